Source: an optimization exercise on an open RTL-to-GDS flow (aim: small area, a short achievable clock period and few clock cycles per item). Production flows keep margins and buffers that such runs may drop. The RTL was checked by simulation tests, not by an equivalence proof against the original design. Order is by start time. A run may have started before the one above it ended, and the first run may already hold edits. Some runs may be left out. An edit can pass the tests and still lose a function that they never use.

==> design.v <==
package lkdv_pkg;
	localparam int unsigned LKDV_MAX_NEIGHBOURS = 8;
	localparam int unsigned CNT_W      = 4;
	localparam int unsigned COORD_W    = 16;
	localparam int unsigned SQ_W       = 32;
	localparam int unsigned ROOT_W     = 16;
	localparam int unsigned DRIVE_W    = 15;
	localparam int unsigned QUO_W      = 15;
	localparam int unsigned PROD_W     = DRIVE_W + COORD_W;
	localparam int unsigned SQRT_STEPS = 16;
	localparam int unsigned DIV_STEPS  = 15;
	typedef enum logic {
		REG_REACH = 1'b0,
		REG_DRIVE = 1'b1
	} reg_idx_t;
	typedef struct packed {
		logic                       found;
		logic signed [COORD_W-1:0]  held_x;
		logic signed [COORD_W-1:0]  held_y;
		logic [CNT_W-1:0]           held_index;
		logic [SQ_W-1:0]            held_sq;
	} frame_t;
endpackage
import lkdv_pkg::*;
module lkdv_arith (
	input  logic [SQ_W-1:0] a,
	input  logic [SQ_W-1:0] b,
	input  logic [SQ_W-1:0] c,
	output logic            ge,
	output logic [SQ_W-1:0] diff
);
	logic [SQ_W-1:0] sum;
	logic [SQ_W:0]   delta;
	assign sum   = b + c;
	assign delta = {1'b0, a} - {1'b0, sum};
	assign ge    = ~delta[SQ_W];
	assign diff  = delta[SQ_W-1:0];
endmodule
import lkdv_pkg::*;
module lkdv_qualify #(
	parameter int unsigned MAX_NEIGHBOURS = LKDV_MAX_NEIGHBOURS
) (
	input  logic                      clk,
	input  logic                      arst_n,
	input  logic                      in_valid,
	output logic                      in_stall,
	input  logic signed [COORD_W-1:0] offset_x,
	input  logic signed [COORD_W-1:0] offset_y,
	input  logic                      present,
	input  logic                      frame_end,
	input  logic [COORD_W-1:0]        reach_threshold,
	output lkdv_pkg::frame_t          frame,
	output logic                      frame_valid,
	input  logic                      frame_take
);
	typedef enum logic [2:0] {
		ST_IDLE,
		ST_SQX,
		ST_SQY,
		ST_CMP,
		ST_DONE
	} state_t;
	state_t                    state_q;
	logic                      found_q;
	logic signed [COORD_W-1:0] hx_q;
	logic signed [COORD_W-1:0] hy_q;
	logic [CNT_W-1:0]          hidx_q;
	logic [SQ_W-1:0]           hsq_q;
	logic [CNT_W-1:0]          cnt_q;
	logic signed [COORD_W-1:0] x_q;
	logic signed [COORD_W-1:0] y_q;
	logic [CNT_W-1:0]          idx_q;
	logic [COORD_W-1:0]        th_q;
	logic                      last_q;
	logic [SQ_W-1:0]           acc_q;
	logic [COORD_W-1:0]        mul_op;
	logic [COORD_W-1:0]        mag_x;
	logic [COORD_W-1:0]        mag_y;
	logic [SQ_W-1:0]           prod;
	logic                      accept;
	logic                      scan;
	assign in_stall    = (state_q != ST_IDLE);
	assign accept      = in_valid && (state_q == ST_IDLE);
	assign scan        = (cnt_q < MAX_NEIGHBOURS);
	assign frame_valid = (state_q == ST_DONE);
	assign frame       = {found_q, hx_q, hy_q, hidx_q, hsq_q};
	assign mag_x = x_q[COORD_W-1] ? (~x_q + 1'b1) : x_q;
	assign mag_y = y_q[COORD_W-1] ? (~y_q + 1'b1) : y_q;
	always_comb begin
		unique case (state_q)
			ST_SQX:  mul_op = mag_x;
			ST_SQY:  mul_op = mag_y;
			default: mul_op = th_q;
		endcase
	end
	assign prod = {{(SQ_W-COORD_W){1'b0}}, mul_op} * {{(SQ_W-COORD_W){1'b0}}, mul_op};
	always_ff @(posedge clk or negedge arst_n) begin
		if (!arst_n) begin
			state_q <= ST_IDLE;
			found_q <= 1'b0;
			hx_q    <= '0;
			hy_q    <= '0;
			hidx_q  <= '0;
			hsq_q   <= '0;
			cnt_q   <= '0;
			x_q     <= '0;
			y_q     <= '0;
			idx_q   <= '0;
			th_q    <= '0;
			last_q  <= 1'b0;
			acc_q   <= '0;
		end else begin
			unique case (state_q)
				ST_IDLE: begin
					if (accept) begin
						x_q    <= offset_x;
						y_q    <= offset_y;
						idx_q  <= cnt_q;
						th_q   <= reach_threshold;
						last_q <= frame_end;
						if (scan) begin
							cnt_q <= cnt_q + 1'b1;
						end
						if (scan && present && !found_q) begin
							state_q <= ST_SQX;
						end else if (frame_end) begin
							state_q <= ST_DONE;
						end
					end
				end
				ST_SQX: begin
					acc_q   <= prod;
					state_q <= ST_SQY;
				end
				ST_SQY: begin
					acc_q   <= acc_q + prod;
					state_q <= ST_CMP;
				end
				ST_CMP: begin
					if (acc_q > prod) begin
						found_q <= 1'b1;
						hx_q    <= x_q;
						hy_q    <= y_q;
						hidx_q  <= idx_q;
						hsq_q   <= acc_q;
					end
					state_q <= last_q ? ST_DONE : ST_IDLE;
				end
				ST_DONE: begin
					if (frame_take) begin
						found_q <= 1'b0;
						hx_q    <= '0;
						hy_q    <= '0;
						hidx_q  <= '0;
						hsq_q   <= '0;
						cnt_q   <= '0;
						state_q <= ST_IDLE;
					end
				end
				default: state_q <= ST_IDLE;
			endcase
		end
	end
endmodule
import lkdv_pkg::*;
module lkdv_scale (
	input  logic                      clk,
	input  logic                      arst_n,
	input  lkdv_pkg::frame_t          frame,
	input  logic                      frame_valid,
	output logic                      frame_take,
	input  logic [DRIVE_W-1:0]        drive_gain,
	output logic                      out_valid,
	input  logic                      out_stall,
	output logic signed [COORD_W-1:0] drive_x,
	output logic signed [COORD_W-1:0] drive_y,
	output logic                      has_signal,
	output logic [CNT_W-1:0]          chosen_index
);
	typedef enum logic [2:0] {
		S_IDLE,
		S_SQRT,
		S_MULX,
		S_DIVX,
		S_MULY,
		S_DIVY,
		S_OUT
	} state_t;
	state_t                    state_q;
	lkdv_pkg::frame_t          fr_q;
	logic [DRIVE_W-1:0]        md_q;
	logic [SQ_W-1:0]           rem_q;
	logic [SQ_W-1:0]           res_q;
	logic [SQ_W-1:0]           bit_q;
	logic [QUO_W-1:0]          dvd_q;
	logic [QUO_W-1:0]          quo_q;
	logic [CNT_W-1:0]          step_q;
	logic [COORD_W-1:0]        drvx_q;
	logic [COORD_W-1:0]        drvy_q;
	logic                      out_valid_q;
	logic signed [COORD_W-1:0] drive_x_q;
	logic signed [COORD_W-1:0] drive_y_q;
	logic                      has_signal_q;
	logic [CNT_W-1:0]          chosen_index_q;
	logic [SQ_W-1:0]           op_a;
	logic [SQ_W-1:0]           op_b;
	logic [SQ_W-1:0]           op_c;
	logic                      ge;
	logic [SQ_W-1:0]           diff;
	logic [COORD_W-1:0]        mag;
	logic [COORD_W-1:0]        mag_hx;
	logic [COORD_W-1:0]        mag_hy;
	logic [PROD_W-1:0]         prod;
	logic [QUO_W-1:0]          quo_next;
	logic [COORD_W-1:0]        quo_ext;
	logic                      neg;
	logic [COORD_W-1:0]        quo_signed;
	logic                      out_free;
	lkdv_arith u_arith (
		.a    (op_a),
		.b    (op_b),
		.c    (op_c),
		.ge   (ge),
		.diff (diff)
	);
	always_comb begin
		if (state_q == S_SQRT) begin
			op_a = rem_q;
			op_b = res_q;
			op_c = bit_q;
		end else begin
			op_a = {{(SQ_W-ROOT_W-1){1'b0}}, rem_q[ROOT_W-1:0], dvd_q[QUO_W-1]};
			op_b = {{(SQ_W-ROOT_W){1'b0}}, res_q[ROOT_W-1:0]};
			op_c = '0;
		end
	end
	assign mag_hx = fr_q.held_x[COORD_W-1] ? (~fr_q.held_x + 1'b1) : fr_q.held_x;
	assign mag_hy = fr_q.held_y[COORD_W-1] ? (~fr_q.held_y + 1'b1) : fr_q.held_y;
	assign mag    = (state_q == S_MULX) ? mag_hx : mag_hy;
	assign prod   = {{(PROD_W-DRIVE_W){1'b0}}, md_q} * {{(PROD_W-COORD_W){1'b0}}, mag};
	assign quo_next   = {quo_q[QUO_W-2:0], ge};
	assign quo_ext    = {1'b0, quo_next};
	assign neg        = (state_q == S_DIVX) ? fr_q.held_x[COORD_W-1] : fr_q.held_y[COORD_W-1];
	assign quo_signed = neg ? (~quo_ext + 1'b1) : quo_ext;
	assign frame_take = (state_q == S_IDLE) && frame_valid;
	assign out_free   = !out_valid_q || !out_stall;
	always_ff @(posedge clk or negedge arst_n) begin
		if (!arst_n) begin
			state_q        <= S_IDLE;
			fr_q           <= '0;
			md_q           <= '0;
			rem_q          <= '0;
			res_q          <= '0;
			bit_q          <= '0;
			dvd_q          <= '0;
			quo_q          <= '0;
			step_q         <= '0;
			drvx_q         <= '0;
			drvy_q         <= '0;
			out_valid_q    <= 1'b0;
			drive_x_q      <= '0;
			drive_y_q      <= '0;
			has_signal_q   <= 1'b0;
			chosen_index_q <= '0;
		end else begin
			if (state_q == S_OUT && out_free) begin
				out_valid_q <= 1'b1;
			end else if (!out_stall) begin
				out_valid_q <= 1'b0;
			end
			unique case (state_q)
				S_IDLE: begin
					if (frame_valid) begin
						fr_q    <= frame;
						md_q    <= drive_gain;
						rem_q   <= frame.held_sq;
						res_q   <= '0;
						bit_q   <= {2'b01, {(SQ_W-2){1'b0}}};
						step_q  <= '0;
						state_q <= frame.found ? S_SQRT : S_OUT;
					end
				end
				S_SQRT: begin
					if (ge) begin
						rem_q <= diff;
						res_q <= (res_q >> 1) + bit_q;
					end else begin
						res_q <= res_q >> 1;
					end
					bit_q  <= bit_q >> 2;
					step_q <= step_q + 1'b1;
					if (step_q == SQRT_STEPS - 1) begin
						state_q <= S_MULX;
					end
				end
				S_MULX, S_MULY: begin
					rem_q   <= {{(SQ_W-ROOT_W){1'b0}}, prod[PROD_W-1:QUO_W]};
					dvd_q   <= prod[QUO_W-1:0];
					quo_q   <= '0;
					step_q  <= '0;
					state_q <= (state_q == S_MULX) ? S_DIVX : S_DIVY;
				end
				S_DIVX, S_DIVY: begin
					rem_q  <= ge ? diff : op_a;
					quo_q  <= quo_next;
					dvd_q  <= {dvd_q[QUO_W-2:0], 1'b0};
					step_q <= step_q + 1'b1;
					if (step_q == DIV_STEPS - 1) begin
						if (state_q == S_DIVX) begin
							drvx_q  <= quo_signed;
							state_q <= S_MULY;
						end else begin
							drvy_q  <= quo_signed;
							state_q <= S_OUT;
						end
					end
				end
				S_OUT: begin
					if (out_free) begin
						drive_x_q      <= fr_q.found ? drvx_q : '0;
						drive_y_q      <= fr_q.found ? drvy_q : '0;
						has_signal_q   <= fr_q.found;
						chosen_index_q <= fr_q.found ? fr_q.held_index : '0;
						state_q        <= S_IDLE;
					end
				end
				default: state_q <= S_IDLE;
			endcase
		end
	end
	assign out_valid    = out_valid_q;
	assign drive_x      = drive_x_q;
	assign drive_y      = drive_y_q;
	assign has_signal   = has_signal_q;
	assign chosen_index = chosen_index_q;
endmodule
import lkdv_pkg::*;
module link_keeping_drive_vector #(
	parameter int unsigned MAX_NEIGHBOURS = LKDV_MAX_NEIGHBOURS
) (
	input  logic                      clk,
	input  logic                      arst_n,
	input  logic                      psel,
	input  logic                      penable,
	input  logic                      pwrite,
	input  logic [2:0]                paddr,
	input  logic [31:0]               pwdata,
	output logic [31:0]               prdata,
	output logic                      pready,
	input  logic                      in_valid,
	output logic                      in_stall,
	input  logic signed [COORD_W-1:0] offset_x,
	input  logic signed [COORD_W-1:0] offset_y,
	input  logic                      present,
	input  logic                      frame_end,
	output logic                      out_valid,
	input  logic                      out_stall,
	output logic signed [COORD_W-1:0] drive_x,
	output logic signed [COORD_W-1:0] drive_y,
	output logic                      has_signal,
	output logic [CNT_W-1:0]          chosen_index
);
	logic [COORD_W-1:0] reach_q;
	logic [DRIVE_W-1:0] maxd_q;
	logic               reg_sel;
	lkdv_pkg::frame_t   frame;
	logic               frame_valid;
	logic               frame_take;
	assign reg_sel = paddr[2];
	assign pready  = 1'b1;
	always_ff @(posedge clk or negedge arst_n) begin
		if (!arst_n) begin
			reach_q <= '0;
			maxd_q  <= '0;
		end else if (psel && penable && pwrite) begin
			unique case (reg_sel)
				REG_REACH: reach_q <= pwdata[COORD_W-1:0];
				REG_DRIVE: maxd_q  <= pwdata[DRIVE_W-1:0];
				default:   reach_q <= reach_q;
			endcase
		end
	end
	always_comb begin
		unique case (reg_sel)
			REG_REACH: prdata = {{(32-COORD_W){1'b0}}, reach_q};
			REG_DRIVE: prdata = {{(32-DRIVE_W){1'b0}}, maxd_q};
			default:   prdata = '0;
		endcase
	end
	lkdv_qualify #(
		.MAX_NEIGHBOURS (MAX_NEIGHBOURS)
	) u_qualify (
		.clk             (clk),
		.arst_n          (arst_n),
		.in_valid        (in_valid),
		.in_stall        (in_stall),
		.offset_x        (offset_x),
		.offset_y        (offset_y),
		.present         (present),
		.frame_end       (frame_end),
		.reach_threshold (reach_q),
		.frame           (frame),
		.frame_valid     (frame_valid),
		.frame_take      (frame_take)
	);
	lkdv_scale u_scale (
		.clk          (clk),
		.arst_n       (arst_n),
		.frame        (frame),
		.frame_valid  (frame_valid),
		.frame_take   (frame_take),
		.drive_gain   (maxd_q),
		.out_valid    (out_valid),
		.out_stall    (out_stall),
		.drive_x      (drive_x),
		.drive_y      (drive_y),
		.has_signal   (has_signal),
		.chosen_index (chosen_index)
	);
endmodule
==> run.sh <==
#!/bin/bash
# synth_recipe.tcl (not shown) runs the flow's synth.tcl, then flattens the netlist and writes it again
# the make line also repeats each setting of config.mk as NAME=value (left out here)
make -C /OpenROAD-flow-scripts/flow DESIGN_CONFIG=/design/flow/config.mk WORK_HOME=/design/flow/orfs CLKGATE_MAP_FILE= SYNTH_SCRIPT=/design/flow/synth_recipe.tcl finish
==> config.mk <==
export PLATFORM = sky130hd
export DESIGN_NAME = link_keeping_drive_vector
export DESIGN_NICKNAME = link_keeping_drive_vector
export VERILOG_FILES = /design/flow/design.v
export SDC_FILE = /design/flow/constraint.sdc
export NUM_CORES = 4
export LEC_CHECK = 0
export CAP_MARGIN = 20
export CORE_MARGIN = 2
export CORE_UTILIZATION = 40
export PLACE_DENSITY = 0.6
export SLEW_MARGIN = 20
==> constraint.sdc <==
create_clock -name core_clock -period 11.0 [get_ports {clk}]
set_input_delay 2.2000 -clock core_clock [delete_from_list [all_inputs] [get_ports {clk}]]
set_output_delay 2.2000 -clock core_clock [all_outputs]
set_load 0.01 [all_outputs]
==> results of run 1 <==
==> through the flow <==
stage / util / cells / instance area, um^2 / setup slack [ps] / hold slack, ps
after detailed placement: 0.430 / 6029 / 43600 / 193 / 449
final: 0.448 / 6124 / 45500 / 535 / 462
after CTS: 0.447 / 6119 / 45300 / 153 / 467
after global routing: 0.448 / 6124 / 45500 / 4.25 / 484
after global placement: 0.430 / 6029 / 43600 / 273 / 447
after floorplan: - / 4676 / 40800 / 1100 / 439
==> per-layer routing <==
metal  vias to the layer above  share of wire  GRT usage
met5                         -              0          0
met4                         0          0.022     0.0485
met3                       136          0.042     0.0229
met2                       634           0.46      0.335
met1                     15800           0.48      0.291
li1                      15500              -          -
==> worst register-to-register path: cells and delay by family, from the launching register on <==
kind / cells / cell delay [ps]
flip-flops: 1 / 450
adder cells (fa/ha/maj): 8 / 3800
AND/OR/NAND/NOR: 9 / 2410
AO/OA/AOI/OAI: 11 / 2190
buffers and inverters: 11 / 1560
==> how the worst max path moves through the flow <==
| stage | startpoint | slack [ps] | endpoint | cells past startpoint |
|---|---|---|---|---|
| CTS | u_qualify.y_q[0] | 150 | u_qualify.hsq_q[16] | 40 |
| detailed placement | u_qualify.y_q[0] | 190 | u_qualify.hsq_q[16] | 40 |
| floorplan | u_qualify.y_q[0] | 1100 | u_qualify.hsq_q[22] | 41 |
| global placement | u_qualify.y_q[0] | 270 | u_qualify.hsq_q[31] | 40 |
| global route | u_qualify.y_q[1] | 4 | u_qualify.hsq_q[30] | 41 |
| finish | u_qualify.state_q[0] | 530 | u_qualify.found_q | 39 |
==> layout by cell type, fill, tap and decap left out, drive strengths merged, types with 55 or more instances in the layout <==
cell,n
mux2i,94
xnor2,135
clkbuf,70
o21ai,204
nor2,308
nand2,801
and2,114
mux2,87
buf,110
a21oi,225
ha,325
fa,342
xor2,84
inv,560
nand3,84
and3,55
clkdlybuf4s50,111
dfrtp,430
a21o,69
==> cells by family after synthesis <==
| kind of cell | Yosys count | synth area share |
|---|---|---|
| DFF | 430 | 0.264 |
| muxes | 181 | 0.0471 |
| adders and majority gates | 667 | 0.268 |
| other | 2 | 0.000184 |
| buffers and inverters | 793 | 0.0762 |
| xor gates and xnor gates | 219 | 0.0470 |
| AOI/OAI and AO/OA | 820 | 0.130 |
| and+or+nand+nor | 1549 | 0.168 |
==> registers in the layout, indices dropped and copies added, names as in the netlist, 14 cells and up <==
signal	count
maxd_q	15
reach_q	16
u_qualify.acc_q	32
u_qualify.hsq_q	32
u_qualify.hx_q	16
u_qualify.hy_q	16
u_qualify.th_q	16
u_qualify.x_q	16
u_qualify.y_q	16
u_scale.bit_q	16
u_scale.drive_x_q	16
u_scale.drive_y_q	16
u_scale.drvx_q	16
u_scale.drvy_q	16
u_scale.dvd_q	15
u_scale.fr_q	37
u_scale.md_q	15
u_scale.quo_q	14
u_scale.rem_q	32
u_scale.res_q	32
==> repair_timing <==
item / CTS / global route
endpoints found under the hold margin: 0 / 0
setup buffers: 0 / 3
gates resized for setup: 0 / 18
setup endpoints to repair: 0 / 71
==> layout make-up <==
class                   instances  area share
clock buffers                  69      0.0311
inverters                     561      0.0465
flip-flops and latches        430       0.237
multi-input cells            3453       0.597
clock inverters                21     0.00679
repair buffers                222      0.0447
well taps                    1368      0.0376
==> summary.txt, run 1 <==
Outcome
  • Status: finished clean

Timing
  • Worst Tran Pin Value: 1080 ps
  • Final period utilization: 0.951
  • Final Hold Viols: 0
  • Setup Total Neg Slack: 0 ps
  • Relative slew slack: 0.279
  • Fin crit period: 10,470 ps
  • Unrepaired setup endpoints after global routing: false
  • Final slew viol count: 0
  • Finish-stage setup viols: 0
  • Final clock skew: 25.1 ps
  • Peak Freq: 0.0956 GHz

Detailed routing
  • DRT iter0 DRCs: 2,272
  • Vias/cell: 5.24
  • Routed Antenna Nets: 0
  • Detailed-route via count: 32,100
  • Wire per inst: 17.1 um
  • TritonRoute pass-1 iters: 6
  • DRC viols: 0
  • Routed wire length: 105,000 um

Min path
  • Hold worst-path end: u_scale.drive_x_q[5]
  • Worst min path class: reg2reg
  • Hold_sp: u_scale.drive_x_q[5]
  • Hold Path Cell Cnt: 2

Floorplan
  • Core footprint: 101,000 um^2
  • Io pins: 148
  • Die area: 105,000 um^2
  • Die H: 323 um
  • Die width: 323 um
  • FP Rows: 117
  • Starting Density: 0.402

Final layout
  • Syn-to-layout area delta: 11.6%
  • Seq. cell area: 10,800 um^2
  • Diode count: 0
  • Share of layout cells above drive strength 1: 0.0742
  • Number of fill cells: 9,988
  • # nets final: 5,461
  • Multi-input gate area: 27,100 um^2

Logic synthesis
  • Area leader, netlist: dfrtp_1
  • Post-synth top flop: dfrtp_1
  • Syn. warnings: 3
  • EDFF count, synth: 0
  • Async S/R FF share, synth: 1.00
  • Post-synthesis cell type count: 91
  • Number of synthesized register bits: 430
  • Top post-synthesis cells by count: 801 x nand2_1, 557 x inv_1, 430 x dfrtp_1
  • Area contributors post-synth: dfrtp_1 26%, fa_1 17%, ha_1 10%
  • Mapped Area: 40,800 um^2
  • Register area share after synthesis: 0.264
  • Post-Synthesis Cells: 4,661
  • Synth top area share: 0.264
  • Syn avg cell area: 8.75 um^2
  • Cell with the most instances after synthesis: nand2_1

Setup path
  • Buf+Inv Stages, Crit Path: 11
  • Critical path arrival: 10,980 ps
  • CP Class: reg2reg
  • R2R setup slack: 530 ps
  • Worst path slowest cell: nor2_1
  • Most frequent CP cell: fa_1
  • Crit path max-delay family: adder cells
  • Element type at the critical path end: flip-flop
  • WP data required: 11,510 ps
  • Reg2reg path depth: 39
  • Maximum fanout along the worst path: 18
  • End of the worst register-to-register path: u_qualify.found_q
  • Reg2reg start: u_qualify.state_q[0]
  • Startpoint types: flip-flop
  • Worst path max stage delay: 750 ps

Global routing
  • Overflow after GRT: 0
  • Pin count of the biggest net entering global routing: 156
  • Number of global-route vias before repair: 32,400
  • GRT Util Overall: 0.205
  • First-pass GRT wire length: 174,000 um
  • Initial antenna violation count: 0

Placed design
  • DP HPWL: 79,900 um
  • Placer congestion estimate: 0.884
  • Port bufs: 112

Clock tree
  • Clock tree sinks: 430
  • CTS Buf Count: 50
  • Max Root-Sink Buffers: 3
  • Worst-Skew Late Latency: 620 ps
  • H-tree depth: 2
  • Clk Tree Root Cell: clkbuf_16
  • Clock-pin slew on the worst setup and hold paths: 60 ps
  • TritonCTS clock tree: done
  • Hold_buf cts: 0

Run
  • Max-Cap Viols: 0
Testbench counts, summed over its fixed seeds: cycles 193,822, frames 4,096.
Power of run 1 is left out: the tool's default activity adds up to more than one toggle a clock period on the data nets, which glitch-free logic cannot reach.
==> run 2: changes to the inputs <==
==> design.v (replaced) <==
package lkdv_pkg;
	localparam int unsigned LKDV_MAX_NEIGHBOURS = 8;
	localparam int unsigned CNT_W      = 4;
	localparam int unsigned COORD_W    = 16;
	localparam int unsigned SQ_W       = 32;
	localparam int unsigned ROOT_W     = 16;
	localparam int unsigned DRIVE_W    = 15;
	localparam int unsigned QUO_W      = 15;
	localparam int unsigned PROD_W     = DRIVE_W + COORD_W;
	localparam int unsigned SQRT_STEPS = 16;
	localparam int unsigned DIV_STEPS  = 15;
	typedef enum logic {
		REG_REACH = 1'b0,
		REG_DRIVE = 1'b1
	} reg_idx_t;
	typedef struct packed {
		logic                       found;
		logic signed [COORD_W-1:0]  held_x;
		logic signed [COORD_W-1:0]  held_y;
		logic [CNT_W-1:0]           held_index;
		logic [SQ_W-1:0]            held_sq;
	} frame_t;
endpackage
module lkdv_arith (
	input  logic [31:0] acc,
	input  logic [15:0] rx,
	input  logic [15:0] ry,
	input  logic [15:0] pmask,
	output logic [31:0] acc_next
);
	logic [15:0] px;
	logic [15:0] py;
	logic        hx, lx, hy, ly;
	assign px = rx & pmask;
	assign py = ry & pmask;
	assign hx = rx[15];
	assign lx = rx[14];
	assign hy = ry[15];
	assign ly = ry[14];
	assign acc_next = {acc[27:0], hx & lx, hx & ~lx, 1'b0, lx}
	                + {12'd0, hx ? px : 16'd0, hy & ly, hy & ~ly, 1'b0, ly}
	                + {13'd0, lx ? px : 16'd0, 3'd0}
	                + {12'd0, hy ? py : 16'd0, 4'd0}
	                + {13'd0, ly ? py : 16'd0, 3'd0};
endmodule
module lkdv_qualify (
	input  logic        clk,
	input  logic        arst_n,
	input  logic        in_valid,
	output logic        in_stall,
	input  logic [15:0] offset_x,
	input  logic [15:0] offset_y,
	input  logic        present,
	input  logic        frame_end,
	input  logic [15:0] reach,
	input  logic        reach_wr,
	output logic        f_valid,
	input  logic        f_take,
	output logic        f_found,
	output logic [31:0] f_sq,
	output logic [15:0] f_mx,
	output logic [15:0] f_my,
	output logic        f_sx,
	output logic        f_sy,
	output logic [2:0]  f_idx
);
	logic        busy_q;      
	logic        cmp_q;       
	logic        r2run_q;     
	logic        r2pend_q;    
	logic        last_q;      
	logic        done_q;      
	logic        found_q;
	logic [3:0]  cnt_q;
	logic [2:0]  step_q;
	logic [15:0] rx_q;
	logic [15:0] ry_q;
	logic        sx_q;
	logic        sy_q;
	logic [2:0]  idx_q;
	logic [31:0] acc_q;
	logic [31:0] r2_q;
	logic [31:0] acc_next;
	logic [15:0] pmask;
	logic        accept;
	logic        examine;
	logic        beyond;
	always_comb begin
		case (step_q)
			3'd0: pmask = 16'h0000;
			3'd1: pmask = 16'h0003;
			3'd2: pmask = 16'h000f;
			3'd3: pmask = 16'h003f;
			3'd4: pmask = 16'h00ff;
			3'd5: pmask = 16'h03ff;
			3'd6: pmask = 16'h0fff;
			default: pmask = 16'h3fff;
		endcase
	end
	lkdv_arith u_sq (
		.acc      (acc_q),
		.rx       (rx_q),
		.ry       (ry_q),
		.pmask    (pmask),
		.acc_next (acc_next)
	);
	assign in_stall = busy_q || cmp_q || done_q || r2pend_q;
	assign accept   = in_valid && !in_stall;
	assign examine  = !cnt_q[3] && present && !found_q;
	assign beyond   = acc_q > r2_q;
	assign f_valid = done_q;
	assign f_found = found_q;
	assign f_sq    = acc_q;
	assign f_mx    = rx_q;
	assign f_my    = ry_q;
	assign f_sx    = sx_q;
	assign f_sy    = sy_q;
	assign f_idx   = idx_q;
	always_ff @(posedge clk or negedge arst_n) begin
		if (!arst_n) begin
			busy_q   <= 1'b0;
			cmp_q    <= 1'b0;
			r2run_q  <= 1'b0;
			r2pend_q <= 1'b0;
			last_q   <= 1'b0;
			done_q   <= 1'b0;
			found_q  <= 1'b0;
			cnt_q    <= 4'd0;
			step_q   <= 3'd0;
			r2_q     <= 32'd0;
		end else begin
			if (reach_wr)
				r2pend_q <= 1'b1;
			if (busy_q) begin
				step_q <= step_q + 3'd1;
				if (step_q == 3'd7) begin
					busy_q <= 1'b0;
					if (r2run_q) begin
						r2_q    <= acc_next;
						r2run_q <= 1'b0;
					end else begin
						cmp_q <= 1'b1;
					end
				end
			end else if (cmp_q) begin
				cmp_q <= 1'b0;
				if (beyond)
					found_q <= 1'b1;
				if (last_q)
					done_q <= 1'b1;
			end else if (r2pend_q && !reach_wr) begin
				r2pend_q <= 1'b0;
				r2run_q  <= 1'b1;
				busy_q   <= 1'b1;
				step_q   <= 3'd0;
			end else if (done_q) begin
				if (f_take) begin
					done_q  <= 1'b0;
					found_q <= 1'b0;
				end
			end else if (accept) begin
				if (!cnt_q[3])
					cnt_q <= cnt_q + 4'd1;
				if (frame_end)
					cnt_q <= 4'd0;
				last_q <= frame_end;
				if (examine) begin
					busy_q <= 1'b1;
					step_q <= 3'd0;
				end else if (frame_end) begin
					done_q <= 1'b1;
				end
			end
		end
	end
	always_ff @(posedge clk) begin
		if (busy_q) begin
			acc_q <= acc_next;
			rx_q  <= {rx_q[13:0], rx_q[15:14]};
			ry_q  <= {ry_q[13:0], ry_q[15:14]};
		end else if (!cmp_q && !done_q && r2pend_q && !reach_wr) begin
			acc_q <= 32'd0;
			rx_q  <= reach;
			ry_q  <= 16'd0;
		end else if (!cmp_q && !done_q && !r2pend_q && accept && examine) begin
			acc_q <= 32'd0;
			rx_q  <= offset_x[15] ? (~offset_x + 16'd1) : offset_x;
			ry_q  <= offset_y[15] ? (~offset_y + 16'd1) : offset_y;
			sx_q  <= offset_x[15];
			sy_q  <= offset_y[15];
			idx_q <= cnt_q[2:0];
		end
	end
endmodule
module lkdv_scale (
	input  logic        clk,
	input  logic        arst_n,
	input  logic        f_valid,
	output logic        f_take,
	input  logic        f_found,
	input  logic [31:0] f_sq,
	input  logic [15:0] f_mx,
	input  logic [15:0] f_my,
	input  logic        f_sx,
	input  logic        f_sy,
	input  logic [2:0]  f_idx,
	input  logic [14:0] gain,
	output logic        out_valid,
	input  logic        out_stall,
	output logic [15:0] drive_x,
	output logic [15:0] drive_y,
	output logic        has_signal,
	output logic [3:0]  chosen_index
);
	logic        b_run_q;
	logic        b_done_q;
	logic [3:0]  b_step_q;
	logic        b_found_q;
	logic [31:0] b_sq_q;
	logic [15:0] b_root_q;
	logic [16:0] b_rem_q;
	logic [31:0] b_px_q;
	logic [31:0] b_py_q;
	logic        b_sx_q;
	logic        b_sy_q;
	logic [2:0]  b_idx_q;
	logic        c_run_q;
	logic        c_out_q;
	logic [3:0]  c_step_q;
	logic        c_found_q;
	logic [31:0] c_dx_q;
	logic [31:0] c_dy_q;
	logic [15:0] c_root_q;
	logic        c_sx_q;
	logic        c_sy_q;
	logic [2:0]  c_idx_q;
	logic        b_free;
	logic        c_take;
	logic        c_free;
	logic [18:0] sq_t;
	logic [16:0] mx_s;
	logic [16:0] my_s;
	logic [17:0] dx_t;
	logic [17:0] dy_t;
	logic [15:0] qx;
	logic [15:0] qy;
	assign sq_t = {b_rem_q, b_sq_q[31:30]} - {1'b0, b_root_q, 2'b01};
	assign mx_s = {1'b0, b_px_q[31:16]} + (b_px_q[0] ? {2'b0, gain} : 17'd0);
	assign my_s = {1'b0, b_py_q[31:16]} + (b_py_q[0] ? {2'b0, gain} : 17'd0);
	assign dx_t = {c_dx_q[31:14]} - {2'b0, c_root_q};
	assign dy_t = {c_dy_q[31:14]} - {2'b0, c_root_q};
	assign c_free = !c_run_q && (!c_out_q || !out_stall);
	assign c_take = b_done_q && c_free;
	assign b_free = !b_run_q && (!b_done_q || c_take);
	assign f_take = f_valid && b_free;
	always_ff @(posedge clk or negedge arst_n) begin
		if (!arst_n) begin
			b_run_q  <= 1'b0;
			b_done_q <= 1'b0;
			b_step_q <= 4'd0;
			c_run_q  <= 1'b0;
			c_out_q  <= 1'b0;
			c_step_q <= 4'd0;
		end else begin
			if (b_run_q) begin
				b_step_q <= b_step_q + 4'd1;
				if (b_step_q == 4'd15) begin
					b_run_q  <= 1'b0;
					b_done_q <= 1'b1;
				end
			end else if (f_take) begin
				b_run_q  <= f_found;
				b_done_q <= !f_found;
				b_step_q <= 4'd0;
			end else if (c_take) begin
				b_done_q <= 1'b0;
			end
			if (c_run_q) begin
				c_step_q <= c_step_q + 4'd1;
				if (c_step_q == 4'd14) begin
					c_run_q <= 1'b0;
					c_out_q <= 1'b1;
				end
			end else if (c_take) begin
				c_run_q  <= b_found_q;
				c_out_q  <= !b_found_q;
				c_step_q <= 4'd0;
			end else if (c_out_q && !out_stall) begin
				c_out_q <= 1'b0;
			end
		end
	end
	always_ff @(posedge clk) begin
		if (b_run_q) begin
			b_sq_q <= {b_sq_q[29:0], 2'b00};
			if (!sq_t[18]) begin
				b_rem_q  <= sq_t[16:0];
				b_root_q <= {b_root_q[14:0], 1'b1};
			end else begin
				b_rem_q  <= {b_rem_q[14:0], b_sq_q[31:30]};
				b_root_q <= {b_root_q[14:0], 1'b0};
			end
			b_px_q <= {mx_s, b_px_q[15:1]};
			b_py_q <= {my_s, b_py_q[15:1]};
		end else if (f_take) begin
			b_found_q <= f_found;
			b_sq_q    <= f_sq;
			b_rem_q   <= 17'd0;
			b_root_q  <= 16'd0;
			b_px_q    <= {16'd0, f_mx};
			b_py_q    <= {16'd0, f_my};
			b_sx_q    <= f_sx;
			b_sy_q    <= f_sy;
			b_idx_q   <= f_idx;
		end
		if (c_run_q) begin
			c_dx_q <= {dx_t[17] ? c_dx_q[30:14] : dx_t[16:0], c_dx_q[13:0], !dx_t[17]};
			c_dy_q <= {dy_t[17] ? c_dy_q[30:14] : dy_t[16:0], c_dy_q[13:0], !dy_t[17]};
		end else if (c_take) begin
			c_found_q <= b_found_q;
			c_dx_q    <= b_found_q ? b_px_q : 32'd0;
			c_dy_q    <= b_found_q ? b_py_q : 32'd0;
			c_root_q  <= b_root_q;
			c_sx_q    <= b_sx_q;
			c_sy_q    <= b_sy_q;
			c_idx_q   <= b_found_q ? b_idx_q : 3'd0;
		end
	end
	assign qx = {1'b0, c_dx_q[14:0]};
	assign qy = {1'b0, c_dy_q[14:0]};
	assign out_valid    = c_out_q;
	assign drive_x      = c_sx_q ? (~qx + 16'd1) : qx;
	assign drive_y      = c_sy_q ? (~qy + 16'd1) : qy;
	assign has_signal   = c_found_q;
	assign chosen_index = {1'b0, c_idx_q};
endmodule
module link_keeping_drive_vector (
	input  logic        clk,
	input  logic        arst_n,
	input  logic        psel,
	input  logic        penable,
	input  logic        pwrite,
	input  logic [2:0]  paddr,
	input  logic [31:0] pwdata,
	output logic [31:0] prdata,
	output logic        pready,
	input  logic        in_valid,
	output logic        in_stall,
	input  logic signed [15:0] offset_x,
	input  logic signed [15:0] offset_y,
	input  logic        present,
	input  logic        frame_end,
	output logic        out_valid,
	input  logic        out_stall,
	output logic signed [15:0] drive_x,
	output logic signed [15:0] drive_y,
	output logic        has_signal,
	output logic [3:0]  chosen_index
);
	logic [15:0] reach_q;
	logic [14:0] gain_q;
	logic        wr;
	logic        f_valid;
	logic        f_take;
	logic        f_found;
	logic [31:0] f_sq;
	logic [15:0] f_mx;
	logic [15:0] f_my;
	logic        f_sx;
	logic        f_sy;
	logic [2:0]  f_idx;
	assign pready = 1'b1;
	assign wr     = psel && penable && pwrite;
	always_ff @(posedge clk or negedge arst_n) begin
		if (!arst_n) begin
			reach_q <= 16'd0;
			gain_q  <= 15'd0;
		end else if (wr) begin
			if (paddr[2])
				gain_q  <= pwdata[14:0];
			else
				reach_q <= pwdata[15:0];
		end
	end
	assign prdata = paddr[2] ? {17'd0, gain_q} : {16'd0, reach_q};
	lkdv_qualify u_qualify (
		.clk       (clk),
		.arst_n    (arst_n),
		.in_valid  (in_valid),
		.in_stall  (in_stall),
		.offset_x  (offset_x),
		.offset_y  (offset_y),
		.present   (present),
		.frame_end (frame_end),
		.reach     (reach_q),
		.reach_wr  (wr && !paddr[2]),
		.f_valid   (f_valid),
		.f_take    (f_take),
		.f_found   (f_found),
		.f_sq      (f_sq),
		.f_mx      (f_mx),
		.f_my      (f_my),
		.f_sx      (f_sx),
		.f_sy      (f_sy),
		.f_idx     (f_idx)
	);
	lkdv_scale u_scale (
		.clk          (clk),
		.arst_n       (arst_n),
		.f_valid      (f_valid),
		.f_take       (f_take),
		.f_found      (f_found),
		.f_sq         (f_sq),
		.f_mx         (f_mx),
		.f_my         (f_my),
		.f_sx         (f_sx),
		.f_sy         (f_sy),
		.f_idx        (f_idx),
		.gain         (gain_q),
		.out_valid    (out_valid),
		.out_stall    (out_stall),
		.drive_x      (drive_x),
		.drive_y      (drive_y),
		.has_signal   (has_signal),
		.chosen_index (chosen_index)
	);
endmodule
==> run 2 against run 1 <==
Compared with the run above: sequential share of layout area is 16 points higher; cell area is 40% lower; synthesized area is 41% lower; non-clock buffer count is 92 lower; die area is 41% lower; worst setup slack better by 4200 ps; largest cell class unchanged.
==> summary.txt, run 2 <==
Min path
  • Worst min path class: reg2reg
  • Hold worst-path end: u_scale.b_idx_q[0]
  • Hold Path Cell Cnt: 0
  • Hold_sp: u_qualify.idx_q[0]

Floorplan
  • FP Rows: 89
  • Io pins: 148
  • Core footprint: 59,100 um^2
  • Die area: 61,900 um^2
  • Die H: 249 um
  • Starting Density: 0.405
  • Die width: 249 um

Logic synthesis
  • Area leader, netlist: edfxtp_1
  • Post-synthesis mux area share: 0.0577
  • Area contributors post-synth: edfxtp_1 36%, dfrtp_1 9.3%, ha_1 7.7%
  • Top post-synthesis cells by count: 288 x edfxtp_1, 245 x nand2_1, 160 x inv_1, 160 x o21ai_0, 150 x nor2_1
  • Async S/R FF share, synth: 0.235
  • Cell with the most instances after synthesis: edfxtp_1
  • EDFF count, synth: 288
  • Post-Synthesis Cells: 2,322
  • Largest family of logic cells by synthesized area: simple AND/OR/NAND/NOR gates
  • Synth top area share: 0.361
  • Simple-gate share of the synthesized area: 0.144
  • Mapped Area: 24,000 um^2
  • Post-synthesis adder-cell area fraction: 0.116
  • Xor/xnor share of the synthesized area: 0.0493
  • Compound-Gate Fraction of Synth Area: 0.132
  • Syn. warnings: 3
  • Register area share after synthesis: 0.455
  • Number of synthesized register bits: 379
  • Post-synthesis cell type count: 73
  • Post-synth top flop: edfxtp_1
  • Syn avg cell area: 10.3 um^2

Detailed routing
  • Vias/cell: 5.44
  • Wire per inst: 18.8 um
  • Routed Antenna Nets: 0
  • Detailed-route via count: 17,500
  • DRC viols: 0
  • Routed wire length: 60,400 um
  • DRT iter0 DRCs: 1,197
  • TritonRoute pass-1 iters: 7

Setup path
  • CP cell instances: inv_1, ha_1, or3_1, o21ai_1, a21boi_0, and3_1, fa_1, fa_1, inv_1, fa_1, inv_1, ha_1, a21oi_1, nor2b_1, o21ai_0, a211o_1, o21ai_1, a31oi_1, xnor2_1, and2_1
  • CP Class: reg2reg
  • Element type at the critical path end: flip-flop
  • Startpoint types: flip-flop
  • Reg2reg start: u_qualify.step_q[0]
  • End of the worst register-to-register path: u_qualify.acc_q[29]
  • Critical path arrival: 6580 ps
  • Worst path max stage delay: 650 ps
  • Worst path slowest cell: a21boi_0
  • WP data required: 11,330 ps
  • Buf+Inv Stages, Crit Path: 3
  • R2R setup slack: 4750 ps
  • Reg2reg path depth: 20
  • Maximum fanout along the worst path: 9
  • Crit path max-delay family: adder cells

Clock tree
  • Setup bufs post-CTS: 0
  • Clk Tree Root Cell: clkbuf_16
  • CTS Buf Count: 44
  • TritonCTS clock tree: done
  • Hold_buf cts: 0
  • Post-CTS resize count: 0
  • H-tree depth: 2
  • Max Root-Sink Buffers: 3
  • Worst-Skew Late Latency: 590 ps
  • Clock-pin slew on the worst setup and hold paths: 60 ps
  • Clock tree sinks: 379

Timing
  • Unrepaired setup endpoints after global routing: false
  • Final period utilization: 0.568
  • Setup Total Neg Slack: 0 ps
  • Finish-stage setup viols: 0
  • Worst Tran Pin Value: 1020 ps
  • Final Hold Viols: 0
  • Final slew viol count: 0
  • Relative slew slack: 0.315
  • Fin crit period: 6250 ps
  • Final clock skew: 25.7 ps
  • Peak Freq: 0.160 GHz

Global routing
  • GRT Util Overall: 0.193
  • Overflow after GRT: 0
  • Pin count of the biggest net entering global routing: 90
  • First-pass GRT wire length: 95,200 um
  • Number of global-route vias before repair: 17,200
  • Initial antenna violation count: 0

Final layout
  • Share of layout cells above drive strength 1: 0.0852
  • Commonest non-fill, non-tap cell in the layout: edfxtp_1
  • Commonest non-fill, non-tap cells in the layout: 288 x edfxtp_1, 243 x nand2_1, 160 x o21ai_0
  • # nets final: 2,675
  • Syn-to-layout area delta: 13.9%

Placed design
  • Port bufs: 111
  • Placer congestion estimate: 0.884
  • DP HPWL: 44,100 um

Run
  • Max-Cap Viols: 0

Outcome
  • Status: finished clean
[run 2: cell types whose count changed in the layout (fill, tap and decap cells not counted), sizes merged, moves of 50 or more]
cell and change:
buf -89, mux2i -66, edfxtp +288, a21oi -119, and2 -50, xnor2 -64
ha -178, nand2 -556, fa -295, inv -401, nor2 -158, dfrtp -341
[run 2: final cells by class]
type | count | area, um^2
diodes | 2 | 5.00
clock buffers | 57 | 1210
clock inverters | 25 | 285
fillers | 5492 | 31800
inverters | 161 | 604
multi-input cells | 1689 | 12000
flip-flops and latches | 379 | 10900
well taps | 773 | 967
repair buffers | 130 | 1270
[run 2: worst max-delay path by stage]
stage                             start             endpoint  slack [ps]  cells past startpoint
CTS                            paddr[2]           prdata[15]        4310                      3
global placement               paddr[2]           prdata[15]        4350                      3
detailed placement             paddr[2]           prdata[15]        4330                      3
global route        u_qualify.step_q[0]  u_qualify.acc_q[21]        4330                     22
floorplan                     out_stall    u_scale.b_px_q[0]        4920                      6
finish              u_qualify.step_q[0]  u_qualify.acc_q[29]        4750                     20
[run 2: routing by layer]
| layer | wire length, um | share of wire | GRT usage | vias up |
|---|---|---|---|---|
| met1 | 27300 | 0.45 | 0.259 | 8623 |
| met5 | 0 | 0 | 0 | - |
| met4 | 1650 | 0.027 | 0.0570 | 0 |
| met2 | 28800 | 0.48 | 0.323 | 319 |
| met3 | 2650 | 0.044 | 0.0296 | 98 |
| li1 | - | - | - | 8464 |
[run 2: stage by stage]
stage	worst slack (ps)	instance area (um^2)	hold WS [ps]	util	std cells
final	4750	27300	417	0.462	3216
after global routing	4330	27300	426	0.462	3214
after CTS	4310	27300	419	0.461	3213
after detailed placement	4330	25800	406	0.436	3131
after global placement	4350	25800	403	0.436	3131
after floorplan	4920	24000	400	-	2338
[run 2: worst reg2reg max path, cell delays in order, from the launching register on]
cell and delay, ps:
dfrtp_1 410, inv_1 90, ha_1 240, or3_1 400
o21ai_1 390, a21boi_0 650, and3_1 280, fa_1 460
fa_1 550, inv_1 60, fa_1 500, inv_1 40
ha_1 400, a21oi_1 110, nor2b_1 110, o21ai_0 80
a211o_1 270, o21ai_1 390, a31oi_1 220, xnor2_1 190
and2_1 170
[run 2: logic make-up after synthesis]
logic type      Yosys count
other cells               2
simple gates            720
xor+xnor                134
buf+inv                 270
mux                     126
compound gates          497
fa+ha+maj               194
flops                   379
Testbench counts for the RTL of run 2, summed over its fixed seeds: cycles 79,617, frames 4,096.
Power of run 2 is not shown: the default activity estimate is doubtful for this run.
==> run 3: changes to the inputs <==
--- a/design.v
+++ b/design.v
@@ -22,26 +22,38 @@
 	} frame_t;
 endpackage
 module lkdv_arith (
-	input  logic [31:0] acc,
+	input  logic [31:0] acc_s,
+	input  logic [31:0] acc_c,
 	input  logic [15:0] rx,
 	input  logic [15:0] ry,
 	input  logic [15:0] pmask,
-	output logic [31:0] acc_next
+	output logic [31:0] nxt_s,
+	output logic [31:0] nxt_c
 );
-	logic [15:0] px;
-	logic [15:0] py;
+	logic [15:0] px, py;
 	logic        hx, lx, hy, ly;
+	logic [31:0] o1, o2, o3, o4, o5, o6;
+	logic [31:0] s1, c1, s2, c2, s3, c3;
 	assign px = rx & pmask;
 	assign py = ry & pmask;
 	assign hx = rx[15];
 	assign lx = rx[14];
 	assign hy = ry[15];
 	assign ly = ry[14];
-	assign acc_next = {acc[27:0], hx & lx, hx & ~lx, 1'b0, lx}
-	                + {12'd0, hx ? px : 16'd0, hy & ly, hy & ~ly, 1'b0, ly}
-	                + {13'd0, lx ? px : 16'd0, 3'd0}
-	                + {12'd0, hy ? py : 16'd0, 4'd0}
-	                + {13'd0, ly ? py : 16'd0, 3'd0};
+	assign o1 = {acc_s[27:0], hx & lx, hx & ~lx, 1'b0, lx};
+	assign o2 = {acc_c[27:0], hy & ly, hy & ~ly, 1'b0, ly};
+	assign o3 = {12'd0, hx ? px : 16'd0, 4'd0};
+	assign o4 = {13'd0, lx ? px : 16'd0, 3'd0};
+	assign o5 = {12'd0, hy ? py : 16'd0, 4'd0};
+	assign o6 = {13'd0, ly ? py : 16'd0, 3'd0};
+	assign s1 = o1 ^ o2 ^ o3;
+	assign c1 = {((o1[30:0] & o2[30:0]) | (o1[30:0] & o3[30:0]) | (o2[30:0] & o3[30:0])), 1'b0};
+	assign s2 = o4 ^ o5 ^ o6;
+	assign c2 = {((o4[30:0] & o5[30:0]) | (o4[30:0] & o6[30:0]) | (o5[30:0] & o6[30:0])), 1'b0};
+	assign s3 = s1 ^ c1 ^ s2;
+	assign c3 = {((s1[30:0] & c1[30:0]) | (s1[30:0] & s2[30:0]) | (c1[30:0] & s2[30:0])), 1'b0};
+	assign nxt_s = s3 ^ c3 ^ c2;
+	assign nxt_c = {((s3[30:0] & c3[30:0]) | (s3[30:0] & c2[30:0]) | (c3[30:0] & c2[30:0])), 1'b0};
 endmodule
 module lkdv_qualify (
 	input  logic        clk,
@@ -65,94 +77,97 @@
 	output logic [2:0]  f_idx
 );
 	logic        busy_q;      
-	logic        cmp_q;       
+	logic        res_q;       
+	logic        chk_q;       
 	logic        r2run_q;     
 	logic        r2pend_q;    
 	logic        last_q;      
 	logic        done_q;      
 	logic        found_q;
 	logic [3:0]  cnt_q;
-	logic [2:0]  step_q;
+	logic [6:0]  pm_q;        
 	logic [15:0] rx_q;
 	logic [15:0] ry_q;
 	logic        sx_q;
 	logic        sy_q;
 	logic [2:0]  idx_q;
-	logic [31:0] acc_q;
+	logic [31:0] acc_s_q;
+	logic [31:0] acc_c_q;
 	logic [31:0] r2_q;
-	logic [31:0] acc_next;
+	logic [31:0] nxt_s;
+	logic [31:0] nxt_c;
+	logic [31:0] sum;
 	logic [15:0] pmask;
 	logic        accept;
 	logic        examine;
-	logic        beyond;
-	always_comb begin
-		case (step_q)
-			3'd0: pmask = 16'h0000;
-			3'd1: pmask = 16'h0003;
-			3'd2: pmask = 16'h000f;
-			3'd3: pmask = 16'h003f;
-			3'd4: pmask = 16'h00ff;
-			3'd5: pmask = 16'h03ff;
-			3'd6: pmask = 16'h0fff;
-			default: pmask = 16'h3fff;
-		endcase
-	end
+	logic        found;
+	logic        start;
+	assign pmask = {2'b00, pm_q[6], pm_q[6], pm_q[5], pm_q[5], pm_q[4], pm_q[4],
+	                pm_q[3], pm_q[3], pm_q[2], pm_q[2], pm_q[1], pm_q[1],
+	                pm_q[0], pm_q[0]};
 	lkdv_arith u_sq (
-		.acc      (acc_q),
-		.rx       (rx_q),
-		.ry       (ry_q),
-		.pmask    (pmask),
-		.acc_next (acc_next)
+		.acc_s (acc_s_q),
+		.acc_c (acc_c_q),
+		.rx    (rx_q),
+		.ry    (ry_q),
+		.pmask (pmask),
+		.nxt_s (nxt_s),
+		.nxt_c (nxt_c)
 	);
-	assign in_stall = busy_q || cmp_q || done_q || r2pend_q;
+	assign sum = acc_s_q + acc_c_q
+	           + (sx_q ? {15'd0, rx_q, 1'b1} : 32'd0)
+	           + (sy_q ? {15'd0, ry_q, 1'b1} : 32'd0);
+	assign found    = found_q || (chk_q && (acc_s_q > r2_q));
+	assign in_stall = busy_q || res_q || done_q || r2pend_q || (chk_q && last_q);
 	assign accept   = in_valid && !in_stall;
-	assign examine  = !cnt_q[3] && present && !found_q;
-	assign beyond   = acc_q > r2_q;
+	assign examine  = !cnt_q[3] && present && !found;
+	assign start    = r2pend_q && !reach_wr && !busy_q && !res_q && !done_q;
 	assign f_valid = done_q;
 	assign f_found = found_q;
-	assign f_sq    = acc_q;
-	assign f_mx    = rx_q;
-	assign f_my    = ry_q;
+	assign f_sq    = acc_s_q;
+	assign f_mx    = rx_q + {15'd0, sx_q};
+	assign f_my    = ry_q + {15'd0, sy_q};
 	assign f_sx    = sx_q;
 	assign f_sy    = sy_q;
 	assign f_idx   = idx_q;
 	always_ff @(posedge clk or negedge arst_n) begin
 		if (!arst_n) begin
 			busy_q   <= 1'b0;
-			cmp_q    <= 1'b0;
+			res_q    <= 1'b0;
+			chk_q    <= 1'b0;
 			r2run_q  <= 1'b0;
 			r2pend_q <= 1'b0;
 			last_q   <= 1'b0;
 			done_q   <= 1'b0;
 			found_q  <= 1'b0;
 			cnt_q    <= 4'd0;
-			step_q   <= 3'd0;
 			r2_q     <= 32'd0;
 		end else begin
+			chk_q <= 1'b0;
 			if (reach_wr)
 				r2pend_q <= 1'b1;
+			if (chk_q) begin
+				found_q <= found;
+				if (last_q)
+					done_q <= 1'b1;
+			end
 			if (busy_q) begin
-				step_q <= step_q + 3'd1;
-				if (step_q == 3'd7) begin
+				if (pm_q[6]) begin
 					busy_q <= 1'b0;
-					if (r2run_q) begin
-						r2_q    <= acc_next;
-						r2run_q <= 1'b0;
-					end else begin
-						cmp_q <= 1'b1;
-					end
+					res_q  <= 1'b1;
 				end
-			end else if (cmp_q) begin
-				cmp_q <= 1'b0;
-				if (beyond)
-					found_q <= 1'b1;
-				if (last_q)
-					done_q <= 1'b1;
-			end else if (r2pend_q && !reach_wr) begin
+			end else if (res_q) begin
+				res_q <= 1'b0;
+				if (r2run_q) begin
+					r2_q    <= sum;
+					r2run_q <= 1'b0;
+				end else begin
+					chk_q <= 1'b1;
+				end
+			end else if (start) begin
 				r2pend_q <= 1'b0;
 				r2run_q  <= 1'b1;
 				busy_q   <= 1'b1;
-				step_q   <= 3'd0;
 			end else if (done_q) begin
 				if (f_take) begin
 					done_q  <= 1'b0;
@@ -166,7 +181,6 @@
 				last_q <= frame_end;
 				if (examine) begin
 					busy_q <= 1'b1;
-					step_q <= 3'd0;
 				end else if (frame_end) begin
 					done_q <= 1'b1;
 				end
@@ -175,20 +189,31 @@
 	end
 	always_ff @(posedge clk) begin
 		if (busy_q) begin
-			acc_q <= acc_next;
-			rx_q  <= {rx_q[13:0], rx_q[15:14]};
-			ry_q  <= {ry_q[13:0], ry_q[15:14]};
-		end else if (!cmp_q && !done_q && r2pend_q && !reach_wr) begin
-			acc_q <= 32'd0;
-			rx_q  <= reach;
-			ry_q  <= 16'd0;
-		end else if (!cmp_q && !done_q && !r2pend_q && accept && examine) begin
-			acc_q <= 32'd0;
-			rx_q  <= offset_x[15] ? (~offset_x + 16'd1) : offset_x;
-			ry_q  <= offset_y[15] ? (~offset_y + 16'd1) : offset_y;
-			sx_q  <= offset_x[15];
-			sy_q  <= offset_y[15];
-			idx_q <= cnt_q[2:0];
+			acc_s_q <= nxt_s;
+			acc_c_q <= nxt_c;
+			rx_q    <= {rx_q[13:0], rx_q[15:14]};
+			ry_q    <= {ry_q[13:0], ry_q[15:14]};
+			pm_q    <= {pm_q[5:0], 1'b1};
+		end else if (res_q) begin
+			acc_s_q <= sum;
+			acc_c_q <= 32'd0;
+		end else if (start) begin
+			acc_s_q <= 32'd0;
+			acc_c_q <= 32'd0;
+			pm_q    <= 7'd0;
+			rx_q    <= reach;
+			ry_q    <= 16'd0;
+			sx_q    <= 1'b0;
+			sy_q    <= 1'b0;
+		end else if (!done_q && accept && examine) begin
+			acc_s_q <= 32'd0;
+			acc_c_q <= 32'd0;
+			pm_q    <= 7'd0;
+			rx_q    <= offset_x ^ {16{offset_x[15]}};
+			ry_q    <= offset_y ^ {16{offset_y[15]}};
+			sx_q    <= offset_x[15];
+			sy_q    <= offset_y[15];
+			idx_q   <= cnt_q[2:0];
 		end
 	end
 endmodule
==> run 3 against run 2 <==
Compared with the run above: critical path type is now in2out; first-iteration DRC count rose by 47%; critical path depth down 17; final cell count up 20%.
==> summary.txt, run 3 <==
Setup path
  • Element type at the critical path end: primary output
  • CP Class: in2out
  • Maximum fanout along the worst path: 18
  • Critical path arrival: 4270 ps
  • Startpoint types: input pin
  • WP data required: 8800 ps

Logic synthesis
  • Cell with the most instances after synthesis: edfxtp_1
  • Synth top area share: 0.340
  • Register area share after synthesis: 0.419
  • Area contributors post-synth: edfxtp_1 34%, ha_1 9.0%, dfrtp_1 7.7%
  • Number of synthesized register bits: 411
  • Syn avg cell area: 10.0 um^2
  • Syn. warnings: 3
  • Post-synthesis cell type count: 80
  • Top post-synthesis cells by count: 321 x edfxtp_1, 301 x nand2_1, 238 x inv_1
  • Area leader, netlist: edfxtp_1
  • Mapped Area: 28,300 um^2
  • EDFF count, synth: 321
  • Post-synth top flop: edfxtp_1
  • Async S/R FF share, synth: 0.212
  • Post-Synthesis Cells: 2,835

Floorplan
  • FP Rows: 97
  • Die H: 270 um
  • Core footprint: 70,100 um^2
  • Die area: 73,000 um^2
  • Starting Density: 0.404
  • Die width: 270 um
  • Io pins: 148

Timing
  • Final period utilization: 0.588
  • Setup Total Neg Slack: 0 ps
  • Worst Tran Pin Value: 1060 ps
  • Finish-stage setup viols: 0
  • Final Hold Viols: 0
  • Final clock skew: 25.4 ps
  • Final slew viol count: 0
  • Unrepaired setup endpoints after global routing: false
  • Peak Freq: 0.155 GHz
  • Relative slew slack: 0.290
  • Fin crit period: 6470 ps

Global routing
  • Pin count of the biggest net entering global routing: 80
  • Initial antenna violation count: 1
  • GRT Util Overall: 0.212
  • Overflow after GRT: 0
  • First-pass GRT wire length: 123,000 um
  • Number of global-route vias before repair: 21,300

Min path
  • Worst min path class: reg2reg

Detailed routing
  • Vias/cell: 5.54
  • DRT iter0 DRCs: 1,765
  • DRC viols: 0
  • Detailed-route via count: 21,400
  • Wire per inst: 20.1 um
  • Routed Antenna Nets: 0
  • TritonRoute pass-1 iters: 5
  • Routed wire length: 77,800 um

Clock tree
  • Setup bufs post-CTS: 0
  • Clock-pin slew on the worst setup and hold paths: 60 ps
  • Hold_buf cts: 0
  • Post-CTS resize count: 0
  • Worst-Skew Late Latency: 600 ps
  • H-tree depth: 2
  • Clk Tree Root Cell: clkbuf_16
  • CTS Buf Count: 48
  • TritonCTS clock tree: done
  • Max Root-Sink Buffers: 3
  • Clock tree sinks: 411

Final layout
  • Share of layout cells above drive strength 1: 0.0622
  • Commonest non-fill, non-tap cells in the layout: 321 x edfxtp_1, 299 x nand2_1, 237 x inv_1
  • Syn-to-layout area delta: 12.3%
  • Commonest non-fill, non-tap cell in the layout: edfxtp_1
  • # nets final: 3,252

Placed design
  • Port bufs: 111
  • DP HPWL: 56,900 um
  • Placer congestion estimate: 0.871

Outcome
  • Status: finished clean

Run
  • Max-Cap Viols: 0
run 3: final timing paths:
path                                     from               endpoint  slack (ps)  cells after the start
hold / removal             u_qualify.idx_q[2]     u_scale.b_idx_q[2]         420                      0
hold reg to reg            u_qualify.idx_q[2]     u_scale.b_idx_q[2]         420                      0
setup reg to reg               u_qualify.sy_q  u_qualify.acc_s_q[30]        5610                     16
setup / recovery                     paddr[2]             prdata[10]        4530                      3
max in group asynchronous              arst_n        u_scale.b_run_q        8100                      2
min in group asynchronous              arst_n     u_qualify.r2_q[15]        1530                      1
run 3: final cells by class:
| class | instances | area [um^2] |
|---|---|---|
| diodes | 1 | 2.50 |
| clock buffers | 66 | 1370 |
| clock inverters | 22 | 171 |
| fillers | 6709 | 38300 |
| inverters | 238 | 893 |
| multi-input cells | 2058 | 15100 |
| flip-flops and latches | 411 | 11900 |
| well taps | 940 | 1180 |
| repair buffers | 131 | 1280 |
run 3: per-stage QoR:
| step | setup slack (ps) | instances | util | cell area, um^2 | hold WS, ps |
|---|---|---|---|---|---|
| detailed placement | 4510 | 3777 | 0.431 | 30300 | 406 |
| global placement | 4550 | 3776 | 0.431 | 30300 | 404 |
| global route | 4470 | 3866 | 0.454 | 31800 | 418 |
| floorplan | 4820 | 2851 | - | 28400 | 400 |
| finish | 4530 | 3867 | 0.454 | 31800 | 417 |
| CTS | 4510 | 3865 | 0.453 | 31800 | 419 |
run 3: logic make-up (layout without fill, tap and decap cells):
kind of cell / Yosys count / count (layout) / synth area share
xor+xnor: 156 / 156 / 0.0482
other cells: 2 / 19 / 0.000265
buf+inv: 382 / 457 / 0.0537
mux: 84 / 84 / 0.0323
compound gates: 593 / 593 / 0.137
simple gates: 919 / 919 / 0.160
fa+ha+maj: 288 / 288 / 0.150
flops: 411 / 411 / 0.419
run 3: metal layers:
metal  global-route usage  share of wire  up-vias
met3               0.0245          0.049      107
met1                0.291           0.45    10600
met4               0.0618          0.026        0
met2                0.353           0.48      565
met5                    0              0        -
li1                     -              -    10100
run 3: worst max-delay path, stage by stage:
cell	delay [ps]
clkdlybuf4s50_1	1140
mux2_2	430
clkdlybuf4s50_1	480
Testbench counts for the RTL of run 3, summed over its fixed seeds: cycles 79,879, frames 4,096.
Power of run 3 is not shown: the default activity estimate is doubtful for this run.
==> run 4: changes to the inputs <==
--- a/design.v
+++ b/design.v
@@ -250,6 +250,7 @@
 	logic        b_sy_q;
 	logic [2:0]  b_idx_q;
 	logic        c_run_q;
+	logic        c_neg_q;
 	logic        c_out_q;
 	logic [3:0]  c_step_q;
 	logic        c_found_q;
@@ -274,7 +275,7 @@
 	assign my_s = {1'b0, b_py_q[31:16]} + (b_py_q[0] ? {2'b0, gain} : 17'd0);
 	assign dx_t = {c_dx_q[31:14]} - {2'b0, c_root_q};
 	assign dy_t = {c_dy_q[31:14]} - {2'b0, c_root_q};
-	assign c_free = !c_run_q && (!c_out_q || !out_stall);
+	assign c_free = !c_run_q && !c_neg_q && (!c_out_q || !out_stall);
 	assign c_take = b_done_q && c_free;
 	assign b_free = !b_run_q && (!b_done_q || c_take);
 	assign f_take = f_valid && b_free;
@@ -284,9 +285,11 @@
 			b_done_q <= 1'b0;
 			b_step_q <= 4'd0;
 			c_run_q  <= 1'b0;
+			c_neg_q  <= 1'b0;
 			c_out_q  <= 1'b0;
 			c_step_q <= 4'd0;
 		end else begin
+			c_neg_q <= 1'b0;
 			if (b_run_q) begin
 				b_step_q <= b_step_q + 4'd1;
 				if (b_step_q == 4'd15) begin
@@ -304,8 +307,10 @@
 				c_step_q <= c_step_q + 4'd1;
 				if (c_step_q == 4'd14) begin
 					c_run_q <= 1'b0;
-					c_out_q <= 1'b1;
+					c_neg_q <= 1'b1;
 				end
+			end else if (c_neg_q) begin
+				c_out_q <= 1'b1;
 			end else if (c_take) begin
 				c_run_q  <= b_found_q;
 				c_out_q  <= !b_found_q;
@@ -341,6 +346,9 @@
 		if (c_run_q) begin
 			c_dx_q <= {dx_t[17] ? c_dx_q[30:14] : dx_t[16:0], c_dx_q[13:0], !dx_t[17]};
 			c_dy_q <= {dy_t[17] ? c_dy_q[30:14] : dy_t[16:0], c_dy_q[13:0], !dy_t[17]};
+		end else if (c_neg_q) begin
+			c_dx_q[15:0] <= c_sx_q ? (~qx + 16'd1) : qx;
+			c_dy_q[15:0] <= c_sy_q ? (~qy + 16'd1) : qy;
 		end else if (c_take) begin
 			c_found_q <= b_found_q;
 			c_dx_q    <= b_found_q ? b_px_q : 32'd0;
@@ -354,8 +362,8 @@
 	assign qx = {1'b0, c_dx_q[14:0]};
 	assign qy = {1'b0, c_dy_q[14:0]};
 	assign out_valid    = c_out_q;
-	assign drive_x      = c_sx_q ? (~qx + 16'd1) : qx;
-	assign drive_y      = c_sy_q ? (~qy + 16'd1) : qy;
+	assign drive_x      = c_dx_q[15:0];
+	assign drive_y      = c_dy_q[15:0];
 	assign has_signal   = c_found_q;
 	assign chosen_index = {1'b0, c_idx_q};
 endmodule
@@ -385,6 +393,7 @@
 	logic [15:0] reach_q;
 	logic [14:0] gain_q;
 	logic        wr;
+	logic [15:0] rd_q;
 	logic        f_valid;
 	logic        f_take;
 	logic        f_found;
@@ -407,7 +416,10 @@
 				reach_q <= pwdata[15:0];
 		end
 	end
-	assign prdata = paddr[2] ? {17'd0, gain_q} : {16'd0, reach_q};
+	always_ff @(posedge clk) begin
+		rd_q <= paddr[2] ? {1'b0, gain_q} : reach_q;
+	end
+	assign prdata = {16'd0, rd_q};
 	lkdv_qualify u_qualify (
 		.clk       (clk),
 		.arst_n    (arst_n),
==> run 4 against run 3 <==
Compared with the run above: still clean on timing, DRC and antenna; hold slack worse by 15 ps; non-clock buffer count is 1 higher; clock skew is 2.2 ps lower; final cell count is 2.5% lower; sequential share of layout area is 1.2 points higher; global-route usage is 1.1 points lower; cell area is 0.24% lower; critical path depth is 12 higher; core utilization is 0.11 points lower; critical endpoint is now u_qualify.acc_s_q[29].
==> summary.txt, run 4 <==
Outcome
  • Status: finished clean

Run
  • Max-Cap Viols: 0

Logic synthesis
  • Register area share after synthesis: 0.431
  • Async S/R FF share, synth: 0.206
  • Syn avg cell area: 10.3 um^2
  • Area contributors post-synth: edfxtp_1 34%, ha_1 9.0%, dfrtp_1 7.8%
  • Synth top area share: 0.340
  • Post-Synthesis Cells: 2,750
  • Cell with the most instances after synthesis: edfxtp_1
  • Number of synthesized register bits: 428
  • EDFF count, synth: 321
  • Area leader, netlist: edfxtp_1
  • Post-synthesis cell type count: 80
  • Post-synth top flop: edfxtp_1
  • Mapped Area: 28,400 um^2
  • Syn. warnings: 3
  • Top post-synthesis cells by count: 321 x edfxtp_1, 285 x nand2_1, 235 x inv_1

Setup path
  • Critical path arrival: 5670 ps
  • Worst path slowest cell: edfxtp_1
  • Reg2reg path depth: 15
  • R2R setup slack: 5780 ps
  • WP data required: 11,450 ps
  • Reg2reg start: u_qualify.rx_q[14]
  • Startpoint types: flip-flop
  • Element type at the critical path end: flip-flop
  • Crit path max-delay family: simple AND/OR/NAND/NOR gates
  • CP Class: reg2reg
  • End of the worst register-to-register path: u_qualify.acc_s_q[29]
  • Maximum fanout along the worst path: 21
  • Buf+Inv Stages, Crit Path: 2
  • Worst path max stage delay: 780 ps
  • Critical path depth: 15
  • CP cell instances: and2_1, fa_1, inv_1, fa_1, inv_1, ha_1, nand4_1, nor2_1, nand4_1, o32ai_1, nor2_1, a31oi_1, a211oi_1, or4b_1, nand3_1

Final layout
  • Multi-input gate area: 14,500 um^2
  • Number of fill cells: 6,703
  • Commonest non-fill, non-tap cell in the layout: edfxtp_1
  • Share of layout cells above drive strength 1: 0.0718
  • Seq. cell area: 12,200 um^2
  • Commonest non-fill, non-tap cells in the layout: 321 x edfxtp_1, 284 x nand2_1, 234 x inv_1
  • Syn-to-layout area delta: 12.0%
  • # nets final: 3,152

Timing
  • Setup Total Neg Slack: 0 ps
  • Relative slew slack: 0.282
  • Finish-stage setup viols: 0
  • Unrepaired setup endpoints after global routing: false
  • Worst Tran Pin Value: 1080 ps
  • Peak Freq: 0.192 GHz
  • Final clock skew: 23.2 ps
  • Final period utilization: 0.474
  • Fin crit period: 5220 ps
  • Final slew viol count: 0
  • Final Hold Viols: 0

Detailed routing
  • DRC viols: 0
  • Wire per inst: 19.7 um
  • Detailed-route via count: 20,300
  • TritonRoute pass-1 iters: 6
  • Routed wire length: 74,100 um
  • DRT iter0 DRCs: 1,558
  • Vias/cell: 5.39
  • Routed Antenna Nets: 0

Global routing
  • Grt peak-use layer: met2
  • GRT Util Overall: 0.201
  • Overflow after GRT: 0
  • Global Route met3 Usage: 0.0284
  • Pin count of the biggest net entering global routing: 121
  • Initial antenna violation count: 4
  • Met2 GRT Util: 0.337
  • First-pass GRT wire length: 116,000 um
  • Met1 Use GR: 0.273
  • Number of global-route vias before repair: 20,500

Clock tree
  • Setup bufs post-CTS: 0
  • Clock-pin slew on the worst setup and hold paths: 60 ps
  • CTS Buf Count: 49
  • Post-CTS resize count: 0
  • Clock tree sinks: 428
  • Worst-Skew Late Latency: 590 ps
  • Max Root-Sink Buffers: 3
  • Clk Tree Root Cell: clkbuf_16
  • H-tree depth: 2
  • Hold_buf cts: 0
  • TritonCTS clock tree: done

Floorplan
  • Io pins: 148
  • Starting Density: 0.404
  • Die width: 270 um
  • FP Rows: 97
  • Die area: 73,000 um^2
  • Die H: 270 um
  • Core footprint: 70,100 um^2

Min path
  • Hold worst-path end: u_scale.b_idx_q[1]
  • Hold Path Cell Cnt: 0
  • Hold_sp: u_qualify.idx_q[1]
  • Worst min path class: reg2reg

Placed design
  • Placer congestion estimate: 0.897
  • Port bufs: 111
  • DP HPWL: 54,200 um
## run 4: cell count changes in the layout (fill, tap and decap cells not counted), sizes merged, moves of 19 or more
cell | previous run | this run
and2 | 111 | 138
nor3 | 47 | 28
a22o | 48 | 24
nand3 | 83 | 60
nor2 | 146 | 108
a22oi | 2 | 26
nand4 | 34 | 14
## run 4: stage by stage
stage	worst slack (ps)	instance area (um^2)	std cells	util	hold WS [ps]
floorplan	4790	28400	2766	-	400
global placement	4460	30100	3677	0.429	403
detailed placement	4390	30100	3677	0.429	405
CTS	5010	31700	3768	0.453	400
global route	5480	31700	3768	0.453	407
finish	5780	31800	3771	0.453	402
## run 4: cell type report
| cell class | instances | area share |
|---|---|---|
| Multi-Input combinational cell | 1941 | 0.457 |
| Sequential cell | 428 | 0.385 |
| Clock buffer | 68 | 0.0444 |
| Timing Repair Buffer | 132 | 0.0398 |
| Tap cell | 940 | 0.0370 |
| Inverter | 236 | 0.0279 |
| Clock inverter | 23 | 0.00808 |
| Antenna cell | 3 | 0.000236 |
## run 4: cell families (layout without fill, tap and decap cells)
family | Yosys count | count (layout) | synth area share
and+or+nand+nor | 806 | 806 | 0.141
xor gates and xnor gates | 169 | 169 | 0.0531
adders and majority gates | 288 | 288 | 0.150
buffers and inverters | 397 | 459 | 0.0598
other | 2 | 21 | 0.000265
DFF | 428 | 428 | 0.431
muxes | 102 | 102 | 0.0391
AOI/OAI and AO/OA | 558 | 558 | 0.126
## run 4: routing by layer
metal | vias up | wire length (um) | part of all wire
met5 | - | 26 | 0.00035
met1 | 10100 | 33100 | 0.45
li1 | 9673 | - | -
met2 | 467 | 35500 | 0.48
met4 | 4 | 1510 | 0.020
met3 | 92 | 3950 | 0.053
## run 4: how the worst max path moves through the flow
stage	startpoint	end	slack [ps]
4_1_cts	paddr[2]	u_qualify.ry_q[1]	5010
5_1_grt	out_stall	u_scale.c_dx_q[6]	5480
3_5_place_dp	paddr[2]	u_qualify.pm_q[6]	4390
3_3_place_gp	paddr[2]	u_qualify.pm_q[6]	4460
2_1_floorplan	out_stall	u_scale.b_px_q[0]	4790
6_report	u_qualify.rx_q[14]	u_qualify.acc_s_q[29]	5780
Testbench counts for the RTL of run 4, summed over its fixed seeds: cycles 80,013, frames 4,096.
Power of run 4 is not shown: the default activity estimate is doubtful for this run.
==> run 5: changes to the inputs <==
--- a/design.v
+++ b/design.v
@@ -21,6 +21,16 @@
 		logic [SQ_W-1:0]            held_sq;
 	} frame_t;
 endpackage
+module lkdv_csa (
+	input  logic [31:0] a,
+	input  logic [31:0] b,
+	input  logic [31:0] c,
+	output logic [31:0] s,
+	output logic [31:0] k
+);
+	assign s = a ^ b ^ c;
+	assign k = {(a[30:0] & b[30:0]) | (a[30:0] & c[30:0]) | (b[30:0] & c[30:0]), 1'b0};
+endmodule
 module lkdv_arith (
 	input  logic [31:0] acc_s,
 	input  logic [31:0] acc_c,
@@ -31,29 +41,36 @@
 	output logic [31:0] nxt_c
 );
 	logic [15:0] px, py;
-	logic        hx, lx, hy, ly;
-	logic [31:0] o1, o2, o3, o4, o5, o6;
-	logic [31:0] s1, c1, s2, c2, s3, c3;
-	assign px = rx & pmask;
-	assign py = ry & pmask;
-	assign hx = rx[15];
-	assign lx = rx[14];
-	assign hy = ry[15];
-	assign ly = ry[14];
-	assign o1 = {acc_s[27:0], hx & lx, hx & ~lx, 1'b0, lx};
-	assign o2 = {acc_c[27:0], hy & ly, hy & ~ly, 1'b0, ly};
-	assign o3 = {12'd0, hx ? px : 16'd0, 4'd0};
-	assign o4 = {13'd0, lx ? px : 16'd0, 3'd0};
-	assign o5 = {12'd0, hy ? py : 16'd0, 4'd0};
-	assign o6 = {13'd0, ly ? py : 16'd0, 3'd0};
-	assign s1 = o1 ^ o2 ^ o3;
-	assign c1 = {((o1[30:0] & o2[30:0]) | (o1[30:0] & o3[30:0]) | (o2[30:0] & o3[30:0])), 1'b0};
-	assign s2 = o4 ^ o5 ^ o6;
-	assign c2 = {((o4[30:0] & o5[30:0]) | (o4[30:0] & o6[30:0]) | (o5[30:0] & o6[30:0])), 1'b0};
-	assign s3 = s1 ^ c1 ^ s2;
-	assign c3 = {((s1[30:0] & c1[30:0]) | (s1[30:0] & s2[30:0]) | (c1[30:0] & s2[30:0])), 1'b0};
-	assign nxt_s = s3 ^ c3 ^ c2;
-	assign nxt_c = {((s3[30:0] & c3[30:0]) | (s3[30:0] & c2[30:0]) | (c3[30:0] & c2[30:0])), 1'b0};
+	logic [3:0]  bx, by;
+	logic [7:0]  bx2, by2;
+	logic [31:0] o [10];
+	logic [31:0] s1a, k1a, s1b, k1b, s1c, k1c;
+	logic [31:0] s2a, k2a, s2b, k2b;
+	logic [31:0] s3, k3, s4, k4;
+	assign px  = rx & pmask;
+	assign py  = ry & pmask;
+	assign bx  = rx[15:12];
+	assign by  = ry[15:12];
+	assign bx2 = {4'd0, bx} * {4'd0, bx};
+	assign by2 = {4'd0, by} * {4'd0, by};
+	assign o[0] = {acc_s[23:0], bx2};
+	assign o[1] = {acc_c[23:0], by2};
+	assign o[2] = {11'd0, bx[0] ? px : 16'd0, 5'd0};
+	assign o[3] = {10'd0, bx[1] ? px : 16'd0, 6'd0};
+	assign o[4] = {9'd0,  bx[2] ? px : 16'd0, 7'd0};
+	assign o[5] = {8'd0,  bx[3] ? px : 16'd0, 8'd0};
+	assign o[6] = {11'd0, by[0] ? py : 16'd0, 5'd0};
+	assign o[7] = {10'd0, by[1] ? py : 16'd0, 6'd0};
+	assign o[8] = {9'd0,  by[2] ? py : 16'd0, 7'd0};
+	assign o[9] = {8'd0,  by[3] ? py : 16'd0, 8'd0};
+	lkdv_csa u1a (.a(o[2]), .b(o[3]), .c(o[4]), .s(s1a), .k(k1a));
+	lkdv_csa u1b (.a(o[6]), .b(o[7]), .c(o[8]), .s(s1b), .k(k1b));
+	lkdv_csa u1c (.a(o[0]), .b(o[1]), .c(o[5]), .s(s1c), .k(k1c));
+	lkdv_csa u2a (.a(s1a),  .b(k1a),  .c(s1b),  .s(s2a), .k(k2a));
+	lkdv_csa u2b (.a(k1b),  .b(s1c),  .c(k1c),  .s(s2b), .k(k2b));
+	lkdv_csa u3  (.a(s2a),  .b(k2a),  .c(s2b),  .s(s3),  .k(k3));
+	lkdv_csa u4  (.a(s3),   .b(k3),   .c(k2b),  .s(s4),  .k(k4));
+	lkdv_csa u5  (.a(s4),   .b(k4),   .c(o[9]), .s(nxt_s), .k(nxt_c));
 endmodule
 module lkdv_qualify (
 	input  logic        clk,
@@ -85,7 +102,7 @@
 	logic        done_q;      
 	logic        found_q;
 	logic [3:0]  cnt_q;
-	logic [6:0]  pm_q;        
+	logic [2:0]  pm_q;        
 	logic [15:0] rx_q;
 	logic [15:0] ry_q;
 	logic        sx_q;
@@ -102,9 +119,7 @@
 	logic        examine;
 	logic        found;
 	logic        start;
-	assign pmask = {2'b00, pm_q[6], pm_q[6], pm_q[5], pm_q[5], pm_q[4], pm_q[4],
-	                pm_q[3], pm_q[3], pm_q[2], pm_q[2], pm_q[1], pm_q[1],
-	                pm_q[0], pm_q[0]};
+	assign pmask = {4'd0, {4{pm_q[2]}}, {4{pm_q[1]}}, {4{pm_q[0]}}};
 	lkdv_arith u_sq (
 		.acc_s (acc_s_q),
 		.acc_c (acc_c_q),
@@ -152,7 +167,7 @@
 					done_q <= 1'b1;
 			end
 			if (busy_q) begin
-				if (pm_q[6]) begin
+				if (pm_q[2]) begin
 					busy_q <= 1'b0;
 					res_q  <= 1'b1;
 				end
@@ -191,16 +206,16 @@
 		if (busy_q) begin
 			acc_s_q <= nxt_s;
 			acc_c_q <= nxt_c;
-			rx_q    <= {rx_q[13:0], rx_q[15:14]};
-			ry_q    <= {ry_q[13:0], ry_q[15:14]};
-			pm_q    <= {pm_q[5:0], 1'b1};
+			rx_q    <= {rx_q[11:0], rx_q[15:12]};
+			ry_q    <= {ry_q[11:0], ry_q[15:12]};
+			pm_q    <= {pm_q[1:0], 1'b1};
 		end else if (res_q) begin
 			acc_s_q <= sum;
 			acc_c_q <= 32'd0;
 		end else if (start) begin
 			acc_s_q <= 32'd0;
 			acc_c_q <= 32'd0;
-			pm_q    <= 7'd0;
+			pm_q    <= 3'd0;
 			rx_q    <= reach;
 			ry_q    <= 16'd0;
 			sx_q    <= 1'b0;
@@ -208,7 +223,7 @@
 		end else if (!done_q && accept && examine) begin
 			acc_s_q <= 32'd0;
 			acc_c_q <= 32'd0;
-			pm_q    <= 7'd0;
+			pm_q    <= 3'd0;
 			rx_q    <= offset_x ^ {16{offset_x[15]}};
 			ry_q    <= offset_y ^ {16{offset_y[15]}};
 			sx_q    <= offset_x[15];
@@ -250,7 +265,6 @@
 	logic        b_sy_q;
 	logic [2:0]  b_idx_q;
 	logic        c_run_q;
-	logic        c_neg_q;
 	logic        c_out_q;
 	logic [3:0]  c_step_q;
 	logic        c_found_q;
@@ -268,14 +282,16 @@
 	logic [16:0] my_s;
 	logic [17:0] dx_t;
 	logic [17:0] dy_t;
-	logic [15:0] qx;
-	logic [15:0] qy;
+	logic        sq0_ge;
+	logic [14:0] nqx;
+	logic [14:0] nqy;
 	assign sq_t = {b_rem_q, b_sq_q[31:30]} - {1'b0, b_root_q, 2'b01};
 	assign mx_s = {1'b0, b_px_q[31:16]} + (b_px_q[0] ? {2'b0, gain} : 17'd0);
 	assign my_s = {1'b0, b_py_q[31:16]} + (b_py_q[0] ? {2'b0, gain} : 17'd0);
 	assign dx_t = {c_dx_q[31:14]} - {2'b0, c_root_q};
 	assign dy_t = {c_dy_q[31:14]} - {2'b0, c_root_q};
-	assign c_free = !c_run_q && !c_neg_q && (!c_out_q || !out_stall);
+	assign sq0_ge = f_sq[31:30] != 2'd0;
+	assign c_free = !c_run_q && (!c_out_q || !out_stall);
 	assign c_take = b_done_q && c_free;
 	assign b_free = !b_run_q && (!b_done_q || c_take);
 	assign f_take = f_valid && b_free;
@@ -285,14 +301,12 @@
 			b_done_q <= 1'b0;
 			b_step_q <= 4'd0;
 			c_run_q  <= 1'b0;
-			c_neg_q  <= 1'b0;
 			c_out_q  <= 1'b0;
 			c_step_q <= 4'd0;
 		end else begin
-			c_neg_q <= 1'b0;
 			if (b_run_q) begin
 				b_step_q <= b_step_q + 4'd1;
-				if (b_step_q == 4'd15) begin
+				if (b_step_q == 4'd14) begin
 					b_run_q  <= 1'b0;
 					b_done_q <= 1'b1;
 				end
@@ -307,10 +321,8 @@
 				c_step_q <= c_step_q + 4'd1;
 				if (c_step_q == 4'd14) begin
 					c_run_q <= 1'b0;
-					c_neg_q <= 1'b1;
+					c_out_q <= 1'b1;
 				end
-			end else if (c_neg_q) begin
-				c_out_q <= 1'b1;
 			end else if (c_take) begin
 				c_run_q  <= b_found_q;
 				c_out_q  <= !b_found_q;
@@ -334,21 +346,23 @@
 			b_py_q <= {my_s, b_py_q[15:1]};
 		end else if (f_take) begin
 			b_found_q <= f_found;
-			b_sq_q    <= f_sq;
-			b_rem_q   <= 17'd0;
-			b_root_q  <= 16'd0;
-			b_px_q    <= {16'd0, f_mx};
-			b_py_q    <= {16'd0, f_my};
+			b_sq_q    <= {f_sq[29:0], 2'b00};
+			b_rem_q   <= {15'd0, sq0_ge ? f_sq[31:30] - 2'd1 : f_sq[31:30]};
+			b_root_q  <= {15'd0, sq0_ge};
+			b_px_q    <= {2'd0, f_mx[0] ? gain : 15'd0, f_mx[15:1]};
+			b_py_q    <= {2'd0, f_my[0] ? gain : 15'd0, f_my[15:1]};
 			b_sx_q    <= f_sx;
 			b_sy_q    <= f_sy;
 			b_idx_q   <= f_idx;
 		end
-		if (c_run_q) begin
+		if (c_run_q && c_step_q == 4'd14) begin
+			c_dx_q[15:0] <= c_sx_q ? (dx_t[17] ? {nqx, 1'b0} : {1'b1, ~c_dx_q[13:0], 1'b1})
+			                       : {1'b0, c_dx_q[13:0], !dx_t[17]};
+			c_dy_q[15:0] <= c_sy_q ? (dy_t[17] ? {nqy, 1'b0} : {1'b1, ~c_dy_q[13:0], 1'b1})
+			                       : {1'b0, c_dy_q[13:0], !dy_t[17]};
+		end else if (c_run_q) begin
 			c_dx_q <= {dx_t[17] ? c_dx_q[30:14] : dx_t[16:0], c_dx_q[13:0], !dx_t[17]};
 			c_dy_q <= {dy_t[17] ? c_dy_q[30:14] : dy_t[16:0], c_dy_q[13:0], !dy_t[17]};
-		end else if (c_neg_q) begin
-			c_dx_q[15:0] <= c_sx_q ? (~qx + 16'd1) : qx;
-			c_dy_q[15:0] <= c_sy_q ? (~qy + 16'd1) : qy;
 		end else if (c_take) begin
 			c_found_q <= b_found_q;
 			c_dx_q    <= b_found_q ? b_px_q : 32'd0;
@@ -359,8 +373,8 @@
 			c_idx_q   <= b_found_q ? b_idx_q : 3'd0;
 		end
 	end
-	assign qx = {1'b0, c_dx_q[14:0]};
-	assign qy = {1'b0, c_dy_q[14:0]};
+	assign nqx = {1'b1, ~c_dx_q[13:0]} + 15'd1;
+	assign nqy = {1'b1, ~c_dy_q[13:0]} + 15'd1;
 	assign out_valid    = c_out_q;
 	assign drive_x      = c_dx_q[15:0];
 	assign drive_y      = c_dy_q[15:0];
==> run 5 against run 4 <==
Compared with the run above: worst setup slack got worse by 190 ps; register-to-register slack got worse by 170 ps; hold slack improved by 17 ps; critical path type is now in2reg; global-route usage increased by 1.9 points; clock skew increased by 8.0 ps; non-clock buffer count increased by 3.
==> summary.txt, run 5 <==
Placed design
  • Placer congestion estimate: 0.883
  • DP HPWL: 63,500 um
  • Port bufs: 111

Global routing
  • Overflow after GRT: 0
  • Pin count of the biggest net entering global routing: 79
  • Met2 GRT Util: 0.358
  • First-pass GRT wire length: 133,000 um
  • Met1 Use GR: 0.288
  • Global Route met3 Usage: 0.0459
  • Grt peak-use layer: met2
  • Number of global-route vias before repair: 22,900
  • Initial antenna violation count: 5
  • GRT Util Overall: 0.220

Logic synthesis
  • Area leader, netlist: edfxtp_1
  • Number of synthesized register bits: 420
  • Top post-synthesis cells by count: 316 x edfxtp_1, 271 x inv_1, 261 x nand2_1
  • Async S/R FF share, synth: 0.207
  • Mapped Area: 30,600 um^2
  • Register area share after synthesis: 0.392
  • Post-synthesis cell type count: 84
  • Post-synth top flop: edfxtp_1
  • Synth top area share: 0.310
  • Area contributors post-synth: edfxtp_1 31%, ha_1 10%, fa_1 8.4%
  • Post-Synthesis Cells: 3,000
  • EDFF count, synth: 316
  • Cell with the most instances after synthesis: edfxtp_1
  • Syn. warnings: 6
  • Syn avg cell area: 10.2 um^2

Clock tree
  • Clock tree sinks: 420
  • TritonCTS clock tree: done
  • Clock-pin slew on the worst setup and hold paths: 60 ps
  • Clk Tree Root Cell: clkbuf_16
  • Max Root-Sink Buffers: 3
  • CTS Buf Count: 51
  • Worst-Skew Late Latency: 620 ps
  • Hold_buf cts: 0
  • Post-CTS resize count: 0
  • Setup bufs post-CTS: 0
  • H-tree depth: 2

Timing
  • Final period utilization: 0.492
  • Final clock skew: 31.2 ps
  • Final Hold Viols: 0
  • Final slew viol count: 0
  • Unrepaired setup endpoints after global routing: false
  • Fin crit period: 5410 ps
  • Peak Freq: 0.185 GHz
  • Worst Tran Pin Value: 1080 ps
  • Relative slew slack: 0.277
  • Finish-stage setup viols: 0
  • Setup Total Neg Slack: 0 ps

Floorplan
  • FP Rows: 101
  • Die H: 281 um
  • Io pins: 148
  • Core footprint: 75,800 um^2
  • Starting Density: 0.404
  • Die width: 281 um
  • Die area: 78,800 um^2

Setup path
  • End of the worst register-to-register path: u_qualify.acc_s_q[8]
  • Maximum fanout along the worst path: 41
  • Critical path arrival: 5640 ps
  • Reg2reg path depth: 15
  • WP data required: 11,230 ps
  • Startpoint types: input pin
  • Reg2reg start: u_qualify.ry_q[14]
  • R2R setup slack: 5610 ps
  • Element type at the critical path end: flip-flop
  • CP Class: in2reg

Detailed routing
  • Detailed-route via count: 22,800
  • DRC viols: 0
  • Routed wire length: 86,800 um
  • TritonRoute pass-1 iters: 7
  • Routed Antenna Nets: 0
  • Wire per inst: 21.5 um
  • Vias/cell: 5.66
  • DRT iter0 DRCs: 1,758

Min path
  • Hold_sp: u_qualify.idx_q[2]
  • Hold Path Cell Cnt: 0
  • Hold worst-path end: u_scale.b_idx_q[2]
  • Worst min path class: reg2reg

Final layout
  • Syn-to-layout area delta: 10.8%
  • Commonest non-fill, non-tap cell in the layout: edfxtp_1
  • Number of fill cells: 7,085
  • Diode count: 0
  • # nets final: 3,466
  • Commonest non-fill, non-tap cells in the layout: 316 x edfxtp_1, 268 x inv_1, 260 x nand2_1
  • Post-layout util: 0.448
  • Share of layout cells above drive strength 1: 0.0760

Outcome
  • Status: finished clean

Run
  • Max-Cap Viols: 0
-- run 5: cell count changes in the layout (fill, tap and decap cells not counted), moves of 33 or more --
| cell | delta |
|---|---|
| and2_1 | -34 |
| nand3_1 | +52 |
| nor2_1 | +33 |
| ha_1 | +46 |
| fa_1 | +44 |
| inv_1 | +34 |
-- run 5: stage by stage --
| step | hold WS [ps] | setup WS (ps) | cells | cell area [um^2] |
|---|---|---|---|---|
| 6_report | 419 | 5590 | 4032 | 33900 |
| 5_1_grt | 426 | 5420 | 4032 | 33900 |
| 4_1_cts | 420 | 5560 | 4030 | 33900 |
| 3_5_place_dp | 406 | 4940 | 3935 | 32300 |
| 3_3_place_gp | 407 | 4970 | 3935 | 32300 |
| 2_1_floorplan | 400 | 5320 | 3016 | 30700 |
-- run 5: worst max-delay path by stage --
stage / start / end / slack [ps]
finish: paddr[2] / u_qualify.acc_c_q[28] / 5590
global route: paddr[2] / u_qualify.acc_s_q[25] / 5420
CTS: paddr[2] / u_qualify.acc_s_q[24] / 5560
detailed placement: paddr[2] / u_qualify.acc_s_q[24] / 4940
global placement: paddr[2] / u_qualify.acc_s_q[30] / 4970
floorplan: out_stall / u_scale.b_px_q[0] / 5320
-- run 5: logic make-up after synthesis --
group                    after synthesis  synth area share
AO/OA/AOI/OAI                        561             0.122
XOR/XNOR                             152            0.0440
other                                  2          0.000245
AND/OR/NAND/NOR                      894             0.145
flip-flops                           420             0.392
buffers and inverters                464            0.0644
adder cells (fa/ha/maj)              378             0.186
multiplexers                         129            0.0461
-- run 5: worst max-delay path, cell delays in order --
cell and delay, ps:
clkdlybuf4s50_1 1130, nand4b_1 220, buf_4 290, nand3_1 210, o21ai_0 350, or3_2 580, buf_4 570
-- run 5: cell type report --
type | count | area [um^2] | share of cell area
clock buffers | 71 | 1410 | 0.0416
clock inverters | 24 | 200 | 0.00590
inverters | 272 | 1020 | 0.0302
multi-input cells | 2132 | 16700 | 0.494
flip-flops and latches | 420 | 12000 | 0.354
well taps | 978 | 1220 | 0.0361
repair buffers | 135 | 1310 | 0.0387
-- run 5: layer usage --
metal,part of all wire,up-vias
met5,0.00053,-
met2,0.46,802
met3,0.074,180
met4,0.038,8
li1,-,10600
met1,0.42,11300
Testbench counts for the RTL of run 5, summed over its fixed seeds: cycles 68,821, frames 4,096.
Power of run 5 is not shown: default switching activity piles up to over one toggle a cycle in this logic, so the estimate is an artifact.
==> run 6: changes to the inputs <==
--- a/design.v
+++ b/design.v
@@ -72,6 +72,18 @@
 	lkdv_csa u4  (.a(s3),   .b(k3),   .c(k2b),  .s(s4),  .k(k4));
 	lkdv_csa u5  (.a(s4),   .b(k4),   .c(o[9]), .s(nxt_s), .k(nxt_c));
 endmodule
+module lkdv_csa4 (
+	input  logic [31:0] a,
+	input  logic [31:0] b,
+	input  logic [31:0] c,
+	input  logic [31:0] d,
+	output logic [31:0] s,
+	output logic [31:0] k
+);
+	logic [31:0] s1, k1;
+	lkdv_csa u_a (.a(a),  .b(b),  .c(c), .s(s1), .k(k1));
+	lkdv_csa u_b (.a(s1), .b(k1), .c(d), .s(s),  .k(k));
+endmodule
 module lkdv_qualify (
 	input  logic        clk,
 	input  logic        arst_n,
@@ -93,16 +105,18 @@
 	output logic        f_sy,
 	output logic [2:0]  f_idx
 );
-	logic        busy_q;      
-	logic        res_q;       
-	logic        chk_q;       
-	logic        r2run_q;     
-	logic        r2pend_q;    
-	logic        last_q;      
-	logic        done_q;      
-	logic        found_q;
-	logic [3:0]  cnt_q;
-	logic [2:0]  pm_q;        
+	logic        busy_q, busy_n;      
+	logic        res1_q, res1_n;      
+	logic        res2_q, res2_n;      
+	logic        chk_q, chk_n;        
+	logic        r2run_q, r2run_n;    
+	logic        r2pend_q, r2pend_n;  
+	logic        last_q, last_n;      
+	logic        done_q, done_n;      
+	logic        found_q, found_n;
+	logic [3:0]  cnt_q, cnt_n;
+	logic        stall_q;
+	logic [2:0]  pm_q;                
 	logic [15:0] rx_q;
 	logic [15:0] ry_q;
 	logic        sx_q;
@@ -113,12 +127,17 @@
 	logic [31:0] r2_q;
 	logic [31:0] nxt_s;
 	logic [31:0] nxt_c;
+	logic [31:0] cor_s;
+	logic [31:0] cor_c;
+	logic [31:0] cor_x;
+	logic [31:0] cor_y;
 	logic [31:0] sum;
 	logic [15:0] pmask;
 	logic        accept;
 	logic        examine;
 	logic        found;
 	logic        start;
+	logic        load;
 	assign pmask = {4'd0, {4{pm_q[2]}}, {4{pm_q[1]}}, {4{pm_q[0]}}};
 	lkdv_arith u_sq (
 		.acc_s (acc_s_q),
@@ -129,14 +148,23 @@
 		.nxt_s (nxt_s),
 		.nxt_c (nxt_c)
 	);
-	assign sum = acc_s_q + acc_c_q
-	           + (sx_q ? {15'd0, rx_q, 1'b1} : 32'd0)
-	           + (sy_q ? {15'd0, ry_q, 1'b1} : 32'd0);
+	assign cor_x = sx_q ? {15'd0, rx_q, 1'b1} : 32'd0;
+	assign cor_y = sy_q ? {15'd0, ry_q, 1'b1} : 32'd0;
+	lkdv_csa4 u_cor (
+		.a (acc_s_q),
+		.b (acc_c_q),
+		.c (cor_x),
+		.d (cor_y),
+		.s (cor_s),
+		.k (cor_c)
+	);
+	assign sum = acc_s_q + acc_c_q;
 	assign found    = found_q || (chk_q && (acc_s_q > r2_q));
-	assign in_stall = busy_q || res_q || done_q || r2pend_q || (chk_q && last_q);
-	assign accept   = in_valid && !in_stall;
+	assign in_stall = stall_q;
+	assign accept   = in_valid && !stall_q;
 	assign examine  = !cnt_q[3] && present && !found;
-	assign start    = r2pend_q && !reach_wr && !busy_q && !res_q && !done_q;
+	assign start    = r2pend_q && !busy_q && !res1_q && !res2_q && !done_q;
+	assign load     = !busy_q && !res1_q && !res2_q && !start && !done_q && accept && examine;
 	assign f_valid = done_q;
 	assign f_found = found_q;
 	assign f_sq    = acc_s_q;
@@ -145,10 +173,62 @@
 	assign f_sx    = sx_q;
 	assign f_sy    = sy_q;
 	assign f_idx   = idx_q;
+	always_comb begin
+		busy_n   = busy_q;
+		res1_n   = res1_q;
+		res2_n   = res2_q;
+		chk_n    = 1'b0;
+		r2run_n  = r2run_q;
+		r2pend_n = r2pend_q || reach_wr;
+		last_n   = last_q;
+		done_n   = done_q;
+		found_n  = found_q;
+		cnt_n    = cnt_q;
+		if (chk_q) begin
+			found_n = found;
+			if (last_q)
+				done_n = 1'b1;
+		end
+		if (busy_q) begin
+			if (pm_q[2]) begin
+				busy_n = 1'b0;
+				res1_n = 1'b1;
+			end
+		end else if (res1_q) begin
+			res1_n = 1'b0;
+			res2_n = 1'b1;
+		end else if (res2_q) begin
+			res2_n = 1'b0;
+			if (r2run_q)
+				r2run_n = 1'b0;
+			else
+				chk_n = 1'b1;
+		end else if (start) begin
+			r2pend_n = reach_wr;
+			r2run_n  = 1'b1;
+			busy_n   = 1'b1;
+		end else if (done_q) begin
+			if (f_take) begin
+				done_n  = 1'b0;
+				found_n = 1'b0;
+			end
+		end else if (accept) begin
+			if (!cnt_q[3])
+				cnt_n = cnt_q + 4'd1;
+			if (frame_end)
+				cnt_n = 4'd0;
+			last_n = frame_end;
+			if (examine)
+				busy_n = 1'b1;
+			else if (frame_end)
+				done_n = 1'b1;
+		end
+	end
 	always_ff @(posedge clk or negedge arst_n) begin
 		if (!arst_n) begin
 			busy_q   <= 1'b0;
-			res_q    <= 1'b0;
+			res1_q   <= 1'b0;
+			res2_q   <= 1'b0;
 			chk_q    <= 1'b0;
 			r2run_q  <= 1'b0;
 			r2pend_q <= 1'b0;
@@ -156,50 +236,22 @@
 			done_q   <= 1'b0;
 			found_q  <= 1'b0;
 			cnt_q    <= 4'd0;
+			stall_q  <= 1'b0;
 			r2_q     <= 32'd0;
 		end else begin
-			chk_q <= 1'b0;
-			if (reach_wr)
-				r2pend_q <= 1'b1;
-			if (chk_q) begin
-				found_q <= found;
-				if (last_q)
-					done_q <= 1'b1;
-			end
-			if (busy_q) begin
-				if (pm_q[2]) begin
-					busy_q <= 1'b0;
-					res_q  <= 1'b1;
-				end
-			end else if (res_q) begin
-				res_q <= 1'b0;
-				if (r2run_q) begin
-					r2_q    <= sum;
-					r2run_q <= 1'b0;
-				end else begin
-					chk_q <= 1'b1;
-				end
-			end else if (start) begin
-				r2pend_q <= 1'b0;
-				r2run_q  <= 1'b1;
-				busy_q   <= 1'b1;
-			end else if (done_q) begin
-				if (f_take) begin
-					done_q  <= 1'b0;
-					found_q <= 1'b0;
-				end
-			end else if (accept) begin
-				if (!cnt_q[3])
-					cnt_q <= cnt_q + 4'd1;
-				if (frame_end)
-					cnt_q <= 4'd0;
-				last_q <= frame_end;
-				if (examine) begin
-					busy_q <= 1'b1;
-				end else if (frame_end) begin
-					done_q <= 1'b1;
-				end
-			end
+			busy_q   <= busy_n;
+			res1_q   <= res1_n;
+			res2_q   <= res2_n;
+			chk_q    <= chk_n;
+			r2run_q  <= r2run_n;
+			r2pend_q <= r2pend_n;
+			last_q   <= last_n;
+			done_q   <= done_n;
+			found_q  <= found_n;
+			cnt_q    <= cnt_n;
+			stall_q  <= busy_n || res1_n || res2_n || done_n || r2pend_n || (chk_n && last_n);
+			if (res2_q && r2run_q)
+				r2_q <= sum;
 		end
 	end
 	always_ff @(posedge clk) begin
@@ -209,9 +261,11 @@
 			rx_q    <= {rx_q[11:0], rx_q[15:12]};
 			ry_q    <= {ry_q[11:0], ry_q[15:12]};
 			pm_q    <= {pm_q[1:0], 1'b1};
-		end else if (res_q) begin
+		end else if (res1_q) begin
+			acc_s_q <= cor_s;
+			acc_c_q <= cor_c;
+		end else if (res2_q) begin
 			acc_s_q <= sum;
-			acc_c_q <= 32'd0;
 		end else if (start) begin
 			acc_s_q <= 32'd0;
 			acc_c_q <= 32'd0;
@@ -220,7 +274,7 @@
 			ry_q    <= 16'd0;
 			sx_q    <= 1'b0;
 			sy_q    <= 1'b0;
-		end else if (!done_q && accept && examine) begin
+		end else if (load) begin
 			acc_s_q <= 32'd0;
 			acc_c_q <= 32'd0;
 			pm_q    <= 3'd0;
@@ -265,7 +319,7 @@
 	logic        b_sy_q;
 	logic [2:0]  b_idx_q;
 	logic        c_run_q;
-	logic        c_out_q;
+	logic        c_wait_q;
 	logic [3:0]  c_step_q;
 	logic        c_found_q;
 	logic [31:0] c_dx_q;
@@ -274,9 +328,20 @@
 	logic        c_sx_q;
 	logic        c_sy_q;
 	logic [2:0]  c_idx_q;
+	logic        o_valid_q;
+	logic [15:0] o_x_q;
+	logic [15:0] o_y_q;
+	logic        o_sig_q;
+	logic [2:0]  o_idx_q;
 	logic        b_free;
 	logic        c_take;
 	logic        c_free;
+	logic        o_free;
+	logic        c_last;
+	logic        c_zero;
+	logic        c_fin;
+	logic [15:0] res_x;
+	logic [15:0] res_y;
 	logic [18:0] sq_t;
 	logic [16:0] mx_s;
 	logic [16:0] my_s;
@@ -291,7 +356,11 @@
 	assign dx_t = {c_dx_q[31:14]} - {2'b0, c_root_q};
 	assign dy_t = {c_dy_q[31:14]} - {2'b0, c_root_q};
 	assign sq0_ge = f_sq[31:30] != 2'd0;
-	assign c_free = !c_run_q && (!c_out_q || !out_stall);
+	assign c_free = !c_run_q && !c_wait_q;
+	assign o_free = !o_valid_q || !out_stall;
+	assign c_last = c_run_q && (c_step_q == 4'd14);
+	assign c_zero = c_take && !b_found_q;
+	assign c_fin  = c_last || c_zero || c_wait_q;
 	assign c_take = b_done_q && c_free;
 	assign b_free = !b_run_q && (!b_done_q || c_take);
 	assign f_take = f_valid && b_free;
@@ -301,8 +370,9 @@
 			b_done_q <= 1'b0;
 			b_step_q <= 4'd0;
 			c_run_q  <= 1'b0;
-			c_out_q  <= 1'b0;
+			c_wait_q <= 1'b0;
 			c_step_q <= 4'd0;
+			o_valid_q <= 1'b0;
 		end else begin
 			if (b_run_q) begin
 				b_step_q <= b_step_q + 4'd1;
@@ -319,16 +389,19 @@
 			end
 			if (c_run_q) begin
 				c_step_q <= c_step_q + 4'd1;
-				if (c_step_q == 4'd14) begin
+				if (c_step_q == 4'd14)
 					c_run_q <= 1'b0;
-					c_out_q <= 1'b1;
-				end
 			end else if (c_take) begin
 				c_run_q  <= b_found_q;
-				c_out_q  <= !b_found_q;
 				c_step_q <= 4'd0;
-			end else if (c_out_q && !out_stall) begin
-				c_out_q <= 1'b0;
+			end
+			if (c_fin) begin
+				c_wait_q <= !o_free;
+			end
+			if (c_fin && o_free) begin
+				o_valid_q <= 1'b1;
+			end else if (!out_stall) begin
+				o_valid_q <= 1'b0;
 			end
 		end
 	end
@@ -355,11 +428,9 @@
 			b_sy_q    <= f_sy;
 			b_idx_q   <= f_idx;
 		end
-		if (c_run_q && c_step_q == 4'd14) begin
-			c_dx_q[15:0] <= c_sx_q ? (dx_t[17] ? {nqx, 1'b0} : {1'b1, ~c_dx_q[13:0], 1'b1})
-			                       : {1'b0, c_dx_q[13:0], !dx_t[17]};
-			c_dy_q[15:0] <= c_sy_q ? (dy_t[17] ? {nqy, 1'b0} : {1'b1, ~c_dy_q[13:0], 1'b1})
-			                       : {1'b0, c_dy_q[13:0], !dy_t[17]};
+		if (c_last) begin
+			c_dx_q[15:0] <= res_x;
+			c_dy_q[15:0] <= res_y;
 		end else if (c_run_q) begin
 			c_dx_q <= {dx_t[17] ? c_dx_q[30:14] : dx_t[16:0], c_dx_q[13:0], !dx_t[17]};
 			c_dy_q <= {dy_t[17] ? c_dy_q[30:14] : dy_t[16:0], c_dy_q[13:0], !dy_t[17]};
@@ -375,11 +446,35 @@
 	end
 	assign nqx = {1'b1, ~c_dx_q[13:0]} + 15'd1;
 	assign nqy = {1'b1, ~c_dy_q[13:0]} + 15'd1;
-	assign out_valid    = c_out_q;
-	assign drive_x      = c_dx_q[15:0];
-	assign drive_y      = c_dy_q[15:0];
-	assign has_signal   = c_found_q;
-	assign chosen_index = {1'b0, c_idx_q};
+	assign res_x = c_sx_q ? (dx_t[17] ? {nqx, 1'b0} : {1'b1, ~c_dx_q[13:0], 1'b1})
+	                      : {1'b0, c_dx_q[13:0], !dx_t[17]};
+	assign res_y = c_sy_q ? (dy_t[17] ? {nqy, 1'b0} : {1'b1, ~c_dy_q[13:0], 1'b1})
+	                      : {1'b0, c_dy_q[13:0], !dy_t[17]};
+	always_ff @(posedge clk) begin
+		if (c_fin && o_free) begin
+			if (c_last) begin
+				o_x_q   <= res_x;
+				o_y_q   <= res_y;
+				o_sig_q <= 1'b1;
+				o_idx_q <= c_idx_q;
+			end else if (c_wait_q) begin
+				o_x_q   <= c_dx_q[15:0];
+				o_y_q   <= c_dy_q[15:0];
+				o_sig_q <= c_found_q;
+				o_idx_q <= c_idx_q;
+			end else begin
+				o_x_q   <= 16'd0;
+				o_y_q   <= 16'd0;
+				o_sig_q <= 1'b0;
+				o_idx_q <= 3'd0;
+			end
+		end
+	end
+	assign out_valid    = o_valid_q;
+	assign drive_x      = o_x_q;
+	assign drive_y      = o_y_q;
+	assign has_signal   = o_sig_q;
+	assign chosen_index = {1'b0, o_idx_q};
 endmodule
 module link_keeping_drive_vector (
 	input  logic        clk,
==> run 6 against run 5 <==
Compared with the run above: still clean on timing, DRC and antenna; synthesized cell count rose by 3.5%; hold slack worse by 1.8 ps; global-route usage decreased by 0.30 points; non-clock buffer count up 8; clock-buffer cell count decreased by 4; routed wire length grew 3.6%; clock skew rose by 8.6 ps; first-iteration DRC count rose by 10%; die area up 5.6%; sequential cell count increased by 44; fmax up 5.6%; worst setup slack improved by 290 ps.
==> summary.txt, run 6 <==
Outcome
  • Status: finished clean

Logic synthesis
  • Syn avg cell area: 10.4 um^2
  • Area leader, netlist: edfxtp_1
  • Post-synthesis mux area share: 0.0391
  • Syn. warnings: 6
  • Post-synthesis cell type count: 78
  • Compound-Gate Fraction of Synth Area: 0.129
  • Async S/R FF share, synth: 0.194
  • EDFF count, synth: 357
  • Cell with the most instances after synthesis: edfxtp_1
  • Synth top area share: 0.331
  • Post-synthesis adder-cell area fraction: 0.182
  • Number of synthesized register bits: 464
  • Largest family of logic cells by synthesized area: adder cells
  • Post-Synthesis Cells: 3,105
  • Area contributors post-synth: edfxtp_1 33%, fa_1 9.4%, ha_1 8.8%
  • Register area share after synthesis: 0.411
  • Top post-synthesis cells by count: 357 x edfxtp_1, 304 x nand2_1, 246 x inv_1
  • Xor/xnor share of the synthesized area: 0.0468
  • Simple-gate share of the synthesized area: 0.141
  • Mapped Area: 32,400 um^2
  • Post-synth top flop: edfxtp_1

Floorplan
  • FP Rows: 104
  • Die H: 289 um
  • Die area: 83,200 um^2
  • Core footprint: 80,300 um^2
  • Io pins: 148
  • Die width: 289 um
  • Starting Density: 0.403

Final layout
  • Design area: 36,400 um^2
  • Share of layout cells above drive strength 1: 0.0758
  • Seq. cell area: 13,300 um^2
  • Number of fill cells: 7,594
  • Multi-input gate area: 17,500 um^2
  • Syn-to-layout area delta: 12.4%
  • # nets final: 3,601
  • Commonest non-fill, non-tap cell in the layout: edfxtp_1
  • Commonest non-fill, non-tap cells in the layout: 357 x edfxtp_1, 304 x nand2_1, 243 x inv_1

Timing
  • Final period utilization: 0.466
  • Relative slew slack: 0.248
  • Peak Freq: 0.195 GHz
  • Finish-stage setup viols: 0
  • Final slew viol count: 0
  • Worst setup margin: 5880 ps
  • Fin crit period: 5120 ps
  • Unrepaired setup endpoints after global routing: false
  • Setup Total Neg Slack: 0 ps
  • Worst Tran Pin Value: 1120 ps
  • Hold slack: 417 ps
  • Final clock skew: 39.8 ps
  • Final Hold Viols: 0

Detailed routing
  • DRC viols: 0
  • Wire per inst: 21.2 um
  • DRT iter0 DRCs: 1,939
  • Detailed-route via count: 23,600
  • TritonRoute pass-1 iters: 5
  • Routed Antenna Nets: 0
  • Routed wire length: 89,900 um
  • Vias/cell: 5.54

Placed design
  • DP HPWL: 65,000 um
  • Post-Place Worst Slack: 5840 ps
  • Placer congestion estimate: 0.893
  • Placed cell area: 34,400 um^2
  • Port bufs: 111

Run
  • Max-Cap Viols: 0

Setup path
  • Element type at the critical path end: flip-flop
  • Maximum fanout along the worst path: 20
  • CP Class: reg2reg
  • Worst path max stage delay: 970 ps
  • Most frequent CP cell: fa_1
  • CP cell instances: nor2b_1, and2_1, ha_1, a21o_1, a21oi_1, nor2b_1, o31a_1, ha_1, inv_1, fa_1, fa_1, fa_1, inv_1, fa_1, nand2_1, o21ai_0
  • WP data required: 11,340 ps
  • Buf+Inv Stages, Crit Path: 2
  • R2R setup slack: 5880 ps
  • Worst path slowest cell: edfxtp_1
  • Critical path arrival: 5460 ps
  • Crit path max-delay family: adder cells
  • Startpoint types: flip-flop

Global routing
  • GRT Util Overall: 0.217
  • First-pass GRT wire length: 138,000 um
  • Initial antenna violation count: 2
  • Overflow after GRT: 0
  • Pin count of the biggest net entering global routing: 92
  • Number of global-route vias before repair: 23,200

Clock tree
  • Setup bufs post-CTS: 0
  • Worst-Skew Late Latency: 630 ps
  • Hold_buf cts: 0
  • CTS Buf Count: 54
  • Post-CTS resize count: 0
  • Clk Tree Root Cell: clkbuf_16
  • TritonCTS clock tree: done
  • Max Root-Sink Buffers: 3
  • Clock-pin slew on the worst setup and hold paths: 60 ps
  • H-tree depth: 2
  • Clock tree sinks: 464

Min path
  • Worst min path class: reg2reg
[run 6: cell count changes in the layout (fill, tap and decap cells not counted), moves of 18 or more]
cell | previous run | this run
nand2_1 | 260 | 304
ha_1 | 249 | 227
a22oi_1 | 0 | 40
nor3_1 | 39 | 21
and2_1 | 104 | 79
xor2_1 | 43 | 68
and3_1 | 93 | 125
fa_1 | 129 | 152
edfxtp_1 | 316 | 357
inv_1 | 268 | 243
o21ai_0 | 164 | 206
nand3_1 | 111 | 72
[run 6: per-layer routing]
metal / vias to the layer above / wire length [um] / GRT usage
met4: 0 / 2720 / 0.0711
met5: - / 0 / 0
met2: 623 / 41500 / 0.345
met1: 11700 / 40400 / 0.301
li1: 11100 / - / -
met3: 119 / 5340 / 0.0383
[run 6: path summary, 6_finish.rpt]
check / start / to / depth (start not counted)
min in group asynchronous: arst_n / u_qualify.r2_q[14] / 1
max in group asynchronous: arst_n / u_scale.b_run_q / 2
worst min register to register: u_qualify.idx_q[2] / u_scale.b_idx_q[2] / 0
worst max-delay path: u_qualify.ry_q[14] / u_qualify.acc_s_q[8] / 16
worst max register to register: u_qualify.ry_q[14] / u_qualify.acc_s_q[8] / 16
worst min-delay path: u_qualify.idx_q[2] / u_scale.b_idx_q[2] / 0
[run 6: final cells by class]
type | instances | share of cell area
repair buffers | 143 | 0.0382
clock inverters | 34 | 0.0127
inverters | 247 | 0.0256
diodes | 1 | 0.0000688
well taps | 1060 | 0.0364
multi-input cells | 2236 | 0.481
flip-flops and latches | 464 | 0.366
clock buffers | 67 | 0.0398
[run 6: cell families after synthesis]
logic type      count (synthesis)
flops                         464
mux                           115
xor+xnor                      173
buf+inv                       421
other cells                     2
fa+ha+maj                     379
compound gates                639
simple gates                  912
[run 6: metrics by stage]
stage,util,std cells
after floorplan,-,3121
after global placement,0.429,4148
after detailed placement,0.429,4148
after CTS,0.453,4249
after global routing,0.453,4251
final,0.453,4252
Testbench counts for the RTL of run 6, summed over its fixed seeds: cycles 70,400, frames 4,096.
Power of run 6 is not shown: the default activity estimate is doubtful for this run.
==> run 7: changes to the inputs <==
--- a/design.v
+++ b/design.v
@@ -34,55 +34,40 @@
 module lkdv_arith (
 	input  logic [31:0] acc_s,
 	input  logic [31:0] acc_c,
-	input  logic [15:0] rx,
-	input  logic [15:0] ry,
-	input  logic [15:0] pmask,
+	input  logic [17:0] mx,
+	input  logic [17:0] my,
+	input  logic [14:0] pmask,
 	output logic [31:0] nxt_s,
 	output logic [31:0] nxt_c
-);
-	logic [15:0] px, py;
-	logic [3:0]  bx, by;
-	logic [7:0]  bx2, by2;
-	logic [31:0] o [10];
-	logic [31:0] s1a, k1a, s1b, k1b, s1c, k1c;
+)
+;
+	logic [14:0] px, py;
+	logic [2:0]  bx, by;
+	logic [18:0] tx, ty;
+	logic [31:0] o0, o1, o2, o3, o4, o5, o6, o7;
+	logic [31:0] s1a, k1a, s1b, k1b;
 	logic [31:0] s2a, k2a, s2b, k2b;
-	logic [31:0] s3, k3, s4, k4;
-	assign px  = rx & pmask;
-	assign py  = ry & pmask;
-	assign bx  = rx[15:12];
-	assign by  = ry[15:12];
-	assign bx2 = {4'd0, bx} * {4'd0, bx};
-	assign by2 = {4'd0, by} * {4'd0, by};
-	assign o[0] = {acc_s[23:0], bx2};
-	assign o[1] = {acc_c[23:0], by2};
-	assign o[2] = {11'd0, bx[0] ? px : 16'd0, 5'd0};
-	assign o[3] = {10'd0, bx[1] ? px : 16'd0, 6'd0};
-	assign o[4] = {9'd0,  bx[2] ? px : 16'd0, 7'd0};
-	assign o[5] = {8'd0,  bx[3] ? px : 16'd0, 8'd0};
-	assign o[6] = {11'd0, by[0] ? py : 16'd0, 5'd0};
-	assign o[7] = {10'd0, by[1] ? py : 16'd0, 6'd0};
-	assign o[8] = {9'd0,  by[2] ? py : 16'd0, 7'd0};
-	assign o[9] = {8'd0,  by[3] ? py : 16'd0, 8'd0};
-	lkdv_csa u1a (.a(o[2]), .b(o[3]), .c(o[4]), .s(s1a), .k(k1a));
-	lkdv_csa u1b (.a(o[6]), .b(o[7]), .c(o[8]), .s(s1b), .k(k1b));
-	lkdv_csa u1c (.a(o[0]), .b(o[1]), .c(o[5]), .s(s1c), .k(k1c));
-	lkdv_csa u2a (.a(s1a),  .b(k1a),  .c(s1b),  .s(s2a), .k(k2a));
-	lkdv_csa u2b (.a(k1b),  .b(s1c),  .c(k1c),  .s(s2b), .k(k2b));
-	lkdv_csa u3  (.a(s2a),  .b(k2a),  .c(s2b),  .s(s3),  .k(k3));
-	lkdv_csa u4  (.a(s3),   .b(k3),   .c(k2b),  .s(s4),  .k(k4));
-	lkdv_csa u5  (.a(s4),   .b(k4),   .c(o[9]), .s(nxt_s), .k(nxt_c));
-endmodule
-module lkdv_csa4 (
-	input  logic [31:0] a,
-	input  logic [31:0] b,
-	input  logic [31:0] c,
-	input  logic [31:0] d,
-	output logic [31:0] s,
-	output logic [31:0] k
-);
-	logic [31:0] s1, k1;
-	lkdv_csa u_a (.a(a),  .b(b),  .c(c), .s(s1), .k(k1));
-	lkdv_csa u_b (.a(s1), .b(k1), .c(d), .s(s),  .k(k));
+	logic [31:0] s3, k3;
+	assign px = mx[14:0] & pmask;
+	assign py = my[14:0] & pmask;
+	assign bx = mx[17:15];
+	assign by = my[17:15];
+	assign tx = {px, 1'b0, bx};
+	assign ty = {py, 1'b0, by};
+	assign o0 = {acc_s[25:0], 6'd0};
+	assign o1 = {acc_c[25:0], 6'd0};
+	assign o2 = {13'd0, bx[0] ? tx : 19'd0};
+	assign o3 = {12'd0, bx[1] ? tx : 19'd0, 1'b0};
+	assign o4 = {11'd0, bx[2] ? tx : 19'd0, 2'b0};
+	assign o5 = {13'd0, by[0] ? ty : 19'd0};
+	assign o6 = {12'd0, by[1] ? ty : 19'd0, 1'b0};
+	assign o7 = {11'd0, by[2] ? ty : 19'd0, 2'b0};
+	lkdv_csa u1a (.a(o2),  .b(o3),  .c(o4),  .s(s1a), .k(k1a));
+	lkdv_csa u1b (.a(o5),  .b(o6),  .c(o7),  .s(s1b), .k(k1b));
+	lkdv_csa u2a (.a(s1a), .b(k1a), .c(s1b), .s(s2a), .k(k2a));
+	lkdv_csa u2b (.a(k1b), .b(o0),  .c(o1),  .s(s2b), .k(k2b));
+	lkdv_csa u3  (.a(s2a), .b(k2a), .c(s2b), .s(s3),  .k(k3));
+	lkdv_csa u4  (.a(s3),  .b(k3),  .c(k2b), .s(nxt_s), .k(nxt_c));
 endmodule
 module lkdv_qualify (
 	input  logic        clk,
@@ -106,7 +91,6 @@
 	output logic [2:0]  f_idx
 );
 	logic        busy_q, busy_n;      
-	logic        res1_q, res1_n;      
 	logic        res2_q, res2_n;      
 	logic        chk_q, chk_n;        
 	logic        r2run_q, r2run_n;    
@@ -116,9 +100,9 @@
 	logic        found_q, found_n;
 	logic [3:0]  cnt_q, cnt_n;
 	logic        stall_q;
-	logic [2:0]  pm_q;                
-	logic [15:0] rx_q;
-	logic [15:0] ry_q;
+	logic [4:0]  pm_q;                
+	logic [17:0] rx_q;
+	logic [17:0] ry_q;
 	logic        sx_q;
 	logic        sy_q;
 	logic [2:0]  idx_q;
@@ -127,55 +111,40 @@
 	logic [31:0] r2_q;
 	logic [31:0] nxt_s;
 	logic [31:0] nxt_c;
-	logic [31:0] cor_s;
-	logic [31:0] cor_c;
-	logic [31:0] cor_x;
-	logic [31:0] cor_y;
 	logic [31:0] sum;
-	logic [15:0] pmask;
+	logic [14:0] pmask;
 	logic        accept;
 	logic        examine;
 	logic        found;
 	logic        start;
 	logic        load;
-	assign pmask = {4'd0, {4{pm_q[2]}}, {4{pm_q[1]}}, {4{pm_q[0]}}};
+	assign pmask = {{3{pm_q[4]}}, {3{pm_q[3]}}, {3{pm_q[2]}}, {3{pm_q[1]}}, {3{pm_q[0]}}};
 	lkdv_arith u_sq (
 		.acc_s (acc_s_q),
 		.acc_c (acc_c_q),
-		.rx    (rx_q),
-		.ry    (ry_q),
+		.mx    (rx_q),
+		.my    (ry_q),
 		.pmask (pmask),
 		.nxt_s (nxt_s),
 		.nxt_c (nxt_c)
 	);
-	assign cor_x = sx_q ? {15'd0, rx_q, 1'b1} : 32'd0;
-	assign cor_y = sy_q ? {15'd0, ry_q, 1'b1} : 32'd0;
-	lkdv_csa4 u_cor (
-		.a (acc_s_q),
-		.b (acc_c_q),
-		.c (cor_x),
-		.d (cor_y),
-		.s (cor_s),
-		.k (cor_c)
-	);
 	assign sum = acc_s_q + acc_c_q;
 	assign found    = found_q || (chk_q && (acc_s_q > r2_q));
 	assign in_stall = stall_q;
 	assign accept   = in_valid && !stall_q;
 	assign examine  = !cnt_q[3] && present && !found;
-	assign start    = r2pend_q && !busy_q && !res1_q && !res2_q && !done_q;
-	assign load     = !busy_q && !res1_q && !res2_q && !start && !done_q && accept && examine;
+	assign start    = r2pend_q && !busy_q && !res2_q && !done_q;
+	assign load     = !busy_q && !res2_q && !start && !done_q && accept && examine;
 	assign f_valid = done_q;
 	assign f_found = found_q;
 	assign f_sq    = acc_s_q;
-	assign f_mx    = rx_q + {15'd0, sx_q};
-	assign f_my    = ry_q + {15'd0, sy_q};
+	assign f_mx    = rx_q[15:0];
+	assign f_my    = ry_q[15:0];
 	assign f_sx    = sx_q;
 	assign f_sy    = sy_q;
 	assign f_idx   = idx_q;
 	always_comb begin
 		busy_n   = busy_q;
-		res1_n   = res1_q;
 		res2_n   = res2_q;
 		chk_n    = 1'b0;
 		r2run_n  = r2run_q;
@@ -190,13 +159,10 @@
 				done_n = 1'b1;
 		end
 		if (busy_q) begin
-			if (pm_q[2]) begin
+			if (pm_q[4]) begin
 				busy_n = 1'b0;
-				res1_n = 1'b1;
+				res2_n = 1'b1;
 			end
-		end else if (res1_q) begin
-			res1_n = 1'b0;
-			res2_n = 1'b1;
 		end else if (res2_q) begin
 			res2_n = 1'b0;
 			if (r2run_q)
@@ -227,7 +193,6 @@
 	always_ff @(posedge clk or negedge arst_n) begin
 		if (!arst_n) begin
 			busy_q   <= 1'b0;
-			res1_q   <= 1'b0;
 			res2_q   <= 1'b0;
 			chk_q    <= 1'b0;
 			r2run_q  <= 1'b0;
@@ -240,7 +205,6 @@
 			r2_q     <= 32'd0;
 		end else begin
 			busy_q   <= busy_n;
-			res1_q   <= res1_n;
 			res2_q   <= res2_n;
 			chk_q    <= chk_n;
 			r2run_q  <= r2run_n;
@@ -249,7 +213,7 @@
 			done_q   <= done_n;
 			found_q  <= found_n;
 			cnt_q    <= cnt_n;
-			stall_q  <= busy_n || res1_n || res2_n || done_n || r2pend_n || (chk_n && last_n);
+			stall_q  <= busy_n || res2_n || done_n || r2pend_n || (chk_n && last_n);
 			if (res2_q && r2run_q)
 				r2_q <= sum;
 		end
@@ -258,28 +222,25 @@
 		if (busy_q) begin
 			acc_s_q <= nxt_s;
 			acc_c_q <= nxt_c;
-			rx_q    <= {rx_q[11:0], rx_q[15:12]};
-			ry_q    <= {ry_q[11:0], ry_q[15:12]};
-			pm_q    <= {pm_q[1:0], 1'b1};
-		end else if (res1_q) begin
-			acc_s_q <= cor_s;
-			acc_c_q <= cor_c;
+			rx_q    <= {rx_q[14:0], rx_q[17:15]};
+			ry_q    <= {ry_q[14:0], ry_q[17:15]};
+			pm_q    <= {pm_q[3:0], 1'b1};
 		end else if (res2_q) begin
 			acc_s_q <= sum;
 		end else if (start) begin
 			acc_s_q <= 32'd0;
 			acc_c_q <= 32'd0;
-			pm_q    <= 3'd0;
-			rx_q    <= reach;
-			ry_q    <= 16'd0;
+			pm_q    <= 5'd0;
+			rx_q    <= {2'd0, reach};
+			ry_q    <= 18'd0;
 			sx_q    <= 1'b0;
 			sy_q    <= 1'b0;
 		end else if (load) begin
 			acc_s_q <= 32'd0;
 			acc_c_q <= 32'd0;
-			pm_q    <= 3'd0;
-			rx_q    <= offset_x ^ {16{offset_x[15]}};
-			ry_q    <= offset_y ^ {16{offset_y[15]}};
+			pm_q    <= 5'd0;
+			rx_q    <= {2'd0, offset_x[15] ? 16'd0 - offset_x : offset_x};
+			ry_q    <= {2'd0, offset_y[15] ? 16'd0 - offset_y : offset_y};
 			sx_q    <= offset_x[15];
 			sy_q    <= offset_y[15];
 			idx_q   <= cnt_q[2:0];
@@ -502,7 +463,7 @@
 	logic [15:0] reach_q;
 	logic [14:0] gain_q;
 	logic        wr;
-	logic [15:0] rd_q;
+	logic        sel_q;
 	logic        f_valid;
 	logic        f_take;
 	logic        f_found;
@@ -526,9 +487,9 @@
 		end
 	end
 	always_ff @(posedge clk) begin
-		rd_q <= paddr[2] ? {1'b0, gain_q} : reach_q;
+		sel_q <= paddr[2];
 	end
-	assign prdata = {16'd0, rd_q};
+	assign prdata = sel_q ? {17'd0, gain_q} : {16'd0, reach_q};
 	lkdv_qualify u_qualify (
 		.clk       (clk),
 		.arst_n    (arst_n),
==> run 7 against run 6 <==
Compared with the run above: still clean; worst setup slack got worse by 51 ps; die area fell by 9.6%; critical path depth fell by 9; routed wire length fell by 11%; hold slack improved by 13 ps; fmax fell by 0.99%; global-route usage fell by 0.48 points.
==> summary.txt, run 7 <==
Outcome
  • Status: finished clean

Setup path
  • Element type at the critical path end: flip-flop
  • WP data required: 11,210 ps
  • Critical path arrival: 5380 ps
  • Maximum fanout along the worst path: 40
  • Startpoint types: input pin
  • CP Class: in2reg

Global routing
  • GRT Util Overall: 0.212
  • First-pass GRT wire length: 124,000 um
  • Pin count of the biggest net entering global routing: 93
  • Overflow after GRT: 0
  • Initial antenna violation count: 4
  • Number of global-route vias before repair: 21,100

Detailed routing
  • Detailed-route via count: 21,300
  • DRC viols: 0
  • DRT iter0 DRCs: 1,948
  • Top sig layer: met5
  • TritonRoute pass-1 iters: 6
  • DR WL met2: 36,000 um
  • Wire per inst: 20.7 um
  • Vias/cell: 5.52
  • Met3 WL: 5380 um
  • DRT met1 WL: 36,500 um
  • Routed wire length: 79,700 um
  • Routed Antenna Nets: 0

Timing
  • Setup Total Neg Slack: 0 ps
  • Relative slew slack: 0.269
  • Peak Freq: 0.193 GHz
  • Final period utilization: 0.470
  • Fin crit period: 5170 ps
  • Final clock skew: 35.4 ps
  • Unrepaired setup endpoints after global routing: false
  • Hold slack: 431 ps
  • Worst Tran Pin Value: 1100 ps
  • Final Hold Viols: 0
  • Final slew viol count: 0
  • Finish-stage setup viols: 0

Logic synthesis
  • Largest family of logic cells by synthesized area: adder cells
  • Area leader, netlist: edfxtp_1
  • Post-synthesis mux area share: 0.0450
  • Post-synthesis cell type count: 79
  • Mapped Area: 29,200 um^2
  • Cell with the most instances after synthesis: edfxtp_1
  • Syn avg cell area: 10.5 um^2
  • Number of synthesized register bits: 451
  • Xor/xnor share of the synthesized area: 0.0440
  • Compound-Gate Fraction of Synth Area: 0.129
  • Register area share after synthesis: 0.447
  • Post-synthesis adder-cell area fraction: 0.143
  • Simple-gate share of the synthesized area: 0.137
  • Post-synth top flop: edfxtp_1
  • EDFF count, synth: 360
  • Async S/R FF share, synth: 0.197
  • Area contributors post-synth: edfxtp_1 37%, dfrtp_1 7.6%, ha_1 7.4%
  • Top post-synthesis cells by count: 360 x edfxtp_1, 289 x nand2_1, 263 x inv_1
  • Synth top area share: 0.370
  • Syn. warnings: 3
  • Post-Synthesis Cells: 2,780

Final layout
  • Commonest non-fill, non-tap cell in the layout: edfxtp_1
  • Number of fill cells: 6,706
  • Syn-to-layout area delta: 12.9%
  • # nets final: 3,202
  • Seq. cell area: 13,100 um^2
  • Design area: 33,000 um^2
  • Share of layout cells above drive strength 1: 0.0864
  • Commonest non-fill, non-tap cells in the layout: 360 x edfxtp_1, 288 x nand2_1, 262 x inv_1
  • Multi-input gate area: 14,700 um^2
  • Diode count: 0
  • Post-layout util: 0.454

Floorplan
  • Die width: 274 um
  • Die H: 274 um
  • Io pins: 148
  • FP Rows: 99
  • Core footprint: 72,700 um^2
  • Starting Density: 0.402
  • Die area: 75,300 um^2

Placed design
  • Placed cell area: 31,300 um^2
  • Port bufs: 111
  • DP HPWL: 58,700 um
  • Placer congestion estimate: 0.953

Clock tree
  • Clock-pin slew on the worst setup and hold paths: 60 ps
  • Setup bufs post-CTS: 0
  • Hold_buf cts: 0
  • CTS Buf Count: 51
  • H-tree depth: 2
  • Post-CTS resize count: 0
  • Clk Tree Root Cell: clkbuf_16
  • Max Root-Sink Buffers: 3
  • Clock tree sinks: 451
  • TritonCTS clock tree: done
  • Worst-Skew Late Latency: 610 ps

Run
  • Max-Cap Viols: 0

Min path
  • Worst min path class: reg2reg
-- run 7: metrics by stage --
stage | setup WS (ps) | std cells
finish | 5830 | 3851
CTS | 5860 | 3850
floorplan | 4370 | 2796
detailed placement | 5230 | 3757
global placement | 5330 | 3757
global route | 5650 | 3851
-- run 7: final timing paths --
check / from / slack, ps / endpoint / cells after the start
max in group asynchronous: arst_n / 8100 / u_scale.b_run_q / 2
setup / recovery: in_valid / 5830 / u_qualify.rx_q[1] / 7
min in group asynchronous: arst_n / 1560 / u_qualify.r2_q[14] / 1
setup reg to reg: u_qualify.acc_s_q[31] / 6180 / u_qualify.rx_q[1] / 11
hold reg to reg: u_scale.b_sy_q / 430 / u_scale.c_sy_q / 0
hold / removal: u_scale.b_sy_q / 430 / u_scale.c_sy_q / 0
-- run 7: cell type report --
cell class              count  share of cell area
multi-input cells        1944               0.444
flip-flops and latches    451               0.397
inverters                 263              0.0300
clock buffers              69              0.0425
well taps                 959              0.0364
repair buffers            141              0.0410
clock inverters            24             0.00914
-- run 7: worst max-delay path, cell delays in order --
cell	delay, ps
clkdlybuf4s50_1	570
nand2b_1	150
or3_1	460
nor2_1	390
nor2_1	200
nand2_2	700
buf_4	670
-- run 7: cells by family after synthesis --
| logic type | Yosys count |
|---|---|
| multiplexers | 118 |
| buffers and inverters | 401 |
| AO/OA/AOI/OAI | 581 |
| adder cells (fa/ha/maj) | 274 |
| other | 2 |
| XOR/XNOR | 146 |
| AND/OR/NAND/NOR | 807 |
| flip-flops | 451 |
-- run 7: routing by layer --
layer	vias up	global-route usage
met2	673	0.335
met3	103	0.0369
li1	9948	-
met1	10500	0.303
met5	-	0
met4	2	0.0508
Testbench counts for the RTL of run 7, summed over its fixed seeds: cycles 72,321, frames 4,096.
Power of run 7 is not shown: the default activity estimate is doubtful for this run.
==> run 8: changes to the inputs <==
--- a/config.mk
+++ b/config.mk
@@ -8,5 +8,6 @@
 export CAP_MARGIN = 20
 export CORE_MARGIN = 2
 export CORE_UTILIZATION = 40
+export CTS_BUF_LIST = sky130_fd_sc_hd__clkbuf_8
 export PLACE_DENSITY = 0.6
 export SLEW_MARGIN = 20
==> run 8 against run 7 <==
Compared with the run above: first-iteration DRC count shrank 5.1%; clock-buffer cell count grew 22; global-route usage grew 0.16 points; via count grew 0.52%; largest cell class unchanged; synthesized area is the same; die area is the same; sequential share of layout area grew 0.16 points; sequential cell count is the same; critical endpoint unchanged; register-to-register slack lost 30 ps; still clean; fmax grew 1.1%; core utilization shrank 0.18 points.
==> summary.txt, run 8 <==
Global routing
  • GRT Util Overall: 0.214
  • Pin count of the biggest net entering global routing: 93
  • Number of global-route vias before repair: 21,500
  • Overflow after GRT: 0
  • Initial antenna violation count: 3
  • First-pass GRT wire length: 124,000 um

Clock tree
  • Clock tree sinks: 451
  • Hold_buf cts: 0
  • Post-CTS resize count: 0
  • CTS Buf Count: 81
  • Clk Tree Root Cell: clkbuf_8
  • Clock-pin slew on the worst setup and hold paths: 60 ps
  • H-tree depth: 3
  • Worst-Skew Late Latency: 670 ps
  • Setup bufs post-CTS: 0
  • Max Root-Sink Buffers: 3
  • TritonCTS clock tree: done

Logic synthesis
  • Area leader, netlist: edfxtp_1
  • Register area share after synthesis: 0.447
  • Post-synth top flop: edfxtp_1
  • Top post-synthesis cells by count: 360 x edfxtp_1, 289 x nand2_1, 263 x inv_1
  • Mapped Area: 29,200 um^2
  • EDFF count, synth: 360
  • Syn. warnings: 3
  • Post-Synthesis Cells: 2,780
  • Area contributors post-synth: edfxtp_1 37%, dfrtp_1 7.6%, ha_1 7.4%
  • Post-synthesis cell type count: 79
  • Cell with the most instances after synthesis: edfxtp_1
  • Async S/R FF share, synth: 0.197
  • Synth top area share: 0.370
  • Syn avg cell area: 10.5 um^2
  • Number of synthesized register bits: 451

Run
  • Max-Cap Viols: 0

Min path
  • Hold_sp: u_qualify.sx_q
  • Hold Path Cell Cnt: 0
  • Hold worst-path end: u_scale.b_sx_q
  • Worst min path class: reg2reg

Setup path
  • Startpoint types: input pin
  • R2R setup slack: 6150 ps
  • Reg2reg start: u_qualify.acc_s_q[31]
  • End of the worst register-to-register path: u_qualify.rx_q[1]
  • Maximum fanout along the worst path: 40
  • Critical path arrival: 5400 ps
  • WP data required: 11,280 ps
  • CP Class: in2reg
  • Reg2reg path depth: 11
  • Element type at the critical path end: flip-flop

Timing
  • Final Hold Viols: 0
  • Unrepaired setup endpoints after global routing: false
  • Final slew viol count: 0
  • Fin crit period: 5110 ps
  • Peak Freq: 0.196 GHz
  • Setup Total Neg Slack: 0 ps
  • Final period utilization: 0.465
  • Worst Tran Pin Value: 1090 ps
  • Finish-stage setup viols: 0
  • Relative slew slack: 0.273
  • Final clock skew: 37.4 ps

Floorplan
  • Die area: 75,300 um^2
  • Io pins: 148
  • Core footprint: 72,700 um^2
  • Starting Density: 0.402
  • FP Rows: 99
  • Die width: 274 um
  • Die H: 274 um

Detailed routing
  • Routed wire length: 79,900 um
  • Vias/cell: 5.47
  • TritonRoute pass-1 iters: 5
  • Detailed-route via count: 21,400
  • Routed Antenna Nets: 0
  • DRT iter0 DRCs: 1,849
  • Wire per inst: 20.5 um
  • DRC viols: 0

Final layout
  • Commonest non-fill, non-tap cells in the layout: 360 x edfxtp_1, 288 x nand2_1, 286 x inv_1
  • # nets final: 3,232
  • Syn-to-layout area delta: 12.5%
  • Commonest non-fill, non-tap cell in the layout: edfxtp_1
  • Share of layout cells above drive strength 1: 0.0958

Placed design
  • Port bufs: 111
  • Placer congestion estimate: 0.953
  • DP HPWL: 58,700 um

Outcome
  • Status: finished clean
run 8: cell counts after synthesis:
Identical to the previous run, type by type.
run 8: critical path, stage by stage:
cell and delay, ps:
clkdlybuf4s50_1 560, nand2b_1 150, or3_1 460, nor2_1 390
nor2_1 210, nand2_2 710, buf_4 670
run 8: routing by layer:
layer | GRT usage | part of all wire | vias to the layer above
met5 | 0 | 0.00016 | -
met4 | 0.0631 | 0.022 | 2
met3 | 0.0405 | 0.072 | 106
met1 | 0.301 | 0.45 | 10500
met2 | 0.334 | 0.45 | 720
li1 | - | - | 10000
run 8: metrics by stage:
stage          std cells  cell area, um^2  hold WS [ps]  utilization  setup slack, ps
2_1_floorplan       2796            29300           400            -             4370
3_3_place_gp        3757            31300           402        0.430             5330
3_5_place_dp        3757            31300           405        0.430             5230
4_1_cts             3903            32800           414        0.452             5970
5_1_grt             3905            32900           417        0.452             5730
6_report            3905            32900           415        0.452             5890
run 8: cells by family (layout without fill, tap and decap cells):
family | Yosys count | after routing | synth area share
mux | 118 | 118 | 0.0450
compound gates | 581 | 581 | 0.129
flops | 451 | 451 | 0.447
buf+inv | 401 | 550 | 0.0547
simple gates | 807 | 807 | 0.137
other cells | 2 | 19 | 0.000257
xor+xnor | 146 | 146 | 0.0440
fa+ha+maj | 274 | 274 | 0.143
run 8: worst max-delay path by stage:
| stage | startpoint | slack (ps) | to |
|---|---|---|---|
| after floorplan | present | 4370 | u_qualify.acc_s_q[10] |
| after global placement | in_valid | 5330 | u_qualify.rx_q[3] |
| after detailed placement | in_valid | 5230 | u_qualify.rx_q[2] |
| after CTS | in_valid | 5970 | u_qualify.rx_q[2] |
| after global routing | in_valid | 5730 | u_qualify.rx_q[1] |
| final | in_valid | 5890 | u_qualify.rx_q[1] |
run 8: area by class of cell:
cell class	count	area, um^2
Antenna cell	1	2.50
Clock inverter	55	322
Sequential cell	451	13100
Multi-Input combinational cell	1944	14700
Timing Repair Buffer	141	1350
Tap cell	959	1200
Fill cell	6724	39800
Clock buffer	91	1250
Inverter	263	990
Power of run 8 is not shown: the default activity estimate is doubtful for this run.
==> run 9: changes to the inputs <==
--- a/design.v
+++ b/design.v
@@ -100,6 +100,7 @@
 	logic        found_q, found_n;
 	logic [3:0]  cnt_q, cnt_n;
 	logic        stall_q;
+	logic        ldok_q;              
 	logic [4:0]  pm_q;                
 	logic [17:0] rx_q;
 	logic [17:0] ry_q;
@@ -134,7 +135,7 @@
 	assign accept   = in_valid && !stall_q;
 	assign examine  = !cnt_q[3] && present && !found;
 	assign start    = r2pend_q && !busy_q && !res2_q && !done_q;
-	assign load     = !busy_q && !res2_q && !start && !done_q && accept && examine;
+	assign load     = in_valid && present && ldok_q && !(chk_q && (acc_s_q > r2_q));
 	assign f_valid = done_q;
 	assign f_found = found_q;
 	assign f_sq    = acc_s_q;
@@ -202,6 +203,7 @@
 			found_q  <= 1'b0;
 			cnt_q    <= 4'd0;
 			stall_q  <= 1'b0;
+			ldok_q   <= 1'b1;
 			r2_q     <= 32'd0;
 		end else begin
 			busy_q   <= busy_n;
@@ -214,6 +216,8 @@
 			found_q  <= found_n;
 			cnt_q    <= cnt_n;
 			stall_q  <= busy_n || res2_n || done_n || r2pend_n || (chk_n && last_n);
+			ldok_q   <= !(busy_n || res2_n || done_n || r2pend_n || (chk_n && last_n))
+			            && !cnt_n[3] && !found_n;
 			if (res2_q && r2run_q)
 				r2_q <= sum;
 		end
@@ -463,7 +467,7 @@
 	logic [15:0] reach_q;
 	logic [14:0] gain_q;
 	logic        wr;
-	logic        sel_q;
+	logic [15:0] rd_q;
 	logic        f_valid;
 	logic        f_take;
 	logic        f_found;
@@ -487,9 +491,9 @@
 		end
 	end
 	always_ff @(posedge clk) begin
-		sel_q <= paddr[2];
+		rd_q <= paddr[2] ? {1'b0, gain_q} : reach_q;
 	end
-	assign prdata = sel_q ? {17'd0, gain_q} : {16'd0, reach_q};
+	assign prdata = {16'd0, rd_q};
 	lkdv_qualify u_qualify (
 		.clk       (clk),
 		.arst_n    (arst_n),
--- a/config.mk
+++ b/config.mk
@@ -8,6 +8,5 @@
 export CAP_MARGIN = 20
 export CORE_MARGIN = 2
 export CORE_UTILIZATION = 40
-export CTS_BUF_LIST = sky130_fd_sc_hd__clkbuf_8
 export PLACE_DENSITY = 0.6
 export SLEW_MARGIN = 20
==> run 9 against run 8 <==
Compared with the run above: still clean on timing, DRC and antenna; hold slack better by 7.9 ps; global-route usage rose by 0.18 points; clock skew shrank 8.4 ps; synthesized area grew 3.3%; via count is 4.3% higher; critical path depth is 5 higher; sequential share of layout area shrank 0.65 points; first-iteration DRC count rose by 2.9%; register-to-register slack better by 520 ps; fmax increased by 18%; final cell count grew 1.6%; clock-buffer cell count decreased by 25.
==> summary.txt, run 9 <==
Clock tree
  • Worst-Skew Late Latency: 630 ps
  • Post-CTS resize count: 0
  • Clk Tree Root Cell: clkbuf_16
  • H-tree depth: 2
  • TritonCTS clock tree: done
  • CTS Buf Count: 54
  • Hold_buf cts: 0
  • Clock tree sinks: 467
  • Setup bufs post-CTS: 0
  • Clock-pin slew on the worst setup and hold paths: 60 ps
  • Max Root-Sink Buffers: 3

Final layout
  • Share of layout cells above drive strength 1: 0.0941
  • Commonest non-fill, non-tap cells in the layout: 360 x edfxtp_1, 284 x nand2_1, 258 x inv_1
  • Design area: 34,200 um^2
  • Finished Layout Cells: 3,967
  • # nets final: 3,302
  • Syn-to-layout area delta: 13.4%
  • Number of fill cells: 6,861
  • Commonest non-fill, non-tap cell in the layout: edfxtp_1
  • Diode count: 0

Floorplan
  • Die H: 279 um
  • Starting Density: 0.405
  • Io pins: 148
  • Core footprint: 74,600 um^2
  • Die width: 279 um
  • Die area: 77,700 um^2
  • FP Rows: 100

Detailed routing
  • Routed Antenna Nets: 0
  • TritonRoute pass-1 iters: 6
  • Routed wire length: 84,400 um
  • DRC viols: 0
  • DRT iter0 DRCs: 1,902
  • Detailed-route via count: 22,300
  • Wire per inst: 21.3 um
  • Vias/cell: 5.62

Setup path
  • Maximum fanout along the worst path: 16
  • Critical path depth: 12
  • Crit path max-delay family: compound AO/OA/AOI/OAI gates
  • Element type at the critical path end: flip-flop
  • Worst path max stage delay: 950 ps
  • CP cell instances: nand2_1, inv_1, ha_1, a21o_1, a21o_1, a2111oi_0, nor3_1, nand3b_1, and3_1, o31ai_1, nor3b_1, nor3_1
  • Critical path arrival: 4670 ps
  • Startpoint types: flip-flop
  • WP data required: 11,340 ps
  • Worst path slowest cell: a2111oi_0
  • Buf+Inv Stages, Crit Path: 1
  • CP Class: reg2reg
  • Reg2reg path depth: 12
  • R2R setup slack: 6670 ps

Min path
  • Worst min path class: reg2reg
  • Hold Path Cell Cnt: 0

Timing
  • Final clock skew: 29.0 ps
  • Final period utilization: 0.394
  • Worst Tran Pin Value: 1060 ps
  • Final slew viol count: 0
  • Peak Freq: 0.231 GHz
  • Unrepaired setup endpoints after global routing: false
  • Fin crit period: 4330 ps
  • Finish-stage setup viols: 0
  • Final Hold Viols: 0
  • Relative slew slack: 0.274
  • Setup Total Neg Slack: 0 ps

Global routing
  • Number of global-route vias before repair: 22,100
  • Overflow after GRT: 0
  • First-pass GRT wire length: 131,000 um
  • GRT Util Overall: 0.216
  • Pin count of the biggest net entering global routing: 100
  • Initial antenna violation count: 3

Logic synthesis
  • Top post-synthesis cells by count: 360 x edfxtp_1, 285 x nand2_1, 260 x inv_1
  • Synth top area share: 0.358
  • Register area share after synthesis: 0.444
  • Cell with the most instances after synthesis: edfxtp_1
  • Area leader, netlist: edfxtp_1
  • EDFF count, synth: 360
  • Area contributors post-synth: edfxtp_1 36%, dfrtp_1 7.4%, ha_1 7.2%
  • Syn. warnings: 3
  • Post-synthesis cell type count: 84
  • Async S/R FF share, synth: 0.193
  • Number of synthesized register bits: 467
  • Syn avg cell area: 10.4 um^2
  • Mapped Area: 30,200 um^2
  • Post-synth top flop: edfxtp_1
  • Post-Synthesis Cells: 2,890

Placed design
  • Placed cell area: 32,100 um^2
  • DP HPWL: 61,600 um
  • Placer congestion estimate: 0.890
  • Placed cells: 3,862
  • Port bufs: 111

Outcome
  • Status: finished clean

Run
  • Max-Cap Viols: 0
[run 9: cell types whose count changed after synthesis, moves of 11 or more]
cell and delta:
mux2i_1 +21, nor3_1 +18, xor2_1 -16, dfxtp_1 +15, nand3_1 +15, o21ai_0 -15, a21oi_1 +13, nor2_1 +12
o21a_1 +11
[run 9: logic make-up (layout without fill, tap and decap cells)]
| logic type | after synthesis | count (layout) | share of synthesized area |
|---|---|---|---|
| AO/OA/AOI/OAI | 599 | 599 | 0.130 |
| adder cells (fa/ha/maj) | 274 | 274 | 0.138 |
| XOR/XNOR | 125 | 125 | 0.0363 |
| other | 2 | 18 | 0.000249 |
| multiplexers | 148 | 148 | 0.0539 |
| flip-flops | 467 | 467 | 0.444 |
| AND/OR/NAND/NOR | 870 | 870 | 0.143 |
| buffers and inverters | 405 | 497 | 0.0541 |
[run 9: worst paths after layout]
| path | startpoint | to |
|---|---|---|
| setup / recovery | u_scale.b_py_q[0] | u_scale.b_py_q[30] |
| hold / removal | u_qualify.idx_q[1] | u_scale.b_idx_q[1] |
| setup reg to reg | u_scale.b_py_q[0] | u_scale.b_py_q[30] |
| hold reg to reg | u_qualify.idx_q[1] | u_scale.b_idx_q[1] |
| max in group asynchronous | arst_n | u_scale.b_run_q |
| min in group asynchronous | arst_n | u_qualify.r2_q[20] |
[run 9: through the flow]
step | utilization | hold WS (ps) | setup slack [ps]
after global placement | 0.431 | 407 | 6100
after CTS | 0.458 | 423 | 6680
final | 0.459 | 423 | 6670
after global routing | 0.459 | 439 | 6430
after detailed placement | 0.431 | 410 | 6060
after floorplan | - | 400 | 6130
[run 9: routing by layer]
layer  wire length (um)  track usage  vias to the layer above
met3               4860       0.0254                      142
met4               2710       0.0726                        2
met1              37900        0.304                    11100
met5                  8            0                        -
li1                   -            -                    10400
met2              38900        0.345                      660
[run 9: final cells by class]
type                    instances  area [um^2]  area share
clock inverters                36          414      0.0121
multi-input cells            2034        15300       0.446
well taps                     969         1210      0.0354
flip-flops and latches        467        13400       0.392
clock buffers                  66         1630      0.0476
repair buffers                135         1330      0.0388
inverters                     260          978      0.0286
[run 9: worst register-to-register path, stage by stage, from the launching register on]
cell and delay [ps]:
edfxtp_1 830, nand2_1 230, inv_1 120, ha_1 230, a21o_1 190, a21o_1 220
a2111oi_0 950, nor3_1 220, nand3b_1 280, and3_1 190, o31ai_1 290, nor3b_1 230
nor3_1 70
Testbench counts for the RTL of run 9, summed over its fixed seeds: cycles 72,321, frames 4,096.
Power of run 9 is not shown: the default activity estimate is doubtful for this run.
==> run 10: changes to the inputs <==
--- a/design.v
+++ b/design.v
@@ -69,6 +69,17 @@
 	lkdv_csa u3  (.a(s2a), .b(k2a), .c(s2b), .s(s3),  .k(k3));
 	lkdv_csa u4  (.a(s3),  .b(k3),  .c(k2b), .s(nxt_s), .k(nxt_c));
 endmodule
+module lkdv_mag (
+	input  logic [15:0] v,
+	output logic [15:0] m
+);
+	logic [15:0] p1, p2, p4, p8;
+	assign p1 = v;
+	assign p2 = p1 | {p1[14:0], 1'b0};
+	assign p4 = p2 | {p2[13:0], 2'b0};
+	assign p8 = p4 | {p4[11:0], 4'b0};
+	assign m = v ^ ({16{v[15]}} & {(p8[14:0] | {p8[6:0], 8'b0}), 1'b0});
+endmodule
 module lkdv_qualify (
 	input  logic        clk,
 	input  logic        arst_n,
@@ -81,6 +92,7 @@
 	input  logic [15:0] reach,
 	input  logic        reach_wr,
 	output logic        f_valid,
+	output logic        f_end,
 	input  logic        f_take,
 	output logic        f_found,
 	output logic [31:0] f_sq,
@@ -96,8 +108,9 @@
 	logic        r2run_q, r2run_n;    
 	logic        r2pend_q, r2pend_n;  
 	logic        last_q, last_n;      
-	logic        done_q, done_n;      
-	logic        found_q, found_n;
+	logic        tok_q, tok_n;        
+	logic        tokf_q, tokf_n;      
+	logic        found_q, found_n;    
 	logic [3:0]  cnt_q, cnt_n;
 	logic        stall_q;
 	logic        ldok_q;              
@@ -117,6 +130,9 @@
 	logic        accept;
 	logic        examine;
 	logic        found;
+	logic        beyond;
+	logic [15:0] mag_x;
+	logic [15:0] mag_y;
 	logic        start;
 	logic        load;
 	assign pmask = {{3{pm_q[4]}}, {3{pm_q[3]}}, {3{pm_q[2]}}, {3{pm_q[1]}}, {3{pm_q[0]}}};
@@ -130,14 +146,18 @@
 		.nxt_c (nxt_c)
 	);
 	assign sum = acc_s_q + acc_c_q;
-	assign found    = found_q || (chk_q && (acc_s_q > r2_q));
+	assign beyond   = chk_q && (acc_s_q > r2_q);
+	lkdv_mag u_mag_x (.v(offset_x), .m(mag_x));
+	lkdv_mag u_mag_y (.v(offset_y), .m(mag_y));
+	assign found    = found_q || beyond;
 	assign in_stall = stall_q;
 	assign accept   = in_valid && !stall_q;
 	assign examine  = !cnt_q[3] && present && !found;
-	assign start    = r2pend_q && !busy_q && !res2_q && !done_q;
-	assign load     = in_valid && present && ldok_q && !(chk_q && (acc_s_q > r2_q));
-	assign f_valid = done_q;
-	assign f_found = found_q;
+	assign start    = r2pend_q && !busy_q && !res2_q && !tok_q;
+	assign load     = in_valid && present && ldok_q;
+	assign f_valid = tok_q;
+	assign f_found = tokf_q;
+	assign f_end   = accept && frame_end;
 	assign f_sq    = acc_s_q;
 	assign f_mx    = rx_q[15:0];
 	assign f_my    = ry_q[15:0];
@@ -151,13 +171,21 @@
 		r2run_n  = r2run_q;
 		r2pend_n = r2pend_q || reach_wr;
 		last_n   = last_q;
-		done_n   = done_q;
+		tok_n    = tok_q && !f_take;
+		tokf_n   = tokf_q;
 		found_n  = found_q;
 		cnt_n    = cnt_q;
 		if (chk_q) begin
-			found_n = found;
+			if (beyond) begin
+				tok_n   = 1'b1;
+				tokf_n  = 1'b1;
+				found_n = 1'b1;
+			end else if (last_q) begin
+				tok_n  = 1'b1;
+				tokf_n = 1'b0;
+			end
 			if (last_q)
-				done_n = 1'b1;
+				found_n = 1'b0;
 		end
 		if (busy_q) begin
 			if (pm_q[4]) begin
@@ -174,21 +202,21 @@
 			r2pend_n = reach_wr;
 			r2run_n  = 1'b1;
 			busy_n   = 1'b1;
-		end else if (done_q) begin
-			if (f_take) begin
-				done_n  = 1'b0;
-				found_n = 1'b0;
-			end
 		end else if (accept) begin
 			if (!cnt_q[3])
 				cnt_n = cnt_q + 4'd1;
 			if (frame_end)
 				cnt_n = 4'd0;
 			last_n = frame_end;
-			if (examine)
+			if (examine) begin
 				busy_n = 1'b1;
-			else if (frame_end)
-				done_n = 1'b1;
+			end else if (frame_end) begin
+				if (!found) begin
+					tok_n  = 1'b1;
+					tokf_n = 1'b0;
+				end
+				found_n = 1'b0;
+			end
 		end
 	end
 	always_ff @(posedge clk or negedge arst_n) begin
@@ -197,14 +225,14 @@
 			res2_q   <= 1'b0;
 			chk_q    <= 1'b0;
 			r2run_q  <= 1'b0;
-			r2pend_q <= 1'b0;
+			r2pend_q <= 1'b1;    
 			last_q   <= 1'b0;
-			done_q   <= 1'b0;
+			tok_q    <= 1'b0;
+			tokf_q   <= 1'b0;
 			found_q  <= 1'b0;
 			cnt_q    <= 4'd0;
-			stall_q  <= 1'b0;
-			ldok_q   <= 1'b1;
-			r2_q     <= 32'd0;
+			stall_q  <= 1'b1;
+			ldok_q   <= 1'b0;
 		end else begin
 			busy_q   <= busy_n;
 			res2_q   <= res2_n;
@@ -212,17 +240,20 @@
 			r2run_q  <= r2run_n;
 			r2pend_q <= r2pend_n;
 			last_q   <= last_n;
-			done_q   <= done_n;
+			tok_q    <= tok_n;
+			tokf_q   <= tokf_n;
 			found_q  <= found_n;
 			cnt_q    <= cnt_n;
-			stall_q  <= busy_n || res2_n || done_n || r2pend_n || (chk_n && last_n);
-			ldok_q   <= !(busy_n || res2_n || done_n || r2pend_n || (chk_n && last_n))
+			stall_q  <= busy_n || res2_n || r2pend_n || chk_n || (tok_n && !found_n);
+			ldok_q   <= !(busy_n || res2_n || r2pend_n || chk_n || (tok_n && !found_n))
 			            && !cnt_n[3] && !found_n;
-			if (res2_q && r2run_q)
-				r2_q <= sum;
 		end
 	end
 	always_ff @(posedge clk) begin
+		if (res2_q && r2run_q)
+			r2_q <= sum;
+	end
+	always_ff @(posedge clk) begin
 		if (busy_q) begin
 			acc_s_q <= nxt_s;
 			acc_c_q <= nxt_c;
@@ -232,19 +263,19 @@
 		end else if (res2_q) begin
 			acc_s_q <= sum;
 		end else if (start) begin
-			acc_s_q <= 32'd0;
+			acc_s_q <= {31'd0, reach[15]};
 			acc_c_q <= 32'd0;
-			pm_q    <= 5'd0;
-			rx_q    <= {2'd0, reach};
+			pm_q    <= 5'd1;
+			rx_q    <= {reach[14:0], 2'd0, reach[15]};
 			ry_q    <= 18'd0;
 			sx_q    <= 1'b0;
 			sy_q    <= 1'b0;
 		end else if (load) begin
-			acc_s_q <= 32'd0;
-			acc_c_q <= 32'd0;
-			pm_q    <= 5'd0;
-			rx_q    <= {2'd0, offset_x[15] ? 16'd0 - offset_x : offset_x};
-			ry_q    <= {2'd0, offset_y[15] ? 16'd0 - offset_y : offset_y};
+			acc_s_q <= {31'd0, mag_x[15]};
+			acc_c_q <= {31'd0, mag_y[15]};
+			pm_q    <= 5'd1;
+			rx_q    <= {mag_x[14:0], 2'd0, mag_x[15]};
+			ry_q    <= {mag_y[14:0], 2'd0, mag_y[15]};
 			sx_q    <= offset_x[15];
 			sy_q    <= offset_y[15];
 			idx_q   <= cnt_q[2:0];
@@ -255,6 +286,7 @@
 	input  logic        clk,
 	input  logic        arst_n,
 	input  logic        f_valid,
+	input  logic        f_end,
 	output logic        f_take,
 	input  logic        f_found,
 	input  logic [31:0] f_sq,
@@ -294,6 +326,8 @@
 	logic        c_sy_q;
 	logic [2:0]  c_idx_q;
 	logic        o_valid_q;
+	logic [2:0]  ends_q;          
+	logic        o_load;
 	logic [15:0] o_x_q;
 	logic [15:0] o_y_q;
 	logic        o_sig_q;
@@ -308,6 +342,8 @@
 	logic [15:0] res_x;
 	logic [15:0] res_y;
 	logic [18:0] sq_t;
+	logic [16:0] mx_a;
+	logic [16:0] my_a;
 	logic [16:0] mx_s;
 	logic [16:0] my_s;
 	logic [17:0] dx_t;
@@ -316,8 +352,10 @@
 	logic [14:0] nqx;
 	logic [14:0] nqy;
 	assign sq_t = {b_rem_q, b_sq_q[31:30]} - {1'b0, b_root_q, 2'b01};
-	assign mx_s = {1'b0, b_px_q[31:16]} + (b_px_q[0] ? {2'b0, gain} : 17'd0);
-	assign my_s = {1'b0, b_py_q[31:16]} + (b_py_q[0] ? {2'b0, gain} : 17'd0);
+	assign mx_a = {1'b0, b_px_q[31:16]} + {2'b0, gain};
+	assign my_a = {1'b0, b_py_q[31:16]} + {2'b0, gain};
+	assign mx_s = b_px_q[0] ? mx_a : {1'b0, b_px_q[31:16]};
+	assign my_s = b_py_q[0] ? my_a : {1'b0, b_py_q[31:16]};
 	assign dx_t = {c_dx_q[31:14]} - {2'b0, c_root_q};
 	assign dy_t = {c_dy_q[31:14]} - {2'b0, c_root_q};
 	assign sq0_ge = f_sq[31:30] != 2'd0;
@@ -326,6 +364,7 @@
 	assign c_last = c_run_q && (c_step_q == 4'd14);
 	assign c_zero = c_take && !b_found_q;
 	assign c_fin  = c_last || c_zero || c_wait_q;
+	assign o_load = c_fin && o_free && (ends_q != 3'd0);
 	assign c_take = b_done_q && c_free;
 	assign b_free = !b_run_q && (!b_done_q || c_take);
 	assign f_take = f_valid && b_free;
@@ -338,6 +377,7 @@
 			c_wait_q <= 1'b0;
 			c_step_q <= 4'd0;
 			o_valid_q <= 1'b0;
+			ends_q    <= 3'd0;
 		end else begin
 			if (b_run_q) begin
 				b_step_q <= b_step_q + 4'd1;
@@ -361,9 +401,10 @@
 				c_step_q <= 4'd0;
 			end
 			if (c_fin) begin
-				c_wait_q <= !o_free;
+				c_wait_q <= !o_load;
 			end
-			if (c_fin && o_free) begin
+			ends_q <= ends_q + {2'd0, f_end} - {2'd0, o_load};
+			if (o_load) begin
 				o_valid_q <= 1'b1;
 			end else if (!out_stall) begin
 				o_valid_q <= 1'b0;
@@ -416,7 +457,7 @@
 	assign res_y = c_sy_q ? (dy_t[17] ? {nqy, 1'b0} : {1'b1, ~c_dy_q[13:0], 1'b1})
 	                      : {1'b0, c_dy_q[13:0], !dy_t[17]};
 	always_ff @(posedge clk) begin
-		if (c_fin && o_free) begin
+		if (o_load) begin
 			if (c_last) begin
 				o_x_q   <= res_x;
 				o_y_q   <= res_y;
@@ -469,6 +510,7 @@
 	logic        wr;
 	logic [15:0] rd_q;
 	logic        f_valid;
+	logic        f_end;
 	logic        f_take;
 	logic        f_found;
 	logic [31:0] f_sq;
@@ -506,6 +548,7 @@
 		.reach     (reach_q),
 		.reach_wr  (wr && !paddr[2]),
 		.f_valid   (f_valid),
+		.f_end     (f_end),
 		.f_take    (f_take),
 		.f_found   (f_found),
 		.f_sq      (f_sq),
@@ -519,6 +562,7 @@
 		.clk          (clk),
 		.arst_n       (arst_n),
 		.f_valid      (f_valid),
+		.f_end        (f_end),
 		.f_take       (f_take),
 		.f_found      (f_found),
 		.f_sq         (f_sq),
==> run 10 against run 9 <==
Compared with the run above: hold slack lost 2.1 ps; sequential cell count up 4; clock-buffer cell count rose by 17; critical path depth down 3; non-clock buffer count is 2 lower; clock skew down 9.4 ps; final cell count decreased by 2.3%; global-route usage barely moved; die area decreased by 0.28%; critical endpoint is now u_qualify.ry_q[17].
==> summary.txt, run 10 <==
Floorplan
  • Die H: 278 um
  • Io pins: 148
  • FP Rows: 100
  • Die width: 278 um
  • Die area: 77,500 um^2
  • Starting Density: 0.404
  • Core footprint: 74,400 um^2

Detailed routing
  • Wire per inst: 21.5 um
  • Detailed-route via count: 21,800
  • Routed Antenna Nets: 0
  • DRT iter0 DRCs: 1,840
  • TritonRoute pass-1 iters: 5
  • DRC viols: 0
  • Vias/cell: 5.64
  • Routed wire length: 83,400 um

Global routing
  • Pin count of the biggest net entering global routing: 70
  • Overflow after GRT: 0
  • Initial antenna violation count: 2
  • First-pass GRT wire length: 129,000 um
  • GRT Util Overall: 0.215
  • Number of global-route vias before repair: 21,600

Logic synthesis
  • Area leader, netlist: edfxtp_1
  • Async S/R FF share, synth: 0.132
  • Post-synthesis cell type count: 93
  • Number of synthesized register bits: 471
  • Post-synth top flop: edfxtp_1
  • EDFF count, synth: 392
  • Synth top area share: 0.391
  • Area contributors post-synth: edfxtp_1 39%, ha_1 7.2%, fa_1 6.8%
  • Register area share after synthesis: 0.454
  • Syn. warnings: 3
  • Cell with the most instances after synthesis: edfxtp_1
  • Post-Synthesis Cells: 2,792
  • Top post-synthesis cells by count: 392 x edfxtp_1, 270 x inv_1, 223 x nand2_1
  • Syn avg cell area: 10.8 um^2
  • Mapped Area: 30,100 um^2

Clock tree
  • TritonCTS clock tree: done
  • Hold_buf cts: 0
  • Clk Tree Root Cell: clkbuf_16
  • Worst-Skew Late Latency: 620 ps
  • Clock-pin slew on the worst setup and hold paths: 60 ps
  • Clock tree sinks: 471
  • Post-CTS resize count: 0
  • H-tree depth: 2
  • Setup bufs post-CTS: 0
  • Max Root-Sink Buffers: 3
  • CTS Buf Count: 53

Placed design
  • DP HPWL: 61,200 um
  • Placer congestion estimate: 0.919
  • Post-Place Worst Slack: 5760 ps
  • Port bufs: 111

Timing
  • Relative slew slack: 0.277
  • Final period utilization: 0.419
  • Final Hold Viols: 0
  • Worst setup margin: 6390 ps
  • Unrepaired setup endpoints after global routing: false
  • Final clock skew: 19.6 ps
  • Finish-stage setup viols: 0
  • Fin crit period: 4610 ps
  • Worst Tran Pin Value: 1080 ps
  • Peak Freq: 0.217 GHz
  • Final slew viol count: 0
  • Setup Total Neg Slack: 0 ps

Setup path
  • Startpoint types: input pin
  • Reg2reg start: u_scale.c_root_q[1]
  • End of the worst register-to-register path: u_scale.c_dy_q[20]
  • Worst path max stage delay: 620 ps
  • Critical path arrival: 4960 ps
  • WP data required: 11,350 ps
  • Critical path startpoint: offset_y[0]
  • End of the critical path: u_qualify.ry_q[17]
  • Element type at the critical path end: flip-flop
  • CP Class: in2reg
  • Maximum fanout along the worst path: 5
  • Reg2reg path depth: 11
  • CP cell instances: clkdlybuf4s50_1, or4_4, nor4_4, nand2b_2, or4_4, or4_4, nand2_1, xor2_1, o31ai_1
  • R2R setup slack: 6630 ps
  • Worst path slowest cell: or4_4
  • Most frequent CP cell: or4_4

Outcome
  • Status: finished clean

Final layout
  • Commonest non-fill, non-tap cells in the layout: 392 x edfxtp_1, 269 x inv_1, 222 x nand2_1
  • Diode count: 0
  • Share of layout cells above drive strength 1: 0.0880
  • Syn-to-layout area delta: 12.7%
  • Commonest non-fill, non-tap cell in the layout: edfxtp_1
  • # nets final: 3,215
  • Post-layout util: 0.456

Min path
  • Hold_sp: u_qualify.idx_q[0]
  • Worst min path class: reg2reg

Run
  • Max-Cap Viols: 0
==> run 10: cell count changes after synthesis, moves of 12 or more <==
cell | before | now
edfxtp_1 | 360 | 392
o21a_1 | 30 | 9
mux2_2 | 116 | 99
dfrtp_1 | 89 | 60
nand2_1 | 285 | 223
and2_1 | 85 | 73
a22o_1 | 30 | 57
o21ai_0 | 202 | 185
a31oi_1 | 13 | 28
==> run 10: stage by stage <==
step	cell area, um^2	std cells	hold WS [ps]
after floorplan	30200	2808	400
after global placement	32100	3776	404
after detailed placement	32100	3776	405
after CTS	33900	3876	423
after global routing	33900	3877	432
final	33900	3877	421
==> run 10: critical path, delay by kind of cell <==
family	cells	cell delay (ps)
compound gates	1	80
xor+xnor	1	160
buf+inv	1	560
simple gates	6	1970
==> run 10: layout make-up <==
| cell class | count | area [um^2] |
|---|---|---|
| fill | 6769 | 40500 |
| multi-input combinational | 1933 | 14900 |
| sequential | 471 | 13700 |
| clock buffer | 83 | 1630 |
| timing repair buffer | 133 | 1280 |
| tap | 969 | 1210 |
| inverter | 271 | 1020 |
| clock inverter | 17 | 169 |
==> run 10: worst min path at each step <==
stage | end | slack (ps) | depth (start not counted)
after floorplan | u_scale.b_idx_q[0] | 400 | 0
after global placement | u_scale.b_idx_q[2] | 400 | 0
after detailed placement | u_scale.b_idx_q[2] | 400 | 0
after CTS | u_scale.b_idx_q[0] | 420 | 0
after global routing | u_scale.b_idx_q[0] | 430 | 0
final | u_scale.b_idx_q[0] | 420 | 0
==> run 10: logic make-up after synthesis <==
family / Yosys count / synth area share
and+or+nand+nor: 771 / 0.130
adders and majority gates: 276 / 0.140
DFF: 471 / 0.454
AOI/OAI and AO/OA: 593 / 0.132
muxes: 136 / 0.0502
xor gates and xnor gates: 139 / 0.0404
other: 2 / 0.000249
buffers and inverters: 404 / 0.0535
==> run 10: metal layers <==
metal	vias to the layer above	track usage	part of all wire
li1	10200	-	-
met2	680	0.349	0.47
met3	143	0.0303	0.058
met1	10900	0.300	0.45
met5	-	0	0.00041
met4	4	0.0625	0.027
Testbench counts for the RTL of run 10, summed over its fixed seeds: cycles 70,559, frames 4,096.
Power of run 10 is not shown: the default activity estimate is doubtful for this run.
==> run 11: changes to the inputs <==
==> design.v: back to that of run 9 <==
--- a/config.mk
+++ b/config.mk
@@ -8,5 +8,8 @@
 export CAP_MARGIN = 20
 export CORE_MARGIN = 2
 export CORE_UTILIZATION = 40
+export CTS_BUF_LIST = sky130_fd_sc_hd__clkbuf_16
+export CTS_CLUSTER_DIAMETER = 100
+export CTS_CLUSTER_SIZE = 24
 export PLACE_DENSITY = 0.6
 export SLEW_MARGIN = 20
==> run 11 against run 10 <==
Compared with the run above: first-iteration DRC count is 8.4% higher; final cell count is 0.93% higher; sequential share of layout area is 0.26 points higher; critical endpoint is now u_qualify.rx_q[13]; via count is 1.1% higher; worst setup slack better by 270 ps; hold slack better by 2.4 ps; register-to-register slack better by 100 ps; core utilization is 1.2 points lower.
==> summary.txt, run 11 <==
Timing
  • Peak Freq: 0.230 GHz
  • Unrepaired setup endpoints after global routing: false
  • Worst Tran Pin Value: 1040 ps
  • Finish-stage setup viols: 0
  • Final clock skew: 29.9 ps
  • Final slew viol count: 0
  • Hold slack: 423 ps
  • Final Hold Viols: 0
  • Final period utilization: 0.395
  • Setup Total Neg Slack: 0 ps
  • Relative slew slack: 0.306
  • Fin crit period: 4340 ps

Clock tree
  • CTS Buf Count: 27
  • Clock-pin slew on the worst setup and hold paths: 90 ps
  • Clk Tree Root Cell: clkbuf_16
  • Hold_buf cts: 0
  • Post-CTS resize count: 0
  • Max Root-Sink Buffers: 3
  • TritonCTS clock tree: done
  • Setup bufs post-CTS: 0
  • H-tree depth: 1
  • Clock tree sinks: 467
  • Worst-Skew Late Latency: 610 ps

Logic synthesis
  • Synth top area share: 0.358
  • Post-Synthesis Cells: 2,890
  • Area leader, netlist: edfxtp_1
  • Post-synth top flop: edfxtp_1
  • Top post-synthesis cells by count: 360 x edfxtp_1, 285 x nand2_1, 260 x inv_1
  • Syn avg cell area: 10.4 um^2
  • Syn. warnings: 3
  • Async S/R FF share, synth: 0.193
  • Post-synthesis mux area share: 0.0539
  • Area contributors post-synth: edfxtp_1 36%, dfrtp_1 7.4%, ha_1 7.2%
  • Simple-gate share of the synthesized area: 0.143
  • Cell with the most instances after synthesis: edfxtp_1
  • Xor/xnor share of the synthesized area: 0.0363
  • Register area share after synthesis: 0.444
  • Largest family of logic cells by synthesized area: simple AND/OR/NAND/NOR gates
  • Post-synthesis cell type count: 84
  • Number of synthesized register bits: 467
  • Post-synthesis adder-cell area fraction: 0.138
  • Mapped Area: 30,200 um^2
  • Compound-Gate Fraction of Synth Area: 0.130
  • EDFF count, synth: 360

Setup path
  • Critical path arrival: 4650 ps
  • R2R setup slack: 6730 ps
  • Worst path slowest cell: clkdlybuf4s50_1
  • Worst path max stage delay: 510 ps
  • Reg2reg path depth: 13
  • Startpoint types: input pin
  • Reg2reg start: u_scale.b_py_q[0]
  • CP Class: in2reg
  • Element type at the critical path end: flip-flop
  • Maximum fanout along the worst path: 3
  • End of the worst register-to-register path: u_scale.b_py_q[29]
  • Most frequent CP cell: or3_1
  • Critical path startpoint: offset_x[3]
  • CP cell instances: clkdlybuf4s50_1, or3_1, nor3_1, nand3_1, or3_1, or3_1, nand2_1, xnor2_1, mux2i_1, o21ai_0
  • WP data required: 11,310 ps

Min path
  • Worst min path class: reg2reg
  • Hold worst-path end: u_scale.b_idx_q[2]
  • Hold_sp: u_qualify.idx_q[2]
  • Hold Path Cell Cnt: 0

Floorplan
  • Io pins: 148
  • Die area: 77,700 um^2
  • Core footprint: 74,600 um^2
  • FP Rows: 100
  • Starting Density: 0.405
  • Die H: 279 um
  • Die width: 279 um

Detailed routing
  • DRC viols: 0
  • Wire per inst: 21.3 um
  • DRT iter0 DRCs: 1,994
  • Routed wire length: 83,400 um
  • Vias/cell: 5.64
  • TritonRoute pass-1 iters: 6
  • Routed Antenna Nets: 0
  • Detailed-route via count: 22,100

Placed design
  • DP HPWL: 61,600 um
  • Placer congestion estimate: 0.890
  • Placed cells: 3,862
  • Port bufs: 111
  • Placed cell area: 32,100 um^2

Global routing
  • Overflow after GRT: 0
  • GRT Util Overall: 0.213
  • Initial antenna violation count: 2
  • Number of global-route vias before repair: 21,800
  • Pin count of the biggest net entering global routing: 100
  • First-pass GRT wire length: 130,000 um

Final layout
  • Design area: 33,100 um^2
  • # nets final: 3,275
  • Share of layout cells above drive strength 1: 0.0751
  • Syn-to-layout area delta: 9.52%
  • Diode count: 0
  • Commonest non-fill, non-tap cell in the layout: edfxtp_1
  • Number of fill cells: 6,984
  • Finished Layout Cells: 3,913
  • Commonest non-fill, non-tap cells in the layout: 360 x edfxtp_1, 284 x nand2_1, 265 x inv_1

Outcome
  • Status: finished clean

Run
  • Max-Cap Viols: 0
run 11: changes by cell type after synthesis, moves of 17 or more:
| cell | delta |
|---|---|
| a22o_1 | -27 |
| mux2_2 | +17 |
| o21a_1 | +21 |
| dfrtp_1 | +29 |
| nand2_1 | +62 |
| edfxtp_1 | -32 |
| o21ai_0 | +17 |
run 11: stage by stage:
| stage | util | setup WS (ps) |
|---|---|---|
| final | 0.443 | 6660 |
| after global placement | 0.431 | 6100 |
| after CTS | 0.442 | 6700 |
| after global routing | 0.443 | 6440 |
| after floorplan | - | 6130 |
| after detailed placement | 0.431 | 6060 |
run 11: area by class of cell:
cell class / instances / area (um^2) / area share
clock inverter: 21 / 189 / 0.00571
tap: 969 / 1210 / 0.0367
inverter: 260 / 978 / 0.0296
sequential: 467 / 13400 / 0.406
timing repair buffer: 135 / 1330 / 0.0402
multi-input combinational: 2034 / 15300 / 0.462
clock buffer: 27 / 676 / 0.0204
run 11: kinds of logic (layout without fill, tap and decap cells):
family / count (synthesis) / after routing
AO/OA/AOI/OAI: 599 / 599
XOR/XNOR: 125 / 125
adder cells (fa/ha/maj): 274 / 274
buffers and inverters: 405 / 443
flip-flops: 467 / 467
multiplexers: 148 / 148
other: 2 / 18
AND/OR/NAND/NOR: 870 / 870
run 11: worst max path at each step:
stage          slack (ps)               endpoint  cells past startpoint
2_1_floorplan        6130  u_qualify.acc_c_q[10]                      3
3_3_place_gp         6100     u_qualify.rx_q[13]                     10
3_5_place_dp         6060     u_qualify.rx_q[13]                     10
4_1_cts              6700     u_qualify.rx_q[13]                     10
5_1_grt              6440     u_scale.b_py_q[30]                     12
6_report             6660     u_qualify.rx_q[13]                     10
run 11: routing by layer:
layer  track usage  wire length (um)  vias to the layer above
met5             0                 8                        -
met4        0.0583              2480                        2
met3        0.0201              4480                      115
met2         0.345             38700                      654
met1         0.304             37700                    11000
li1              -                 -                    10300
run 11: critical path: cells and delay by family:
kind	cells	cell delay (ps)
simple gates	6	1630
buf+inv	1	510
mux	1	130
xor+xnor	1	90
compound gates	1	90
Testbench counts for the RTL of run 11, summed over its fixed seeds: cycles 72,321, frames 4,096.
Power of run 11 is not shown: the default activity estimate is doubtful for this run.
==> run 12: changes to the inputs <==
--- a/config.mk
+++ b/config.mk
@@ -7,9 +7,9 @@
 export LEC_CHECK = 0
 export CAP_MARGIN = 20
 export CORE_MARGIN = 2
-export CORE_UTILIZATION = 40
+export CORE_UTILIZATION = 55
 export CTS_BUF_LIST = sky130_fd_sc_hd__clkbuf_16
 export CTS_CLUSTER_DIAMETER = 100
 export CTS_CLUSTER_SIZE = 24
-export PLACE_DENSITY = 0.6
+export PLACE_DENSITY = 0.75
 export SLEW_MARGIN = 20
==> run 12 against run 11 <==
Compared with the run above: clock-buffer cell count did not move; die area fell by 27%; core utilization rose by 16 points; sequential cell count did not move; routed wire length fell by 6.6%; largest cell class unchanged; via count rose by 1.2%; cell area fell by 1.3%; hold slack improved by 22 ps; global-route usage rose by 6.2 points; still clean on timing, DRC and antenna; sequential share of layout area rose by 0.54 points; highest routed layer is now met4; fmax fell by 1.4%.
==> summary.txt, run 12 <==
Setup path
  • Reg2reg start: u_scale.b_py_q[0]
  • Maximum fanout along the worst path: 3
  • WP data required: 11,440 ps
  • Buf+Inv Stages, Crit Path: 1
  • CP cell instances: clkdlybuf4s50_1, or3_1, nor3_1, nand3_1, or3_1, or3_1, nor4b_1, a211oi_1, a21oi_1
  • Worst path slowest cell: clkdlybuf4s50_1
  • Reg2reg path depth: 13
  • Startpoint types: input pin
  • Most frequent CP cell: or3_1
  • End of the worst register-to-register path: u_scale.b_py_q[29]
  • CP Class: in2reg
  • Critical path arrival: 4840 ps
  • R2R setup slack: 6770 ps
  • Element type at the critical path end: flip-flop
  • Worst path max stage delay: 530 ps
  • Crit path max-delay family: simple AND/OR/NAND/NOR gates

Floorplan
  • FP Rows: 85
  • Die width: 238 um
  • Die area: 56,800 um^2
  • Die H: 238 um
  • Core footprint: 54,000 um^2
  • Starting Density: 0.559
  • Io pins: 148

Logic synthesis
  • Top post-synthesis cells by count: 360 x edfxtp_1, 285 x nand2_1, 260 x inv_1
  • Mapped Area: 30,200 um^2
  • Async S/R FF share, synth: 0.193
  • Area contributors post-synth: edfxtp_1 36%, dfrtp_1 7.4%, ha_1 7.2%
  • Post-synthesis cell type count: 84
  • Register area share after synthesis: 0.444
  • Syn avg cell area: 10.4 um^2
  • Synth top area share: 0.358
  • Area leader, netlist: edfxtp_1
  • Post-Synthesis Cells: 2,890
  • Post-synth top flop: edfxtp_1
  • Cell with the most instances after synthesis: edfxtp_1
  • EDFF count, synth: 360
  • Number of synthesized register bits: 467
  • Syn. warnings: 3

Timing
  • Finish-stage setup viols: 0
  • Final slew viol count: 0
  • Setup Total Neg Slack: 0 ps
  • Fin crit period: 4400 ps
  • Relative slew slack: 0.266
  • Worst Tran Pin Value: 1100 ps
  • Final clock skew: 28.1 ps
  • Final Hold Viols: 0
  • Unrepaired setup endpoints after global routing: false
  • Final period utilization: 0.400
  • Peak Freq: 0.227 GHz

Detailed routing
  • Routed wire length: 77,800 um
  • DRC viols: 0
  • DRT iter0 DRCs: 2,193
  • Vias/cell: 6.15
  • Detailed-route via count: 22,400
  • Wire per inst: 21.4 um
  • Routed Antenna Nets: 0
  • TritonRoute pass-1 iters: 7

Final layout
  • Seq. cell area: 13,400 um^2
  • Commonest non-fill, non-tap cell in the layout: edfxtp_1
  • Syn-to-layout area delta: 8.09%
  • Number of fill cells: 4,417
  • Multi-input gate area: 15,300 um^2
  • Share of layout cells above drive strength 1: 0.0721
  • Commonest non-fill, non-tap cells in the layout: 360 x edfxtp_1, 285 x nand2_1, 270 x inv_1
  • Diode count: 0
  • Design area: 32,600 um^2
  • # nets final: 3,272

Placed design
  • DP HPWL: 57,100 um
  • Placer congestion estimate: 0.930
  • Port bufs: 111
  • Placed cell area: 31,800 um^2

Clock tree
  • TritonCTS clock tree: done
  • Clock tree sinks: 467
  • Clk Tree Root Cell: clkbuf_16
  • Max Root-Sink Buffers: 3
  • Post-CTS resize count: 0
  • Clock-pin slew on the worst setup and hold paths: 100 ps
  • Hold_buf cts: 0
  • Setup bufs post-CTS: 0
  • H-tree depth: 1
  • CTS Buf Count: 25
  • Worst-Skew Late Latency: 600 ps

Min path
  • Hold_sp: u_qualify.idx_q[0]
  • Hold Path Cell Cnt: 0
  • Worst min path class: reg2reg
  • Hold worst-path end: u_scale.b_idx_q[0]

Global routing
  • Pin count of the biggest net entering global routing: 103
  • First-pass GRT wire length: 123,000 um
  • Initial antenna violation count: 0
  • Overflow after GRT: 0
  • Number of global-route vias before repair: 22,100
  • GRT Util Overall: 0.275

Outcome
  • Status: finished clean

Run
  • Max-Cap Viols: 0
[run 12: worst register-to-register path, stage by stage (launching register included)]
cell      delay [ps]
edfxtp_1         830
and2_1           240
ha_1             200
inv_1             70
fa_1             430
nor2b_1          140
o21ai_0          180
a21boi_0         320
o21ai_0          230
a211oi_1         490
nor4_1           120
o31ai_1          450
xor2_1           120
a21o_1           190
[run 12: worst max path at each step]
stage,start,to,slack (ps),cells after the start
finish,offset_x[3],u_qualify.rx_q[15],6600,9
global route,offset_x[3],u_qualify.rx_q[15],6450,9
CTS,offset_x[3],u_qualify.rx_q[13],6670,10
detailed placement,offset_x[3],u_qualify.rx_q[13],6050,10
global placement,offset_x[3],u_qualify.rx_q[13],6100,10
floorplan,in_valid,u_qualify.acc_c_q[10],6130,3
[run 12: final cells by class]
| cell class | count | area share |
|---|---|---|
| multi-input combinational | 2034 | 0.468 |
| sequential | 467 | 0.411 |
| timing repair buffer | 134 | 0.0403 |
| clock buffer | 27 | 0.0207 |
| clock inverter | 18 | 0.00353 |
| tap | 696 | 0.0267 |
| inverter | 260 | 0.0300 |
[run 12: cell families after synthesis]
| group | Yosys count | synth area share |
|---|---|---|
| simple gates | 870 | 0.143 |
| compound gates | 599 | 0.130 |
| flops | 467 | 0.444 |
| buf+inv | 405 | 0.0541 |
| fa+ha+maj | 274 | 0.138 |
| mux | 148 | 0.0539 |
| xor+xnor | 125 | 0.0363 |
| other cells | 2 | 0.000249 |
[run 12: layer usage]
metal  track usage  vias up  wire (um)
met3        0.0309      121       5800
met1         0.390    11000      33200
met5             0        -          0
li1              -    10300          -
met2         0.450      896      36700
met4        0.0759        0       2130
[run 12: stage by stage]
stage	cells	setup slack [ps]	util	hold slack [ps]
finish	3636	6600	0.604	445
CTS	3634	6670	0.603	441
detailed placement	3589	6050	0.588	415
global placement	3589	6100	0.588	407
global route	3636	6450	0.604	444
floorplan	2906	6130	-	400
Power of run 12 is not shown: the default activity estimate is doubtful for this run.
==> run 13: changes to the inputs <==
--- a/design.v
+++ b/design.v
@@ -36,32 +36,33 @@
 	input  logic [31:0] acc_c,
 	input  logic [17:0] mx,
 	input  logic [17:0] my,
+	input  logic        sx,
+	input  logic        sy,
 	input  logic [14:0] pmask,
 	output logic [31:0] nxt_s,
 	output logic [31:0] nxt_c
-)
-;
+);
 	logic [14:0] px, py;
 	logic [2:0]  bx, by;
-	logic [18:0] tx, ty;
+	logic [31:0] tx, ty;
 	logic [31:0] o0, o1, o2, o3, o4, o5, o6, o7;
 	logic [31:0] s1a, k1a, s1b, k1b;
 	logic [31:0] s2a, k2a, s2b, k2b;
 	logic [31:0] s3, k3;
-	assign px = mx[14:0] & pmask;
-	assign py = my[14:0] & pmask;
+	assign px = (mx[14:0] & pmask) | ({15{sx}} & ~pmask);
+	assign py = (my[14:0] & pmask) | ({15{sy}} & ~pmask);
 	assign bx = mx[17:15];
 	assign by = my[17:15];
-	assign tx = {px, 1'b0, bx};
-	assign ty = {py, 1'b0, by};
+	assign tx = {{13{sx}}, px, 1'b0, bx};
+	assign ty = {{13{sy}}, py, 1'b0, by};
 	assign o0 = {acc_s[25:0], 6'd0};
 	assign o1 = {acc_c[25:0], 6'd0};
-	assign o2 = {13'd0, bx[0] ? tx : 19'd0};
-	assign o3 = {12'd0, bx[1] ? tx : 19'd0, 1'b0};
-	assign o4 = {11'd0, bx[2] ? tx : 19'd0, 2'b0};
-	assign o5 = {13'd0, by[0] ? ty : 19'd0};
-	assign o6 = {12'd0, by[1] ? ty : 19'd0, 1'b0};
-	assign o7 = {11'd0, by[2] ? ty : 19'd0, 2'b0};
+	assign o2 = bx[0] ? tx : 32'd0;
+	assign o3 = bx[1] ? {tx[30:0], 1'b0} : 32'd0;
+	assign o4 = bx[2] ? {tx[29:0], 2'b0} : 32'd0;
+	assign o5 = by[0] ? ty : 32'd0;
+	assign o6 = by[1] ? {ty[30:0], 1'b0} : 32'd0;
+	assign o7 = by[2] ? {ty[29:0], 2'b0} : 32'd0;
 	lkdv_csa u1a (.a(o2),  .b(o3),  .c(o4),  .s(s1a), .k(k1a));
 	lkdv_csa u1b (.a(o5),  .b(o6),  .c(o7),  .s(s1b), .k(k1b));
 	lkdv_csa u2a (.a(s1a), .b(k1a), .c(s1b), .s(s2a), .k(k2a));
@@ -69,6 +70,17 @@
 	lkdv_csa u3  (.a(s2a), .b(k2a), .c(s2b), .s(s3),  .k(k3));
 	lkdv_csa u4  (.a(s3),  .b(k3),  .c(k2b), .s(nxt_s), .k(nxt_c));
 endmodule
+module lkdv_mag (
+	input  logic [15:0] v,
+	output logic [15:0] m
+);
+	logic [15:0] p1, p2, p4, p8;
+	assign p1 = v;
+	assign p2 = p1 | {p1[14:0], 1'b0};
+	assign p4 = p2 | {p2[13:0], 2'b0};
+	assign p8 = p4 | {p4[11:0], 4'b0};
+	assign m = v ^ ({16{v[15]}} & {(p8[14:0] | {p8[6:0], 8'b0}), 1'b0});
+endmodule
 module lkdv_qualify (
 	input  logic        clk,
 	input  logic        arst_n,
@@ -81,6 +93,7 @@
 	input  logic [15:0] reach,
 	input  logic        reach_wr,
 	output logic        f_valid,
+	output logic        f_end,
 	input  logic        f_take,
 	output logic        f_found,
 	output logic [31:0] f_sq,
@@ -96,8 +109,9 @@
 	logic        r2run_q, r2run_n;    
 	logic        r2pend_q, r2pend_n;  
 	logic        last_q, last_n;      
-	logic        done_q, done_n;      
-	logic        found_q, found_n;
+	logic        tok_q, tok_n;        
+	logic        tokf_q, tokf_n;      
+	logic        found_q, found_n;    
 	logic [3:0]  cnt_q, cnt_n;
 	logic        stall_q;
 	logic        ldok_q;              
@@ -117,6 +131,9 @@
 	logic        accept;
 	logic        examine;
 	logic        found;
+	logic        beyond;
+	logic [15:0] mag_x;
+	logic [15:0] mag_y;
 	logic        start;
 	logic        load;
 	assign pmask = {{3{pm_q[4]}}, {3{pm_q[3]}}, {3{pm_q[2]}}, {3{pm_q[1]}}, {3{pm_q[0]}}};
@@ -125,22 +142,28 @@
 		.acc_c (acc_c_q),
 		.mx    (rx_q),
 		.my    (ry_q),
+		.sx    (sx_q),
+		.sy    (sy_q),
 		.pmask (pmask),
 		.nxt_s (nxt_s),
 		.nxt_c (nxt_c)
 	);
 	assign sum = acc_s_q + acc_c_q;
-	assign found    = found_q || (chk_q && (acc_s_q > r2_q));
+	assign beyond   = chk_q && (acc_s_q > r2_q);
+	lkdv_mag u_mag_x (.v(rx_q[15:0]), .m(mag_x));
+	lkdv_mag u_mag_y (.v(ry_q[15:0]), .m(mag_y));
+	assign found    = found_q || beyond;
 	assign in_stall = stall_q;
 	assign accept   = in_valid && !stall_q;
 	assign examine  = !cnt_q[3] && present && !found;
-	assign start    = r2pend_q && !busy_q && !res2_q && !done_q;
-	assign load     = in_valid && present && ldok_q && !(chk_q && (acc_s_q > r2_q));
-	assign f_valid = done_q;
-	assign f_found = found_q;
+	assign start    = r2pend_q && !busy_q && !res2_q && !tok_q;
+	assign load     = in_valid && present && ldok_q;
+	assign f_valid = tok_q;
+	assign f_found = tokf_q;
+	assign f_end   = accept && frame_end;
 	assign f_sq    = acc_s_q;
-	assign f_mx    = rx_q[15:0];
-	assign f_my    = ry_q[15:0];
+	assign f_mx    = mag_x;
+	assign f_my    = mag_y;
 	assign f_sx    = sx_q;
 	assign f_sy    = sy_q;
 	assign f_idx   = idx_q;
@@ -151,13 +174,21 @@
 		r2run_n  = r2run_q;
 		r2pend_n = r2pend_q || reach_wr;
 		last_n   = last_q;
-		done_n   = done_q;
+		tok_n    = tok_q && !f_take;
+		tokf_n   = tokf_q;
 		found_n  = found_q;
 		cnt_n    = cnt_q;
 		if (chk_q) begin
-			found_n = found;
+			if (beyond) begin
+				tok_n   = 1'b1;
+				tokf_n  = 1'b1;
+				found_n = 1'b1;
+			end else if (last_q) begin
+				tok_n  = 1'b1;
+				tokf_n = 1'b0;
+			end
 			if (last_q)
-				done_n = 1'b1;
+				found_n = 1'b0;
 		end
 		if (busy_q) begin
 			if (pm_q[4]) begin
@@ -174,21 +205,21 @@
 			r2pend_n = reach_wr;
 			r2run_n  = 1'b1;
 			busy_n   = 1'b1;
-		end else if (done_q) begin
-			if (f_take) begin
-				done_n  = 1'b0;
-				found_n = 1'b0;
-			end
 		end else if (accept) begin
 			if (!cnt_q[3])
 				cnt_n = cnt_q + 4'd1;
 			if (frame_end)
 				cnt_n = 4'd0;
 			last_n = frame_end;
-			if (examine)
+			if (examine) begin
 				busy_n = 1'b1;
-			else if (frame_end)
-				done_n = 1'b1;
+			end else if (frame_end) begin
+				if (!found) begin
+					tok_n  = 1'b1;
+					tokf_n = 1'b0;
+				end
+				found_n = 1'b0;
+			end
 		end
 	end
 	always_ff @(posedge clk or negedge arst_n) begin
@@ -197,14 +228,14 @@
 			res2_q   <= 1'b0;
 			chk_q    <= 1'b0;
 			r2run_q  <= 1'b0;
-			r2pend_q <= 1'b0;
+			r2pend_q <= 1'b1;    
 			last_q   <= 1'b0;
-			done_q   <= 1'b0;
+			tok_q    <= 1'b0;
+			tokf_q   <= 1'b0;
 			found_q  <= 1'b0;
 			cnt_q    <= 4'd0;
-			stall_q  <= 1'b0;
-			ldok_q   <= 1'b1;
-			r2_q     <= 32'd0;
+			stall_q  <= 1'b1;
+			ldok_q   <= 1'b0;
 		end else begin
 			busy_q   <= busy_n;
 			res2_q   <= res2_n;
@@ -212,17 +243,20 @@
 			r2run_q  <= r2run_n;
 			r2pend_q <= r2pend_n;
 			last_q   <= last_n;
-			done_q   <= done_n;
+			tok_q    <= tok_n;
+			tokf_q   <= tokf_n;
 			found_q  <= found_n;
 			cnt_q    <= cnt_n;
-			stall_q  <= busy_n || res2_n || done_n || r2pend_n || (chk_n && last_n);
-			ldok_q   <= !(busy_n || res2_n || done_n || r2pend_n || (chk_n && last_n))
+			stall_q  <= busy_n || res2_n || r2pend_n || chk_n || (tok_n && !found_n);
+			ldok_q   <= !(busy_n || res2_n || r2pend_n || chk_n || (tok_n && !found_n))
 			            && !cnt_n[3] && !found_n;
-			if (res2_q && r2run_q)
-				r2_q <= sum;
 		end
 	end
 	always_ff @(posedge clk) begin
+		if (res2_q && r2run_q)
+			r2_q <= sum;
+	end
+	always_ff @(posedge clk) begin
 		if (busy_q) begin
 			acc_s_q <= nxt_s;
 			acc_c_q <= nxt_c;
@@ -232,19 +266,19 @@
 		end else if (res2_q) begin
 			acc_s_q <= sum;
 		end else if (start) begin
-			acc_s_q <= 32'd0;
+			acc_s_q <= {31'd0, reach[15]};
 			acc_c_q <= 32'd0;
-			pm_q    <= 5'd0;
-			rx_q    <= {2'd0, reach};
+			pm_q    <= 5'd1;
+			rx_q    <= {reach[14:0], 2'd0, reach[15]};
 			ry_q    <= 18'd0;
 			sx_q    <= 1'b0;
 			sy_q    <= 1'b0;
 		end else if (load) begin
-			acc_s_q <= 32'd0;
-			acc_c_q <= 32'd0;
-			pm_q    <= 5'd0;
-			rx_q    <= {2'd0, offset_x[15] ? 16'd0 - offset_x : offset_x};
-			ry_q    <= {2'd0, offset_y[15] ? 16'd0 - offset_y : offset_y};
+			acc_s_q <= {31'd0, offset_x[15]};
+			acc_c_q <= {31'd0, offset_y[15]};
+			pm_q    <= 5'd1;
+			rx_q    <= {offset_x[14:0], {3{offset_x[15]}}};
+			ry_q    <= {offset_y[14:0], {3{offset_y[15]}}};
 			sx_q    <= offset_x[15];
 			sy_q    <= offset_y[15];
 			idx_q   <= cnt_q[2:0];
@@ -255,6 +289,7 @@
 	input  logic        clk,
 	input  logic        arst_n,
 	input  logic        f_valid,
+	input  logic        f_end,
 	output logic        f_take,
 	input  logic        f_found,
 	input  logic [31:0] f_sq,
@@ -294,6 +329,8 @@
 	logic        c_sy_q;
 	logic [2:0]  c_idx_q;
 	logic        o_valid_q;
+	logic [2:0]  ends_q;          
+	logic        o_load;
 	logic [15:0] o_x_q;
 	logic [15:0] o_y_q;
 	logic        o_sig_q;
@@ -308,6 +345,8 @@
 	logic [15:0] res_x;
 	logic [15:0] res_y;
 	logic [18:0] sq_t;
+	logic [16:0] mx_a;
+	logic [16:0] my_a;
 	logic [16:0] mx_s;
 	logic [16:0] my_s;
 	logic [17:0] dx_t;
@@ -316,8 +355,10 @@
 	logic [14:0] nqx;
 	logic [14:0] nqy;
 	assign sq_t = {b_rem_q, b_sq_q[31:30]} - {1'b0, b_root_q, 2'b01};
-	assign mx_s = {1'b0, b_px_q[31:16]} + (b_px_q[0] ? {2'b0, gain} : 17'd0);
-	assign my_s = {1'b0, b_py_q[31:16]} + (b_py_q[0] ? {2'b0, gain} : 17'd0);
+	assign mx_a = {1'b0, b_px_q[31:16]} + {2'b0, gain};
+	assign my_a = {1'b0, b_py_q[31:16]} + {2'b0, gain};
+	assign mx_s = b_px_q[0] ? mx_a : {1'b0, b_px_q[31:16]};
+	assign my_s = b_py_q[0] ? my_a : {1'b0, b_py_q[31:16]};
 	assign dx_t = {c_dx_q[31:14]} - {2'b0, c_root_q};
 	assign dy_t = {c_dy_q[31:14]} - {2'b0, c_root_q};
 	assign sq0_ge = f_sq[31:30] != 2'd0;
@@ -326,6 +367,7 @@
 	assign c_last = c_run_q && (c_step_q == 4'd14);
 	assign c_zero = c_take && !b_found_q;
 	assign c_fin  = c_last || c_zero || c_wait_q;
+	assign o_load = c_fin && o_free && (ends_q != 3'd0);
 	assign c_take = b_done_q && c_free;
 	assign b_free = !b_run_q && (!b_done_q || c_take);
 	assign f_take = f_valid && b_free;
@@ -338,6 +380,7 @@
 			c_wait_q <= 1'b0;
 			c_step_q <= 4'd0;
 			o_valid_q <= 1'b0;
+			ends_q    <= 3'd0;
 		end else begin
 			if (b_run_q) begin
 				b_step_q <= b_step_q + 4'd1;
@@ -361,9 +404,10 @@
 				c_step_q <= 4'd0;
 			end
 			if (c_fin) begin
-				c_wait_q <= !o_free;
+				c_wait_q <= !o_load;
 			end
-			if (c_fin && o_free) begin
+			ends_q <= ends_q + {2'd0, f_end} - {2'd0, o_load};
+			if (o_load) begin
 				o_valid_q <= 1'b1;
 			end else if (!out_stall) begin
 				o_valid_q <= 1'b0;
@@ -416,7 +460,7 @@
 	assign res_y = c_sy_q ? (dy_t[17] ? {nqy, 1'b0} : {1'b1, ~c_dy_q[13:0], 1'b1})
 	                      : {1'b0, c_dy_q[13:0], !dy_t[17]};
 	always_ff @(posedge clk) begin
-		if (c_fin && o_free) begin
+		if (o_load) begin
 			if (c_last) begin
 				o_x_q   <= res_x;
 				o_y_q   <= res_y;
@@ -469,6 +513,7 @@
 	logic        wr;
 	logic [15:0] rd_q;
 	logic        f_valid;
+	logic        f_end;
 	logic        f_take;
 	logic        f_found;
 	logic [31:0] f_sq;
@@ -506,6 +551,7 @@
 		.reach     (reach_q),
 		.reach_wr  (wr && !paddr[2]),
 		.f_valid   (f_valid),
+		.f_end     (f_end),
 		.f_take    (f_take),
 		.f_found   (f_found),
 		.f_sq      (f_sq),
@@ -519,6 +565,7 @@
 		.clk          (clk),
 		.arst_n       (arst_n),
 		.f_valid      (f_valid),
+		.f_end        (f_end),
 		.f_take       (f_take),
 		.f_found      (f_found),
 		.f_sq         (f_sq),
--- a/config.mk
+++ b/config.mk
@@ -7,9 +7,9 @@
 export LEC_CHECK = 0
 export CAP_MARGIN = 20
 export CORE_MARGIN = 2
-export CORE_UTILIZATION = 55
+export CORE_UTILIZATION = 40
 export CTS_BUF_LIST = sky130_fd_sc_hd__clkbuf_16
 export CTS_CLUSTER_DIAMETER = 100
 export CTS_CLUSTER_SIZE = 24
-export PLACE_DENSITY = 0.75
+export PLACE_DENSITY = 0.6
 export SLEW_MARGIN = 20
==> run 13 against run 12 <==
Compared with the run above: register-to-register slack got worse by 160 ps; synthesized cell count rose by 1.9%; global-route usage decreased by 7.2 points.
==> summary.txt, run 13 <==
Outcome
  • Status: finished clean

Clock tree
  • TritonCTS clock tree: done
  • Max Root-Sink Buffers: 3
  • CTS Buf Count: 28
  • Hold_buf cts: 0
  • Clock-pin slew on the worst setup and hold paths: 100 ps
  • Post-CTS resize count: 0
  • Setup bufs post-CTS: 0
  • H-tree depth: 1
  • Clk Tree Root Cell: clkbuf_16
  • Worst-Skew Late Latency: 610 ps
  • Clock tree sinks: 471

Run
  • Max-Cap Viols: 0

Logic synthesis
  • Syn. warnings: 3
  • Xor/xnor share of the synthesized area: 0.0425
  • Compound-Gate Fraction of Synth Area: 0.127
  • Async S/R FF share, synth: 0.132
  • Register area share after synthesis: 0.443
  • Post-synthesis adder-cell area fraction: 0.150
  • Syn avg cell area: 10.5 um^2
  • Area contributors post-synth: edfxtp_1 38%, fa_1 8.4%, ha_1 6.7%
  • Top post-synthesis cells by count: 392 x edfxtp_1, 308 x inv_1, 280 x nand2_1
  • EDFF count, synth: 392
  • Post-synth top flop: edfxtp_1
  • Post-synthesis mux area share: 0.0492
  • Largest family of logic cells by synthesized area: adder cells
  • Post-Synthesis Cells: 2,945
  • Synth top area share: 0.381
  • Mapped Area: 30,900 um^2
  • Simple-gate share of the synthesized area: 0.130
  • Cell with the most instances after synthesis: edfxtp_1
  • Number of synthesized register bits: 471
  • Post-synthesis cell type count: 75
  • Area leader, netlist: edfxtp_1

Global routing
  • Initial antenna violation count: 1
  • GRT Util Overall: 0.203
  • Pin count of the biggest net entering global routing: 87
  • Number of global-route vias before repair: 21,900
  • Overflow after GRT: 0
  • First-pass GRT wire length: 126,000 um

Floorplan
  • Core footprint: 76,200 um^2
  • Die H: 282 um
  • Die width: 282 um
  • Io pins: 148
  • FP Rows: 101
  • Starting Density: 0.405
  • Die area: 79,400 um^2

Placed design
  • Placer congestion estimate: 0.863
  • DP HPWL: 60,200 um
  • Port bufs: 111

Timing
  • Final slew viol count: 0
  • Relative slew slack: 0.299
  • Final period utilization: 0.399
  • Worst Tran Pin Value: 1050 ps
  • Final clock skew: 29.1 ps
  • Finish-stage setup viols: 0
  • Fin crit period: 4390 ps
  • Final Hold Viols: 0
  • Setup Total Neg Slack: 0 ps
  • Peak Freq: 0.228 GHz
  • Unrepaired setup endpoints after global routing: false

Detailed routing
  • Wire per inst: 19.9 um
  • Routed Antenna Nets: 0
  • DRT iter0 DRCs: 1,676
  • TritonRoute pass-1 iters: 5
  • Routed wire length: 80,400 um
  • DRC viols: 0
  • Detailed-route via count: 21,800
  • Vias/cell: 5.39

Min path
  • Hold Path Cell Cnt: 0
  • Worst min path class: reg2reg

Setup path
  • WP data required: 11,370 ps
  • Element type at the critical path end: flip-flop
  • Reg2reg path depth: 10
  • Maximum fanout along the worst path: 20
  • Critical path arrival: 4760 ps
  • CP Class: reg2reg
  • Startpoint types: flip-flop

Final layout
  • Commonest non-fill, non-tap cell in the layout: edfxtp_1
  • Syn-to-layout area delta: 9.91%
  • Commonest non-fill, non-tap cells in the layout: 392 x edfxtp_1, 313 x inv_1, 279 x nand2_1
  • # nets final: 3,359
  • Share of layout cells above drive strength 1: 0.0541
-- run 13: cell count changes after synthesis, sizes merged, moves of 28 or more --
| cell | previous run | this run |
|---|---|---|
| nor2b | 39 | 114 |
| mux2i | 32 | 83 |
| fa | 100 | 129 |
| and3 | 109 | 21 |
| mux2 | 116 | 61 |
| o21ai | 203 | 231 |
| dfrtp | 89 | 60 |
| inv | 260 | 308 |
| edfxtp | 360 | 392 |
-- run 13: per-stage QoR --
step | cells | hold WS [ps] | area, um^2 | setup slack, ps | utilization
2_1_floorplan | 2961 | 400 | 30900 | 4300 | -
3_3_place_gp | 3988 | 410 | 33000 | 6010 | 0.433
3_5_place_dp | 3988 | 421 | 33000 | 6020 | 0.433
4_1_cts | 4040 | 444 | 33900 | 6550 | 0.445
5_1_grt | 4042 | 457 | 33900 | 6320 | 0.445
6_report | 4042 | 443 | 33900 | 6610 | 0.445
-- run 13: kinds of logic after synthesis --
logic type,count (synthesis)
compound gates,624
xor+xnor,150
fa+ha+maj,294
buf+inv,449
flops,471
mux,144
other cells,2
simple gates,811
-- run 13: layout make-up --
class,count,area [um^2]
antenna,1,2.50
inverter,309,1160
tap,1030,1290
multi-input combinational,2041,15500
clock inverter,22,191
clock buffer,30,751
timing repair buffer,138,1330
sequential,471,13700
fill,7173,42300
-- run 13: worst paths after layout --
| kind | to | startpoint | slack, ps |
|---|---|---|---|
| max | u_qualify.acc_s_q[30] | u_qualify.rx_q[16] | 6610 |
| min | u_scale.b_idx_q[0] | u_qualify.idx_q[0] | 440 |
| max reg2reg | u_qualify.acc_s_q[30] | u_qualify.rx_q[16] | 6610 |
| min reg2reg | u_scale.b_idx_q[0] | u_qualify.idx_q[0] | 440 |
| max in group asynchronous | u_scale.b_run_q | arst_n | 8580 |
| min in group asynchronous | gain_q[2] | arst_n | 1760 |
-- run 13: worst max-delay path, stage by stage, from the launching register on --
cell      delay [ps]
edfxtp_1         750
nand2_1          220
fa_1             610
inv_1             80
fa_1             650
inv_1            310
fa_1             610
inv_1             50
fa_1             470
and2_1           180
a31o_2           210
-- run 13: routing by layer --
| layer | share of wire | global-route usage | vias up | wire length [um] |
|---|---|---|---|---|
| met5 | 0 | 0 | - | 0 |
| met4 | 0.021 | 0.0447 | 0 | 1720 |
| met3 | 0.049 | 0.0198 | 69 | 3930 |
| met2 | 0.48 | 0.339 | 554 | 38600 |
| met1 | 0.45 | 0.285 | 10800 | 36100 |
| li1 | - | - | 10400 | - |
Testbench counts for the RTL of run 13, summed over its fixed seeds: cycles 70,559, frames 4,096.
Power of run 13 is not shown: default switching activity piles up to over one toggle a cycle in this logic, so the estimate is an artifact.
==> run 14: changes to the inputs <==
--- a/design.v
+++ b/design.v
@@ -510,7 +510,8 @@
 );
 	logic [15:0] reach_q;
 	logic [14:0] gain_q;
-	logic        wr;
+	logic        wr_reach_q;
+	logic        wr_gain_q;
 	logic [15:0] rd_q;
 	logic        f_valid;
 	logic        f_end;
@@ -523,16 +524,19 @@
 	logic        f_sy;
 	logic [2:0]  f_idx;
 	assign pready = 1'b1;
-	assign wr     = psel && penable && pwrite;
 	always_ff @(posedge clk or negedge arst_n) begin
 		if (!arst_n) begin
-			reach_q <= 16'd0;
-			gain_q  <= 15'd0;
-		end else if (wr) begin
-			if (paddr[2])
-				gain_q  <= pwdata[14:0];
-			else
+			wr_reach_q <= 1'b0;
+			wr_gain_q  <= 1'b0;
+			reach_q    <= 16'd0;
+			gain_q     <= 15'd0;
+		end else begin
+			wr_reach_q <= psel && !penable && pwrite && !paddr[2];
+			wr_gain_q  <= psel && !penable && pwrite && paddr[2];
+			if (wr_reach_q)
 				reach_q <= pwdata[15:0];
+			if (wr_gain_q)
+				gain_q  <= pwdata[14:0];
 		end
 	end
 	always_ff @(posedge clk) begin
@@ -549,7 +553,7 @@
 		.present   (present),
 		.frame_end (frame_end),
 		.reach     (reach_q),
-		.reach_wr  (wr && !paddr[2]),
+		.reach_wr  (wr_reach_q),
 		.f_valid   (f_valid),
 		.f_end     (f_end),
 		.f_take    (f_take),
==> run 14 against run 13 <==
Compared with the run above: first-iteration DRC count is 8.9% higher; register-to-register slack lost 440 ps; routed wire length rose by 1.4%; die area increased by 1.5%; clock-buffer cell count rose by 1; critical path depth stayed put; synthesized cell count up 1.1%.
==> summary.txt, run 14 <==
Outcome
  • Status: finished clean

Final layout
  • Syn-to-layout area delta: 9.76%
  • Finished Layout Cells: 4,075
  • Commonest non-fill, non-tap cells in the layout: 392 x edfxtp_1, 306 x inv_1, 281 x nand2_1
  • Number of fill cells: 7,353
  • Design area: 34,400 um^2
  • # nets final: 3,383
  • Share of layout cells above drive strength 1: 0.0656
  • Diode count: 0
  • Commonest non-fill, non-tap cell in the layout: edfxtp_1

Timing
  • Final Hold Viols: 0
  • Final slew viol count: 0
  • Relative slew slack: 0.286
  • Final period utilization: 0.440
  • Fin crit period: 4830 ps
  • Final clock skew: 33.8 ps
  • Hold slack: 426 ps
  • Peak Freq: 0.207 GHz
  • Finish-stage setup viols: 0
  • Unrepaired setup endpoints after global routing: false
  • Worst Tran Pin Value: 1070 ps
  • Setup Total Neg Slack: 0 ps

Clock tree
  • Hold_buf cts: 0
  • Post-CTS resize count: 0
  • CTS Buf Count: 28
  • H-tree depth: 1
  • Clk Tree Root Cell: clkbuf_16
  • Worst-Skew Late Latency: 620 ps
  • Clock tree sinks: 473
  • Max Root-Sink Buffers: 3
  • Clock-pin slew on the worst setup and hold paths: 100 ps
  • TritonCTS clock tree: done
  • Setup bufs post-CTS: 0

Floorplan
  • Core footprint: 77,600 um^2
  • Io pins: 148
  • Starting Density: 0.404
  • Die width: 284 um
  • Die area: 80,700 um^2
  • Die H: 284 um
  • FP Rows: 102

Logic synthesis
  • Post-synthesis cell type count: 84
  • Register area share after synthesis: 0.437
  • Number of synthesized register bits: 473
  • Syn. warnings: 3
  • Area leader, netlist: edfxtp_1
  • Async S/R FF share, synth: 0.135
  • Post-synth top flop: edfxtp_1
  • EDFF count, synth: 392
  • Area contributors post-synth: edfxtp_1 38%, fa_1 8.2%, ha_1 6.6%
  • Syn avg cell area: 10.5 um^2
  • Synth top area share: 0.375
  • Mapped Area: 31,400 um^2
  • Cell with the most instances after synthesis: edfxtp_1
  • Top post-synthesis cells by count: 392 x edfxtp_1, 301 x inv_1, 282 x nand2_1
  • Post-Synthesis Cells: 2,978

Detailed routing
  • Routed Antenna Nets: 0
  • DRT iter0 DRCs: 1,825
  • Detailed-route via count: 22,100
  • Routed wire length: 81,500 um
  • Wire per inst: 20.0 um
  • Vias/cell: 5.41
  • DRC viols: 0
  • TritonRoute pass-1 iters: 6

Placed design
  • Port bufs: 111
  • Placer congestion estimate: 0.881
  • Placed cells: 4,023
  • DP HPWL: 61,700 um
  • Placed cell area: 33,500 um^2

Global routing
  • Number of global-route vias before repair: 22,200
  • Initial antenna violation count: 2
  • Global Route met3 Usage: 0.0203
  • Met2 GRT Util: 0.335
  • Pin count of the biggest net entering global routing: 99
  • Met1 Use GR: 0.276
  • Grt peak-use layer: met2
  • Overflow after GRT: 0
  • First-pass GRT wire length: 128,000 um
  • GRT Util Overall: 0.199

Setup path
  • Most frequent CP cell: fa_1
  • Critical path depth: 10
  • Element type at the critical path end: flip-flop
  • CP cell instances: nand2_1, fa_1, inv_1, fa_1, inv_1, fa_1, inv_1, fa_1, and2_1, a31o_2
  • Reg2reg path depth: 10
  • Critical path arrival: 5200 ps
  • Crit path max-delay family: adder cells
  • CP Class: reg2reg
  • Buf+Inv Stages, Crit Path: 3
  • End of the worst register-to-register path: u_qualify.acc_s_q[30]
  • Maximum fanout along the worst path: 33
  • Worst path max stage delay: 1060 ps
  • Worst path slowest cell: edfxtp_1
  • End of the critical path: u_qualify.acc_s_q[30]
  • Critical path startpoint: u_qualify.rx_q[15]
  • Reg2reg start: u_qualify.rx_q[15]
  • R2R setup slack: 6170 ps
  • WP data required: 11,370 ps
  • Startpoint types: flip-flop

Run
  • Max-Cap Viols: 0

Min path
  • Worst min path class: reg2reg
  • Hold Path Cell Cnt: 0
-- run 14: cell count changes in the layout (fill, tap and decap cells not counted), moves of 9 or more --
cell	delta
a21o_1	-15
mux2i_1	-24
a21oi_1	+9
o21ai_0	-39
nor3_1	+18
a22o_1	+37
and2_1	+21
mux2_2	+25
-- run 14: cells by family (layout without fill, tap and decap cells) --
kind of cell	after synthesis	in the layout	synth area share
mux	152	152	0.0531
other cells	2	18	0.000239
xor+xnor	149	149	0.0416
simple gates	842	842	0.133
compound gates	617	617	0.130
buf+inv	449	490	0.0566
fa+ha+maj	294	294	0.148
flops	473	473	0.437
-- run 14: metrics by stage --
step                      setup WS [ps]  utilization
after global routing               5900        0.444
final                              6170        0.444
after CTS                          6180        0.444
after detailed placement           6260        0.431
after floorplan                    3290            -
after global placement             6020        0.431
-- run 14: how the worst min path moves through the flow --
| stage | start | to | slack (ps) |
|---|---|---|---|
| 2_1_floorplan | u_qualify.idx_q[0] | u_scale.b_idx_q[0] | 400 |
| 3_3_place_gp | u_qualify.idx_q[2] | u_scale.b_idx_q[2] | 410 |
| 3_5_place_dp | u_qualify.idx_q[2] | u_scale.b_idx_q[2] | 400 |
| 4_1_cts | u_qualify.idx_q[2] | u_scale.b_idx_q[2] | 430 |
| 5_1_grt | u_qualify.idx_q[2] | u_scale.b_idx_q[2] | 450 |
| 6_report | u_qualify.idx_q[2] | u_scale.b_idx_q[2] | 430 |
-- run 14: layout make-up --
cell class	instances	area, um^2	share of cell area
inverter	302	1130	0.0329
tap	1040	1300	0.0378
timing repair buffer	136	1320	0.0382
sequential	473	13700	0.399
clock inverter	21	166	0.00483
clock buffer	31	776	0.0225
multi-input combinational	2072	16000	0.465
-- run 14: routing by layer --
layer	vias to the layer above	routed length (um)
met5	-	0
met2	528	39200
met4	0	1900
met3	90	3870
li1	10500	-
met1	10900	36500
Testbench counts for the RTL of run 14, summed over its fixed seeds: cycles 70,559, frames 4,096.
Power of run 14 is left out for the same reason.
==> run 15: changes to the inputs <==
--- a/design.v
+++ b/design.v
@@ -114,7 +114,7 @@
 	logic        found_q, found_n;    
 	logic [3:0]  cnt_q, cnt_n;
 	logic        stall_q;
-	logic        ldok_q;              
+	logic        ldok;                
 	logic [4:0]  pm_q;                
 	logic [17:0] rx_q;
 	logic [17:0] ry_q;
@@ -157,7 +157,8 @@
 	assign accept   = in_valid && !stall_q;
 	assign examine  = !cnt_q[3] && present && !found;
 	assign start    = r2pend_q && !busy_q && !res2_q && !tok_q;
-	assign load     = in_valid && present && ldok_q;
+	assign ldok     = !stall_q && !cnt_q[3] && !found_q;
+	assign load     = in_valid && present && ldok;
 	assign f_valid = tok_q;
 	assign f_found = tokf_q;
 	assign f_end   = accept && frame_end;
@@ -235,7 +236,6 @@
 			found_q  <= 1'b0;
 			cnt_q    <= 4'd0;
 			stall_q  <= 1'b1;
-			ldok_q   <= 1'b0;
 		end else begin
 			busy_q   <= busy_n;
 			res2_q   <= res2_n;
@@ -248,8 +248,6 @@
 			found_q  <= found_n;
 			cnt_q    <= cnt_n;
 			stall_q  <= busy_n || res2_n || r2pend_n || chk_n || (tok_n && !found_n);
-			ldok_q   <= !(busy_n || res2_n || r2pend_n || chk_n || (tok_n && !found_n))
-			            && !cnt_n[3] && !found_n;
 		end
 	end
 	always_ff @(posedge clk) begin
@@ -273,7 +271,7 @@
 			ry_q    <= 18'd0;
 			sx_q    <= 1'b0;
 			sy_q    <= 1'b0;
-		end else if (load) begin
+		end else if (ldok) begin
 			acc_s_q <= {31'd0, offset_x[15]};
 			acc_c_q <= {31'd0, offset_y[15]};
 			pm_q    <= 5'd1;
==> run 15 against run 14 <==
Compared with the run above: still clean on timing, DRC and antenna; hold slack better by 0.82 ps; clock skew down 7.0 ps; worst setup slack improved by 120 ps; critical path depth decreased by 1; routed wire length shrank 5.6%; register-to-register slack improved by 120 ps; synthesized area fell by 2.5%; core utilization decreased by 0.21 points; synthesized cell count shrank 4.9%; final cell count down 4.9%; fmax grew 2.6%.
==> summary.txt, run 15 <==
Logic synthesis
  • Post-synthesis adder-cell area fraction: 0.152
  • Area contributors post-synth: edfxtp_1 39%, fa_1 8.4%, ha_1 6.8%
  • Area leader, netlist: edfxtp_1
  • Post-synthesis cell type count: 83
  • Syn avg cell area: 10.8 um^2
  • Number of synthesized register bits: 472
  • Syn. warnings: 3
  • Post-Synthesis Cells: 2,833
  • Simple-gate share of the synthesized area: 0.121
  • Xor/xnor share of the synthesized area: 0.0469
  • Post-synth top flop: edfxtp_1
  • Compound-Gate Fraction of Synth Area: 0.124
  • Async S/R FF share, synth: 0.133
  • Synth top area share: 0.385
  • EDFF count, synth: 392
  • Cell with the most instances after synthesis: edfxtp_1
  • Post-synthesis mux area share: 0.0516
  • Top post-synthesis cells by count: 392 x edfxtp_1, 305 x inv_1, 251 x nand2_1
  • Register area share after synthesis: 0.448
  • Largest family of logic cells by synthesized area: adder cells
  • Mapped Area: 30,600 um^2

Detailed routing
  • DRC viols: 0
  • Detailed-route via count: 20,800
  • Vias/cell: 5.38
  • Routed Antenna Nets: 0
  • TritonRoute pass-1 iters: 5
  • Routed wire length: 76,900 um
  • Wire per inst: 19.8 um
  • DRT iter0 DRCs: 1,435

Clock tree
  • Worst-Skew Late Latency: 610 ps
  • Clock-pin slew on the worst setup and hold paths: 90 ps
  • Clk Tree Root Cell: clkbuf_16
  • Max Root-Sink Buffers: 3
  • H-tree depth: 1
  • Setup bufs post-CTS: 0
  • CTS Buf Count: 26
  • Clock tree sinks: 472
  • Post-CTS resize count: 0
  • Hold_buf cts: 0
  • TritonCTS clock tree: done

Run
  • Max-Cap Viols: 0

Min path
  • Worst min path class: reg2reg
  • Hold_sp: u_qualify.idx_q[1]

Floorplan
  • FP Rows: 101
  • Die area: 78,700 um^2
  • Core footprint: 75,800 um^2
  • Die width: 280 um
  • Die H: 280 um
  • Io pins: 148
  • Starting Density: 0.403

Final layout
  • Finished Layout Cells: 3,875
  • Share of layout cells above drive strength 1: 0.0621
  • Syn-to-layout area delta: 9.49%
  • Commonest non-fill, non-tap cell in the layout: edfxtp_1
  • Post-layout util: 0.441
  • Commonest non-fill, non-tap cells in the layout: 392 x edfxtp_1, 315 x inv_1, 251 x nand2_1
  • Diode count: 0
  • # nets final: 3,247
  • Number of fill cells: 7,093

Setup path
  • Startpoint types: flip-flop
  • Critical path startpoint: u_qualify.rx_q[15]
  • Most frequent CP cell: fa_1
  • Buf+Inv Stages, Crit Path: 3
  • R2R setup slack: 6290 ps
  • Element type at the critical path end: flip-flop
  • CP cell instances: nand2_1, fa_1, inv_1, fa_1, inv_1, fa_1, inv_1, fa_1, a22o_1
  • Crit path max-delay family: adder cells
  • Reg2reg start: u_qualify.rx_q[15]
  • Critical path arrival: 5060 ps
  • CP Class: reg2reg
  • Worst path slowest cell: edfxtp_1
  • WP data required: 11,350 ps
  • Worst path max stage delay: 1030 ps
  • Maximum fanout along the worst path: 33

Placed design
  • Placer congestion estimate: 0.864
  • DP HPWL: 57,500 um
  • Port bufs: 111
  • Placed cells: 3,827

Global routing
  • First-pass GRT wire length: 121,000 um
  • Pin count of the biggest net entering global routing: 106
  • Overflow after GRT: 0
  • Number of global-route vias before repair: 21,300
  • Initial antenna violation count: 0
  • GRT Util Overall: 0.194

Timing
  • Final clock skew: 26.8 ps
  • Setup Total Neg Slack: 0 ps
  • Peak Freq: 0.212 GHz
  • Fin crit period: 4710 ps
  • Final period utilization: 0.428
  • Finish-stage setup viols: 0
  • Unrepaired setup endpoints after global routing: false
  • Final Hold Viols: 0
  • Worst Tran Pin Value: 1090 ps
  • Final slew viol count: 0
  • Relative slew slack: 0.274

Outcome
  • Status: finished clean
-- run 15: cell types whose count changed after synthesis, moves of 14 or more --
cell      before  now
clkbuf_1     114  100
nand2_1      282  251
nand3_1       60   31
nor3_1        47   30
xor2_1        65   79
-- run 15: metrics by stage --
stage / hold slack [ps] / area [um^2] / setup slack [ps]
after floorplan: 400 / 30600 / 4140
after global placement: 401 / 32600 / 6370
after detailed placement: 405 / 32600 / 6310
after CTS: 427 / 33500 / 6270
after global routing: 443 / 33500 / 5970
final: 427 / 33500 / 6290
-- run 15: layout make-up --
class	count	area [um^2]	area share
multi-input combinational	1941	15300	0.457
timing repair buffer	131	1260	0.0376
tap	978	1220	0.0366
clock buffer	28	701	0.0209
clock inverter	20	149	0.00445
inverter	305	1140	0.0342
sequential	472	13700	0.409
-- run 15: logic make-up after synthesis --
kind of cell             after synthesis
AND/OR/NAND/NOR                      739
AO/OA/AOI/OAI                        580
flip-flops                           472
buffers and inverters                436
adder cells (fa/ha/maj)              294
XOR/XNOR                             162
multiplexers                         148
other                                  2
-- run 15: worst register-to-register path: stages, from the launching register on --
cell,delay (ps)
edfxtp_1,1030
nand2_1,320
fa_1,670
inv_1,80
fa_1,630
inv_1,300
fa_1,640
inv_1,60
fa_1,480
a22o_1,240
-- run 15: worst paths after layout --
kind                       cells past startpoint                     to
max in group asynchronous                      1        u_scale.b_run_q
hold reg to reg                                0     u_scale.b_idx_q[1]
setup reg to reg                               9  u_qualify.acc_s_q[26]
hold / removal                                 0     u_scale.b_idx_q[1]
min in group asynchronous                      1             wr_reach_q
setup / recovery                               9  u_qualify.acc_s_q[26]
-- run 15: layer usage --
layer	part of all wire	track usage	wire length (um)
met2	0.48	0.329	37200
met5	0	0	0
met4	0.023	0.0463	1780
met3	0.052	0.0268	3990
met1	0.44	0.263	34000
Testbench counts for the RTL of run 15, summed over its fixed seeds: cycles 70,559, frames 4,096.
Power of run 15 is left out for the same reason.
==> run 16: changes to the inputs <==
--- a/design.v
+++ b/design.v
@@ -36,33 +36,32 @@
 	input  logic [31:0] acc_c,
 	input  logic [17:0] mx,
 	input  logic [17:0] my,
-	input  logic        sx,
-	input  logic        sy,
 	input  logic [14:0] pmask,
 	output logic [31:0] nxt_s,
 	output logic [31:0] nxt_c
-);
+)
+;
 	logic [14:0] px, py;
 	logic [2:0]  bx, by;
-	logic [31:0] tx, ty;
+	logic [18:0] tx, ty;
 	logic [31:0] o0, o1, o2, o3, o4, o5, o6, o7;
 	logic [31:0] s1a, k1a, s1b, k1b;
 	logic [31:0] s2a, k2a, s2b, k2b;
 	logic [31:0] s3, k3;
-	assign px = (mx[14:0] & pmask) | ({15{sx}} & ~pmask);
-	assign py = (my[14:0] & pmask) | ({15{sy}} & ~pmask);
+	assign px = mx[14:0] & pmask;
+	assign py = my[14:0] & pmask;
 	assign bx = mx[17:15];
 	assign by = my[17:15];
-	assign tx = {{13{sx}}, px, 1'b0, bx};
-	assign ty = {{13{sy}}, py, 1'b0, by};
+	assign tx = {px, 1'b0, bx};
+	assign ty = {py, 1'b0, by};
 	assign o0 = {acc_s[25:0], 6'd0};
 	assign o1 = {acc_c[25:0], 6'd0};
-	assign o2 = bx[0] ? tx : 32'd0;
-	assign o3 = bx[1] ? {tx[30:0], 1'b0} : 32'd0;
-	assign o4 = bx[2] ? {tx[29:0], 2'b0} : 32'd0;
-	assign o5 = by[0] ? ty : 32'd0;
-	assign o6 = by[1] ? {ty[30:0], 1'b0} : 32'd0;
-	assign o7 = by[2] ? {ty[29:0], 2'b0} : 32'd0;
+	assign o2 = {13'd0, bx[0] ? tx : 19'd0};
+	assign o3 = {12'd0, bx[1] ? tx : 19'd0, 1'b0};
+	assign o4 = {11'd0, bx[2] ? tx : 19'd0, 2'b0};
+	assign o5 = {13'd0, by[0] ? ty : 19'd0};
+	assign o6 = {12'd0, by[1] ? ty : 19'd0, 1'b0};
+	assign o7 = {11'd0, by[2] ? ty : 19'd0, 2'b0};
 	lkdv_csa u1a (.a(o2),  .b(o3),  .c(o4),  .s(s1a), .k(k1a));
 	lkdv_csa u1b (.a(o5),  .b(o6),  .c(o7),  .s(s1b), .k(k1b));
 	lkdv_csa u2a (.a(s1a), .b(k1a), .c(s1b), .s(s2a), .k(k2a));
@@ -103,6 +102,7 @@
 	output logic        f_sy,
 	output logic [2:0]  f_idx
 );
+	logic        mag_q, mag_n;        
 	logic        busy_q, busy_n;      
 	logic        res2_q, res2_n;      
 	logic        chk_q, chk_n;        
@@ -142,8 +142,6 @@
 		.acc_c (acc_c_q),
 		.mx    (rx_q),
 		.my    (ry_q),
-		.sx    (sx_q),
-		.sy    (sy_q),
 		.pmask (pmask),
 		.nxt_s (nxt_s),
 		.nxt_c (nxt_c)
@@ -156,19 +154,20 @@
 	assign in_stall = stall_q;
 	assign accept   = in_valid && !stall_q;
 	assign examine  = !cnt_q[3] && present && !found;
-	assign start    = r2pend_q && !busy_q && !res2_q && !tok_q;
+	assign start    = r2pend_q && !mag_q && !busy_q && !res2_q && !tok_q;
 	assign ldok     = !stall_q && !cnt_q[3] && !found_q;
 	assign load     = in_valid && present && ldok;
 	assign f_valid = tok_q;
 	assign f_found = tokf_q;
 	assign f_end   = accept && frame_end;
 	assign f_sq    = acc_s_q;
-	assign f_mx    = mag_x;
-	assign f_my    = mag_y;
+	assign f_mx    = rx_q[15:0];
+	assign f_my    = ry_q[15:0];
 	assign f_sx    = sx_q;
 	assign f_sy    = sy_q;
 	assign f_idx   = idx_q;
 	always_comb begin
+		mag_n    = 1'b0;
 		busy_n   = busy_q;
 		res2_n   = res2_q;
 		chk_n    = 1'b0;
@@ -191,7 +190,9 @@
 			if (last_q)
 				found_n = 1'b0;
 		end
-		if (busy_q) begin
+		if (mag_q) begin
+			busy_n = 1'b1;
+		end else if (busy_q) begin
 			if (pm_q[4]) begin
 				busy_n = 1'b0;
 				res2_n = 1'b1;
@@ -213,7 +214,7 @@
 				cnt_n = 4'd0;
 			last_n = frame_end;
 			if (examine) begin
-				busy_n = 1'b1;
+				mag_n = 1'b1;
 			end else if (frame_end) begin
 				if (!found) begin
 					tok_n  = 1'b1;
@@ -225,6 +226,7 @@
 	end
 	always_ff @(posedge clk or negedge arst_n) begin
 		if (!arst_n) begin
+			mag_q    <= 1'b0;
 			busy_q   <= 1'b0;
 			res2_q   <= 1'b0;
 			chk_q    <= 1'b0;
@@ -237,6 +239,7 @@
 			cnt_q    <= 4'd0;
 			stall_q  <= 1'b1;
 		end else begin
+			mag_q    <= mag_n;
 			busy_q   <= busy_n;
 			res2_q   <= res2_n;
 			chk_q    <= chk_n;
@@ -247,7 +250,7 @@
 			tokf_q   <= tokf_n;
 			found_q  <= found_n;
 			cnt_q    <= cnt_n;
-			stall_q  <= busy_n || res2_n || r2pend_n || chk_n || (tok_n && !found_n);
+			stall_q  <= mag_n || busy_n || res2_n || r2pend_n || chk_n || (tok_n && !found_n);
 		end
 	end
 	always_ff @(posedge clk) begin
@@ -261,6 +264,12 @@
 			rx_q    <= {rx_q[14:0], rx_q[17:15]};
 			ry_q    <= {ry_q[14:0], ry_q[17:15]};
 			pm_q    <= {pm_q[3:0], 1'b1};
+		end else if (mag_q) begin
+			acc_s_q <= {31'd0, mag_x[15]};
+			acc_c_q <= {31'd0, mag_y[15]};
+			pm_q    <= 5'd1;
+			rx_q    <= {mag_x[14:0], 2'd0, mag_x[15]};
+			ry_q    <= {mag_y[14:0], 2'd0, mag_y[15]};
 		end else if (res2_q) begin
 			acc_s_q <= sum;
 		end else if (start) begin
@@ -269,14 +278,9 @@
 			pm_q    <= 5'd1;
 			rx_q    <= {reach[14:0], 2'd0, reach[15]};
 			ry_q    <= 18'd0;
-			sx_q    <= 1'b0;
-			sy_q    <= 1'b0;
 		end else if (ldok) begin
-			acc_s_q <= {31'd0, offset_x[15]};
-			acc_c_q <= {31'd0, offset_y[15]};
-			pm_q    <= 5'd1;
-			rx_q    <= {offset_x[14:0], {3{offset_x[15]}}};
-			ry_q    <= {offset_y[14:0], {3{offset_y[15]}}};
+			rx_q    <= {2'd0, offset_x};
+			ry_q    <= {2'd0, offset_y};
 			sx_q    <= offset_x[15];
 			sy_q    <= offset_y[15];
 			idx_q   <= cnt_q[2:0];
==> run 16 against run 15 <==
Compared with the run above: still clean on timing, DRC and antenna; cell area up 0.53%; critical path depth up 2; via count up 9.0%; routed wire length up 9.2%; core utilization up 0.087 points; critical path type unchanged; largest cell class unchanged.
==> summary.txt, run 16 <==
Detailed routing
  • Detailed-route via count: 22,700
  • DRC viols: 0
  • Wire per inst: 21.0 um
  • DRT iter0 DRCs: 2,233
  • Vias/cell: 5.69
  • TritonRoute pass-1 iters: 6
  • Routed wire length: 84,000 um
  • Routed Antenna Nets: 0

Logic synthesis
  • Top post-synthesis cells by count: 392 x edfxtp_1, 251 x inv_1, 238 x nand2_1
  • Syn avg cell area: 10.5 um^2
  • Synth top area share: 0.383
  • EDFF count, synth: 392
  • Area contributors post-synth: edfxtp_1 38%, ha_1 7.2%, fa_1 6.6%
  • Post-synth top flop: edfxtp_1
  • Async S/R FF share, synth: 0.135
  • Post-synthesis cell type count: 90
  • Number of synthesized register bits: 473
  • Register area share after synthesis: 0.446
  • Cell with the most instances after synthesis: edfxtp_1
  • Syn. warnings: 3
  • Post-Synthesis Cells: 2,922
  • Area leader, netlist: edfxtp_1
  • Mapped Area: 30,800 um^2

Timing
  • Unrepaired setup endpoints after global routing: false
  • Finish-stage setup viols: 0
  • Setup Total Neg Slack: 0 ps
  • Worst Tran Pin Value: 1100 ps
  • Peak Freq: 0.216 GHz
  • Final slew viol count: 0
  • Final period utilization: 0.422
  • Final clock skew: 29.9 ps
  • Fin crit period: 4640 ps
  • Final Hold Viols: 0
  • Relative slew slack: 0.264

Setup path
  • R2R setup slack: 6360 ps
  • Worst path max stage delay: 930 ps
  • End of the critical path: u_scale.c_dy_q[15]
  • WP data required: 11,360 ps
  • Buf+Inv Stages, Crit Path: 1
  • Element type at the critical path end: flip-flop
  • Critical path startpoint: u_scale.c_root_q[1]
  • Startpoint types: flip-flop
  • Reg2reg path depth: 11
  • Critical path arrival: 5000 ps
  • Crit path max-delay family: compound AO/OA/AOI/OAI gates
  • Maximum fanout along the worst path: 8
  • Critical path depth: 11
  • Worst path slowest cell: mux2i_1
  • Most frequent CP cell: a211oi_1
  • Reg2reg start: u_scale.c_root_q[1]
  • End of the worst register-to-register path: u_scale.c_dy_q[15]
  • CP cell instances: inv_1, ha_1, nor2b_1, o31ai_1, a211oi_1, o2111ai_1, a21oi_2, nor2_1, mux2i_1, a211oi_1, a221o_1
  • CP Class: reg2reg

Floorplan
  • FP Rows: 101
  • Die area: 79,200 um^2
  • Die width: 281 um
  • Starting Density: 0.404
  • Die H: 281 um
  • Core footprint: 76,100 um^2
  • Io pins: 148

Global routing
  • GRT Util Overall: 0.209
  • Pin count of the biggest net entering global routing: 84
  • Number of global-route vias before repair: 22,100
  • First-pass GRT wire length: 129,000 um
  • Overflow after GRT: 0
  • Initial antenna violation count: 3

Clock tree
  • Clock-pin slew on the worst setup and hold paths: 100 ps
  • Clk Tree Root Cell: clkbuf_16
  • CTS Buf Count: 27
  • Post-CTS resize count: 0
  • Max Root-Sink Buffers: 3
  • Hold_buf cts: 0
  • Worst-Skew Late Latency: 620 ps
  • TritonCTS clock tree: done
  • Setup bufs post-CTS: 0
  • H-tree depth: 1
  • Clock tree sinks: 473

Min path
  • Worst min path class: reg2reg

Outcome
  • Status: finished clean

Final layout
  • Commonest non-fill, non-tap cell in the layout: edfxtp_1
  • # nets final: 3,294
  • Diode count: 0
  • Share of layout cells above drive strength 1: 0.0726
  • Commonest non-fill, non-tap cells in the layout: 392 x edfxtp_1, 261 x inv_1, 237 x nand2_1
  • Syn-to-layout area delta: 9.36%

Run
  • Max-Cap Viols: 0

Placed design
  • Port bufs: 111
  • Placer congestion estimate: 0.883
  • DP HPWL: 61,400 um
run 16: stage by stage:
stage          setup WS (ps)  std cells  utilization  hold slack, ps  area [um^2]
2_1_floorplan           4440       2938            -             400        30800
3_3_place_gp            6550       3941        0.431             406        32800
3_5_place_dp            6490       3941        0.431             406        32800
4_1_cts                 6450       3991        0.442             431        33600
5_1_grt                 6130       3991        0.442             441        33700
6_report                6360       3991        0.442             429        33700
run 16: kinds of logic (layout without fill, tap and decap cells):
family / count (synthesis) / count (layout) / synth area share
xor+xnor: 108 / 108 / 0.0307
fa+ha+maj: 278 / 278 / 0.138
compound gates: 609 / 609 / 0.133
buf+inv: 415 / 438 / 0.0544
simple gates: 894 / 894 / 0.148
mux: 143 / 143 / 0.0508
flops: 473 / 473 / 0.446
other cells: 2 / 18 / 0.000244
run 16: cell type report:
cell class	instances	area [um^2]
Multi-Input combinational cell	2050	15500
Inverter	251	942
Clock buffer	27	676
Clock inverter	23	193
Tap cell	1030	1290
Sequential cell	473	13700
Timing Repair Buffer	137	1300
Fill cell	7187	42400
run 16: how the worst min path moves through the flow:
stage,from,endpoint,slack [ps],cells after the start
after floorplan,u_qualify.idx_q[0],u_scale.b_idx_q[0],400,0
after global placement,u_qualify.sx_q,u_scale.b_sx_q,410,0
after detailed placement,u_qualify.sx_q,u_scale.b_sx_q,410,0
after CTS,u_qualify.sx_q,u_scale.b_sx_q,430,0
after global routing,u_qualify.sx_q,u_scale.b_sx_q,440,0
final,u_qualify.sx_q,u_scale.b_sx_q,430,0
run 16: per-layer routing:
layer  routed length, um  GRT usage
met1               37300      0.294
met2               38900      0.335
met3                5200     0.0278
met4                2570     0.0652
met5                  27          0
Testbench counts for the RTL of run 16, summed over its fixed seeds: cycles 72,517, frames 4,096.
Power of run 16 is not shown: the default activity estimate is doubtful for this run.
==> run 17: changes to the inputs <==
--- a/design.v
+++ b/design.v
@@ -102,7 +102,6 @@
 	output logic        f_sy,
 	output logic [2:0]  f_idx
 );
-	logic        mag_q, mag_n;        
 	logic        busy_q, busy_n;      
 	logic        res2_q, res2_n;      
 	logic        chk_q, chk_n;        
@@ -148,13 +147,13 @@
 	);
 	assign sum = acc_s_q + acc_c_q;
 	assign beyond   = chk_q && (acc_s_q > r2_q);
-	lkdv_mag u_mag_x (.v(rx_q[15:0]), .m(mag_x));
-	lkdv_mag u_mag_y (.v(ry_q[15:0]), .m(mag_y));
+	lkdv_mag u_mag_x (.v(offset_x), .m(mag_x));
+	lkdv_mag u_mag_y (.v(offset_y), .m(mag_y));
 	assign found    = found_q || beyond;
 	assign in_stall = stall_q;
 	assign accept   = in_valid && !stall_q;
 	assign examine  = !cnt_q[3] && present && !found;
-	assign start    = r2pend_q && !mag_q && !busy_q && !res2_q && !tok_q;
+	assign start    = r2pend_q && !busy_q && !res2_q && !tok_q;
 	assign ldok     = !stall_q && !cnt_q[3] && !found_q;
 	assign load     = in_valid && present && ldok;
 	assign f_valid = tok_q;
@@ -167,7 +166,6 @@
 	assign f_sy    = sy_q;
 	assign f_idx   = idx_q;
 	always_comb begin
-		mag_n    = 1'b0;
 		busy_n   = busy_q;
 		res2_n   = res2_q;
 		chk_n    = 1'b0;
@@ -190,9 +188,7 @@
 			if (last_q)
 				found_n = 1'b0;
 		end
-		if (mag_q) begin
-			busy_n = 1'b1;
-		end else if (busy_q) begin
+		if (busy_q) begin
 			if (pm_q[4]) begin
 				busy_n = 1'b0;
 				res2_n = 1'b1;
@@ -214,7 +210,7 @@
 				cnt_n = 4'd0;
 			last_n = frame_end;
 			if (examine) begin
-				mag_n = 1'b1;
+				busy_n = 1'b1;
 			end else if (frame_end) begin
 				if (!found) begin
 					tok_n  = 1'b1;
@@ -226,7 +222,6 @@
 	end
 	always_ff @(posedge clk or negedge arst_n) begin
 		if (!arst_n) begin
-			mag_q    <= 1'b0;
 			busy_q   <= 1'b0;
 			res2_q   <= 1'b0;
 			chk_q    <= 1'b0;
@@ -239,7 +234,6 @@
 			cnt_q    <= 4'd0;
 			stall_q  <= 1'b1;
 		end else begin
-			mag_q    <= mag_n;
 			busy_q   <= busy_n;
 			res2_q   <= res2_n;
 			chk_q    <= chk_n;
@@ -250,7 +244,7 @@
 			tokf_q   <= tokf_n;
 			found_q  <= found_n;
 			cnt_q    <= cnt_n;
-			stall_q  <= mag_n || busy_n || res2_n || r2pend_n || chk_n || (tok_n && !found_n);
+			stall_q  <= busy_n || res2_n || r2pend_n || chk_n || (tok_n && !found_n);
 		end
 	end
 	always_ff @(posedge clk) begin
@@ -264,12 +258,6 @@
 			rx_q    <= {rx_q[14:0], rx_q[17:15]};
 			ry_q    <= {ry_q[14:0], ry_q[17:15]};
 			pm_q    <= {pm_q[3:0], 1'b1};
-		end else if (mag_q) begin
-			acc_s_q <= {31'd0, mag_x[15]};
-			acc_c_q <= {31'd0, mag_y[15]};
-			pm_q    <= 5'd1;
-			rx_q    <= {mag_x[14:0], 2'd0, mag_x[15]};
-			ry_q    <= {mag_y[14:0], 2'd0, mag_y[15]};
 		end else if (res2_q) begin
 			acc_s_q <= sum;
 		end else if (start) begin
@@ -279,8 +267,11 @@
 			rx_q    <= {reach[14:0], 2'd0, reach[15]};
 			ry_q    <= 18'd0;
 		end else if (ldok) begin
-			rx_q    <= {2'd0, offset_x};
-			ry_q    <= {2'd0, offset_y};
+			acc_s_q <= {31'd0, mag_x[15]};
+			acc_c_q <= {31'd0, mag_y[15]};
+			pm_q    <= 5'd1;
+			rx_q    <= {mag_x[14:0], 2'd0, mag_x[15]};
+			ry_q    <= {mag_y[14:0], 2'd0, mag_y[15]};
 			sx_q    <= offset_x[15];
 			sy_q    <= offset_y[15];
 			idx_q   <= cnt_q[2:0];
==> run 17 against run 16 <==
Compared with the run above: final cell count down 4.5%; routed wire length down 6.8%; clock-buffer cell count unchanged; fmax down 9.5%; sequential cell count down 1; non-clock buffer count up 1; via count down 7.6%; worst setup slack worse by 490 ps; first-iteration DRC count down 21%; hold slack worse by 3.5 ps; critical path depth down 2; register-to-register slack better by 790 ps.
==> summary.txt, run 17 <==
Logic synthesis
  • Area leader, netlist: edfxtp_1
  • Mapped Area: 29,800 um^2
  • Post-synthesis cell type count: 84
  • Post-synth top flop: edfxtp_1
  • Register area share after synthesis: 0.459
  • Syn avg cell area: 10.8 um^2
  • Synth top area share: 0.394
  • EDFF count, synth: 392
  • Number of synthesized register bits: 472
  • Syn. warnings: 3
  • Top post-synthesis cells by count: 392 x edfxtp_1, 264 x inv_1, 240 x nand2_1
  • Async S/R FF share, synth: 0.133
  • Post-Synthesis Cells: 2,774
  • Cell with the most instances after synthesis: edfxtp_1
  • Area contributors post-synth: edfxtp_1 39%, ha_1 7.3%, fa_1 6.8%

Final layout
  • Syn-to-layout area delta: 9.97%
  • Diode count: 0
  • Share of layout cells above drive strength 1: 0.0700
  • Number of fill cells: 6,872
  • Commonest non-fill, non-tap cells in the layout: 392 x edfxtp_1, 273 x inv_1, 239 x nand2_1
  • Commonest non-fill, non-tap cell in the layout: edfxtp_1
  • # nets final: 3,176

Floorplan
  • Io pins: 148
  • Starting Density: 0.402
  • FP Rows: 100
  • Core footprint: 74,200 um^2
  • Die width: 277 um
  • Die H: 277 um
  • Die area: 76,800 um^2

Timing
  • Peak Freq: 0.195 GHz
  • Relative slew slack: 0.306
  • Final Hold Viols: 0
  • Finish-stage setup viols: 0
  • Setup Total Neg Slack: 0 ps
  • Unrepaired setup endpoints after global routing: false
  • Final slew viol count: 0
  • Worst Tran Pin Value: 1040 ps
  • Final clock skew: 31.2 ps
  • Fin crit period: 5130 ps
  • Final period utilization: 0.466

Clock tree
  • TritonCTS clock tree: done
  • CTS Buf Count: 27
  • Setup bufs post-CTS: 0
  • Worst-Skew Late Latency: 610 ps
  • H-tree depth: 1
  • Max Root-Sink Buffers: 3
  • Clock-pin slew on the worst setup and hold paths: 100 ps
  • Clk Tree Root Cell: clkbuf_16
  • Post-CTS resize count: 0
  • Clock tree sinks: 472
  • Hold_buf cts: 0

Detailed routing
  • Routed wire length: 78,300 um
  • Wire per inst: 20.5 um
  • Routed Antenna Nets: 0
  • Detailed-route via count: 21,000
  • TritonRoute pass-1 iters: 5
  • DRC viols: 0
  • Vias/cell: 5.51
  • DRT iter0 DRCs: 1,774

Setup path
  • Element type at the critical path end: flip-flop
  • Critical path arrival: 5490 ps
  • Maximum fanout along the worst path: 5
  • CP Class: in2reg
  • Startpoint types: input pin
  • WP data required: 11,370 ps
  • R2R setup slack: 7150 ps

Global routing
  • Initial antenna violation count: 1
  • Number of global-route vias before repair: 20,800
  • First-pass GRT wire length: 121,000 um
  • Overflow after GRT: 0
  • GRT Util Overall: 0.201
  • Pin count of the biggest net entering global routing: 70

Placed design
  • DP HPWL: 57,700 um
  • Port bufs: 111
  • Placer congestion estimate: 0.923

Run
  • Max-Cap Viols: 0

Outcome
  • Status: finished clean

Min path
  • Worst min path class: reg2reg
run 17: per-layer routing:
| metal | global-route usage | vias up | wire length (um) |
|---|---|---|---|
| met2 | 0.324 | 599 | 36100 |
| met4 | 0.0548 | 0 | 2210 |
| li1 | - | 9928 | - |
| met3 | 0.0285 | 93 | 4600 |
| met1 | 0.284 | 10400 | 35500 |
| met5 | 0 | - | 0 |
run 17: final cells by class:
class	count	area, um^2	share of cell area
Multi-Input combinational cell	1921	14700	0.449
Sequential cell	472	13700	0.417
Timing Repair Buffer	138	1320	0.0402
Tap cell	969	1210	0.0369
Inverter	264	991	0.0302
Clock buffer	27	676	0.0206
Clock inverter	22	191	0.00583
run 17: stage by stage:
stage,area [um^2],std cells,utilization,worst slack (ps),hold WS [ps]
floorplan,29900,2790,-,4440,400
global placement,31900,3763,0.430,5310,413
detailed placement,31900,3763,0.430,5270,405
CTS,32800,3812,0.442,5930,428
global route,32800,3813,0.442,5800,449
finish,32800,3813,0.442,5870,425
run 17: path summary, 6_finish.rpt:
| check | start | cells past startpoint | end |
|---|---|---|---|
| max | offset_x[0] | 9 | u_qualify.rx_q[17] |
| min | u_qualify.sy_q | 0 | u_scale.b_sy_q |
| max reg2reg | u_qualify.ry_q[15] | 8 | u_qualify.acc_s_q[10] |
| min reg2reg | u_qualify.sy_q | 0 | u_scale.b_sy_q |
| max in group asynchronous | arst_n | 1 | u_qualify.busy_q |
| min in group asynchronous | arst_n | 1 | u_scale.c_wait_q |
run 17: logic make-up (layout without fill, tap and decap cells):
kind of cell,count (synthesis),count (layout),synth area share
xor gates and xnor gates,156,156,0.0458
other,2,18,0.000252
DFF,472,472,0.459
and+or+nand+nor,753,753,0.126
muxes,127,127,0.0465
AOI/OAI and AO/OA,591,591,0.129
buffers and inverters,397,451,0.0526
adders and majority gates,276,276,0.141
run 17: worst max-delay path, cell delays in order:
cell	delay, ps
clkdlybuf4s50_1	600
or4_4	600
or3_4	380
or4_4	450
or4_4	470
nor3_4	170
mux2_4	320
a221oi_2	220
nand2_1	70
Testbench counts for the RTL of run 17, summed over its fixed seeds: cycles 70,559, frames 4,096.
Power of run 17 is not shown: the default activity estimate is doubtful for this run.
==> run 18: changes to the inputs <==
==> flow/run.sh (new file) <==
#!/bin/bash
set -euo pipefail
bash standard.sh SETUP_SLACK_MARGIN=7 finish > flow_make.log 2>&1
==> standard.sh (new file) <==
#!/bin/bash
# synth_recipe.tcl (not shown) runs the flow's synth.tcl, then flattens the netlist and writes it again
# the make line also repeats each setting of config.mk as NAME=value (left out here)
make -C /OpenROAD-flow-scripts/flow DESIGN_CONFIG=/design/flow/config.mk WORK_HOME=/design/flow/orfs CLKGATE_MAP_FILE= SYNTH_SCRIPT=/design/flow/synth_recipe.tcl "${@:-finish}"
removed: run.sh
==> run 18 against run 17 <==
Compared with the run above: critical path type unchanged; global-route usage up 0.43 points; core utilization up 0.14 points; sequential share of layout area down 0.13 points; largest cell class unchanged; register-to-register slack worse by 20 ps; final cell count up 0.31%; clock skew up 0.52 ps.
==> summary.txt, run 18 <==
Setup path
  • Reg2reg path depth: 8
  • R2R setup slack: 7130 ps
  • Critical path arrival: 4990 ps
  • WP data required: 11,340 ps
  • Crit path max-delay family: simple AND/OR/NAND/NOR gates
  • End of the worst register-to-register path: u_qualify.acc_s_q[12]
  • Worst path max stage delay: 570 ps
  • CP Class: in2reg
  • Reg2reg start: u_qualify.rx_q[15]
  • CP cell instances: buf_12, or4_4, or3_4, or4_4, or4_4, nor3_4, mux2_4, a221oi_2, nand2_1
  • Most frequent CP cell: or4_4
  • Maximum fanout along the worst path: 2
  • Buf+Inv Stages, Crit Path: 1
  • Startpoint types: input pin
  • Worst path slowest cell: or4_4
  • Element type at the critical path end: flip-flop

Logic synthesis
  • Cell with the most instances after synthesis: edfxtp_1
  • Post-Synthesis Cells: 2,774
  • Post-synth top flop: edfxtp_1
  • Top post-synthesis cells by count: 392 x edfxtp_1, 264 x inv_1, 240 x nand2_1
  • Syn avg cell area: 10.8 um^2
  • Area leader, netlist: edfxtp_1
  • Register area share after synthesis: 0.459
  • Async S/R FF share, synth: 0.133
  • Area contributors post-synth: edfxtp_1 39%, ha_1 7.3%, fa_1 6.8%
  • Post-synthesis cell type count: 84
  • Synth top area share: 0.394
  • Number of synthesized register bits: 472
  • Syn. warnings: 3
  • Mapped Area: 29,800 um^2
  • EDFF count, synth: 392

Detailed routing
  • DRC viols: 0
  • Routed wire length: 79,600 um
  • Detailed-route via count: 21,200
  • TritonRoute pass-1 iters: 6
  • Vias/cell: 5.56
  • Routed Antenna Nets: 0
  • DRT iter0 DRCs: 1,625
  • Wire per inst: 20.8 um

Clock tree
  • Worst-Skew Late Latency: 590 ps
  • H-tree depth: 1
  • Clock tree sinks: 472
  • Max Root-Sink Buffers: 3
  • CTS Buf Count: 25
  • TritonCTS clock tree: done
  • Clock-pin slew on the worst setup and hold paths: 100 ps
  • Clk Tree Root Cell: clkbuf_16

Floorplan
  • Die area: 76,800 um^2
  • Die H: 277 um
  • Io pins: 148
  • Die width: 277 um
  • Core footprint: 74,200 um^2
  • FP Rows: 100
  • Starting Density: 0.402

Final layout
  • # nets final: 3,190
  • Finished Layout Cells: 3,825
  • Share of layout cells above drive strength 1: 0.0791
  • Post-layout util: 0.444
  • Diode count: 0
  • Commonest non-fill, non-tap cells in the layout: 392 x edfxtp_1, 276 x inv_1, 236 x nand2_1
  • Syn-to-layout area delta: 10.3%
  • Number of fill cells: 6,932
  • Commonest non-fill, non-tap cell in the layout: edfxtp_1

Timing
  • Peak Freq: 0.215 GHz
  • Hold slack: 440 ps
  • Final slew viol count: 0
  • Fin crit period: 4650 ps
  • Worst Tran Pin Value: 1100 ps
  • Final period utilization: 0.423
  • Setup Total Neg Slack: 0 ps
  • Final Hold Viols: 0
  • Final clock skew: 31.8 ps
  • Unrepaired setup endpoints after global routing: true
  • Relative slew slack: 0.266
  • Finish-stage setup viols: 0

Global routing
  • Number of global-route vias before repair: 21,100
  • First-pass GRT wire length: 124,000 um
  • Pin count of the biggest net entering global routing: 109
  • GRT Util Overall: 0.206
  • Initial antenna violation count: 1
  • Overflow after GRT: 0

Min path
  • Worst min path class: reg2reg
  • Hold_sp: u_scale.b_sx_q
  • Hold Path Cell Cnt: 0
  • Hold worst-path end: u_scale.c_sx_q

Placed design
  • Placer congestion estimate: 0.932
  • Port bufs: 111
  • Placed cells: 3,763
  • DP HPWL: 58,700 um

Outcome
  • Status: finished clean

Run
  • Max-Cap Viols: 0
==> run 18: cell types whose count changed in the layout (fill, tap and decap cells not counted), moves of 5 or more <==
cell,before,now
buf_4,27,40
buf_6,0,6
clkdlybuf4s50_1,110,100
o21ai_0,197,189
o21ai_1,3,8
==> run 18: cell type report <==
class / count / area (um^2) / area share
timing repair buffer: 154 / 1460 / 0.0442
tap: 969 / 1210 / 0.0368
clock inverter: 20 / 121 / 0.00369
inverter: 264 / 991 / 0.0301
clock buffer: 25 / 626 / 0.0190
multi-input combinational: 1921 / 14800 / 0.450
sequential: 472 / 13700 / 0.416
==> run 18: layer usage <==
layer  GRT usage  vias up  wire length [um]
li1            -     9967                 -
met1       0.289    10600             36000
met2       0.339      562             37700
met3      0.0264       79              4250
met4      0.0456        2              1680
met5           0        -                10
==> run 18: kinds of logic (layout without fill, tap and decap cells) <==
group           after synthesis  after routing  synth area share
compound gates              591            591             0.129
xor+xnor                    156            156            0.0458
fa+ha+maj                   276            276             0.141
buf+inv                     397            463            0.0526
flops                       472            472             0.459
mux                         127            127            0.0465
other cells                   2             18          0.000252
simple gates                753            753             0.126
==> run 18: worst max-delay path by stage <==
stage | startpoint | end | slack (ps) | cells past startpoint
detailed placement | offset_x[0] | u_qualify.rx_q[17] | 5260 | 9
global placement | offset_x[0] | u_qualify.rx_q[17] | 5320 | 9
CTS | offset_x[2] | u_qualify.rx_q[17] | 6270 | 9
floorplan | offset_x[3] | u_qualify.rx_q[17] | 6040 | 8
global route | offset_x[0] | u_qualify.rx_q[17] | 6320 | 9
finish | offset_x[0] | u_qualify.rx_q[17] | 6350 | 9
==> run 18: what timing repair did <==
action | in CTS | in global routing
gates resized for setup | 53 | 11
hold buffers | 0 | 0
setup buffers | 12 | 5
pin swaps | 14 | 15
hold endpoints to repair | 0 | 0
endpoints found under the setup margin | 84 | 19
cloned | 0 | 0
==> run 18: metrics by stage <==
| stage | cell area, um^2 | setup WS [ps] |
|---|---|---|
| finish | 32900 | 6350 |
| global route | 32900 | 6320 |
| CTS | 32900 | 6270 |
| detailed placement | 32000 | 5260 |
| global placement | 32000 | 5320 |
| floorplan | 30000 | 6040 |
Power of run 18 is not shown: the default activity estimate is doubtful for this run.
==> run 19: changes to the inputs <==
==> design.v: back to that of run 15 <==
==> run 19 against run 18 <==
Compared with the run above: hold slack lost 14 ps; sequential cell count is the same; fmax grew 19%; critical path depth is the same; clock skew grew 4.2 ps; highest routed layer is now met4; global-route usage shrank 0.72 points; critical endpoint is now u_qualify.acc_s_q[24]; synthesized area grew 2.4%; routed wire length shrank 1.6%; via count shrank 0.62%; core utilization grew 0.36 points.
==> summary.txt, run 19 <==
Logic synthesis
  • Area leader, netlist: edfxtp_1
  • Syn avg cell area: 10.8 um^2
  • Mapped Area: 30,600 um^2
  • Post-Synthesis Cells: 2,833
  • Area contributors post-synth: edfxtp_1 39%, fa_1 8.4%, ha_1 6.8%
  • Register area share after synthesis: 0.448
  • EDFF count, synth: 392
  • Top post-synthesis cells by count: 392 x edfxtp_1, 305 x inv_1, 251 x nand2_1
  • Post-synth top flop: edfxtp_1
  • Synth top area share: 0.385
  • Cell with the most instances after synthesis: edfxtp_1
  • Number of synthesized register bits: 472
  • Syn. warnings: 3
  • Async S/R FF share, synth: 0.133
  • Post-synthesis cell type count: 83

Detailed routing
  • Routed wire length: 78,300 um
  • DRT iter0 DRCs: 1,709
  • DRC viols: 0
  • Routed Antenna Nets: 0
  • Detailed-route via count: 21,100
  • TritonRoute pass-1 iters: 5
  • Wire per inst: 20.1 um
  • Vias/cell: 5.41

Min path
  • Hold_sp: u_qualify.idx_q[0]
  • Hold Path Cell Cnt: 0
  • Hold worst-path end: u_scale.b_idx_q[0]
  • Worst min path class: reg2reg

Final layout
  • Commonest non-fill, non-tap cell in the layout: edfxtp_1
  • Multi-input gate area: 15,400 um^2
  • Commonest non-fill, non-tap cells in the layout: 392 x edfxtp_1, 313 x inv_1, 250 x nand2_1
  • Finished Layout Cells: 3,902
  • Number of fill cells: 7,027
  • Share of layout cells above drive strength 1: 0.0800
  • Syn-to-layout area delta: 10.9%
  • Diode count: 0
  • Seq. cell area: 13,700 um^2
  • # nets final: 3,272

Timing
  • Worst Tran Pin Value: 991 ps
  • Peak Freq: 0.255 GHz
  • Unrepaired setup endpoints after global routing: false
  • Fin crit period: 3920 ps
  • Final period utilization: 0.356
  • Final slew viol count: 0
  • Finish-stage setup viols: 0
  • Setup Total Neg Slack: 0 ps
  • Final clock skew: 35.9 ps
  • Final Hold Viols: 0
  • Relative slew slack: 0.339

Setup path
  • CP cell instances: and2_1, fa_1, fa_2, clkinvlp_4, buf_12, fa_1, inv_1, fa_1, a22o_1
  • WP data required: 11,350 ps
  • CP Class: reg2reg
  • Reg2reg path depth: 9
  • R2R setup slack: 7080 ps
  • Worst path slowest cell: fa_2
  • Reg2reg start: u_qualify.sy_q
  • End of the worst register-to-register path: u_qualify.acc_s_q[24]
  • Maximum fanout along the worst path: 8
  • Worst path max stage delay: 610 ps
  • Most frequent CP cell: fa_1
  • Startpoint types: flip-flop
  • Element type at the critical path end: flip-flop
  • Critical path arrival: 4270 ps

Clock tree
  • H-tree depth: 1
  • TritonCTS clock tree: done
  • Clock tree sinks: 472
  • CTS Buf Count: 29
  • Max Root-Sink Buffers: 3
  • Clk Tree Root Cell: clkbuf_16
  • Hold_buf cts: 0
  • Clock-pin slew on the worst setup and hold paths: 100 ps
  • Worst-Skew Late Latency: 620 ps

Global routing
  • Initial antenna violation count: 0
  • Overflow after GRT: 0
  • First-pass GRT wire length: 123,000 um
  • Pin count of the biggest net entering global routing: 89
  • Number of global-route vias before repair: 21,500
  • GRT Util Overall: 0.198

Placed design
  • Placer congestion estimate: 0.865
  • DP HPWL: 57,800 um
  • Port bufs: 111
  • Placed cells: 3,828

Floorplan
  • Die width: 280 um
  • Die area: 78,700 um^2
  • Core footprint: 75,800 um^2
  • Starting Density: 0.403
  • Io pins: 148
  • Die H: 280 um
  • FP Rows: 101

Outcome
  • Status: finished clean

Run
  • Max-Cap Viols: 0
-- run 19: changes by cell type in the layout (fill, tap and decap cells not counted), moves of 11 or more --
cell | previous run | this run
a21oi_2 | 0 | 15
a22o_1 | 45 | 56
mux2i_1 | 37 | 72
a221o_1 | 5 | 17
nand2_1 | 236 | 250
fa_1 | 102 | 126
inv_1 | 276 | 313
and3_1 | 85 | 14
mux2_2 | 88 | 76
a21o_1 | 45 | 59
nand3_1 | 64 | 31
o31ai_1 | 26 | 14
nor2b_1 | 31 | 125
-- run 19: area by class of cell --
class | instances | share of cell area
Inverter | 305 | 0.0340
Sequential cell | 472 | 0.404
Clock buffer | 30 | 0.0221
Multi-Input combinational cell | 1941 | 0.454
Tap cell | 978 | 0.0361
Timing Repair Buffer | 153 | 0.0436
Clock inverter | 23 | 0.00646
-- run 19: routing by layer --
layer  vias to the layer above  routed length (um)  GRT usage
li1                       9967                   -          -
met1                     10500               34600      0.269
met2                       512               37300      0.330
met3                       103                4270     0.0307
met4                         0                2160     0.0550
met5                         -                   0          0
-- run 19: stage by stage --
step	instance area [um^2]	setup WS (ps)	util	hold WS, ps
2_1_floorplan	30700	6360	-	400
3_3_place_gp	32600	6370	0.430	406
3_5_place_dp	32700	6300	0.431	405
4_1_cts	33700	6960	0.445	427
5_1_grt	33900	6970	0.447	431
6_report	33900	7080	0.447	426
-- run 19: worst max path at each step --
stage,cells past startpoint,from,end,slack [ps]
2_1_floorplan,8,out_stall,u_scale.ends_q[2],6360
3_3_place_gp,9,u_qualify.rx_q[15],u_qualify.acc_s_q[23],6370
3_5_place_dp,9,u_qualify.rx_q[15],u_qualify.acc_s_q[24],6300
4_1_cts,11,u_qualify.sx_q,u_qualify.acc_s_q[7],6960
5_1_grt,13,u_qualify.acc_s_q[0],u_qualify.acc_s_q[30],6970
6_report,9,u_qualify.sy_q,u_qualify.acc_s_q[24],7080
-- run 19: repair_timing --
item,in CTS,in global routing
resized for setup,3,25
setup endpoints to repair,23,63
setup buffers,11,10
pin swaps,0,10
-- run 19: kinds of logic after synthesis --
logic type	share of synthesized area
muxes	0.0516
buffers and inverters	0.0560
DFF	0.448
xor gates and xnor gates	0.0469
adders and majority gates	0.152
other	0.000246
AOI/OAI and AO/OA	0.124
and+or+nand+nor	0.121
-- run 19: critical path, delay by kind of cell, from the launching register on --
| kind | cells | cell delay [ps] |
|---|---|---|
| adders and majority gates | 4 | 2220 |
| buffers and inverters | 3 | 330 |
| and+or+nand+nor | 1 | 300 |
| AOI/OAI and AO/OA | 1 | 250 |
| DFF | 1 | 540 |
Testbench counts for the RTL of run 19, summed over its fixed seeds: cycles 70,559, frames 4,096.
Power of run 19 is left out: the tool's default activity adds up to more than one toggle a clock period on the data nets, which glitch-free logic cannot reach.
==> run 20: changes to the inputs <==
==> flow/run.sh (replaced) <==
#!/bin/bash
set -euo pipefail
bash standard.sh SETUP_SLACK_MARGIN=7.6 finish > flow_make.log 2>&1
==> run 20 against run 19 <==
Compared with the run above: global-route usage rose by 0.37 points; cell area grew 4.4%; non-clock buffer count increased by 83; highest routed layer unchanged; largest cell class unchanged; critical path depth up 4; fmax is 5.9% higher; synthesized area unchanged; sequential share of layout area fell by 1.7 points; worst setup slack improved by 220 ps; via count up 1.8%; synthesized cell count is the same; sequential cell count is the same; still clean; core utilization increased by 2.0 points.
==> summary.txt, run 20 <==
Setup path
  • Startpoint types: flip-flop
  • Reg2reg start: u_qualify.sx_q
  • Reg2reg path depth: 13
  • End of the worst register-to-register path: u_qualify.acc_s_q[9]
  • R2R setup slack: 7300 ps
  • WP data required: 11,390 ps
  • Maximum fanout along the worst path: 3
  • Element type at the critical path end: flip-flop
  • CP Class: reg2reg
  • Critical path arrival: 4090 ps

Detailed routing
  • Wire per inst: 20.4 um
  • Routed Antenna Nets: 0
  • DRC viols: 0
  • Vias/cell: 5.40
  • Routed wire length: 81,400 um
  • TritonRoute pass-1 iters: 5
  • DRT iter0 DRCs: 1,740
  • Detailed-route via count: 21,500

Logic synthesis
  • Syn. warnings: 3
  • Area leader, netlist: edfxtp_1
  • Syn avg cell area: 10.8 um^2
  • Async S/R FF share, synth: 0.133
  • Top post-synthesis cells by count: 392 x edfxtp_1, 305 x inv_1, 251 x nand2_1
  • Register area share after synthesis: 0.448
  • Post-synth top flop: edfxtp_1
  • Synth top area share: 0.385
  • Post-synthesis cell type count: 83
  • Number of synthesized register bits: 472
  • Cell with the most instances after synthesis: edfxtp_1
  • Post-Synthesis Cells: 2,833
  • EDFF count, synth: 392
  • Area contributors post-synth: edfxtp_1 39%, fa_1 8.4%, ha_1 6.8%
  • Mapped Area: 30,600 um^2

Clock tree
  • Worst-Skew Late Latency: 620 ps
  • TritonCTS clock tree: done
  • Clock tree sinks: 472
  • Max Root-Sink Buffers: 3
  • Clock-pin slew on the worst setup and hold paths: 100 ps
  • Hold_buf cts: 0
  • H-tree depth: 1
  • Clk Tree Root Cell: clkbuf_16
  • CTS Buf Count: 27

Global routing
  • Initial antenna violation count: 0
  • Global Route met3 Usage: 0.0197
  • Pin count of the biggest net entering global routing: 92
  • Met1 Use GR: 0.280
  • Overflow after GRT: 0
  • GRT Util Overall: 0.202
  • Grt peak-use layer: met2
  • Met2 GRT Util: 0.346
  • First-pass GRT wire length: 125,000 um
  • Number of global-route vias before repair: 21,800

Floorplan
  • Die H: 280 um
  • Die width: 280 um
  • Die area: 78,700 um^2
  • Io pins: 148
  • Core footprint: 75,800 um^2
  • FP Rows: 101
  • Starting Density: 0.403

Final layout
  • Syn-to-layout area delta: 15.8%
  • Commonest non-fill, non-tap cell in the layout: edfxtp_1
  • Commonest non-fill, non-tap cells in the layout: 392 x edfxtp_1, 298 x inv_1, 247 x nand2_1
  • # nets final: 3,353
  • Share of layout cells above drive strength 1: 0.179
  • Diode count: 0

Timing
  • Final Hold Viols: 0
  • Finish-stage setup viols: 0
  • Fin crit period: 3700 ps
  • Worst Tran Pin Value: 990 ps
  • Peak Freq: 0.270 GHz
  • Unrepaired setup endpoints after global routing: true
  • Setup Total Neg Slack: 0 ps
  • Relative slew slack: 0.338
  • Final slew viol count: 0
  • Final clock skew: 45.8 ps
  • Final period utilization: 0.337

Placed design
  • Port bufs: 111
  • DP HPWL: 57,500 um
  • Placer congestion estimate: 0.871

Run
  • Max-Cap Viols: 0

Outcome
  • Status: finished clean

Min path
  • Hold_sp: u_qualify.idx_q[2]
  • Hold Path Cell Cnt: 0
  • Worst min path class: reg2reg
  • Hold worst-path end: u_scale.b_idx_q[2]
-- run 20: cell counts after synthesis --
Identical to the previous run, type by type.
-- run 20: per-layer routing --
metal | routed length, um | share of wire | up-vias
met2 | 39700 | 0.49 | 482
met4 | 1600 | 0.020 | 0
met3 | 3650 | 0.045 | 87
li1 | - | - | 10100
met1 | 36400 | 0.45 | 10800
met5 | 0 | 0 | -
-- run 20: how the worst max path moves through the flow --
| stage | start | to | slack (ps) | depth (start not counted) |
|---|---|---|---|---|
| detailed placement | u_qualify.rx_q[15] | u_qualify.acc_s_q[26] | 6480 | 9 |
| global placement | u_qualify.rx_q[15] | u_qualify.acc_s_q[26] | 6520 | 9 |
| global route | u_qualify.sx_q | u_qualify.acc_s_q[11] | 7220 | 12 |
| CTS | u_qualify.sy_q | u_qualify.acc_s_q[13] | 7330 | 10 |
| floorplan | out_stall | u_scale.ends_q[2] | 6360 | 8 |
| finish | u_qualify.sx_q | u_qualify.acc_s_q[9] | 7300 | 13 |
-- run 20: cell families after synthesis --
| logic type | Yosys count | share of synthesized area |
|---|---|---|
| flip-flops | 472 | 0.448 |
| multiplexers | 148 | 0.0516 |
| adder cells (fa/ha/maj) | 294 | 0.152 |
| XOR/XNOR | 162 | 0.0469 |
| other | 2 | 0.000246 |
| AND/OR/NAND/NOR | 739 | 0.121 |
| buffers and inverters | 436 | 0.0560 |
| AO/OA/AOI/OAI | 580 | 0.124 |
-- run 20: repair_timing --
item	4_1_cts	5_1_grt
gates cloned	2	5
setup buffers	60	37
gates resized for setup	332	149
pin swaps	55	66
endpoints found under the setup margin	227	307
-- run 20: stage by stage --
stage | utilization | setup WS (ps) | cells | area, um^2 | hold slack (ps)
after floorplan | - | 6360 | 2849 | 30800 | 400
after global placement | 0.432 | 6520 | 3828 | 32700 | 401
after detailed placement | 0.432 | 6480 | 3828 | 32700 | 405
after CTS | 0.454 | 7330 | 3940 | 34400 | 427
after global routing | 0.467 | 7220 | 3982 | 35400 | 437
final | 0.467 | 7300 | 3982 | 35400 | 428
-- run 20: critical path, cell delays in order, from the launching register on --
cell      delay [ps]
edfxtp_1         410
buf_6            140
buf_6            110
nor2b_4          140
a21oi_4          150
buf_6            120
nor2b_2           40
fa_1             500
inv_2             50
fa_1             530
inv_1             60
fa_1             510
fa_2             480
a22o_1           240
-- run 20: final cells by class --
| class | count | area [um^2] |
|---|---|---|
| fill | 6891 | 40400 |
| multi-input combinational | 1941 | 16300 |
| sequential | 472 | 13700 |
| timing repair buffer | 236 | 2160 |
| tap | 978 | 1220 |
| inverter | 305 | 1160 |
| clock buffer | 27 | 676 |
| clock inverter | 23 | 179 |
Power of run 20 is left out for the same reason.
==> run 21: changes to the inputs <==
--- a/design.v
+++ b/design.v
@@ -157,7 +157,7 @@
 	assign accept   = in_valid && !stall_q;
 	assign examine  = !cnt_q[3] && present && !found;
 	assign start    = r2pend_q && !busy_q && !res2_q && !tok_q;
-	assign ldok     = !stall_q && !cnt_q[3] && !found_q;
+	assign ldok     = !stall_q && !cnt_q[3] && !found;
 	assign load     = in_valid && present && ldok;
 	assign f_valid = tok_q;
 	assign f_found = tokf_q;
@@ -247,7 +247,7 @@
 			tokf_q   <= tokf_n;
 			found_q  <= found_n;
 			cnt_q    <= cnt_n;
-			stall_q  <= busy_n || res2_n || r2pend_n || chk_n || (tok_n && !found_n);
+			stall_q  <= busy_n || res2_n || r2pend_n || (chk_n && last_n) || (tok_n && !found_n);
 		end
 	end
 	always_ff @(posedge clk) begin
==> run 21 against run 20 <==
Compared with the run above: clock skew is 12 ps lower; hold slack worse by 6.5 ps; critical path type unchanged; still clean; worst setup slack improved by 5.2 ps; core utilization rose by 0.53 points; clock-buffer cell count increased by 2; highest routed layer unchanged; largest cell class unchanged; die area increased by 0.56%; routed wire length is 3.5% higher; first-iteration DRC count decreased by 12%; synthesized area is 0.56% higher.
==> summary.txt, run 21 <==
Placed design
  • Placer congestion estimate: 0.863
  • Post-Place Worst Slack: 6310 ps
  • Port bufs: 111
  • DP HPWL: 59,100 um
  • Placed cells: 3,929

Logic synthesis
  • Register area share after synthesis: 0.445
  • Cell with the most instances after synthesis: edfxtp_1
  • Syn avg cell area: 10.7 um^2
  • Post-Synthesis Cells: 2,886
  • Mapped Area: 30,700 um^2
  • EDFF count, synth: 392
  • Synth top area share: 0.383
  • Top post-synthesis cells by count: 392 x edfxtp_1, 300 x inv_1, 295 x nand2_1
  • Area contributors post-synth: edfxtp_1 38%, fa_1 8.4%, ha_1 6.7%
  • Post-synth top flop: edfxtp_1
  • Async S/R FF share, synth: 0.133
  • Post-synthesis cell type count: 82
  • Number of synthesized register bits: 472
  • Syn. warnings: 3
  • Area leader, netlist: edfxtp_1

Detailed routing
  • Routed Antenna Nets: 0
  • Vias/cell: 5.34
  • Detailed-route via count: 21,900
  • Wire per inst: 20.5 um
  • DRT iter0 DRCs: 1,537
  • TritonRoute pass-1 iters: 7
  • Routed wire length: 84,200 um
  • DRC viols: 0

Clock tree
  • TritonCTS clock tree: done
  • Clock tree sinks: 472
  • Worst-Skew Late Latency: 620 ps
  • H-tree depth: 1
  • Clk Tree Root Cell: clkbuf_16
  • Hold_buf cts: 0
  • CTS Buf Count: 26
  • Max Root-Sink Buffers: 3
  • Clock-pin slew on the worst setup and hold paths: 100 ps

Setup path
  • Critical path arrival: 4060 ps
  • CP Class: reg2reg
  • Maximum fanout along the worst path: 5
  • Most frequent CP cell: fa_1
  • Worst path slowest cell: edfxtp_1
  • CP cell instances: buf_6, a21oi_2, buf_4, nor2b_2, fa_1, inv_1, fa_1, inv_1, fa_1, fa_2, a22o_1
  • Element type at the critical path end: flip-flop
  • WP data required: 11,370 ps
  • Startpoint types: flip-flop
  • Worst path max stage delay: 530 ps

Global routing
  • Number of global-route vias before repair: 21,800
  • Overflow after GRT: 0
  • Pin count of the biggest net entering global routing: 78
  • First-pass GRT wire length: 128,000 um
  • GRT Util Overall: 0.209
  • Initial antenna violation count: 1

Timing
  • Unrepaired setup endpoints after global routing: true
  • Finish-stage setup viols: 0
  • Final slew viol count: 0
  • Worst setup margin: 7300 ps
  • Peak Freq: 0.270 GHz
  • Relative slew slack: 0.364
  • Final Hold Viols: 0
  • Fin crit period: 3700 ps
  • Worst Tran Pin Value: 953 ps
  • Final period utilization: 0.336
  • Final clock skew: 33.4 ps
  • Setup Total Neg Slack: 0 ps

Final layout
  • Diode count: 0
  • Number of fill cells: 7,026
  • Commonest non-fill, non-tap cell in the layout: edfxtp_1
  • Multi-input gate area: 16,500 um^2
  • Commonest non-fill, non-tap cells in the layout: 392 x edfxtp_1, 288 x inv_1, 287 x nand2_1
  • Syn-to-layout area delta: 16.9%
  • # nets final: 3,421
  • Finished Layout Cells: 4,101
  • Seq. cell area: 13,700 um^2
  • Share of layout cells above drive strength 1: 0.180

Run
  • Max-Cap Viols: 0

Floorplan
  • Io pins: 148
  • Die area: 79,100 um^2
  • Starting Density: 0.404
  • Die H: 281 um
  • Core footprint: 76,100 um^2
  • FP Rows: 101
  • Die width: 281 um

Min path
  • Worst min path class: reg2reg

Outcome
  • Status: finished clean
run 21: changes by cell type in the layout (fill, tap and decap cells not counted), moves of 20 or more:
cell | previous run | this run
buf_4 | 81 | 101
mux2i_1 | 71 | 48
nand2_1 | 247 | 287
nor2_1 | 115 | 91
o21ai_0 | 171 | 206
run 21: metal layers:
metal	share of wire	track usage	vias to the layer above
met4	0.034	0.0626	0
met1	0.44	0.290	10900
met2	0.48	0.343	539
met3	0.049	0.0233	108
met5	0	0	-
li1	-	-	10400
run 21: critical path, delay by kind of cell (launching register included):
family | cells | cell delay [ps]
simple gates | 1 | 40
compound gates | 2 | 470
fa+ha+maj | 4 | 1950
buf+inv | 4 | 460
flops | 1 | 530
run 21: timing repair:
| item | in CTS | in global routing |
|---|---|---|
| setup buffers | 68 | 44 |
| endpoints found under the setup margin | 338 | 250 |
| pin swaps | 38 | 64 |
| gates resized for setup | 342 | 154 |
| gates cloned | 6 | 5 |
run 21: layout make-up:
class	instances	share of cell area
multi-input combinational	1995	0.460
sequential	472	0.382
timing repair buffer	256	0.0668
tap	1030	0.0359
inverter	300	0.0317
clock buffer	29	0.0202
clock inverter	19	0.00373
run 21: path summary, 6_finish.rpt:
kind	from	end	slack (ps)	cells past startpoint
max in group asynchronous	arst_n	u_scale.b_run_q	8540	2
setup reg to reg	u_qualify.pm_q[1]	u_qualify.acc_s_q[10]	7300	11
hold reg to reg	u_scale.b_sx_q	u_scale.c_sx_q	420	0
hold / removal	u_scale.b_sx_q	u_scale.c_sx_q	420	0
setup / recovery	u_qualify.pm_q[1]	u_qualify.acc_s_q[10]	7300	11
min in group asynchronous	arst_n	gain_q[11]	1790	2
run 21: cell families after synthesis:
logic type | Yosys count | synth area share
AOI/OAI and AO/OA | 626 | 0.133
xor gates and xnor gates | 164 | 0.0473
adders and majority gates | 294 | 0.151
buffers and inverters | 437 | 0.0561
DFF | 472 | 0.445
muxes | 115 | 0.0401
other | 2 | 0.000244
and+or+nand+nor | 776 | 0.126
run 21: metrics by stage:
stage               utilization  hold WS (ps)  cell area (um^2)
finish                    0.472           422             35900
global route              0.472           436             35900
floorplan                     -           400             31000
detailed placement        0.433           410             33000
CTS                       0.459           428             34900
global placement          0.433           413             33000
Testbench counts for the RTL of run 21, summed over its fixed seeds: cycles 69,281, frames 4,096.
Power of run 21 is left out for the same reason.
==> run 22: changes to the inputs <==
--- a/design.v
+++ b/design.v
@@ -34,25 +34,20 @@
 module lkdv_arith (
 	input  logic [31:0] acc_s,
 	input  logic [31:0] acc_c,
-	input  logic [17:0] mx,
-	input  logic [17:0] my,
+	input  logic [14:0] px,
+	input  logic [14:0] py,
+	input  logic [2:0]  bx,
+	input  logic [2:0]  by,
 	input  logic        sx,
 	input  logic        sy,
-	input  logic [14:0] pmask,
 	output logic [31:0] nxt_s,
 	output logic [31:0] nxt_c
 );
-	logic [14:0] px, py;
-	logic [2:0]  bx, by;
 	logic [31:0] tx, ty;
 	logic [31:0] o0, o1, o2, o3, o4, o5, o6, o7;
 	logic [31:0] s1a, k1a, s1b, k1b;
 	logic [31:0] s2a, k2a, s2b, k2b;
 	logic [31:0] s3, k3;
-	assign px = (mx[14:0] & pmask) | ({15{sx}} & ~pmask);
-	assign py = (my[14:0] & pmask) | ({15{sy}} & ~pmask);
-	assign bx = mx[17:15];
-	assign by = my[17:15];
 	assign tx = {{13{sx}}, px, 1'b0, bx};
 	assign ty = {{13{sy}}, py, 1'b0, by};
 	assign o0 = {acc_s[25:0], 6'd0};
@@ -116,8 +111,10 @@
 	logic        stall_q;
 	logic        ldok;                
 	logic [4:0]  pm_q;                
-	logic [17:0] rx_q;
-	logic [17:0] ry_q;
+	logic [14:0] rx_q;                
+	logic [14:0] ry_q;
+	logic [14:0] px_q;                
+	logic [14:0] py_q;
 	logic        sx_q;
 	logic        sy_q;
 	logic [2:0]  idx_q;
@@ -127,7 +124,6 @@
 	logic [31:0] nxt_s;
 	logic [31:0] nxt_c;
 	logic [31:0] sum;
-	logic [14:0] pmask;
 	logic        accept;
 	logic        examine;
 	logic        found;
@@ -136,22 +132,22 @@
 	logic [15:0] mag_y;
 	logic        start;
 	logic        load;
-	assign pmask = {{3{pm_q[4]}}, {3{pm_q[3]}}, {3{pm_q[2]}}, {3{pm_q[1]}}, {3{pm_q[0]}}};
 	lkdv_arith u_sq (
 		.acc_s (acc_s_q),
 		.acc_c (acc_c_q),
-		.mx    (rx_q),
-		.my    (ry_q),
+		.px    (px_q),
+		.py    (py_q),
+		.bx    (rx_q[14:12]),
+		.by    (ry_q[14:12]),
 		.sx    (sx_q),
 		.sy    (sy_q),
-		.pmask (pmask),
 		.nxt_s (nxt_s),
 		.nxt_c (nxt_c)
 	);
 	assign sum = acc_s_q + acc_c_q;
 	assign beyond   = chk_q && (acc_s_q > r2_q);
-	lkdv_mag u_mag_x (.v(rx_q[15:0]), .m(mag_x));
-	lkdv_mag u_mag_y (.v(ry_q[15:0]), .m(mag_y));
+	lkdv_mag u_mag_x (.v({sx_q, px_q}), .m(mag_x));
+	lkdv_mag u_mag_y (.v({sy_q, py_q}), .m(mag_y));
 	assign found    = found_q || beyond;
 	assign in_stall = stall_q;
 	assign accept   = in_valid && !stall_q;
@@ -258,8 +254,10 @@
 		if (busy_q) begin
 			acc_s_q <= nxt_s;
 			acc_c_q <= nxt_c;
-			rx_q    <= {rx_q[14:0], rx_q[17:15]};
-			ry_q    <= {ry_q[14:0], ry_q[17:15]};
+			rx_q    <= {rx_q[11:0], 3'd0};
+			ry_q    <= {ry_q[11:0], 3'd0};
+			px_q    <= {px_q[11:0], rx_q[14:12]};
+			py_q    <= {py_q[11:0], ry_q[14:12]};
 			pm_q    <= {pm_q[3:0], 1'b1};
 		end else if (res2_q) begin
 			acc_s_q <= sum;
@@ -267,16 +265,20 @@
 			acc_s_q <= {31'd0, reach[15]};
 			acc_c_q <= 32'd0;
 			pm_q    <= 5'd1;
-			rx_q    <= {reach[14:0], 2'd0, reach[15]};
-			ry_q    <= 18'd0;
+			rx_q    <= reach[14:0];
+			ry_q    <= 15'd0;
+			px_q    <= {14'd0, reach[15]};
+			py_q    <= 15'd0;
 			sx_q    <= 1'b0;
 			sy_q    <= 1'b0;
 		end else if (ldok) begin
 			acc_s_q <= {31'd0, offset_x[15]};
 			acc_c_q <= {31'd0, offset_y[15]};
 			pm_q    <= 5'd1;
-			rx_q    <= {offset_x[14:0], {3{offset_x[15]}}};
-			ry_q    <= {offset_y[14:0], {3{offset_y[15]}}};
+			rx_q    <= offset_x[14:0];
+			ry_q    <= offset_y[14:0];
+			px_q    <= {15{offset_x[15]}};
+			py_q    <= {15{offset_y[15]}};
 			sx_q    <= offset_x[15];
 			sy_q    <= offset_y[15];
 			idx_q   <= cnt_q[2:0];
==> run 22 against run 21 <==
Compared with the run above: critical path depth is 2 lower; clock skew is 2.4 ps higher; final cell count is 2.2% higher; cell area is 0.27% lower; synthesized area is 2.8% higher; critical endpoint unchanged.
==> summary.txt, run 22 <==
Outcome
  • Status: finished clean

Min path
  • Hold Path Cell Cnt: 0
  • Worst min path class: reg2reg
  • Hold_sp: u_qualify.idx_q[1]

Logic synthesis
  • EDFF count, synth: 410
  • Area contributors post-synth: edfxtp_1 39%, fa_1 8.2%, ha_1 6.5%
  • Number of synthesized register bits: 496
  • Cell with the most instances after synthesis: edfxtp_1
  • Register area share after synthesis: 0.454
  • Post-Synthesis Cells: 2,996
  • Synth top area share: 0.389
  • Top post-synthesis cells by count: 410 x edfxtp_1, 345 x nand2_1, 325 x inv_1
  • Syn. warnings: 3
  • Mapped Area: 31,600 um^2
  • Post-synthesis cell type count: 83
  • Post-synth top flop: edfxtp_1
  • Syn avg cell area: 10.6 um^2
  • Area leader, netlist: edfxtp_1
  • Async S/R FF share, synth: 0.127

Floorplan
  • Io pins: 148
  • Core footprint: 78,600 um^2
  • FP Rows: 103
  • Die H: 285 um
  • Die width: 285 um
  • Die area: 81,300 um^2
  • Starting Density: 0.402

Timing
  • Final slew viol count: 0
  • Final period utilization: 0.327
  • Relative slew slack: 0.313
  • Final Hold Viols: 0
  • Fin crit period: 3600 ps
  • Unrepaired setup endpoints after global routing: true
  • Final clock skew: 35.8 ps
  • Finish-stage setup viols: 0
  • Peak Freq: 0.278 GHz
  • Worst Tran Pin Value: 1030 ps
  • Setup Total Neg Slack: 0 ps

Detailed routing
  • Routed wire length: 84,900 um
  • DRT iter0 DRCs: 1,892
  • Routed Antenna Nets: 0
  • Detailed-route via count: 22,600
  • TritonRoute pass-1 iters: 6
  • Vias/cell: 5.39
  • DRC viols: 0
  • Wire per inst: 20.3 um

Setup path
  • Critical path startpoint: u_qualify.rx_q[13]
  • Reg2reg start: u_qualify.rx_q[13]
  • CP cell instances: buf_6, and2_1, fa_1, inv_1, fa_1, inv_1, fa_2, fa_2, a22o_1
  • CP Class: reg2reg
  • Startpoint types: flip-flop
  • Worst path slowest cell: fa_1
  • Worst path max stage delay: 560 ps
  • WP data required: 11,390 ps
  • Element type at the critical path end: flip-flop
  • Reg2reg path depth: 9
  • R2R setup slack: 7400 ps
  • Maximum fanout along the worst path: 9
  • Critical path arrival: 3990 ps

Final layout
  • Syn-to-layout area delta: 13.3%
  • Post-layout util: 0.456
  • Commonest non-fill, non-tap cell in the layout: edfxtp_1
  • Commonest non-fill, non-tap cells in the layout: 410 x edfxtp_1, 337 x nand2_1, 314 x inv_1
  • Share of layout cells above drive strength 1: 0.133
  • # nets final: 3,485

Clock tree
  • CTS Buf Count: 30
  • Clock tree sinks: 496
  • Clock-pin slew on the worst setup and hold paths: 110 ps
  • Hold_buf cts: 0
  • Clk Tree Root Cell: clkbuf_16
  • Max Root-Sink Buffers: 3
  • TritonCTS clock tree: done
  • H-tree depth: 1
  • Worst-Skew Late Latency: 640 ps

Global routing
  • Initial antenna violation count: 2
  • Pin count of the biggest net entering global routing: 79
  • Overflow after GRT: 0
  • First-pass GRT wire length: 130,000 um
  • GRT Util Overall: 0.204
  • Number of global-route vias before repair: 21,900

Placed design
  • DP HPWL: 58,100 um
  • Port bufs: 111
  • Placer congestion estimate: 0.864

Run
  • Max-Cap Viols: 0
-- run 22: critical path: cells and delay by family (launching register included) --
kind	cells	cell delay [ps]
DFF	1	500
and+or+nand+nor	1	170
AOI/OAI and AO/OA	1	250
adders and majority gates	4	2090
buffers and inverters	3	310
-- run 22: cells by family (layout without fill, tap and decap cells) --
group	count (synthesis)	count (layout)	synth area share
muxes	99	99	0.0343
adders and majority gates	294	294	0.147
other	2	19	0.000238
xor gates and xnor gates	148	148	0.0410
and+or+nand+nor	866	879	0.134
DFF	496	496	0.454
AOI/OAI and AO/OA	618	620	0.130
buffers and inverters	473	585	0.0591
-- run 22: path summary, 6_finish.rpt --
check                                        end
max                        u_qualify.acc_s_q[10]
min                           u_scale.b_idx_q[1]
max reg2reg                u_qualify.acc_s_q[10]
min reg2reg                   u_scale.b_idx_q[1]
max in group asynchronous              gain_q[0]
min in group asynchronous        u_scale.b_run_q
-- run 22: final cells by class --
cell class	instances	area, um^2
Multi-Input combinational cell	2058	16200
Tap cell	1050	1310
Clock buffer	31	776
Timing Repair Buffer	201	1740
Clock inverter	25	224
Inverter	328	1240
Sequential cell	496	14400
Fill cell	7427	42800
Antenna cell	1	2.50
-- run 22: routing by layer --
layer  vias to the layer above  track usage  share of wire
li1                      10800            -              -
met1                     11200        0.303           0.47
met5                         -            0              0
met3                        83       0.0170          0.049
met2                       543        0.326           0.46
met4                         0       0.0432          0.020
-- run 22: what timing repair did --
item                                    in CTS  in global routing
pin swaps                                   44                 37
setup buffers                               41                 18
cloned                                      10                  8
endpoints found under the setup margin     376                310
resized for setup                          287                 81
-- run 22: through the flow --
stage                     area [um^2]  instances  setup WS (ps)  hold slack [ps]
after global routing            35800       4189           7360              440
after floorplan                 31900       3012           6320              400
after CTS                       35400       4163           7410              429
after detailed placement        33800       4056           6450              405
after global placement          33800       4056           6440              403
final                           35800       4190           7400              429
Testbench counts for the RTL of run 22, summed over its fixed seeds: cycles 69,281, frames 4,096.
Power of run 22 is left out for the same reason.
==> run 23: changes to the inputs <==
==> flow/run.sh (replaced) <==
#!/bin/bash
set -euo pipefail
bash standard.sh SETUP_SLACK_MARGIN=8 finish > flow_make.log 2>&1
==> run 23 against run 22 <==
Compared with the run above: routed wire length is 7.2% higher; clock skew is 3.1 ps lower; core utilization is 4.0 points higher; worst setup slack worse by 12 ps; critical path type unchanged; hold slack better by 2.9 ps; fmax is 0.32% lower.
==> summary.txt, run 23 <==
Logic synthesis
  • Area leader, netlist: edfxtp_1
  • Mapped Area: 31,600 um^2
  • Post-Synthesis Cells: 2,996
  • Async S/R FF share, synth: 0.127
  • Syn avg cell area: 10.6 um^2
  • EDFF count, synth: 410
  • Area contributors post-synth: edfxtp_1 39%, fa_1 8.2%, ha_1 6.5%
  • Post-synth top flop: edfxtp_1
  • Syn. warnings: 3
  • Number of synthesized register bits: 496
  • Register area share after synthesis: 0.454
  • Synth top area share: 0.389
  • Top post-synthesis cells by count: 410 x edfxtp_1, 345 x nand2_1, 325 x inv_1
  • Cell with the most instances after synthesis: edfxtp_1
  • Post-synthesis cell type count: 83

Min path
  • Hold_sp: u_qualify.idx_q[2]
  • Worst min path class: reg2reg

Setup path
  • Crit path max-delay family: adder cells
  • Worst path slowest cell: fa_2
  • Reg2reg start: u_qualify.ry_q[12]
  • Critical path startpoint: u_qualify.ry_q[12]
  • Buf+Inv Stages, Crit Path: 4
  • Critical path arrival: 3980 ps
  • Most frequent CP cell: fa_2
  • Maximum fanout along the worst path: 7
  • CP Class: reg2reg
  • WP data required: 11,370 ps
  • Element type at the critical path end: flip-flop
  • Startpoint types: flip-flop
  • Worst path max stage delay: 600 ps
  • CP cell instances: buf_12, and2_4, fa_2, fa_2, clkinvlp_4, buf_12, fa_2, inv_2, fa_2, a22o_1

Floorplan
  • FP Rows: 103
  • Die H: 285 um
  • Core footprint: 78,600 um^2
  • Die area: 81,300 um^2
  • Starting Density: 0.402
  • Die width: 285 um
  • Io pins: 148

Final layout
  • Commonest non-fill, non-tap cells in the layout: 410 x edfxtp_1, 321 x nand2_1, 301 x inv_1
  • Syn-to-layout area delta: 23.2%
  • Diode count: 0
  • Commonest non-fill, non-tap cell in the layout: edfxtp_1
  • Finished Layout Cells: 4,306
  • # nets final: 3,604
  • Number of fill cells: 6,913
  • Share of layout cells above drive strength 1: 0.243
  • Post-layout util: 0.495

Placed design
  • Port bufs: 111
  • DP HPWL: 60,000 um
  • Post-Place Worst Slack: 6680 ps
  • Placer congestion estimate: 0.901
  • Placed cells: 4,057

Run
  • Max-Cap Viols: 0

Clock tree
  • H-tree depth: 1
  • TritonCTS clock tree: done
  • Hold_buf cts: 0
  • Worst-Skew Late Latency: 620 ps
  • Clock-pin slew on the worst setup and hold paths: 100 ps
  • Clk Tree Root Cell: clkbuf_16
  • Max Root-Sink Buffers: 3
  • Clock tree sinks: 496
  • CTS Buf Count: 28

Timing
  • Unrepaired setup endpoints after global routing: true
  • Setup Total Neg Slack: 0 ps
  • Final clock skew: 32.6 ps
  • Relative slew slack: 0.271
  • Worst Tran Pin Value: 1090 ps
  • Final period utilization: 0.328
  • Fin crit period: 3610 ps
  • Final slew viol count: 0
  • Finish-stage setup viols: 0
  • Worst setup margin: 7390 ps
  • Peak Freq: 0.277 GHz
  • Final Hold Viols: 0

Detailed routing
  • Vias/cell: 5.53
  • Routed wire length: 91,000 um
  • Detailed-route via count: 23,800
  • DRT iter0 DRCs: 2,165
  • TritonRoute pass-1 iters: 6
  • Wire per inst: 21.1 um
  • DRC viols: 0
  • Routed Antenna Nets: 0

Global routing
  • Overflow after GRT: 0
  • First-pass GRT wire length: 138,000 um
  • Initial antenna violation count: 2
  • Pin count of the biggest net entering global routing: 75
  • GRT Util Overall: 0.215
  • Number of global-route vias before repair: 23,700

Outcome
  • Status: finished clean
-- run 23: worst paths after layout --
kind,end,slack (ps),cells past startpoint
max,u_qualify.acc_s_q[30],7390,10
min in group asynchronous,u_scale.ends_q[1],1710,1
max reg2reg,u_qualify.acc_s_q[30],7390,10
min,u_scale.b_idx_q[2],430,0
max in group asynchronous,gain_q[0],8540,1
min reg2reg,u_scale.b_idx_q[2],430,0
-- run 23: layout make-up --
type / instances / area [um^2] / area share
Clock inverter: 22 / 153 / 0.00392
Multi-Input combinational cell: 2059 / 17700 / 0.455
Timing Repair Buffer: 321 / 3370 / 0.0866
Clock buffer: 30 / 751 / 0.0193
Inverter: 328 / 1250 / 0.0321
Tap cell: 1050 / 1310 / 0.0337
Sequential cell: 496 / 14400 / 0.370
-- run 23: logic make-up after synthesis --
group,Yosys count,synth area share
and+or+nand+nor,866,0.134
AOI/OAI and AO/OA,618,0.130
DFF,496,0.454
buffers and inverters,473,0.0591
adders and majority gates,294,0.147
xor gates and xnor gates,148,0.0410
muxes,99,0.0343
other,2,0.000238
-- run 23: through the flow --
stage | hold WS, ps | instance area [um^2]
4_1_cts | 434 | 37500
3_3_place_gp | 411 | 34000
3_5_place_dp | 410 | 34000
5_1_grt | 455 | 38900
2_1_floorplan | 400 | 32100
6_report | 432 | 38900
-- run 23: repair_timing --
item / 4_1_cts / 5_1_grt
endpoints found under the hold margin: 0 / 0
pin swaps: 107 / 103
setup buffers: 112 / 49
setup endpoints to repair: 484 / 460
gates resized for setup: 610 / 196
gates cloned: 25 / 11
-- run 23: routing by layer --
| layer | part of all wire | wire length [um] | up-vias | track usage |
|---|---|---|---|---|
| li1 | - | - | 11000 | - |
| met1 | 0.43 | 39400 | 11800 | 0.300 |
| met2 | 0.47 | 42500 | 825 | 0.351 |
| met3 | 0.061 | 5520 | 161 | 0.0228 |
| met4 | 0.040 | 3610 | 4 | 0.0699 |
| met5 | 0.00030 | 27 | - | 0 |
-- run 23: worst register-to-register path, delay by kind of cell (launching register included) --
kind | cells | cell delay (ps)
compound gates | 1 | 220
fa+ha+maj | 4 | 1990
buf+inv | 4 | 510
flops | 1 | 480
simple gates | 1 | 170
Power of run 23 is left out for the same reason.

## what the ideal ports hide
Ports are ideal in the flow. The routed layouts listed here were re-timed in OpenROAD.
Step 1 (the two cells are an assumption about what drives the block):
set clk [get_ports {clk}]
set_driving_cell -lib_cell sky130_fd_sc_hd__clkbuf_16 $clk
set_driving_cell -lib_cell sky130_fd_sc_hd__buf_2 [delete_from_list [all_inputs] $clk]
Step 2 times the ports against the registers' clock, not the clock port: input delays grow and output delays shrink by t, the midpoint of the rising clock arrivals with the driver on.
a / b / c = no drivers / after step 1 / after step 2; a / b = the first two.
| run | t (ns) | slack for setup (ns) | worst hold slack (ns) | worst setup path at the end | pins driven straight from the clock port |
|---|---|---|---|---|---|
| run 1 | 0.677 | 0.535 / 0.535 / 0.535 | 0.462 / 0.462 / 0.462 | register to register | 1 |
| run 2 | 0.637 | 4.752 / 4.752 / 4.752 | 0.417 / 0.417 / 0.417 | register to register | 1 |
| run 3 | 0.649 | 4.530 / 4.506 / 4.506 | 0.417 / 0.417 / 0.417 | input to output | 1 |
| run 4 | 0.645 | 5.782 / 5.782 / 5.169 | 0.402 / 0.402 / 0.402 | input to register | 1 |
| run 5 | 0.667 | 5.590 / 5.607 / 4.963 | 0.419 / 0.419 / 0.419 | input to register | 1 |
| run 6 | 0.681 | 5.879 / 5.879 / 5.879 | 0.417 / 0.417 / 0.417 | register to register | 1 |
| run 7 | 0.652 | 5.827 / 5.871 / 5.219 | 0.431 / 0.431 / 0.431 | input to register | 1 |
| run 8 | 0.716 | 5.886 / 5.927 / 5.211 | 0.415 / 0.415 / 0.415 | input to register | 1 |
| run 9 | 0.683 | 6.669 / 6.669 / 6.047 | 0.423 / 0.423 / 0.423 | input to register | 1 |
| run 10 | 0.677 | 6.389 / 6.373 / 5.697 | 0.421 / 0.421 / 0.421 | input to register | 1 |
| run 11 | 0.659 | 6.659 / 6.704 / 6.045 | 0.423 / 0.423 / 0.423 | input to register | 1 |
| run 12 | 0.648 | 6.597 / 6.635 / 5.987 | 0.445 / 0.445 / 0.445 | input to register | 1 |
| run 13 | 0.657 | 6.610 / 6.610 / 6.029 | 0.443 / 0.443 / 0.443 | input to register | 1 |
| run 14 | 0.671 | 6.165 / 6.165 / 6.165 | 0.426 / 0.426 / 0.426 | register to register | 1 |
| run 15 | 0.666 | 6.287 / 6.287 / 6.287 | 0.427 / 0.427 / 0.427 | register to register | 1 |
| run 16 | 0.669 | 6.362 / 6.362 / 6.362 | 0.429 / 0.429 / 0.429 | register to register | 1 |
| run 17 | 0.659 | 5.873 / 5.916 / 5.257 | 0.425 / 0.425 / 0.425 | input to register | 1 |
| run 18 | 0.645 | 6.352 / 6.372 / 5.726 | 0.440 / 0.440 / 0.440 | input to register | 1 |
| run 19 | 0.665 | 7.080 / 7.028 / 6.736 | 0.426 / 0.426 / 0.426 | input to register | 1 |
| run 20 | 0.662 | 7.297 / 7.297 / 7.097 | 0.428 / 0.428 / 0.428 | input to register | 1 |
| run 21 | 0.661 | 7.303 / 7.303 / 7.022 | 0.422 / 0.422 / 0.422 | input to register | 1 |
| run 22 | 0.690 | 7.402 / 7.402 / 7.056 | 0.429 / 0.429 / 0.429 | input to register | 1 |
| run 23 | 0.669 | 7.391 / 7.391 / 7.177 | 0.432 / 0.432 / 0.432 | input to register | 1 |
After both steps setup and hold are still met in every run listed. The setup slack of run 10, which loses most, moves by -0.016 ns with the drivers and by -0.692 ns with both steps.
